What follows belongs to an exercise in optimizing a design on an open flow for a short achievable clock period and few clock cycles per item; a production flow would make more cautious choices. The RTL was checked by simulation tests, not by an equivalence proof against the original design. The runs stand in the order in which they began. Some may have run side by side, so a run need not build on the results above it, and the first need not be the original design. The series may have gaps, and a smaller design here may also do less where the tests do not look. No driver is modelled on the clock port, so clocking that relies on it looks cheaper here than on a real chip. Power figures rest on the tool's default switching activity, not on a simulated workload.

==> flow/design.v <==
`timescale 1ns/10ps
`default_nettype none
module xbus_filter_cache (
    input  logic        clk,
    input  logic        arst_n,
    input  logic [65:0] in_pkt,
    input  logic        rd_en,
    input  logic [5:0]  rd_step,
    output logic [65:0] dout,
    output logic [5:0]  count,
    output logic        empty,
    output logic        prog_full
);
    localparam int CACHE_DEPTH = 32;
    localparam int CACHE_PROG_FULL = 24;
    localparam int CACHE_RD_LATENCY = 3;
    logic [65:0] mem [0:CACHE_DEPTH-1];
    logic [65:0] rd_pipe [0:CACHE_RD_LATENCY-1];
    logic [65:0] wr_data;
    logic        wr_en;
    logic [4:0]  wr_ptr;
    logic [4:0]  rd_ptr;
    logic [4:0]  rd_ptr_next;
    logic [4:0]  rd_last;
    logic [5:0]  count_next;
    always_ff @(posedge clk or negedge arst_n) begin
        if (!arst_n) begin
            wr_en <= 1'b0;
        end else begin
            wr_en <= in_pkt[65:64] != 2'd0;
        end
    end
    always_ff @(posedge clk) begin
        wr_data <= in_pkt;
    end
    always_comb begin
        rd_ptr_next = rd_ptr;
        count_next = count;
        if (rd_en) begin
            rd_ptr_next = rd_ptr + rd_step[4:0];
            count_next = count - rd_step;
        end
        if (wr_en) begin
            count_next = count_next + 6'd1;
        end
    end
    always_ff @(posedge clk or negedge arst_n) begin
        if (!arst_n) begin
            wr_ptr <= '0;
            rd_ptr <= '0;
            count <= '0;
            empty <= 1'b1;
            prog_full <= 1'b0;
        end else begin
            if (wr_en) begin
                wr_ptr <= wr_ptr + 5'd1;
            end
            rd_ptr <= rd_ptr_next;
            count <= count_next;
            empty <= count_next == '0;
            prog_full <= count_next > 6'(CACHE_PROG_FULL);
        end
    end
    always_ff @(posedge clk) begin
        if (wr_en) begin
            mem[wr_ptr] <= wr_data;
        end
    end
    assign rd_last = rd_ptr_next - 5'd1;
    always_ff @(posedge clk) begin
        if (rd_en) begin
            rd_pipe[0] <= mem[rd_last];
        end
        for (int i = 1; i < CACHE_RD_LATENCY; i++) begin
            rd_pipe[i] <= rd_pipe[i-1];
        end
    end
    assign dout = rd_pipe[CACHE_RD_LATENCY-1];
endmodule
`default_nettype wire
`timescale 1ns/10ps
`default_nettype none
module xbus_filter_cmd_gen (
    input  logic        clk,
    input  logic        arst_n,
    input  logic        gen_start,
    input  logic [15:0] win_x,
    input  logic [15:0] win_y,
    output logic        cmd_valid,
    input  logic        cmd_ready,
    output logic [9:0]  cmd
);
    localparam int IMG_H = 6;
    localparam int IMG_W = 6;
    localparam int KH = 3;
    localparam int KW = 3;
    localparam int PAD_U = 1;
    localparam int PAD_L = 1;
    localparam int WORDS_PER_IMAGE = IMG_H * IMG_W / 4;
    localparam logic [1:0] CMD_Z = 2'd0;
    localparam logic [1:0] CMD_X = 2'd1;
    localparam logic [1:0] CMD_E = 2'd2;
    localparam logic [2:0] G_IDLE  = 3'd0;
    localparam logic [2:0] G_FIRST = 3'd1;
    localparam logic [2:0] G_CMD   = 3'd2;
    localparam logic [2:0] G_END   = 3'd3;
    localparam logic [2:0] G_DONE  = 3'd4;
    logic [2:0]  state;
    logic [15:0] kh_cnt;
    logic [15:0] kw_cnt;
    logic        adv;
    logic        walk;
    logic        last_pos;
    logic [1:5]  vld;
    logic [1:4]  first_p;
    logic [1:2]  end_p;
    logic [15:0] x1;
    logic [15:0] y1;
    logic        pad2;
    logic [15:0] xi2;
    logic [15:0] yi2;
    logic [1:0]  op3;
    logic [15:0] row3;
    logic [15:0] xi3;
    logic [15:0] pix;
    logic [1:0]  op4;
    logic [5:0]  word4;
    logic [1:0]  lane4;
    logic        have_fetch;
    logic        seen;
    logic [5:0]  prev_word;
    logic [1:0]  op5;
    logic [5:0]  step5;
    logic [1:0]  lane5;
    assign adv = !cmd_valid || cmd_ready;
    assign walk = state == G_FIRST || state == G_CMD || state == G_END;
    assign last_pos = kh_cnt == 16'(KH - 1) && kw_cnt == 16'(KW - 1);
    assign pix = row3 + xi3;
    assign seen = have_fetch && !first_p[4];
    always_ff @(posedge clk or negedge arst_n) begin
        if (!arst_n) begin
            state <= G_IDLE;
            kh_cnt <= '0;
            kw_cnt <= '0;
        end else begin
            case (state)
                G_IDLE: if (gen_start) state <= G_FIRST;
                G_FIRST: if (adv) state <= G_CMD;
                G_CMD: if (adv && last_pos) state <= G_END;
                G_END: if (adv) state <= G_DONE;
                default: state <= G_IDLE;
            endcase
            if (adv && (state == G_FIRST || state == G_CMD)) begin
                if (kw_cnt == 16'(KW - 1)) begin
                    kw_cnt <= '0;
                    kh_cnt <= last_pos ? '0 : kh_cnt + 16'd1;
                end else begin
                    kw_cnt <= kw_cnt + 16'd1;
                end
            end
        end
    end
    always_ff @(posedge clk or negedge arst_n) begin
        if (!arst_n) begin
            vld <= '0;
            cmd_valid <= 1'b0;
            have_fetch <= 1'b0;
        end else if (adv) begin
            vld <= {walk, vld[1:4]};
            cmd_valid <= vld[5];
            if (vld[4]) begin
                if (op4 == CMD_X) begin
                    have_fetch <= 1'b1;
                end else if (first_p[4] || op4 == CMD_E) begin
                    have_fetch <= 1'b0;
                end
            end
        end
    end
    always_ff @(posedge clk) begin
        if (adv) begin
            first_p <= {state == G_FIRST, first_p[1:3]};
            end_p <= {state == G_END, end_p[1]};
            x1 <= win_x + kw_cnt;
            y1 <= win_y + kh_cnt;
            pad2 <= (x1 < 16'(PAD_L)) || (x1 >= 16'(PAD_L + IMG_W))
                || (y1 < 16'(PAD_U)) || (y1 >= 16'(PAD_U + IMG_H));
            xi2 <= x1 - 16'(PAD_L);
            yi2 <= y1 - 16'(PAD_U);
            op3 <= end_p[2] ? CMD_E : (pad2 ? CMD_Z : CMD_X);
            row3 <= yi2 * 16'(IMG_W);
            xi3 <= xi2;
            op4 <= op3;
            word4 <= pix[7:2];
            lane4 <= pix[1:0];
            op5 <= op4;
            lane5 <= (op4 == CMD_X) ? lane4 : 2'd0;
            case (op4)
                CMD_X: step5 <= seen ? word4 - prev_word : word4 + 6'd1;
                CMD_E: step5 <= seen ? 6'(WORDS_PER_IMAGE) - prev_word - 6'd1
                                     : 6'(WORDS_PER_IMAGE);
                default: step5 <= '0;
            endcase
            if (vld[4] && op4 == CMD_X) begin
                prev_word <= word4;
            end
            cmd <= {op5, step5, lane5};
        end
    end
endmodule
`default_nettype wire
`timescale 1ns/10ps
`default_nettype none
module xbus_filter_exec (
    input  logic        clk,
    input  logic        arst_n,
    input  logic [7:0]  pad_value,
    input  logic [65:0] cache_dout,
    input  logic [5:0]  cache_count,
    input  logic        cache_empty,
    output logic        rd_en,
    output logic [5:0]  rd_step,
    output logic        gen_start,
    output logic [15:0] win_x,
    output logic [15:0] win_y,
    input  logic        cmd_valid,
    output logic        cmd_ready,
    input  logic [9:0]  cmd,
    output logic        vec_wr_en,
    output logic [15:0] vec_din,
    input  logic        vec_full
);
    localparam int Q = 4;
    localparam int S = 2;
    localparam int CACHE_RD_LATENCY = 3;
    localparam logic [1:0] TAG_HEAD = 2'd1;
    localparam logic [1:0] TAG_END  = 2'd3;
    localparam logic [1:0] CMD_Z = 2'd0;
    localparam logic [1:0] CMD_X = 2'd1;
    localparam logic [1:0] CMD_E = 2'd2;
    localparam logic [2:0] E_IDLE      = 3'd0;
    localparam logic [2:0] E_RD_HEAD   = 3'd1;
    localparam logic [2:0] E_WAIT_HEAD = 3'd2;
    localparam logic [2:0] E_EXEC_CMD  = 3'd3;
    localparam logic [2:0] E_DONE      = 3'd4;
    logic [2:0]                  state;
    logic [9:0]                  pend;
    logic                        pend_valid;
    logic [9:0]                  act;
    logic [1:0]                  act_opcode;
    logic [5:0]                  act_step;
    logic [1:0]                  act_lane;
    logic                        act_valid;
    logic [5:0]                  in_flight;
    logic                        head_fits;
    logic                        cmd_fits;
    logic                        go;
    logic                        head_seen;
    logic                        end_seen;
    logic [CACHE_RD_LATENCY-1:0] rd_vld;
    logic [3:0]                  new_task;
    logic [3:0]                  wr_pipe [0:CACHE_RD_LATENCY];
    logic [3:0]                  wr_out;
    always_comb begin
        act_valid = 1'b0;
        act = pend;
        if (cmd_valid && cmd_ready) begin
            act_valid = 1'b1;
            act = cmd;
        end else if (pend_valid) begin
            act_valid = 1'b1;
        end
    end
    assign act_opcode = act[9:8];
    assign act_step = act[7:2];
    assign act_lane = act[1:0];
    assign in_flight = rd_en ? rd_step : '0;
    assign head_fits = {1'b0, cache_count} >= {1'b0, in_flight} + 7'd1;
    assign cmd_fits = {1'b0, cache_count} >= {1'b0, in_flight} + {1'b0, act_step};
    always_comb begin
        case (act_opcode)
            CMD_Z: go = !vec_full;
            CMD_X: go = cmd_fits && !vec_full;
            default: go = cmd_fits;
        endcase
        go = go && act_valid && state == E_EXEC_CMD;
    end
    assign head_seen = state == E_WAIT_HEAD && rd_vld[CACHE_RD_LATENCY-1]
        && cache_dout[65:64] == TAG_HEAD;
    assign end_seen = state == E_WAIT_HEAD && rd_vld[CACHE_RD_LATENCY-1]
        && cache_dout[65:64] == TAG_END;
    always_ff @(posedge clk or negedge arst_n) begin
        if (!arst_n) begin
            state <= E_IDLE;
        end else begin
            case (state)
                E_IDLE: if (!cache_empty) state <= E_RD_HEAD;
                E_RD_HEAD: if (head_fits) state <= E_WAIT_HEAD;
                E_WAIT_HEAD: begin
                    if (head_seen) begin
                        state <= E_EXEC_CMD;
                    end else if (end_seen) begin
                        state <= E_DONE;
                    end
                end
                E_EXEC_CMD: if (go && act_opcode == CMD_E) state <= E_RD_HEAD;
                default: state <= E_IDLE;
            endcase
        end
    end
    always_ff @(posedge clk or negedge arst_n) begin
        if (!arst_n) begin
            rd_en <= 1'b0;
            cmd_ready <= 1'b0;
            pend_valid <= 1'b0;
            gen_start <= 1'b0;
            rd_vld <= '0;
        end else begin
            gen_start <= head_seen;
            rd_vld <= {rd_vld[CACHE_RD_LATENCY-2:0], rd_en};
            case (state)
                E_RD_HEAD: begin
                    rd_en <= head_fits;
                    cmd_ready <= 1'b0;
                    pend_valid <= 1'b0;
                end
                E_WAIT_HEAD: begin
                    rd_en <= 1'b0;
                    cmd_ready <= 1'b1;
                    pend_valid <= 1'b0;
                end
                E_EXEC_CMD: begin
                    rd_en <= go && act_opcode != CMD_Z && act_step != '0;
                    if (act_valid) begin
                        cmd_ready <= go && act_opcode != CMD_E;
                        pend_valid <= !go;
                    end
                end
                default: begin
                    rd_en <= 1'b0;
                    cmd_ready <= 1'b0;
                    pend_valid <= 1'b0;
                end
            endcase
        end
    end
    always_ff @(posedge clk) begin
        if (head_seen) begin
            win_x <= cache_dout[15:0];
            win_y <= cache_dout[31:16];
        end
        if (cmd_valid && cmd_ready) begin
            pend <= cmd;
        end
        if (state == E_RD_HEAD) begin
            rd_step <= 6'd1;
        end else if (state == E_EXEC_CMD && act_valid) begin
            rd_step <= act_step;
        end
    end
    assign new_task = {go && act_opcode != CMD_E, act_opcode == CMD_X, act_lane};
    always_ff @(posedge clk or negedge arst_n) begin
        if (!arst_n) begin
            for (int i = 0; i <= CACHE_RD_LATENCY; i++) begin
                wr_pipe[i] <= '0;
            end
        end else begin
            wr_pipe[0] <= new_task;
            for (int i = 1; i <= CACHE_RD_LATENCY; i++) begin
                wr_pipe[i] <= wr_pipe[i-1];
            end
        end
    end
    assign wr_out = wr_pipe[CACHE_RD_LATENCY];
    assign vec_wr_en = wr_out[3];
    always_comb begin
        for (int j = 0; j < S; j++) begin
            if (wr_out[2]) begin
                vec_din[j*8 +: 8] = cache_dout[(j * Q + wr_out[1:0]) * 8 +: 8];
            end else begin
                vec_din[j*8 +: 8] = pad_value;
            end
        end
    end
endmodule
`default_nettype wire
`timescale 1ns/10ps
`default_nettype none
module xbus_filter (
    input  logic        clk,
    input  logic        arst_n,
    input  logic [65:0] in_pkt,
    input  logic [7:0]  pad_value,
    output logic        vec_wr_en,
    output logic [15:0] vec_din,
    input  logic        vec_full,
    output logic        cache_full
);
    logic [65:0] cache_dout;
    logic [5:0]  cache_count;
    logic        cache_empty;
    logic        rd_en;
    logic [5:0]  rd_step;
    logic        gen_start;
    logic [15:0] win_x;
    logic [15:0] win_y;
    logic        cmd_valid;
    logic        cmd_ready;
    logic [9:0]  cmd;
    xbus_filter_cache xbus_filter_cache_inst (
        .clk       (clk),
        .arst_n    (arst_n),
        .in_pkt    (in_pkt),
        .rd_en     (rd_en),
        .rd_step   (rd_step),
        .dout      (cache_dout),
        .count     (cache_count),
        .empty     (cache_empty),
        .prog_full (cache_full)
    );
    xbus_filter_cmd_gen xbus_filter_cmd_gen_inst (
        .clk       (clk),
        .arst_n    (arst_n),
        .gen_start (gen_start),
        .win_x     (win_x),
        .win_y     (win_y),
        .cmd_valid (cmd_valid),
        .cmd_ready (cmd_ready),
        .cmd       (cmd)
    );
    xbus_filter_exec xbus_filter_exec_inst (
        .clk         (clk),
        .arst_n      (arst_n),
        .pad_value   (pad_value),
        .cache_dout  (cache_dout),
        .cache_count (cache_count),
        .cache_empty (cache_empty),
        .rd_en       (rd_en),
        .rd_step     (rd_step),
        .gen_start   (gen_start),
        .win_x       (win_x),
        .win_y       (win_y),
        .cmd_valid   (cmd_valid),
        .cmd_ready   (cmd_ready),
        .cmd         (cmd),
        .vec_wr_en   (vec_wr_en),
        .vec_din     (vec_din),
        .vec_full    (vec_full)
    );
endmodule
`default_nettype wire
==> flow/run.sh <==
#!/bin/bash
# synth_recipe.tcl (not shown) runs the flow's synth.tcl, then flattens the netlist and writes it again
# the make line also repeats each setting of config.mk as NAME=value (left out here)
make -C /OpenROAD-flow-scripts/flow DESIGN_CONFIG=/design/flow/config.mk WORK_HOME=/design/flow/orfs CLKGATE_MAP_FILE= SYNTH_SCRIPT=/design/flow/synth_recipe.tcl finish
==> flow/config.mk <==
export PLATFORM = sky130hd
export DESIGN_NAME = xbus_filter
export DESIGN_NICKNAME = xbus_filter
export VERILOG_FILES = /design/flow/design.v
export SDC_FILE = /design/flow/constraint.sdc
export NUM_CORES = 4
export LEC_CHECK = 0
export CAP_MARGIN = 20
export CORE_MARGIN = 2
export CORE_UTILIZATION = 40
export SLEW_MARGIN = 20
==> flow/constraint.sdc <==
create_clock -name core_clock -period 4.5 [get_ports {clk}]
set_input_delay 0.9000 -clock core_clock [delete_from_list [all_inputs] [get_ports {clk}]]
set_output_delay 0.9000 -clock core_clock [all_outputs]
set_load 0.01 [all_outputs]
==> out/summary.txt, run 1 <==
initial antenna violation count: 18
Area contributors post-synth: edfxtp_1 (70%), mux4_2 (14%), dfxtp_1 (4.3%)
Max Slew Vio Count: 0
data required time of the worst path: 3.60 ns
Sw Ratio: 0.309
met3 Usage GRT: 0.0295
clk buf depth: 4
latest clock arrival within the worst-skew pair: 0.93 ns
Die Y: 502 um
Post-Route WL: 242000 um
# Max-Cap Violations: 0
P_int: 62.3 mW
Fin Setup TNS: 0 ns
Sw Pwr: 27.9 mW
Worst Skew: 0.0562 ns
# clock sinks: 2618
Initial Util: 0.403
Core ar.: 246000 um^2
M1 GR Usage: 0.270
Root Buffer: clkbuf_16
Placed Area: 106000 um^2
largest net degree at the start of global routing: 78
Pleak: 37.4 nW
Setup Fix Bufs, Post-CTS: 0
Chip Width: 502 um
Total Routing Usage GR: 0.192
Worst-Margin Slew: 1.07 ns
RSZ-0062 raised after global routing: false
first-pass GRT wire length: 345000 um
PD cells: 787 nW/um^2
cell area after synthesis: 99300 um^2
Primary FF master, synth: edfxtp_1
Mapped Nets: 4696
worst vdd ir: 0.936 mV
Yosys top cell area share: 0.701
# hold bufs at CTS: 0
routed vias: 46000
Yosys reg bits: 2618
run status: timing/DRC/antenna clean
overflow left after global routing: 0
Tcrit/Tclk final: 0.898
average size of a mapped cell: 22.0 um^2
Final setup viols: 0
endpoint type of the worst setup path: output pin
Post-DRT Antenna Nets: 0
Final Non-Filler Cells: 8372
drt wl/cell: 28.9 um
fin crit period: 4.04 ns
1st-pass router iterations: 6
area leader, netlist: edfxtp_1
Fin. Hold Viols: 0
post-DP HPWL: 125000 um
Vias/cell: 5.50
H-tree depth: 5
DIE AREA: 252000 um^2
sequential area share after synthesis: 0.766
Remaining DRCs: 0
vias in the first global route: 46900
Final Instance Area: 115000 um^2
Rel. slew slack: 0.283
Hold Crit Class: input port to async pin
share of total power in the clock network: 0.250
synth unique cells: 70
YS warnings: 5
post_cts resized: 0
Post-synth EDFFs: 2317
RD Place Congestion: 0.780
hold slack final: 0.136 ns
CP startpoint kind: register
Reg area: 76000 um^2
Mapped Cells: 4521
grt met2 use: 0.312
most frequent cell after synthesis: edfxtp_1
CTS Buf Count: 282
area occupied by multi-input gates: 22300 um^2
GR peak layer: met2
1st-iter DRT viols: 5141
CTS tree: done
I/O pin total: 95
fraction of layout cells with a size suffix above 1: 0.290
Reg power frac: 0.364
layout overhead on the synthesized area: 15.5%
most frequent cells after synthesis: edfxtp_1 (2317), mux4_2 (610), mux2_2 (271)
fin nets: 5028
FP Rows: 182
maximum operating frequency: 0.248 GHz
CP Class: register to output pin
asr flop ratio synth: 0.0332
total power: 90.2 mW
Port-buffer cells: 94
Comb pwr share: 0.386
Worst EP arrival: 3.14 ns
Worst Path Max Fanout: 16
fillers: 20200
Clock transition at path regs: 0.06 ns
placed insts: 7881
state kept, by name (all words and copies together), names as in the netlist, 7 cells and up:
register / flops
xbus_filter_cache_inst.mem: 2112
xbus_filter_cache_inst.rd_pipe: 198
xbus_filter_cache_inst.wr_data: 66
xbus_filter_cmd_gen_inst.cmd: 10
xbus_filter_cmd_gen_inst.kh_cnt: 16
xbus_filter_cmd_gen_inst.kw_cnt: 16
xbus_filter_cmd_gen_inst.row3: 7
xbus_filter_cmd_gen_inst.x1: 16
xbus_filter_cmd_gen_inst.xi2: 8
xbus_filter_cmd_gen_inst.xi3: 8
xbus_filter_cmd_gen_inst.y1: 16
xbus_filter_cmd_gen_inst.yi2: 7
xbus_filter_exec_inst.pend: 10
xbus_filter_exec_inst.win_x: 16
xbus_filter_exec_inst.win_y: 16
xbus_filter_exec_inst.wr_pipe: 16
placed cells by master, fill, tap and decap left out, drive strengths merged, types with 32 or more instances in the layout:
cell type	count
edfxtp	2317
mux4	610
clkbuf	383
mux2	272
dfxtp	214
buf	138
nand2	104
inv	96
clkdlybuf4s50	93
ha	91
dfrtp	86
nor2	82
clkinv	70
xnor2	63
a21oi	46
xor2	37
o21ai	36
nor3	32
final timing paths:
check	startpoint	end	slack, ns	cells after the start
worst max-delay path	xbus_filter_exec_inst.wr_pipe[3][0]$_DFF_PN0_	vec_din[9]	0.46	5
worst min register to register	xbus_filter_cache_inst.rd_pipe[1][49]$_DFF_P_	xbus_filter_cache_inst.rd_pipe[2][49]$_DFF_P_	0.33	0
max in group asynchronous	arst_n	xbus_filter_cmd_gen_inst.kw_cnt[12]$_DFFE_PN0P_	3.54	2
worst max register to register	xbus_filter_exec_inst.rd_step[0]$_SDFFE_PP1P_	xbus_filter_cache_inst.rd_pipe[0][42]$_DFFE_PP_	0.68	9
min in group core_clock	xbus_filter_cache_inst.rd_pipe[1][49]$_DFF_P_	xbus_filter_cache_inst.rd_pipe[2][49]$_DFF_P_	0.33	0
worst min-delay path	arst_n	xbus_filter_exec_inst.wr_pipe[0][3]$_DFF_PN0_	0.14	1
kinds of logic (layout without fill, tap and decap cells):
| group | Yosys count | after routing | share of synthesized area |
|---|---|---|---|
| AOI/OAI and AO/OA | 169 | 169 | 0.0111 |
| xor gates and xnor gates | 101 | 101 | 0.00906 |
| adders and majority gates | 99 | 99 | 0.0130 |
| buffers and inverters | 271 | 806 | 0.0122 |
| DFF | 2618 | 2618 | 0.766 |
| muxes | 889 | 889 | 0.170 |
| other | 0 | 4 | 0 |
| and+or+nand+nor | 374 | 374 | 0.0188 |
power by group through the flow:
| stage | logic [mW] | registers (mW) | clock network (mW) |
|---|---|---|---|
| 2_1_floorplan | 25.5 | 32.4 | 0 |
| 3_3_place_gp | 35.0 | 33.2 | 0 |
| 3_5_place_dp | 35.3 | 33.4 | 0 |
| 4_1_cts | 35.5 | 32.9 | 23.0 |
| 5_1_grt | 37.2 | 33.1 | 23.9 |
| 6_report | 34.8 | 32.8 | 22.5 |
worst max-delay path, cell delays in order (launching register included):
cell and delay [ns]:
dfrtp_1 0.37, buf_4 0.41, mux4_2 0.73, nand2_1 0.13, nand2_1 0.06, clkdlybuf4s50_1 0.47
per-layer routing:
layer  part of all wire  routed length, um
met3              0.059              14200
met5            0.00017                 41
met1               0.43             105000
met4              0.022               5340
met2               0.49             118000
per-stage QoR:
stage	setup WS (ns)	utilization
after floorplan	-1.52	-
after global placement	0.669	0.429
after detailed placement	0.683	0.429
after CTS	0.357	0.465
after global routing	0.327	0.465
final	0.460	0.465
final cells by class:
cell class,count,share of cell area
clock buffers,383,0.0693
well taps,3312,0.0361
repair buffers,231,0.0248
flip-flops and latches,2618,0.663
inverters,88,0.00297
multi-input cells,1632,0.194
clock inverters,104,0.00891
diodes,4,0.0000873
Testbench counts, summed over its fixed seeds: cycles 8,496, windows 384.
==> run 2: changes to the inputs <==
==> flow/design.v (replaced) <==
`timescale 1ns/10ps
`default_nettype none
module xbus_filter_cache (
    input  logic        clk,
    input  logic        arst_n,
    input  logic [65:0] in_pkt,
    input  logic        pop,
    output logic        head_valid,
    output logic [65:0] head_pkt,
    output logic        prog_full
);
    localparam int DEPTH = 4;
    localparam int PROG_FULL = DEPTH - 2;
    localparam logic [1:0] TAG_HEAD = 2'd1;
    logic [65:0] in_q;
    logic        in_vld;
    logic [62:0] info;
    logic [65:0] wr_data;
    logic [65:0] mem [0:DEPTH-1];
    logic [1:0]  wr_ptr;
    logic [1:0]  rd_ptr;
    logic [2:0]  count;
    logic [2:0]  count_next;
    always_ff @(posedge clk or negedge arst_n) begin
        if (!arst_n) begin
            in_vld <= 1'b0;
        end else begin
            in_vld <= in_pkt[65:64] != 2'd0;
        end
    end
    always_ff @(posedge clk) begin
        in_q <= in_pkt;
    end
    xbus_filter_cmd_gen xbus_filter_cmd_gen_inst (
        .win_x (in_q[15:0]),
        .win_y (in_q[31:16]),
        .info  (info)
    );
    assign wr_data = (in_q[65:64] == TAG_HEAD) ? {in_q[65:64], 1'b0, info} : in_q;
    always_ff @(posedge clk) begin
        if (in_vld) begin
            mem[wr_ptr] <= wr_data;
        end
    end
    assign count_next = count + 3'(in_vld) - 3'(pop);
    always_ff @(posedge clk or negedge arst_n) begin
        if (!arst_n) begin
            wr_ptr <= '0;
            rd_ptr <= '0;
            count <= '0;
            head_valid <= 1'b0;
            prog_full <= 1'b0;
        end else begin
            if (in_vld) wr_ptr <= wr_ptr + 2'd1;
            if (pop) rd_ptr <= rd_ptr + 2'd1;
            count <= count_next;
            head_valid <= count_next != '0;
            prog_full <= count_next >= 3'(PROG_FULL);
        end
    end
    assign head_pkt = mem[rd_ptr];
endmodule
`default_nettype wire
`timescale 1ns/10ps
`default_nettype none
module xbus_filter_cmd_gen (
    input  logic [15:0] win_x,
    input  logic [15:0] win_y,
    output logic [62:0] info
);
    localparam int IMG_H = 6;
    localparam int IMG_W = 6;
    localparam int PAD_U = 1;
    localparam int PAD_L = 1;
    logic [15:0] col [0:2];
    logic [15:0] row [0:2];
    logic [2:0]  col_ok;
    logic [2:0]  row_ok;
    logic [8:0]  pad;
    logic [35:0] word;
    logic [17:0] lane;
    always_comb begin
        for (int i = 0; i < 3; i++) begin
            col[i] = win_x + 16'(i) - 16'(PAD_L);
            row[i] = win_y + 16'(i) - 16'(PAD_U);
            col_ok[i] = col[i] < 16'(IMG_W);
            row_ok[i] = row[i] < 16'(IMG_H);
        end
        for (int kh = 0; kh < 3; kh++) begin
            for (int kw = 0; kw < 3; kw++) begin
                logic [5:0] p;
                p = 6'(row[kh][2:0]) * 6'(IMG_W) + 6'(col[kw][2:0]);
                pad[kh*3+kw] = !(row_ok[kh] && col_ok[kw]);
                word[(kh*3+kw)*4 +: 4] = p[5:2];
                lane[(kh*3+kw)*2 +: 2] = p[1:0];
            end
        end
    end
    assign info = {pad, word, lane};
endmodule
`default_nettype wire
`timescale 1ns/10ps
`default_nettype none
module xbus_filter_exec (
    input  logic        clk,
    input  logic        arst_n,
    input  logic [7:0]  pad_value,
    input  logic        head_valid,
    input  logic [65:0] head_pkt,
    output logic        pop,
    output logic        vec_wr_en,
    output logic [15:0] vec_din,
    input  logic        vec_full
);
    localparam int NB = 3;
    localparam int NK = 9;
    localparam int NS = NB * NK;
    localparam int Q = 4;
    localparam logic [1:0] TAG_HEAD = 2'd1;
    localparam logic [1:0] TAG_BODY = 2'd2;
    logic [8:0]    h_pad;
    logic [35:0]   h_word;
    logic [17:0]   h_lane;
    logic          is_head;
    logic          is_body;
    logic          busy_na;
    logic          head_exec;
    logic          body_exec;
    logic [NB-1:0] na;
    logic [NB-1:0] cb;
    logic [NB-1:0] busy;
    logic [8:0]    pk1h [0:NK-1];
    logic [1:0]    lane_r [0:NK-1];
    logic [15:0]   lane_vec [0:NK-1];
    logic [NS-1:0] we;
    logic [NS-1:0] rdy;
    logic [15:0]   data [0:NS-1];
    logic [NS-1:0] sel;
    logic          vf_q;
    logic          take;
    logic          issue;
    logic [15:0]   rd_data;
    assign h_pad = head_pkt[62:54];
    assign h_word = head_pkt[53:18];
    assign h_lane = head_pkt[17:0];
    assign is_head = head_pkt[65:64] == TAG_HEAD;
    assign is_body = head_pkt[65:64] == TAG_BODY;
    assign busy_na = |(busy & na);
    assign head_exec = head_valid && is_head && !busy_na;
    assign body_exec = head_valid && is_body;
    assign pop = head_valid && !(is_head && busy_na);
    always_ff @(posedge clk or negedge arst_n) begin
        if (!arst_n) begin
            na <= NB'(1);
            cb <= '0;
            for (int k = 0; k < NK; k++) begin
                pk1h[k] <= '0;
            end
        end else begin
            if (head_exec) begin
                na <= {na[NB-2:0], na[NB-1]};
                cb <= na;
                for (int k = 0; k < NK; k++) begin
                    pk1h[k] <= h_pad[k] ? 9'd0 : 9'd1 << h_word[k*4 +: 4];
                end
            end else if (body_exec) begin
                for (int k = 0; k < NK; k++) begin
                    pk1h[k] <= pk1h[k] >> 1;
                end
            end
        end
    end
    always_ff @(posedge clk) begin
        if (head_exec) begin
            for (int k = 0; k < NK; k++) begin
                lane_r[k] <= h_lane[k*2 +: 2];
            end
        end
    end
    always_comb begin
        for (int k = 0; k < NK; k++) begin
            lane_vec[k] = {head_pkt[(Q + lane_r[k]) * 8 +: 8], head_pkt[lane_r[k] * 8 +: 8]};
        end
        for (int b = 0; b < NB; b++) begin
            for (int k = 0; k < NK; k++) begin
                we[b*NK+k] = (body_exec && cb[b] && pk1h[k][0])
                    || (head_exec && na[b] && h_pad[k]);
            end
        end
    end
    always_ff @(posedge clk) begin
        for (int b = 0; b < NB; b++) begin
            for (int k = 0; k < NK; k++) begin
                if (we[b*NK+k]) begin
                    data[b*NK+k] <= is_head ? {pad_value, pad_value} : lane_vec[k];
                end
            end
        end
    end
    assign take = !vf_q;
    assign issue = |(sel & rdy) && take;
    always_comb begin
        rd_data = '0;
        for (int i = 0; i < NS; i++) begin
            rd_data = rd_data | (data[i] & {16{sel[i]}});
        end
    end
    always_ff @(posedge clk or negedge arst_n) begin
        if (!arst_n) begin
            rdy <= '0;
            sel <= NS'(1);
            busy <= '0;
            vf_q <= 1'b1;
            vec_wr_en <= 1'b0;
        end else begin
            vf_q <= vec_full;
            rdy <= we | (rdy & ~(sel & {NS{take}}));
            if (issue) begin
                sel <= {sel[NS-2:0], sel[NS-1]};
            end
            for (int b = 0; b < NB; b++) begin
                if (head_exec && na[b]) begin
                    busy[b] <= 1'b1;
                end else if (issue && sel[b*NK+NK-1]) begin
                    busy[b] <= 1'b0;
                end
            end
            vec_wr_en <= issue;
        end
    end
    always_ff @(posedge clk) begin
        vec_din <= rd_data;
    end
endmodule
`default_nettype wire
`timescale 1ns/10ps
`default_nettype none
module xbus_filter (
    input  logic        clk,
    input  logic        arst_n,
    input  logic [65:0] in_pkt,
    input  logic [7:0]  pad_value,
    output logic        vec_wr_en,
    output logic [15:0] vec_din,
    input  logic        vec_full,
    output logic        cache_full
);
    logic        head_valid;
    logic [65:0] head_pkt;
    logic        pop;
    xbus_filter_cache xbus_filter_cache_inst (
        .clk        (clk),
        .arst_n     (arst_n),
        .in_pkt     (in_pkt),
        .pop        (pop),
        .head_valid (head_valid),
        .head_pkt   (head_pkt),
        .prog_full  (cache_full)
    );
    xbus_filter_exec xbus_filter_exec_inst (
        .clk        (clk),
        .arst_n     (arst_n),
        .pad_value  (pad_value),
        .head_valid (head_valid),
        .head_pkt   (head_pkt),
        .pop        (pop),
        .vec_wr_en  (vec_wr_en),
        .vec_din    (vec_din),
        .vec_full   (vec_full)
    );
endmodule
`default_nettype wire
==> out/summary.txt, run 2 <==
Clock transition at path regs: 0.07 ns (was 0.06 ns)
M1 GR Usage: 0.342 (was 0.270)
data required time of the worst path: 4.93 ns (was 3.60 ns)
Post-Route WL: 131000 um (was 242000 um)
vias in the first global route: 26900 (was 46900)
Tcrit/Tclk final: 0.809 (was 0.898)
CTS Buf Count: 93 (was 282)
Biggest register: xbus_filter_exec_inst.data (was xbus_filter_cache_inst.mem)
grt met2 use: 0.366 (was 0.312)
Fin Setup TNS: 0 ns (unchanged)
Hold Crit Class: input port to async pin (unchanged)
Die Y: 328 um (was 502 um)
most frequent cell after synthesis: edfxtp_1 (unchanged)
RSZ-0062 raised after global routing: false (unchanged)
latest clock arrival within the worst-skew pair: 0.68 ns (was 0.93 ns)
Placed Area: 44400 um^2 (was 106000 um^2)
Fin. Hold Viols: 0 (unchanged)
largest net degree at the start of global routing: 153 (was 78)
Core ar.: 104000 um^2 (was 246000 um^2)
Initial Util: 0.405 (was 0.403)
Setup Fix Bufs, Post-CTS: 0 (unchanged)
1st-pass router iterations: 7 (was 6)
post_cts resized: 0 (unchanged)
PD cells: 714 nW/um^2 (was 787 nW/um^2)
CTS tree: done (unchanged)
initial antenna violation count: 1 (was 18)
fillers: 9447 (was 20200)
Post-synth EDFFs: 714 (was 2317)
GR peak layer: met2 (unchanged)
Worst-Margin Slew: 1.06 ns (was 1.07 ns)
CP startpoint kind: register (unchanged)
Mapped Cells: 3363 (was 4521)
commonest non-fill, non-tap cell in the layout: edfxtp_1 (unchanged)
YS warnings: 9 (was 5)
most frequent cells after synthesis: edfxtp_1 (714), o21ai_0 (438), nand2_1 (329) (was edfxtp_1 (2317), mux4_2 (610), mux2_2 (271))
Worst Skew: 0.0282 ns (was 0.0562 ns)
1st-iter DRT viols: 3758 (was 5141)
first-pass GRT wire length: 188000 um (was 345000 um)
Max Slew Vio Count: 0 (unchanged)
Mapped Nets: 3488 (was 4696)
Pleak: 17.0 nW (was 37.4 nW)
Port-buffer cells: 94 (unchanged)
asr flop ratio synth: 0.162 (was 0.0332)
top flop regs: xbus_filter_exec_inst.data (432), xbus_filter_cache_inst.mem (264), xbus_filter_exec_inst.pk1h (81) (was xbus_filter_cache_inst.mem (2112), xbus_filter_cache_inst.rd_pipe (198), xbus_filter_cache_inst.wr_data (66))
Largest stage delay, worst path: 0.67 ns (was 0.73 ns)
CP Class: register to register (was register to output pin)
CP Cell Sequence: inv_1 -> ha_1 -> inv_1 -> fa_1 -> inv_1 -> or2_2 -> nor2_1 -> xor2_1 -> o21ai_0 (was buf_4 -> mux4_2 -> nand2_1 -> nand2_1 -> clkdlybuf4s50_1)
# Max-Cap Violations: 0 (unchanged)
Primary FF master, synth: edfxtp_1 (unchanged)
fin nets: 3514 (was 5028)
Chip Width: 328 um (was 502 um)
most frequent cells in the layout: edfxtp_1 (714), o21ai_0 (436), nand2_1 (329) (was edfxtp_1 (2317), mux4_2 (610), clkbuf_16 (292))
# clock sinks: 950 (was 2618)
FP Rows: 118 (was 182)
CP max-delay cell: ha_1 (was mux4_2)
number of flip-flops in the largest register: 432 (was 2112)
Area contributors post-synth: edfxtp_1 (51%), dfrtp_1 (9.0%), o21ai_0 (5.2%) (was edfxtp_1 (70%), mux4_2 (14%), dfxtp_1 (4.3%))
Root Buffer: clkbuf_16 (unchanged)
area leader, netlist: edfxtp_1 (unchanged)
maximum operating frequency: 0.275 GHz (was 0.248 GHz)
# hold bufs at CTS: 0 (unchanged)
Yosys reg bits: 950 (was 2618)
hold slack final: 0.247 ns (was 0.136 ns)
fraction of layout cells with a size suffix above 1: 0.102 (was 0.290)
Worst EP arrival: 4.08 ns (was 3.14 ns)
crit-path most repeated cell: inv_1 (was nand2_1)
synth unique cells: 72 (was 70)
sequential area share after synthesis: 0.640 (was 0.766)
worst vdd ir: 0.519 mV (was 0.936 mV)
Final setup viols: 0 (unchanged)
Final Instance Area: 47300 um^2 (was 115000 um^2)
cell area after synthesis: 42100 um^2 (was 99300 um^2)
fin crit period: 3.64 ns (was 4.04 ns)
average size of a mapped cell: 12.5 um^2 (was 22.0 um^2)
Vias/cell: 5.92 (was 5.50)
Post-DRT Antenna Nets: 0 (unchanged)
endpoint type of the worst setup path: register (was output pin)
I/O pin total: 95 (unchanged)
Total Routing Usage GR: 0.239 (was 0.192)
DIE AREA: 108000 um^2 (was 252000 um^2)
drt wl/cell: 27.0 um (was 28.9 um)
RD Place Congestion: 0.906 (was 0.780)
overflow left after global routing: 0 (unchanged)
Remaining DRCs: 0 (unchanged)
Rel. slew slack: 0.285 (was 0.283)
layout overhead on the synthesized area: 12.4% (was 15.5%)
clk buf depth: 3 (was 4)
H-tree depth: 3 (was 5)
Worst Path Max Fanout: 11 (was 16)
post-DP HPWL: 84500 um (was 125000 um)
met3 Usage GRT: 0.0483 (was 0.0295)
run status: timing/DRC/antenna clean (unchanged)
routed vias: 28700 (was 46000)
Yosys top cell area share: 0.509 (was 0.701)
[run 2: routing by layer]
metal / vias up / routed length (um)
li1: 12700 / -
met1: 14200 / 55300
met2: 1541 / 58600
met3: 204 / 12700
met4: 2 / 4000
met5: - / 13
[run 2: critical path, delay by kind of cell (launching register included)]
family | cells | cell delay (ns)
compound gates | 1 | 0.37
xor+xnor | 1 | 0.07
fa+ha+maj | 2 | 1.34
buf+inv | 3 | 0.63
flops | 1 | 0.55
simple gates | 2 | 0.45
[run 2: report_power, final]
group / internal [mW] / switching, mW / leakage, nW
clock: 4.09 / 3.32 / 1.40
combinational: 3.78 / 9.76 / 6.25
sequential: 12.3 / 0.585 / 9.31
[run 2: path summary, 6_finish.rpt]
check                                                     startpoint                                     endpoint  slack, ns  cells after the start
max                          xbus_filter_cache_inst.in_q[17]$_DFF_P_  xbus_filter_cache_inst.mem[3][25]$_DFFE_PP_       0.86                      9
max in group asynchronous                                     arst_n         xbus_filter_exec_inst.vf_q$_DFF_PN1_       3.29                      2
max reg2reg                  xbus_filter_cache_inst.in_q[17]$_DFF_P_  xbus_filter_cache_inst.mem[3][25]$_DFFE_PP_       0.86                      9
min reg2reg                xbus_filter_exec_inst.busy[2]$_DFFE_PN0P_    xbus_filter_exec_inst.busy[2]$_DFFE_PN0P_       0.48                      1
min                                                           arst_n     xbus_filter_exec_inst.sel[9]$_DFFE_PN0P_       0.25                      1
min in group core_clock    xbus_filter_exec_inst.busy[2]$_DFFE_PN0P_    xbus_filter_exec_inst.busy[2]$_DFFE_PN0P_       0.48                      1
[run 2: metrics by stage]
stage	std cells	setup slack, ns	util	power, mW
2_1_floorplan	3363	1.29	-	21.6
4_1_cts	4847	0.919	0.455	33.5
6_report	4848	0.859	0.455	33.8
5_1_grt	4847	0.519	0.455	35.4
3_5_place_dp	4674	0.930	0.427	26.2
3_3_place_gp	4674	0.992	0.427	26.0
[run 2: layout make-up]
class	instances	area (um^2)	area share
multi-input combinational	2059	13600	0.288
timing repair buffer	213	1870	0.0396
clock inverter	53	404	0.00854
clock buffer	120	2480	0.0523
inverter	72	273	0.00576
antenna	1	2.50	0.0000529
sequential	950	26900	0.570
tap	1380	1730	0.0365
[run 2: cells by family (layout without fill, tap and decap cells)]
| family | after synthesis | count (layout) | synth area share |
|---|---|---|---|
| AOI/OAI and AO/OA | 999 | 999 | 0.147 |
| muxes | 241 | 241 | 0.0726 |
| buffers and inverters | 354 | 458 | 0.0376 |
| adders and majority gates | 50 | 50 | 0.0171 |
| other | 0 | 1 | 0 |
| DFF | 950 | 950 | 0.640 |
| xor gates and xnor gates | 48 | 48 | 0.00999 |
| and+or+nand+nor | 721 | 721 | 0.0760 |
Testbench counts for the RTL of run 2, summed over its fixed seeds: cycles 3,910, windows 384.
==> run 3: changes to the inputs <==
==> flow/design.v (replaced) <==
`timescale 1ns/10ps
`default_nettype none
module xbus_filter_cache #(
    parameter int NB = 3
) (
    input  logic             clk,
    input  logic             arst_n,
    input  logic [65:0]      in_pkt,
    input  logic [NB*9-1:0]  take,
    input  logic [NB-1:0]    release_bank,
    output logic [NB*9-1:0]  rdy,
    output logic [NB*144-1:0] data,
    output logic [NB*9-1:0]  pad,
    output logic             prog_full
);
    localparam int NK = 9;
    localparam int NS = NB * NK;
    localparam int Q = 4;
    localparam logic [1:0] TAG_HEAD = 2'd1;
    logic [80:0]   h_word1h;
    logic [17:0]   h_lane;
    logic [8:0]    h_pad;
    logic          in_head;
    logic          in_body;
    logic          inwin;
    logic [3:0]    nbody;
    logic          inwin_next;
    logic [3:0]    nbody_next;
    logic [NB-1:0] na;
    logic [NB-1:0] cb;
    logic [NB-1:0] busy;
    logic [8:0]    pk1h [0:NK-1];
    logic [1:0]    lane_r [0:NK-1];
    logic [15:0]   lane_vec [0:NK-1];
    logic [NS-1:0] we;
    logic [NS-1:0] we_head;
    xbus_filter_cmd_gen xbus_filter_cmd_gen_inst (
        .win_x  (in_pkt[15:0]),
        .win_y  (in_pkt[31:16]),
        .word1h (h_word1h),
        .lane   (h_lane),
        .pad    (h_pad)
    );
    assign in_head = !inwin && in_pkt[65:64] == TAG_HEAD;
    assign in_body = inwin && in_pkt[65:64] != 2'd0;
    always_comb begin
        inwin_next = inwin;
        nbody_next = nbody;
        if (in_head) begin
            inwin_next = 1'b1;
            nbody_next = '0;
        end else if (in_body) begin
            nbody_next = nbody + 4'd1;
            if (nbody == 4'd8) inwin_next = 1'b0;
        end
    end
    always_ff @(posedge clk or negedge arst_n) begin
        if (!arst_n) begin
            inwin <= 1'b0;
            nbody <= '0;
            na <= NB'(1);
            cb <= '0;
            prog_full <= 1'b0;
            for (int k = 0; k < NK; k++) begin
                pk1h[k] <= '0;
            end
        end else begin
            inwin <= inwin_next;
            nbody <= nbody_next;
            if (in_head) begin
                na <= {na[NB-2:0], na[NB-1]};
                cb <= na;
                for (int k = 0; k < NK; k++) begin
                    pk1h[k] <= h_word1h[k*9 +: 9];
                end
            end else if (in_body) begin
                for (int k = 0; k < NK; k++) begin
                    pk1h[k] <= pk1h[k] >> 1;
                end
            end
            prog_full <= |(busy & (in_head ? {na[NB-2:0], na[NB-1]} : na))
                && (!inwin_next || nbody_next == 4'd8);
        end
    end
    always_ff @(posedge clk) begin
        if (in_head) begin
            for (int k = 0; k < NK; k++) begin
                lane_r[k] <= h_lane[k*2 +: 2];
            end
        end
    end
    always_comb begin
        for (int k = 0; k < NK; k++) begin
            lane_vec[k] = {in_pkt[(Q + lane_r[k]) * 8 +: 8], in_pkt[lane_r[k] * 8 +: 8]};
        end
        for (int b = 0; b < NB; b++) begin
            for (int k = 0; k < NK; k++) begin
                we[b*NK+k] = in_body && cb[b] && pk1h[k][0];
                we_head[b*NK+k] = in_head && na[b];
            end
        end
    end
    always_ff @(posedge clk) begin
        for (int i = 0; i < NS; i++) begin
            if (we[i]) begin
                data[i*16 +: 16] <= lane_vec[i % NK];
            end
            if (we_head[i]) begin
                pad[i] <= h_pad[i % NK];
            end
        end
    end
    always_ff @(posedge clk or negedge arst_n) begin
        if (!arst_n) begin
            rdy <= '0;
            busy <= '0;
        end else begin
            rdy <= we | (we_head & {NB{h_pad}}) | (rdy & ~take);
            for (int b = 0; b < NB; b++) begin
                if (in_head && na[b]) begin
                    busy[b] <= 1'b1;
                end else if (release_bank[b]) begin
                    busy[b] <= 1'b0;
                end
            end
        end
    end
endmodule
`default_nettype wire
`timescale 1ns/10ps
`default_nettype none
module xbus_filter_cmd_gen (
    input  logic [15:0] win_x,
    input  logic [15:0] win_y,
    output logic [80:0] word1h,
    output logic [17:0] lane,
    output logic [8:0]  pad
);
    localparam int IMG_H = 6;
    localparam int IMG_W = 6;
    localparam int PAD_U = 1;
    localparam int PAD_L = 1;
    logic [IMG_H-1:0] row1h [0:2];
    logic [IMG_W-1:0] col1h [0:2];
    always_comb begin
        for (int i = 0; i < 3; i++) begin
            for (int r = 0; r < IMG_H; r++) begin
                row1h[i][r] = win_y == 16'(r + PAD_U - i);
            end
            for (int c = 0; c < IMG_W; c++) begin
                col1h[i][c] = win_x == 16'(c + PAD_L - i);
            end
        end
        for (int kh = 0; kh < 3; kh++) begin
            for (int kw = 0; kw < 3; kw++) begin
                logic [2:0] ccol;
                logic [2:0] crow;
                ccol = win_x[2:0] + 3'(kw) - 3'(PAD_L);
                crow = win_y[2:0] + 3'(kh) - 3'(PAD_U);
                pad[kh*3+kw] = !(|row1h[kh] && |col1h[kw]);
                lane[(kh*3+kw)*2 +: 2] = {crow[0] ^ ccol[1], ccol[0]};
                for (int j = 0; j < 9; j++) begin
                    logic hit;
                    hit = 1'b0;
                    for (int r = 0; r < IMG_H; r++) begin
                        for (int c = 0; c < IMG_W; c++) begin
                            if ((r * IMG_W + c) / 4 == j) begin
                                hit = hit || (row1h[kh][r] && col1h[kw][c]);
                            end
                        end
                    end
                    word1h[(kh*3+kw)*9+j] = hit;
                end
            end
        end
    end
endmodule
`default_nettype wire
`timescale 1ns/10ps
`default_nettype none
module xbus_filter_exec #(
    parameter int NB = 3
) (
    input  logic             clk,
    input  logic             arst_n,
    input  logic [NB*9-1:0]  rdy,
    input  logic [NB*144-1:0] data,
    input  logic [NB*9-1:0]  pad,
    input  logic [7:0]       pad_value,
    output logic [NB*9-1:0]  take,
    output logic [NB-1:0]    release_bank,
    output logic             vec_wr_en,
    output logic [15:0]      vec_din,
    input  logic             vec_full
);
    localparam int NK = 9;
    localparam int NS = NB * NK;
    logic [NS-1:0] sel;
    logic          vf_q;
    logic          issue;
    logic [15:0]   rd_data;
    assign take = vf_q ? '0 : sel;
    assign issue = |(take & rdy);
    always_comb begin
        for (int b = 0; b < NB; b++) begin
            release_bank[b] = issue && sel[b*NK+NK-1];
        end
        rd_data = '0;
        for (int i = 0; i < NS; i++) begin
            rd_data = rd_data | (data[i*16 +: 16] & {16{sel[i]}});
        end
        if (|(pad & sel)) begin
            rd_data = {pad_value, pad_value};
        end
    end
    always_ff @(posedge clk or negedge arst_n) begin
        if (!arst_n) begin
            sel <= NS'(1);
            vf_q <= 1'b1;
            vec_wr_en <= 1'b0;
        end else begin
            vf_q <= vec_full;
            if (issue) begin
                sel <= {sel[NS-2:0], sel[NS-1]};
            end
            vec_wr_en <= issue;
        end
    end
    always_ff @(posedge clk) begin
        vec_din <= rd_data;
    end
endmodule
`default_nettype wire
`timescale 1ns/10ps
`default_nettype none
module xbus_filter (
    input  logic        clk,
    input  logic        arst_n,
    input  logic [65:0] in_pkt,
    input  logic [7:0]  pad_value,
    output logic        vec_wr_en,
    output logic [15:0] vec_din,
    input  logic        vec_full,
    output logic        cache_full
);
    localparam int NB = 2;
    logic [NB*9-1:0] rdy;
    logic [NB*144-1:0] data;
    logic [NB*9-1:0] pad;
    logic [NB*9-1:0] take;
    logic [NB-1:0]   release_bank;
    xbus_filter_cache #(.NB(NB)) xbus_filter_cache_inst (
        .clk          (clk),
        .arst_n       (arst_n),
        .in_pkt       (in_pkt),
        .take         (take),
        .release_bank (release_bank),
        .rdy          (rdy),
        .data         (data),
        .pad          (pad),
        .prog_full    (cache_full)
    );
    xbus_filter_exec #(.NB(NB)) xbus_filter_exec_inst (
        .clk          (clk),
        .arst_n       (arst_n),
        .rdy          (rdy),
        .data         (data),
        .pad          (pad),
        .pad_value    (pad_value),
        .take         (take),
        .release_bank (release_bank),
        .vec_wr_en    (vec_wr_en),
        .vec_din      (vec_din),
        .vec_full     (vec_full)
    );
endmodule
`default_nettype wire
--- a/flow/config.mk
+++ b/flow/config.mk
@@ -7,5 +7,7 @@
 export LEC_CHECK = 0
 export CAP_MARGIN = 20
 export CORE_MARGIN = 2
-export CORE_UTILIZATION = 40
+export CORE_UTILIZATION = 55
+export SETUP_SLACK_MARGIN = 2.4
 export SLEW_MARGIN = 20
+export TNS_END_PERCENT = 20
==> out/summary.txt, run 3 <==
Post-synth EDFFs: 314 (was 714)
fin nets: 1625 (was 3514)
1st-iter DRT viols: 1652 (was 3758)
Post-Route WL: 65200 um (was 131000 um)
Mapped Cells: 1409 (was 3363)
area leader, netlist: edfxtp_1 (unchanged)
Core ar.: 36700 um^2 (was 104000 um^2)
# Max-Cap Violations: 0 (unchanged)
Remaining DRCs: 0 (unchanged)
Max Slew Vio Count: 0 (unchanged)
Yosys top cell area share: 0.459 (was 0.509)
YS warnings: 8 (was 9)
total power: 10.6 mW (was 33.8 mW)
cell area after synthesis: 20500 um^2 (was 42100 um^2)
Pleak: 9.05 nW (was 17.0 nW)
cell family with most CP delay: simple AND/OR/NAND/NOR gates (was adder cells)
P_int: 7.85 mW (was 20.1 mW)
fillers: 2651 (was 9447)
initial antenna violation count: 0 (was 1)
Chip Width: 197 um (was 328 um)
Worst Skew: 0.0191 ns (was 0.0282 ns)
endpoint type of the worst setup path: register (unchanged)
Reg power frac: 0.490 (was 0.380)
synth unique cells: 58 (was 72)
overflow left after global routing: 0 (unchanged)
Hold Crit Class: input port to async pin (unchanged)
Die Y: 197 um (was 328 um)
most frequent cells after synthesis: edfxtp_1 (314), dfrtp_1 (128), nor2_1 (99) (was edfxtp_1 (714), o21ai_0 (438), nand2_1 (329))
first-pass GRT wire length: 94300 um (was 188000 um)
# clock sinks: 461 (was 950)
latest clock arrival within the worst-skew pair: 0.59 ns (was 0.68 ns)
RD Place Congestion: 0.865 (was 0.906)
1st-pass router iterations: 5 (was 7)
Rel. slew slack: 0.402 (was 0.285)
fin crit period: 2.27 ns (was 3.64 ns)
maximum operating frequency: 0.441 GHz (was 0.275 GHz)
ant diodes: 0 (was 1)
Initial Util: 0.559 (was 0.405)
DIE AREA: 38900 um^2 (was 108000 um^2)
average size of a mapped cell: 14.6 um^2 (was 12.5 um^2)
Comb pwr share: 0.145 (was 0.400)
Total Routing Usage GR: 0.342 (was 0.239)
final core utilization: 0.673 (was 0.455)
CP Cell Sequence: buf_6 -> a22o_1 -> a221oi_1 -> and3_1 -> nand4_1 -> mux2_4 (was inv_1 -> ha_1 -> inv_1 -> fa_1 -> inv_1 -> or2_2 -> nor2_1 -> xor2_1 -> o21ai_0)
CP Class: register to register (unchanged)
run status: timing/DRC/antenna clean (unchanged)
hold slack final: 0.401 ns (was 0.247 ns)
top flop regs: xbus_filter_cache_inst.data (288), xbus_filter_cache_inst.pk1h (81) (was xbus_filter_exec_inst.data (432), xbus_filter_cache_inst.mem (264), xbus_filter_exec_inst.pk1h (81))
I/O pin total: 95 (unchanged)
Biggest register: xbus_filter_cache_inst.data (was xbus_filter_exec_inst.data)
CP max-delay cell: dfrtp_1 (was ha_1)
sequential area share after synthesis: 0.635 (was 0.640)
share of total power in the clock network: 0.365 (was 0.219)
Final Instance Area: 24700 um^2 (was 47300 um^2)
Placed Area: 22100 um^2 (was 44400 um^2)
largest net degree at the start of global routing: 99 (was 153)
most frequent cells in the layout: edfxtp_1 (314), dfrtp_1 (123), mux4_2 (89) (was edfxtp_1 (714), o21ai_0 (436), nand2_1 (329))
Fin Setup TNS: 0 ns (unchanged)
PD cells: 429 nW/um^2 (was 714 nW/um^2)
Final setup viols: 0 (unchanged)
Clock transition at path regs: 0.06 ns (was 0.07 ns)
commonest non-fill, non-tap cell in the layout: edfxtp_1 (unchanged)
Post-DRT Antenna Nets: 0 (unchanged)
Worst EP arrival: 2.73 ns (was 4.08 ns)
Fin. Hold Viols: 0 (unchanged)
H-tree depth: 2 (was 3)
RSZ-0062 raised after global routing: true (was false)
vias in the first global route: 13800 (was 26900)
CTS Buf Count: 47 (was 93)
Worst Path Max Fanout: 16 (was 11)
Yosys reg bits: 461 (was 950)
Tcrit/Tclk final: 0.504 (was 0.809)
FP Rows: 70 (was 118)
post-DP HPWL: 38200 um (was 84500 um)
# hold bufs at CTS: 0 (unchanged)
fraction of layout cells with a size suffix above 1: 0.268 (was 0.102)
Sw Pwr: 2.74 mW (was 13.7 mW)
Primary FF master, synth: edfxtp_1 (unchanged)
Largest stage delay, worst path: 0.48 ns (was 0.67 ns)
Sw Ratio: 0.258 (was 0.404)
drt wl/cell: 31.8 um (was 27.0 um)
worst vdd ir: 0.368 mV (was 0.519 mV)
data required time of the worst path: 4.96 ns (was 4.93 ns)
number of flip-flops in the largest register: 288 (was 432)
most frequent cell after synthesis: edfxtp_1 (unchanged)
Vias/cell: 7.00 (was 5.92)
Worst-Margin Slew: 0.897 ns (was 1.06 ns)
asr flop ratio synth: 0.284 (was 0.162)
Port-buffer cells: 94 (unchanged)
CP bufs+invs: 1 (was 3)
layout overhead on the synthesized area: 20.3% (was 12.4%)
CP startpoint kind: register (unchanged)
CTS tree: done (unchanged)
Mapped Nets: 1492 (was 3488)
Root Buffer: clkbuf_16 (unchanged)
clk buf depth: 3 (unchanged)
Area contributors post-synth: edfxtp_1 (46%), dfrtp_1 (16%), mux4_2 (9.8%) (was edfxtp_1 (51%), dfrtp_1 (9.0%), o21ai_0 (5.2%))
routed vias: 14300 (was 28700)
-- run 3: cell count changes in the layout (fill, tap and decap cells not counted), moves of 53 or more --
cell / change
buf_4: -53
a22oi_1: -119
mux2i_1: -174
nor2_1: -107
a21oi_1: -70
dfxtp_1: -66
edfxtp_1: -400
o21ai_0: -379
nand2_1: -274
-- run 3: worst paths after layout --
kind,from,slack [ns],end,cells past startpoint
max in group asynchronous,arst_n,3.20,xbus_filter_exec_inst.sel[0]$_DFFE_PN1N_,2
worst min register to register,xbus_filter_cache_inst.pk1h[3][8]$_DFFE_PN0P_,0.46,xbus_filter_cache_inst.pk1h[3][8]$_DFFE_PN0P_,2
min in group core_clock,xbus_filter_cache_inst.pk1h[3][8]$_DFFE_PN0P_,0.46,xbus_filter_cache_inst.pk1h[3][8]$_DFFE_PN0P_,2
worst max-delay path,xbus_filter_exec_inst.sel[3]$_DFFE_PN0N_,2.23,xbus_filter_exec_inst.vec_din[0]$_DFF_P_,6
worst min-delay path,arst_n,0.40,xbus_filter_cache_inst.pk1h[0][5]$_DFFE_PN0P_,1
worst max register to register,xbus_filter_exec_inst.sel[3]$_DFFE_PN0N_,2.23,xbus_filter_exec_inst.vec_din[0]$_DFF_P_,6
-- run 3: kinds of logic after synthesis --
| kind of cell | share of synthesized area |
|---|---|
| fa+ha+maj | 0.00366 |
| buf+inv | 0.0288 |
| mux | 0.127 |
| simple gates | 0.0787 |
| compound gates | 0.124 |
| xor+xnor | 0.00213 |
| flops | 0.635 |
-- run 3: repair_timing --
| item | 4_1_cts | 5_1_grt |
|---|---|---|
| hold endpoints to repair | 0 | 0 |
| endpoints found under the setup margin | 562 | 536 |
| pin swaps | 25 | 16 |
| gates resized for setup | 162 | 110 |
| gates cloned | 6 | 0 |
| setup buffers | 33 | 16 |
-- run 3: through the flow --
| stage | setup slack (ns) | instances |
|---|---|---|
| floorplan | 2.27 | 1409 |
| global placement | 1.09 | 1903 |
| detailed placement | 1.07 | 1906 |
| CTS | 2.17 | 2032 |
| global route | 2.14 | 2048 |
| finish | 2.23 | 2048 |
-- run 3: metal layers --
| layer | up-vias | track usage | part of all wire |
|---|---|---|---|
| met4 | 0 | 0.0986 | 0.028 |
| met1 | 7312 | 0.486 | 0.39 |
| met5 | - | 0 | 0 |
| li1 | 5930 | - | - |
| met3 | 141 | 0.0917 | 0.12 |
| met2 | 953 | 0.524 | 0.46 |
-- run 3: power by group through the flow --
| stage | registers, mW | logic [mW] | clock network [mW] |
|---|---|---|---|
| floorplan | 5.17 | 1.02 | 0 |
| global placement | 5.26 | 1.38 | 0 |
| detailed placement | 5.26 | 1.43 | 0 |
| CTS | 5.18 | 1.49 | 3.89 |
| global route | 5.23 | 1.70 | 4.06 |
| finish | 5.19 | 1.54 | 3.86 |
-- run 3: final cells by class --
cell class	count	area, um^2	area share
inverter	23	105	0.00426
timing repair buffer	192	1990	0.0806
tap	468	586	0.0237
multi-input combinational	816	7440	0.302
timing repair inverter	1	7.51	0.000304
clock inverter	17	155	0.00629
sequential	461	13000	0.528
clock buffer	70	1360	0.0549
-- run 3: worst register-to-register path: cells and delay by family, from the launching register on --
| kind | cells | cell delay, ns |
|---|---|---|
| AND/OR/NAND/NOR | 2 | 0.56 |
| buffers and inverters | 1 | 0.25 |
| multiplexers | 1 | 0.43 |
| flip-flops | 1 | 0.48 |
| AO/OA/AOI/OAI | 2 | 0.44 |
Testbench counts for the RTL of run 3, summed over its fixed seeds: cycles 3,894, windows 384.
==> run 4: changes to the inputs <==
--- a/flow/config.mk
+++ b/flow/config.mk
@@ -7,7 +7,5 @@
 export LEC_CHECK = 0
 export CAP_MARGIN = 20
 export CORE_MARGIN = 2
-export CORE_UTILIZATION = 55
-export SETUP_SLACK_MARGIN = 2.4
+export CORE_UTILIZATION = 40
 export SLEW_MARGIN = 20
-export TNS_END_PERCENT = 20
==> out/summary.txt, run 4 <==
run status: timing/DRC/antenna clean (unchanged)
CP Cell Sequence: clkdlybuf4s50_1 -> inv_1 -> ha_1 -> nor4_1 -> nor2_1 -> o21ai_0 -> nor2_1 -> o21ai_0 (was buf_6 -> a22o_1 -> a221oi_1 -> and3_1 -> nand4_1 -> mux2_4)
DIE AREA: 53100 um^2 (was 38900 um^2)
CTS Buf Count: 49 (was 47)
cell area after synthesis: 20500 um^2 (unchanged)
Post-synth EDFFs: 314 (unchanged)
data required time of the worst path: 5.00 ns (was 4.96 ns)
FP Rows: 83 (was 70)
post_cts resized: 0 (was 162)
commonest non-fill, non-tap cell in the layout: edfxtp_1 (unchanged)
fin nets: 1588 (was 1625)
overflow left after global routing: 0 (unchanged)
Final Instance Area: 23800 um^2 (was 24700 um^2)
Post-DRT Antenna Nets: 0 (unchanged)
Remaining DRCs: 0 (unchanged)
Final setup viols: 0 (unchanged)
Worst-Margin Slew: 0.998 ns (was 0.897 ns)
Yosys reg bits: 461 (unchanged)
clk buf depth: 3 (unchanged)
sequential area share after synthesis: 0.635 (unchanged)
RSZ-0062 raised after global routing: false (was true)
1st-pass router iterations: 5 (unchanged)
M1 GR Usage: 0.337 (was 0.486)
H-tree depth: 2 (unchanged)
Port-buffer cells: 94 (unchanged)
post-synthesis mux area share: 0.127 (unchanged)
P_int: 7.77 mW (was 7.85 mW)
Tcrit/Tclk final: 0.706 (was 0.504)
most frequent cells after synthesis: edfxtp_1 (314), dfrtp_1 (128), nor2_1 (99) (unchanged)
Sw Pwr: 2.75 mW (was 2.74 mW)
ant diodes: 0 (unchanged)
Clock transition at path regs: 0.06 ns (about the same)
CP startpoint kind: input port (was register)
# hold bufs at CTS: 0 (unchanged)
number of flip-flops in the largest register: 288 (unchanged)
Hold Crit Class: input port to async pin (unchanged)
Mapped Cells: 1409 (unchanged)
XOR/XNOR share of the synthesized area: 0.00213 (unchanged)
CP bufs+invs: 2 (was 1)
fin crit period: 3.18 ns (was 2.27 ns)
reg-to-reg endpoint: xbus_filter_exec_inst.vec_din[6]$_DFF_P_ (was xbus_filter_exec_inst.vec_din[0]$_DFF_P_)
reg2reg start: xbus_filter_exec_inst.sel[5]$_DFFE_PN0N_ (was xbus_filter_exec_inst.sel[3]$_DFFE_PN0N_)
endpoint type of the worst setup path: register (unchanged)
Setup WS post-layout: 1.32 ns (was 2.23 ns)
Compound-Gate Fraction of Synth Area: 0.124 (unchanged)
Placed Area: 22300 um^2 (was 22100 um^2)
synth unique cells: 58 (unchanged)
Worst Path Max Fanout: 10 (was 16)
most frequent cell after synthesis: edfxtp_1 (unchanged)
first-pass GRT wire length: 93900 um (was 94300 um)
I/O pin total: 95 (unchanged)
maximum operating frequency: 0.315 GHz (was 0.441 GHz)
Post-Route WL: 65300 um (was 65200 um)
largest net degree at the start of global routing: 105 (was 99)
cell family with most CP delay: buffers and inverters (was simple AND/OR/NAND/NOR gates)
Mapped Nets: 1492 (unchanged)
vias in the first global route: 13600 (was 13800)
drt wl/cell: 29.3 um (was 31.8 um)
# clock sinks: 461 (unchanged)
GR peak layer: met2 (unchanged)
Fin Setup TNS: 0 ns (unchanged)
post-synthesis simple-gate area fraction: 0.0787 (unchanged)
worst vdd ir: 0.320 mV (was 0.368 mV)
# Max-Cap Violations: 0 (unchanged)
CTS tree: done (unchanged)
Total Routing Usage GR: 0.245 (was 0.342)
grt met2 use: 0.381 (was 0.524)
Die Y: 231 um (was 197 um)
PD cells: 441 nW/um^2 (was 429 nW/um^2)
average size of a mapped cell: 14.6 um^2 (unchanged)
largest family of logic cells by synthesized area: multiplexers (unchanged)
Comb pwr share: 0.134 (was 0.145)
R2R cell count: 5 (was 6)
initial antenna violation count: 2 (was 0)
Core ar.: 51000 um^2 (was 36700 um^2)
1st-iter DRT viols: 1804 (was 1652)
CP max-delay cell: clkdlybuf4s50_1 (was dfrtp_1)
pre-CTS WS: 0.797 ns (was 1.07 ns)
post-DP HPWL: 40000 um (was 38200 um)
Initial Util: 0.402 (was 0.559)
Pleak: 8.35 nW (was 9.05 nW)
Rel. slew slack: 0.335 (was 0.402)
Worst Skew: 0.0235 ns (was 0.0191 ns)
hold slack final: 0.410 ns (was 0.401 ns)
final core utilization: 0.467 (was 0.673)
Primary FF master, synth: edfxtp_1 (unchanged)
Root Buffer: clkbuf_16 (unchanged)
most frequent cells in the layout: edfxtp_1 (314), dfrtp_1 (128), nor2_1 (99) (was edfxtp_1 (314), dfrtp_1 (123), mux4_2 (89))
Reg power frac: 0.494 (was 0.490)
Biggest register: xbus_filter_cache_inst.data (unchanged)
reg2reg setup slack: 1.77 ns (was 2.23 ns)
Setup Fix Bufs, Post-CTS: 0 (was 33)
Vias/cell: 6.29 (was 7.00)
fraction of layout cells with a size suffix above 1: 0.179 (was 0.268)
Chip Width: 231 um (was 197 um)
share of total power in the clock network: 0.373 (was 0.365)
layout overhead on the synthesized area: 16.1% (was 20.3%)
Fin. Hold Viols: 0 (unchanged)
post-synthesis adder-cell area fraction: 0.00366 (unchanged)
YS warnings: 8 (unchanged)
asr flop ratio synth: 0.284 (unchanged)
Worst EP arrival: 3.67 ns (was 2.73 ns)
Largest stage delay, worst path: 0.69 ns (was 0.48 ns)
area leader, netlist: edfxtp_1 (unchanged)
Area contributors post-synth: edfxtp_1 (46%), dfrtp_1 (16%), mux4_2 (9.8%) (unchanged)
met3 Usage GRT: 0.0625 (was 0.0917)
routed vias: 14000 (was 14300)
Sw Ratio: 0.261 (was 0.258)
Max Slew Vio Count: 0 (unchanged)
latest clock arrival within the worst-skew pair: 0.61 ns (was 0.59 ns)
Yosys top cell area share: 0.459 (unchanged)
top flop regs: xbus_filter_cache_inst.data (288), xbus_filter_cache_inst.pk1h (81) (unchanged)
CP Class: input port to register (was register to register)
RD Place Congestion: 0.842 (was 0.865)
==> run 4: logic make-up (layout without fill, tap and decap cells) <==
group                    Yosys count  after routing
AO/OA/AOI/OAI                    361            361
flip-flops                       461            461
multiplexers                     134            134
adder cells (fa/ha/maj)            6              6
XOR/XNOR                           5              5
AND/OR/NAND/NOR                  308            308
buffers and inverters            134            269
==> run 4: cell type report <==
class | instances | area [um^2]
clock buffer | 62 | 1310
clock inverter | 28 | 231
fill | 4418 | 27200
inverter | 23 | 86.3
multi-input combinational | 814 | 6920
sequential | 461 | 13000
tap | 680 | 851
timing repair buffer | 156 | 1410
==> run 4: how the worst max path moves through the flow <==
stage | depth (start not counted) | from | endpoint | slack [ns]
after global routing | 8 | in_pkt[0] | xbus_filter_cache_inst.rdy[1]$_DFF_PN0_ | 1.15
after global placement | 8 | in_pkt[0] | xbus_filter_cache_inst.rdy[1]$_DFF_PN0_ | 0.92
after floorplan | 6 | in_pkt[0] | xbus_filter_cache_inst.pad[11]$_DFFE_PP_ | 2.09
after CTS | 8 | in_pkt[0] | xbus_filter_cache_inst.rdy[4]$_DFF_PN0_ | 1.42
after detailed placement | 8 | in_pkt[0] | xbus_filter_cache_inst.rdy[4]$_DFF_PN0_ | 0.80
final | 8 | in_pkt[0] | xbus_filter_cache_inst.rdy[4]$_DFF_PN0_ | 1.32
==> run 4: through the flow <==
stage	instances	power, mW
2_1_floorplan	1409	6.18
3_3_place_gp	2134	6.62
3_5_place_dp	2134	6.66
4_1_cts	2224	10.6
5_1_grt	2224	10.9
6_report	2224	10.5
==> run 4: power by group through the flow <==
stage                     Combinational (mW)  Clock, mW  Sequential, mW
after floorplan                         1.01          0            5.17
after global placement                  1.37          0            5.26
after detailed placement                1.39          0            5.27
after CTS                               1.40       3.96            5.19
after global routing                    1.55       4.13            5.23
final                                   1.41       3.92            5.19
==> run 4: routing by layer <==
metal	routed length [um]	vias up
met5	11	-
met4	2160	2
met3	7090	139
met2	29700	801
met1	26300	7213
li1	-	5842
==> run 5: changes to the inputs <==
--- a/flow/config.mk
+++ b/flow/config.mk
@@ -7,5 +7,7 @@
 export LEC_CHECK = 0
 export CAP_MARGIN = 20
 export CORE_MARGIN = 2
-export CORE_UTILIZATION = 40
+export CORE_UTILIZATION = 55
+export SETUP_SLACK_MARGIN = 2.8
 export SLEW_MARGIN = 20
+export TNS_END_PERCENT = 100
==> out/summary.txt, run 5 <==
run status: timing/DRC/antenna clean (unchanged)
routed vias: 15500 (was 14000)
Area contributors post-synth: edfxtp_1 (46%), dfrtp_1 (16%), mux4_2 (9.8%) (unchanged)
Final setup viols: 0 (unchanged)
commonest non-fill, non-tap cell in the layout: edfxtp_1 (unchanged)
DIE AREA: 38900 um^2 (was 53100 um^2)
data required time of the worst path: 4.97 ns (was 5.00 ns)
clk buf depth: 3 (unchanged)
Port-buffer cells: 94 (unchanged)
I/O pin total: 95 (unchanged)
Primary FF master, synth: edfxtp_1 (unchanged)
Pleak: 10.1 nW (was 8.35 nW)
RSZ-0062 raised after global routing: true (was false)
Vias/cell: 7.10 (was 6.29)
layout overhead on the synthesized area: 35.4% (was 16.1%)
Worst Skew: 0.0313 ns (was 0.0235 ns)
fraction of layout cells with a size suffix above 1: 0.429 (was 0.179)
Root Buffer: clkbuf_16 (unchanged)
post-DP HPWL: 37600 um (was 40000 um)
most frequent cells in the layout: edfxtp_1 (314), dfrtp_1 (120), buf_4 (94) (was edfxtp_1 (314), dfrtp_1 (128), nor2_1 (99))
worst vdd ir: 0.366 mV (was 0.320 mV)
synth unique cells: 58 (unchanged)
Post-DRT Antenna Nets: 0 (unchanged)
total power: 11.3 mW (was 10.5 mW)
Remaining DRCs: 0 (unchanged)
fin nets: 1761 (was 1588)
FP Rows: 70 (was 83)
CP startpoint kind: register (was input port)
Die Y: 197 um (was 231 um)
most frequent cells after synthesis: edfxtp_1 (314), dfrtp_1 (128), nor2_1 (99) (unchanged)
Tcrit/Tclk final: 0.501 (was 0.706)
area leader, netlist: edfxtp_1 (unchanged)
Chip Width: 197 um (was 231 um)
RD Place Congestion: 0.848 (was 0.842)
average size of a mapped cell: 14.6 um^2 (unchanged)
Total Routing Usage GR: 0.363 (was 0.245)
Fin. Hold Viols: 0 (unchanged)
overflow left after global routing: 0 (unchanged)
most frequent cell after synthesis: edfxtp_1 (unchanged)
Fin Setup TNS: 0 ns (unchanged)
1st-pass router iterations: 5 (unchanged)
CTS Buf Count: 47 (was 49)
first-pass GRT wire length: 101000 um (was 93900 um)
vias in the first global route: 15100 (was 13600)
1st-iter DRT viols: 1880 (was 1804)
CTS tree: done (unchanged)
Core ar.: 36700 um^2 (was 51000 um^2)
YS warnings: 8 (unchanged)
Clock transition at path regs: 0.06 ns (about the same)
Post-synth EDFFs: 314 (unchanged)
endpoint type of the worst setup path: register (unchanged)
Yosys top cell area share: 0.459 (unchanged)
Hold Crit Class: input port to async pin (unchanged)
cell area after synthesis: 20500 um^2 (unchanged)
latest clock arrival within the worst-skew pair: 0.58 ns (was 0.61 ns)
Worst EP arrival: 2.72 ns (was 3.67 ns)
Rel. slew slack: 0.480 (was 0.335)
# Max-Cap Violations: 0 (unchanged)
Mapped Cells: 1409 (unchanged)
PD cells: 406 nW/um^2 (was 441 nW/um^2)
maximum operating frequency: 0.444 GHz (was 0.315 GHz)
sequential area share after synthesis: 0.635 (unchanged)
Max Slew Vio Count: 0 (unchanged)
# clock sinks: 461 (unchanged)
CP Class: register to register (was input port to register)
Post-Route WL: 72600 um (was 65300 um)
asr flop ratio synth: 0.284 (unchanged)
fin crit period: 2.25 ns (was 3.18 ns)
fillers: 2158 (was 4418)
number of flip-flops in the largest register: 288 (unchanged)
H-tree depth: 2 (unchanged)
Yosys reg bits: 461 (unchanged)
Biggest register: xbus_filter_cache_inst.data (unchanged)
Initial Util: 0.559 (was 0.402)
largest net degree at the start of global routing: 84 (was 105)
Mapped Nets: 1492 (unchanged)
Worst Path Max Fanout: 6 (was 10)
initial antenna violation count: 2 (unchanged)
# hold bufs at CTS: 0 (unchanged)
top flop regs: xbus_filter_cache_inst.data (288), xbus_filter_cache_inst.pk1h (81) (unchanged)
drt wl/cell: 33.3 um (was 29.3 um)
Worst-Margin Slew: 0.780 ns (was 0.998 ns)
## run 5: metal layers
metal  wire [um]  vias up  GRT usage  part of all wire
li1            -     6234          -                 -
met1       26900     7876      0.500              0.37
met2       34300     1205      0.577              0.47
met3        8920      188     0.0854              0.12
met4        2430        2      0.123             0.033
met5           9        -          0           0.00012
## run 5: cell type report
| class | instances | area (um^2) | share of cell area |
|---|---|---|---|
| antenna | 1 | 2.50 | 0.0000900 |
| clock buffer | 61 | 1300 | 0.0468 |
| clock inverter | 24 | 248 | 0.00891 |
| inverter | 23 | 125 | 0.00450 |
| multi-input combinational | 816 | 8360 | 0.301 |
| sequential | 461 | 13100 | 0.470 |
| tap | 468 | 586 | 0.0211 |
| timing repair buffer | 326 | 4090 | 0.147 |
| timing repair inverter | 3 | 30.0 | 0.00108 |
## run 5: path summary, 6_finish.rpt
| path | cells after the start | slack (ns) | endpoint | from |
|---|---|---|---|---|
| worst max-delay path | 6 | 2.25 | xbus_filter_exec_inst.vec_din[1]$_DFF_P_ | xbus_filter_exec_inst.sel[5]$_DFFE_PN0N_ |
| min in group core_clock | 2 | 0.49 | xbus_filter_cache_inst.pk1h[3][8]$_DFFE_PN0P_ | xbus_filter_cache_inst.pk1h[3][8]$_DFFE_PN0P_ |
| worst max register to register | 6 | 2.25 | xbus_filter_exec_inst.vec_din[1]$_DFF_P_ | xbus_filter_exec_inst.sel[5]$_DFFE_PN0N_ |
| worst min register to register | 2 | 0.49 | xbus_filter_cache_inst.pk1h[3][8]$_DFFE_PN0P_ | xbus_filter_cache_inst.pk1h[3][8]$_DFFE_PN0P_ |
| worst min-delay path | 1 | 0.36 | xbus_filter_cache_inst.pk1h[1][5]$_DFFE_PN0P_ | arst_n |
| max in group asynchronous | 2 | 3.17 | xbus_filter_exec_inst.vf_q$_DFF_PN1_ | arst_n |
## run 5: cells by family (layout without fill, tap and decap cells)
family | Yosys count | in the layout | synth area share
flip-flops | 461 | 461 | 0.635
AO/OA/AOI/OAI | 361 | 362 | 0.124
AND/OR/NAND/NOR | 308 | 308 | 0.0787
multiplexers | 134 | 135 | 0.127
buffers and inverters | 134 | 437 | 0.0288
adder cells (fa/ha/maj) | 6 | 6 | 0.00366
XOR/XNOR | 5 | 5 | 0.00213
other | 0 | 1 | 0
## run 5: power by group
group / internal, mW / switching, mW / total [mW]
clock network: 2.32 / 1.64 / 3.97
registers: 4.96 / 0.259 / 5.21
logic: 0.962 / 1.13 / 2.09
## run 5: repair_timing
item / 4_1_cts / 5_1_grt
setup endpoints to repair: 790 / 554
pin swaps: 142 / 98
setup buffers: 144 / 26
cloned: 14 / 11
gates resized for setup: 535 / 134
## run 5: worst max-delay path, cell delays in order, from the launching register on
cell and delay [ns]:
dfrtp_4 0.55, buf_12 0.19, a22o_1 0.22, a221oi_2 0.21, and3_1 0.21, nand4_1 0.35
mux2_4 0.42
## run 5: metrics by stage
stage           util  instances  setup WS, ns  area, um^2  hold slack (ns)
2_1_floorplan      -       1409          2.27       21100            0.440
3_3_place_gp   0.608       1902          1.13       22300            0.459
3_5_place_dp   0.608       1902          1.13       22300            0.460
4_1_cts        0.731       2145          2.39       26800            0.389
5_1_grt        0.757       2182          2.27       27800            0.430
6_report       0.757       2183          2.25       27800            0.360
==> run 6: changes to the inputs <==
--- a/flow/design.v
+++ b/flow/design.v
@@ -1,17 +1,17 @@
 `timescale 1ns/10ps
 `default_nettype none
 module xbus_filter_cache #(
-    parameter int NB = 3
+    parameter int NB = 2
 ) (
-    input  logic             clk,
-    input  logic             arst_n,
-    input  logic [65:0]      in_pkt,
-    input  logic [NB*9-1:0]  take,
-    input  logic [NB-1:0]    release_bank,
-    output logic [NB*9-1:0]  rdy,
+    input  logic              clk,
+    input  logic              arst_n,
+    input  logic [65:0]       in_pkt,
+    input  logic [7:0]        pad_value,
+    input  logic [NB*9-1:0]   take,
+    input  logic [NB-1:0]     release_bank,
+    output logic [NB*9-1:0]   rdy,
     output logic [NB*144-1:0] data,
-    output logic [NB*9-1:0]  pad,
-    output logic             prog_full
+    output logic              prog_full
 );
     localparam int NK = 9;
     localparam int NS = NB * NK;
@@ -20,20 +20,22 @@
     logic [80:0]   h_word1h;
     logic [17:0]   h_lane;
     logic [8:0]    h_pad;
+    logic          in_vld;
     logic          in_head;
-    logic          in_body;
     logic          inwin;
     logic [3:0]    nbody;
-    logic          inwin_next;
-    logic [3:0]    nbody_next;
+    logic          at7;
+    logic          at8;
+    logic          na_busy;
     logic [NB-1:0] na;
     logic [NB-1:0] cb;
     logic [NB-1:0] busy;
     logic [8:0]    pk1h [0:NK-1];
     logic [1:0]    lane_r [0:NK-1];
     logic [15:0]   lane_vec [0:NK-1];
-    logic [NS-1:0] we;
-    logic [NS-1:0] we_head;
+    logic [NS-1:0] fill;
+    logic [NS-1:0] clear;
+    logic [NS-1:0] set_rdy;
     xbus_filter_cmd_gen xbus_filter_cmd_gen_inst (
         .win_x  (in_pkt[15:0]),
         .win_y  (in_pkt[31:16]),
@@ -41,19 +43,11 @@
         .lane   (h_lane),
         .pad    (h_pad)
     );
+    assign in_vld = in_pkt[65:64] != 2'd0;
     assign in_head = !inwin && in_pkt[65:64] == TAG_HEAD;
-    assign in_body = inwin && in_pkt[65:64] != 2'd0;
-    always_comb begin
-        inwin_next = inwin;
-        nbody_next = nbody;
-        if (in_head) begin
-            inwin_next = 1'b1;
-            nbody_next = '0;
-        end else if (in_body) begin
-            nbody_next = nbody + 4'd1;
-            if (nbody == 4'd8) inwin_next = 1'b0;
-        end
-    end
+    assign at7 = inwin && nbody == 4'd7;
+    assign at8 = inwin && nbody == 4'd8;
+    assign na_busy = |(busy & na);
     always_ff @(posedge clk or negedge arst_n) begin
         if (!arst_n) begin
             inwin <= 1'b0;
@@ -65,25 +59,30 @@
                 pk1h[k] <= '0;
             end
         end else begin
-            inwin <= inwin_next;
-            nbody <= nbody_next;
+            if (!inwin) begin
+                for (int k = 0; k < NK; k++) begin
+                    pk1h[k] <= h_word1h[k*9 +: 9];
+                end
+            end else if (in_vld) begin
+                for (int k = 0; k < NK; k++) begin
+                    pk1h[k] <= pk1h[k] >> 1;
+                end
+            end
             if (in_head) begin
+                inwin <= 1'b1;
+                nbody <= '0;
                 na <= {na[NB-2:0], na[NB-1]};
                 cb <= na;
-                for (int k = 0; k < NK; k++) begin
-                    pk1h[k] <= h_word1h[k*9 +: 9];
-                end
-            end else if (in_body) begin
-                for (int k = 0; k < NK; k++) begin
-                    pk1h[k] <= pk1h[k] >> 1;
-                end
-            end
-            prog_full <= |(busy & (in_head ? {na[NB-2:0], na[NB-1]} : na))
-                && (!inwin_next || nbody_next == 4'd8);
+            end else if (inwin && in_vld) begin
+                nbody <= nbody + 4'd1;
+                if (at8) inwin <= 1'b0;
+            end
+            prog_full <= na_busy
+                && ((!inwin && !in_head) || at8 || (at7 && in_vld));
         end
     end
     always_ff @(posedge clk) begin
-        if (in_head) begin
+        if (!inwin) begin
             for (int k = 0; k < NK; k++) begin
                 lane_r[k] <= h_lane[k*2 +: 2];
             end
@@ -95,18 +94,16 @@
         end
         for (int b = 0; b < NB; b++) begin
             for (int k = 0; k < NK; k++) begin
-                we[b*NK+k] = in_body && cb[b] && pk1h[k][0];
-                we_head[b*NK+k] = in_head && na[b];
+                fill[b*NK+k] = inwin ? (cb[b] && pk1h[k][0]) : (na[b] && !busy[b]);
+                set_rdy[b*NK+k] = inwin ? (in_vld && cb[b] && pk1h[k][0])
+                                        : (in_head && na[b] && h_pad[k]);
             end
         end
     end
     always_ff @(posedge clk) begin
         for (int i = 0; i < NS; i++) begin
-            if (we[i]) begin
-                data[i*16 +: 16] <= lane_vec[i % NK];
-            end
-            if (we_head[i]) begin
-                pad[i] <= h_pad[i % NK];
+            if (fill[i]) begin
+                data[i*16 +: 16] <= inwin ? lane_vec[i % NK] : {pad_value, pad_value};
             end
         end
     end
@@ -115,7 +112,7 @@
             rdy <= '0;
             busy <= '0;
         end else begin
-            rdy <= we | (we_head & {NB{h_pad}}) | (rdy & ~take);
+            rdy <= set_rdy | (rdy & ~take);
             for (int b = 0; b < NB; b++) begin
                 if (in_head && na[b]) begin
                     busy[b] <= 1'b1;
@@ -153,12 +150,16 @@
         end
         for (int kh = 0; kh < 3; kh++) begin
             for (int kw = 0; kw < 3; kw++) begin
-                logic [2:0] ccol;
-                logic [2:0] crow;
-                ccol = win_x[2:0] + 3'(kw) - 3'(PAD_L);
-                crow = win_y[2:0] + 3'(kh) - 3'(PAD_U);
+                logic       row0;
+                logic [1:0] col2;
+                row0 = (kh == 1) ? win_y[0] : !win_y[0];
+                case (kw)
+                    0: col2 = {win_x[1] ~^ win_x[0], !win_x[0]};
+                    1: col2 = win_x[1:0];
+                    default: col2 = {win_x[1] ^ win_x[0], !win_x[0]};
+                endcase
                 pad[kh*3+kw] = !(|row1h[kh] && |col1h[kw]);
-                lane[(kh*3+kw)*2 +: 2] = {crow[0] ^ ccol[1], ccol[0]};
+                lane[(kh*3+kw)*2 +: 2] = {row0 ^ col2[1], col2[0]};
                 for (int j = 0; j < 9; j++) begin
                     logic hit;
                     hit = 1'b0;
@@ -179,14 +180,12 @@
 `timescale 1ns/10ps
 `default_nettype none
 module xbus_filter_exec #(
-    parameter int NB = 3
+    parameter int NB = 2
 ) (
     input  logic             clk,
     input  logic             arst_n,
     input  logic [NB*9-1:0]  rdy,
     input  logic [NB*144-1:0] data,
-    input  logic [NB*9-1:0]  pad,
-    input  logic [7:0]       pad_value,
     output logic [NB*9-1:0]  take,
     output logic [NB-1:0]    release_bank,
     output logic             vec_wr_en,
@@ -209,9 +208,6 @@
         for (int i = 0; i < NS; i++) begin
             rd_data = rd_data | (data[i*16 +: 16] & {16{sel[i]}});
         end
-        if (|(pad & sel)) begin
-            rd_data = {pad_value, pad_value};
-        end
     end
     always_ff @(posedge clk or negedge arst_n) begin
         if (!arst_n) begin
@@ -246,18 +242,17 @@
     localparam int NB = 2;
     logic [NB*9-1:0] rdy;
     logic [NB*144-1:0] data;
-    logic [NB*9-1:0] pad;
     logic [NB*9-1:0] take;
     logic [NB-1:0]   release_bank;
     xbus_filter_cache #(.NB(NB)) xbus_filter_cache_inst (
         .clk          (clk),
         .arst_n       (arst_n),
         .in_pkt       (in_pkt),
+        .pad_value    (pad_value),
         .take         (take),
         .release_bank (release_bank),
         .rdy          (rdy),
         .data         (data),
-        .pad          (pad),
         .prog_full    (cache_full)
     );
     xbus_filter_exec #(.NB(NB)) xbus_filter_exec_inst (
@@ -265,8 +260,6 @@
         .arst_n       (arst_n),
         .rdy          (rdy),
         .data         (data),
-        .pad          (pad),
-        .pad_value    (pad_value),
         .take         (take),
         .release_bank (release_bank),
         .vec_wr_en    (vec_wr_en),
==> flow/flow/run.sh (new file) <==
#!/bin/bash
# The standard layout, with the port buffers made plain buffers (buf_4
# rather than the delay buffers ORFS picks) and the resizer free to swap a
# cell for one of another footprint, so it can size the port buffers too.
set -euo pipefail
bash standard.sh \
    "BUFFER_PORTS_ARGS=-buffer_cell sky130_fd_sc_hd__buf_4" \
    MATCH_CELL_FOOTPRINT=0 \
    finish > standard.log 2>&1
==> flow/standard.sh (new file) <==
#!/bin/bash
# synth_recipe.tcl (not shown) runs the flow's synth.tcl, then flattens the netlist and writes it again
# the make line also repeats each setting of config.mk as NAME=value (left out here)
make -C /OpenROAD-flow-scripts/flow DESIGN_CONFIG=/design/flow/config.mk WORK_HOME=/design/flow/orfs CLKGATE_MAP_FILE= SYNTH_SCRIPT=/design/flow/synth_recipe.tcl "${@:-finish}"
--- a/flow/config.mk
+++ b/flow/config.mk
@@ -10,4 +10,4 @@
 export CORE_UTILIZATION = 55
 export SETUP_SLACK_MARGIN = 2.8
 export SLEW_MARGIN = 20
-export TNS_END_PERCENT = 100
+export TNS_END_PERCENT = 20
removed: flow/run.sh
==> out/summary.txt, run 6 <==
commonest non-fill, non-tap cell in the layout: edfxtp_1 (unchanged)
fin crit period: 2.49 ns (was 2.25 ns)
Tcrit/Tclk final: 0.554 (was 0.501)
RSZ-0062 raised after global routing: true (unchanged)
Mapped Cells: 1662 (was 1409)
I/O pin total: 95 (unchanged)
endpoint type of the worst setup path: register (unchanged)
Post-Route WL: 67100 um (was 72600 um)
initial antenna violation count: 2 (unchanged)
Chip Width: 192 um (was 197 um)
Post-synth EDFFs: 296 (was 314)
synth unique cells: 52 (was 58)
CP Class: input port to register (was register to register)
DIE AREA: 37000 um^2 (was 38900 um^2)
# Max-Cap Violations: 0 (unchanged)
Rel. slew slack: 0.204 (was 0.480)
clk buf depth: 3 (unchanged)
fraction of layout cells with a size suffix above 1: 0.279 (was 0.429)
1st-pass router iterations: 5 (unchanged)
Primary FF master, synth: edfxtp_1 (unchanged)
layout overhead on the synthesized area: 24.9% (was 35.4%)
overflow left after global routing: 0 (unchanged)
Total Routing Usage GR: 0.363 (about the same)
Mapped Nets: 1745 (was 1492)
Yosys top cell area share: 0.455 (was 0.459)
run status: timing/DRC/antenna clean (unchanged)
Port-buffer cells: 94 (unchanged)
Root Buffer: clkbuf_16 (unchanged)
CP max-delay cell: or4_4 (was dfrtp_4)
total power: 11.3 mW (about the same)
cell area after synthesis: 19500 um^2 (was 20500 um^2)
Fin. Hold Viols: 0 (unchanged)
worst vdd ir: 0.347 mV (was 0.366 mV)
Remaining DRCs: 0 (unchanged)
Fin Setup TNS: 0 ns (unchanged)
Clock transition at path regs: 0.06 ns (about the same)
1st-iter DRT viols: 1808 (was 1880)
Worst EP arrival: 3.01 ns (was 2.72 ns)
top flop regs: xbus_filter_cache_inst.data (288), xbus_filter_cache_inst.pk1h (81) (unchanged)
largest net degree at the start of global routing: 91 (was 84)
first-pass GRT wire length: 95500 um (was 101000 um)
CP startpoint kind: input port (was register)
H-tree depth: 2 (unchanged)
Post-DRT Antenna Nets: 0 (unchanged)
Die Y: 192 um (was 197 um)
number of flip-flops in the largest register: 288 (unchanged)
most frequent cells in the layout: edfxtp_1 (296), o21ai_0 (215), nand2_1 (179) (was edfxtp_1 (314), dfrtp_1 (120), buf_4 (94))
hold slack final: 0.382 ns (was 0.360 ns)
average size of a mapped cell: 11.8 um^2 (was 14.6 um^2)
fillers: 2574 (was 2158)
Reg area: 12500 um^2 (was 13100 um^2)
vias in the first global route: 14400 (was 15100)
YS warnings: 8 (unchanged)
PD cells: 463 nW/um^2 (was 406 nW/um^2)
most frequent cells after synthesis: edfxtp_1 (296), o21ai_0 (283), nand2_1 (201) (was edfxtp_1 (314), dfrtp_1 (128), nor2_1 (99))
Worst Path Max Fanout: 6 (unchanged)
Worst-Margin Slew: 1.18 ns (was 0.780 ns)
maximum operating frequency: 0.401 GHz (was 0.444 GHz)
CTS tree: done (unchanged)
data required time of the worst path: 5.01 ns (was 4.97 ns)
placed insts: 2128 (was 1902)
Max Slew Vio Count: 0 (unchanged)
CP Cell Sequence: buf_6 -> or4_4 -> or4_4 -> buf_6 -> or4_4 -> nand2b_4 -> a21oi_2 (was buf_12 -> a22o_1 -> a221oi_2 -> and3_1 -> nand4_1 -> mux2_4)
FP Rows: 69 (was 70)
crit-path most repeated cell: or4_4
Hold Crit Class: input port to async pin (unchanged)
Vias/cell: 6.65 (was 7.10)
Core ar.: 35300 um^2 (was 36700 um^2)
latest clock arrival within the worst-skew pair: 0.60 ns (was 0.58 ns)
Largest stage delay, worst path: 0.54 ns (was 0.55 ns)
most frequent cell after synthesis: edfxtp_1 (unchanged)
post-DP HPWL: 40500 um (was 37600 um)
RD Place Congestion: 0.900 (was 0.848)
Initial Util: 0.553 (was 0.559)
Worst Skew: 0.0323 ns (was 0.0313 ns)
area occupied by multi-input gates: 7520 um^2 (was 8360 um^2)
Yosys reg bits: 442 (was 461)
Area contributors post-synth: edfxtp_1 (46%), dfrtp_1 (16%), o21ai_0 (7.3%) (was edfxtp_1 (46%), dfrtp_1 (16%), mux4_2 (9.8%))
Biggest register: xbus_filter_cache_inst.data (unchanged)
routed vias: 15400 (was 15500)
# hold bufs at CTS: 0 (unchanged)
CTS Buf Count: 46 (was 47)
area leader, netlist: edfxtp_1 (unchanged)
sequential area share after synthesis: 0.638 (was 0.635)
drt wl/cell: 29.0 um (was 33.3 um)
R2R cell count: 3 (was 6)
asr flop ratio synth: 0.294 (was 0.284)
# clock sinks: 442 (was 461)
Final setup viols: 0 (unchanged)
Final Non-Filler Cells: 2312 (was 2183)
Pleak: 9.05 nW (was 10.1 nW)
fin nets: 1896 (was 1761)
[run 6: changes by cell type after synthesis, moves of 17 or more]
cell / delta
a21o_1: +21
a21oi_1: -32
a221oi_1: -23
and3_1: -20
buf_2: -17
clkbuf_1: +25
edfxtp_1: -18
mux2i_1: +62
mux4_2: -89
nand2_1: +142
nand4_1: +19
nor2_1: -36
o21ai_0: +224
[run 6: area by class of cell]
type,instances,area share
Clock inverter,26,0.0110
Clock buffer,59,0.0508
Inverter,31,0.00544
Multi-Input combinational cell,1066,0.308
Timing Repair Buffer,226,0.0895
Antenna cell,1,0.000103
Sequential cell,442,0.511
Tap cell,461,0.0236
[run 6: logic make-up (layout without fill, tap and decap cells)]
logic type,Yosys count,count (layout),synth area share
compound gates,554,554,0.176
mux,101,101,0.0541
flops,442,442,0.638
other cells,0,1,0
simple gates,400,402,0.0959
buf+inv,156,342,0.0304
xor+xnor,3,3,0.00135
fa+ha+maj,6,6,0.00384
[run 6: worst paths after layout]
kind | start | end | slack (ns)
setup / recovery | in_pkt[28] | xbus_filter_cache_inst.pk1h[8][2]$_DFFE_PN0P_ | 2.01
hold reg to reg | xbus_filter_cache_inst.pk1h[6][8]$_DFFE_PN0P_ | xbus_filter_cache_inst.pk1h[6][8]$_DFFE_PN0P_ | 0.46
min in group core_clock | vec_full | xbus_filter_exec_inst.vf_q$_DFF_PN1_ | 0.42
hold / removal | arst_n | xbus_filter_cache_inst.pk1h[6][8]$_DFFE_PN0P_ | 0.38
max in group asynchronous | arst_n | xbus_filter_cache_inst.pk1h[7][8]$_DFFE_PN0P_ | 3.23
setup reg to reg | xbus_filter_cache_inst.na[0]$_DFFE_PN1P_ | xbus_filter_cache_inst.data[39]$_DFFE_PP_ | 2.09
[run 6: report_power, final]
group | internal [mW] | switching (mW)
sequential | 4.95 | 0.248
combinational | 0.765 | 1.47
clock | 2.24 | 1.62
total | 7.95 | 3.34
[run 6: repair_timing]
item | in CTS | in global routing
pin swaps | 25 | 38
endpoints found under the setup margin | 732 | 739
gates cloned | 4 | 4
gates resized for setup | 99 | 222
setup buffers | 56 | 34
[run 6: per-layer routing]
metal  global-route usage  vias to the layer above  share of wire
li1                     -                     6645              -
met1                0.520                     7588           0.40
met2                0.535                      993           0.44
met3                0.112                      148           0.13
met4                0.102                        0          0.028
met5                    0                        -              0
[run 6: worst max-delay path, delay by kind of cell]
family	cells	cell delay (ns)
AND/OR/NAND/NOR	4	1.72
buffers and inverters	2	0.25
AO/OA/AOI/OAI	1	0.12
[run 6: stage by stage]
stage | instance area (um^2) | setup WS [ns] | util
after floorplan | 19700 | 1.67 | -
after global placement | 20800 | 1.04 | 0.588
after detailed placement | 20800 | 1.16 | 0.589
after CTS | 23300 | 1.98 | 0.660
after global routing | 24400 | 1.99 | 0.691
final | 24400 | 2.01 | 0.691
Testbench counts for the RTL of run 6, summed over its fixed seeds: cycles 3,894, windows 384.
==> run 7: changes to the inputs <==
--- a/flow/design.v
+++ b/flow/design.v
@@ -19,7 +19,9 @@
     localparam logic [1:0] TAG_HEAD = 2'd1;
     logic [80:0]   h_word1h;
     logic [17:0]   h_lane;
-    logic [8:0]    h_pad;
+    logic [8:0]    h_inimg;
+    logic [8:0]    inimg;
+    logic          head_q;
     logic          in_vld;
     logic          in_head;
     logic          inwin;
@@ -41,7 +43,7 @@
         .win_y  (in_pkt[31:16]),
         .word1h (h_word1h),
         .lane   (h_lane),
-        .pad    (h_pad)
+        .inimg (h_inimg)
     );
     assign in_vld = in_pkt[65:64] != 2'd0;
     assign in_head = !inwin && in_pkt[65:64] == TAG_HEAD;
@@ -55,6 +57,7 @@
             na <= NB'(1);
             cb <= '0;
             prog_full <= 1'b0;
+            head_q <= 1'b0;
             for (int k = 0; k < NK; k++) begin
                 pk1h[k] <= '0;
             end
@@ -68,6 +71,7 @@
                     pk1h[k] <= pk1h[k] >> 1;
                 end
             end
+            head_q <= in_head;
             if (in_head) begin
                 inwin <= 1'b1;
                 nbody <= '0;
@@ -86,6 +90,7 @@
             for (int k = 0; k < NK; k++) begin
                 lane_r[k] <= h_lane[k*2 +: 2];
             end
+            inimg <= h_inimg;
         end
     end
     always_comb begin
@@ -94,9 +99,10 @@
         end
         for (int b = 0; b < NB; b++) begin
             for (int k = 0; k < NK; k++) begin
-                fill[b*NK+k] = inwin ? (cb[b] && pk1h[k][0]) : (na[b] && !busy[b]);
-                set_rdy[b*NK+k] = inwin ? (in_vld && cb[b] && pk1h[k][0])
-                                        : (in_head && na[b] && h_pad[k]);
+                fill[b*NK+k] = inwin ? (cb[b] && inimg[k] && pk1h[k][0])
+                                     : (na[b] && !busy[b]);
+                set_rdy[b*NK+k] = cb[b] && (inimg[k] ? (inwin && in_vld && pk1h[k][0])
+                                                      : head_q);
             end
         end
     end
@@ -129,23 +135,29 @@
 module xbus_filter_cmd_gen (
     input  logic [15:0] win_x,
     input  logic [15:0] win_y,
+    output logic [8:0]  inimg,
     output logic [80:0] word1h,
-    output logic [17:0] lane,
-    output logic [8:0]  pad
+    output logic [17:0] lane
 );
     localparam int IMG_H = 6;
     localparam int IMG_W = 6;
     localparam int PAD_U = 1;
     localparam int PAD_L = 1;
+    logic [2:0] row_ok;
+    logic [2:0] col_ok;
     logic [IMG_H-1:0] row1h [0:2];
     logic [IMG_W-1:0] col1h [0:2];
     always_comb begin
         for (int i = 0; i < 3; i++) begin
+            row_ok[i] = 1'b0;
+            col_ok[i] = 1'b0;
             for (int r = 0; r < IMG_H; r++) begin
-                row1h[i][r] = win_y == 16'(r + PAD_U - i);
+                row_ok[i] = row_ok[i] || win_y == 16'(r + PAD_U - i);
+                row1h[i][r] = win_y[2:0] == 3'(r + PAD_U - i);
             end
             for (int c = 0; c < IMG_W; c++) begin
-                col1h[i][c] = win_x == 16'(c + PAD_L - i);
+                col_ok[i] = col_ok[i] || win_x == 16'(c + PAD_L - i);
+                col1h[i][c] = win_x[2:0] == 3'(c + PAD_L - i);
             end
         end
         for (int kh = 0; kh < 3; kh++) begin
@@ -158,7 +170,7 @@
                     1: col2 = win_x[1:0];
                     default: col2 = {win_x[1] ^ win_x[0], !win_x[0]};
                 endcase
-                pad[kh*3+kw] = !(|row1h[kh] && |col1h[kw]);
+                inimg[kh*3+kw] = row_ok[kh] && col_ok[kw];
                 lane[(kh*3+kw)*2 +: 2] = {row0 ^ col2[1], col2[0]};
                 for (int j = 0; j < 9; j++) begin
                     logic hit;
==> out/summary.txt, run 7 <==
run status: timing/DRC/antenna clean (unchanged)
Tcrit/Tclk final: 0.439 (was 0.554)
Post-Route WL: 71200 um (was 67100 um)
Hold Crit Class: input port to async pin (unchanged)
latest clock arrival within the worst-skew pair: 0.59 ns (was 0.60 ns)
placed insts: 2087 (was 2128)
clk buf depth: 3 (unchanged)
asr flop ratio synth: 0.290 (was 0.294)
largest net degree at the start of global routing: 108 (was 91)
Mapped Nets: 1702 (was 1745)
1st-iter DRT viols: 2007 (was 1808)
# Max-Cap Violations: 0 (unchanged)
1st-pass router iterations: 8 (was 5)
endpoint type of the worst setup path: register (unchanged)
fraction of layout cells with a size suffix above 1: 0.286 (was 0.279)
Initial Util: 0.560 (was 0.553)
CP startpoint kind: input port (unchanged)
DIE AREA: 37700 um^2 (was 37000 um^2)
Final Non-Filler Cells: 2299 (was 2312)
Worst-Margin Slew: 0.806 ns (was 1.18 ns)
top flop regs: xbus_filter_cache_inst.data (288), xbus_filter_cache_inst.pk1h (81) (unchanged)
Post-DRT Antenna Nets: 0 (unchanged)
pre-CTS WS: 1.44 ns (was 1.16 ns)
# clock sinks: 452 (was 442)
RD Place Congestion: 0.881 (was 0.900)
cell area after synthesis: 19900 um^2 (was 19500 um^2)
drt wl/cell: 31.0 um (was 29.0 um)
Placed Area: 21200 um^2 (was 20800 um^2)
number of flip-flops in the largest register: 288 (unchanged)
data required time of the worst path: 4.97 ns (was 5.01 ns)
Area contributors post-synth: edfxtp_1 (46%), dfrtp_1 (16%), o21ai_0 (6.3%) (was edfxtp_1 (46%), dfrtp_1 (16%), o21ai_0 (7.3%))
Root Buffer: clkbuf_16 (unchanged)
average size of a mapped cell: 12.3 um^2 (was 11.8 um^2)
Post-synth EDFFs: 305 (was 296)
fin crit period: 1.98 ns (was 2.49 ns)
Port-buffer cells: 94 (unchanged)
post-DP HPWL: 39400 um (was 40500 um)
commonest non-fill, non-tap cell in the layout: edfxtp_1 (unchanged)
Rel. slew slack: 0.462 (was 0.204)
Worst Skew: 0.0202 ns (was 0.0323 ns)
final core utilization: 0.707 (was 0.691)
PD cells: 487 nW/um^2 (was 463 nW/um^2)
fin nets: 1883 (was 1896)
CP Class: input port to register (unchanged)
# hold bufs at CTS: 0 (unchanged)
H-tree depth: 2 (unchanged)
Final Instance Area: 25200 um^2 (was 24400 um^2)
Clock transition at path regs: 0.06 ns (about the same)
first-pass GRT wire length: 99500 um (was 95500 um)
Core ar.: 35600 um^2 (was 35300 um^2)
Total Routing Usage GR: 0.362 (was 0.363)
Worst Path Max Fanout: 7 (was 6)
Yosys reg bits: 452 (was 442)
Setup WS post-layout: 2.52 ns (was 2.01 ns)
Mapped Cells: 1619 (was 1662)
Vias/cell: 6.92 (was 6.65)
most frequent cells in the layout: edfxtp_1 (305), buf_4 (182), o21ai_0 (180) (was edfxtp_1 (296), o21ai_0 (215), nand2_1 (179))
RSZ-0062 raised after global routing: true (unchanged)
Pleak: 9.35 nW (was 9.05 nW)
maximum operating frequency: 0.506 GHz (was 0.401 GHz)
Final setup viols: 0 (unchanged)
synth unique cells: 65 (was 52)
hold slack final: 0.181 ns (was 0.382 ns)
Fin Setup TNS: 0 ns (unchanged)
routed vias: 15900 (was 15400)
total power: 12.2 mW (was 11.3 mW)
Fin. Hold Viols: 0 (unchanged)
FP Rows: 69 (unchanged)
area leader, netlist: edfxtp_1 (unchanged)
sequential area share after synthesis: 0.641 (was 0.638)
most frequent cell after synthesis: edfxtp_1 (unchanged)
CTS Buf Count: 48 (was 46)
I/O pin total: 95 (unchanged)
initial antenna violation count: 2 (unchanged)
Biggest register: xbus_filter_cache_inst.data (unchanged)
Yosys top cell area share: 0.460 (was 0.455)
most frequent cells after synthesis: edfxtp_1 (305), o21ai_0 (251), nand2_1 (190) (was edfxtp_1 (296), o21ai_0 (283), nand2_1 (201))
CTS tree: done (unchanged)
worst vdd ir: 0.406 mV (was 0.347 mV)
Die Y: 194 um (was 192 um)
YS warnings: 8 (unchanged)
Worst EP arrival: 2.45 ns (was 3.01 ns)
vias in the first global route: 14600 (was 14400)
Chip Width: 194 um (was 192 um)
Max Slew Vio Count: 0 (unchanged)
overflow left after global routing: 0 (unchanged)
Primary FF master, synth: edfxtp_1 (unchanged)
layout overhead on the synthesized area: 26.4% (was 24.9%)
Remaining DRCs: 0 (unchanged)
run 7: worst paths after layout:
check                                                      startpoint                                            end  slack, ns  cells after the start
min in group core_clock                                      vec_full           xbus_filter_exec_inst.vf_q$_DFF_PN1_       0.43                      1
min reg2reg                xbus_filter_cache_inst.data[284]$_DFFE_PP_      xbus_filter_exec_inst.vec_din[12]$_DFF_P_       0.49                      2
max reg2reg                  xbus_filter_cache_inst.inwin$_DFFE_PN0P_     xbus_filter_cache_inst.data[225]$_DFFE_PP_       2.53                      6
max                                                         in_pkt[0]  xbus_filter_cache_inst.pk1h[0][6]$_DFFE_PN0P_       2.52                      7
max in group asynchronous                                      arst_n  xbus_filter_cache_inst.pk1h[2][8]$_DFFE_PN0P_       3.30                      3
min                                                            arst_n  xbus_filter_cache_inst.pk1h[1][2]$_DFFE_PN0P_       0.18                      1
run 7: cell families (layout without fill, tap and decap cells):
family / after synthesis / count (layout) / share of synthesized area
AO/OA/AOI/OAI: 544 / 547 / 0.177
flip-flops: 452 / 452 / 0.641
AND/OR/NAND/NOR: 346 / 346 / 0.0815
buffers and inverters: 148 / 362 / 0.0317
multiplexers: 119 / 120 / 0.0631
adder cells (fa/ha/maj): 6 / 6 / 0.00377
XOR/XNOR: 4 / 4 / 0.00176
other: 0 / 1 / 0
run 7: worst max-delay path, cell delays in order:
cell,delay [ns]
buf_12,0.10
clkinvlp_4,0.14
ha_4,0.21
or3_4,0.37
mux2_4,0.38
a221oi_2,0.26
nor2_1,0.07
run 7: where the power goes:
group	switching [mW]	internal [mW]
clock network	1.62	2.26
logic	1.90	1.06
registers	0.244	5.16
total	3.76	8.48
run 7: metal layers:
metal	GRT usage	vias to the layer above	wire length (um)
li1	-	6617	-
met4	0.139	2	3080
met5	0	-	10
met3	0.0816	215	9020
met2	0.556	1163	32600
met1	0.505	7901	26500
run 7: repair_timing:
item / 4_1_cts / 5_1_grt
gates resized for setup: 87 / 191
pin swaps: 13 / 31
endpoints found under the setup margin: 749 / 729
setup buffers: 58 / 51
cloned: 10 / 4
run 7: layout make-up:
class	instances	area, um^2
diodes	1	2.50
repair buffers	256	2620
flip-flops and latches	452	12800
inverters	19	95.1
clock buffers	70	1400
multi-input cells	1023	7550
clock inverters	17	143
well taps	461	577
fillers	2478	10400
Testbench counts for the RTL of run 7, summed over its fixed seeds: cycles 3,894, windows 384.
==> run 8: changes to the inputs <==
==> flow/run.sh (new file) <==
#!/bin/bash
# synth_recipe.tcl (not shown) runs the flow's synth.tcl, then flattens the netlist and writes it again
# the make line also repeats each setting of config.mk as NAME=value (left out here)
make -C /OpenROAD-flow-scripts/flow DESIGN_CONFIG=/design/flow/config.mk WORK_HOME=/design/flow/orfs CLKGATE_MAP_FILE= SYNTH_SCRIPT=/design/flow/synth_recipe.tcl finish
removed: flow/flow/run.sh
removed: flow/standard.sh
==> out/summary.txt, run 8 <==
I/O pin total: 95 (unchanged)
Pleak: 9.31 nW (was 9.35 nW)
CP Class: register to output pin (was input port to register)
# Max-Cap Violations: 0 (unchanged)
Post-Route WL: 70000 um (was 71200 um)
layout overhead on the synthesized area: 26.4% (about the same)
maximum operating frequency: 0.509 GHz (was 0.506 GHz)
Area contributors post-synth: edfxtp_1 (46%), dfrtp_1 (16%), o21ai_0 (6.3%) (unchanged)
FP Rows: 69 (unchanged)
asr flop ratio synth: 0.290 (unchanged)
# hold bufs at CTS: 0 (unchanged)
initial antenna violation count: 0 (was 2)
largest net degree at the start of global routing: 113 (was 108)
vias in the first global route: 14800 (was 14600)
CTS Buf Count: 47 (was 48)
data required time of the worst path: 3.60 ns (was 4.97 ns)
Primary FF master, synth: edfxtp_1 (unchanged)
area leader, netlist: edfxtp_1 (unchanged)
reg2reg start: xbus_filter_exec_inst.sel[9]$_DFFE_PN0N_ (was xbus_filter_cache_inst.inwin$_DFFE_PN0P_)
Chip Width: 194 um (unchanged)
Tcrit/Tclk final: 0.436 (was 0.439)
Mapped Cells: 1619 (unchanged)
placed insts: 2091 (was 2087)
Fin Setup TNS: 0 ns (unchanged)
total power: 11.9 mW (was 12.2 mW)
Total Routing Usage GR: 0.360 (was 0.362)
final core utilization: 0.707 (about the same)
Worst Skew: 0.0139 ns (was 0.0202 ns)
CTS tree: done (unchanged)
1st-iter DRT viols: 1988 (was 2007)
1st-pass router iterations: 6 (was 8)
average size of a mapped cell: 12.3 um^2 (unchanged)
Setup WS post-layout: 2.54 ns (was 2.52 ns)
Hold Crit Class: input port to async pin (unchanged)
synth unique cells: 65 (unchanged)
Clock transition at path regs: 0.06 ns (about the same)
reg2reg setup slack: 2.55 ns (was 2.53 ns)
reg-to-reg endpoint: xbus_filter_exec_inst.sel[7]$_DFFE_PN0N_ (was xbus_filter_cache_inst.data[225]$_DFFE_PP_)
Worst Path Max Fanout: 1 (was 7)
number of flip-flops in the largest register: 288 (unchanged)
Post-DRT Antenna Nets: 0 (unchanged)
most frequent cells after synthesis: edfxtp_1 (305), o21ai_0 (251), nand2_1 (190) (unchanged)
# clock sinks: 452 (unchanged)
pre-CTS WS: 0.945 ns (was 1.44 ns)
Worst EP arrival: 1.06 ns (was 2.45 ns)
sequential area share after synthesis: 0.641 (unchanged)
Final setup viols: 0 (unchanged)
cell family with most CP delay: flip-flops (was simple AND/OR/NAND/NOR gates)
Die Y: 194 um (unchanged)
fin nets: 1862 (was 1883)
Yosys top cell area share: 0.460 (unchanged)
Placed Area: 21400 um^2 (was 21200 um^2)
routed vias: 15600 (was 15900)
Port-buffer cells: 94 (unchanged)
fraction of layout cells with a size suffix above 1: 0.248 (was 0.286)
R2R cell count: 5 (was 6)
run status: timing/DRC/antenna clean (unchanged)
CP max-delay cell: dfxtp_4 (was mux2_4)
most frequent cell after synthesis: edfxtp_1 (unchanged)
Rel. slew slack: 0.306 (was 0.462)
fin crit period: 1.96 ns (was 1.98 ns)
CP Cell Sequence: buf_6 (was buf_12 -> clkinvlp_4 -> ha_4 -> or3_4 -> mux2_4 -> a221oi_2 -> nor2_1)
hold slack final: 0.465 ns (was 0.181 ns)
PD cells: 475 nW/um^2 (was 487 nW/um^2)
Critical Path Sink: vec_din[1] (was xbus_filter_cache_inst.pk1h[0][6]$_DFFE_PN0P_)
Yosys reg bits: 452 (unchanged)
CP bufs+invs: 1 (was 2)
Root Buffer: clkbuf_16 (unchanged)
Initial Util: 0.560 (unchanged)
Final Non-Filler Cells: 2278 (was 2299)
RSZ-0062 raised after global routing: true (unchanged)
most frequent cells in the layout: edfxtp_1 (305), o21ai_0 (185), nand2_1 (178) (was edfxtp_1 (305), buf_4 (182), o21ai_0 (180))
critical path depth: 1 (was 7)
Core ar.: 35600 um^2 (unchanged)
H-tree depth: 2 (unchanged)
CP startpoint kind: register (was input port)
drt wl/cell: 30.7 um (was 31.0 um)
Fin. Hold Viols: 0 (unchanged)
ant diodes: 0 (was 1)
post-DP HPWL: 38400 um (was 39400 um)
top flop regs: xbus_filter_cache_inst.data (288), xbus_filter_cache_inst.pk1h (81) (unchanged)
clk buf depth: 3 (unchanged)
YS warnings: 8 (unchanged)
Final Instance Area: 25200 um^2 (about the same)
commonest non-fill, non-tap cell in the layout: edfxtp_1 (unchanged)
Worst-Margin Slew: 1.04 ns (was 0.806 ns)
Biggest register: xbus_filter_cache_inst.data (unchanged)
Remaining DRCs: 0 (unchanged)
DIE AREA: 37700 um^2 (unchanged)
overflow left after global routing: 0 (unchanged)
RD Place Congestion: 0.846 (was 0.881)
Mapped Nets: 1702 (unchanged)
worst vdd ir: 0.352 mV (was 0.406 mV)
Vias/cell: 6.83 (was 6.92)
worst setup path start: xbus_filter_exec_inst.vec_din[1]$_DFF_P_ (was in_pkt[0])
Post-synth EDFFs: 305 (unchanged)
Largest stage delay, worst path: 0.39 ns (was 0.38 ns)
Max Slew Vio Count: 0 (unchanged)
first-pass GRT wire length: 99500 um (about the same)
latest clock arrival within the worst-skew pair: 0.57 ns (was 0.59 ns)
cell area after synthesis: 19900 um^2 (unchanged)
endpoint type of the worst setup path: output pin (was register)
[run 8: changes by cell type in the layout (fill, tap and decap cells not counted), sizes merged, moves of 4 or more]
cell	change
clkdlybuf4s50	+40
bufbuf	+4
dlygate4sd2	+16
clkdlybuf4s15	+8
clkinvlp	-4
buf	-88
[run 8: cells by family (layout without fill, tap and decap cells)]
family | after synthesis | count (layout) | synth area share
compound gates | 544 | 547 | 0.177
flops | 452 | 452 | 0.641
simple gates | 346 | 346 | 0.0815
buf+inv | 148 | 342 | 0.0317
mux | 119 | 120 | 0.0631
fa+ha+maj | 6 | 6 | 0.00377
xor+xnor | 4 | 4 | 0.00176
[run 8: timing repair]
action | 4_1_cts | 5_1_grt
gates cloned | 12 | 4
resized for setup | 327 | 119
setup endpoints to repair | 738 | 658
setup buffers | 66 | 18
pin swaps | 47 | 11
[run 8: worst min-delay path by stage]
stage                                                  start                                             to  slack (ns)  cells past startpoint
4_1_cts        xbus_filter_cache_inst.pk1h[0][8]$_DFFE_PN0P_  xbus_filter_cache_inst.pk1h[0][8]$_DFFE_PN0P_        0.48                      2
3_5_place_dp   xbus_filter_cache_inst.pk1h[0][8]$_DFFE_PN0P_  xbus_filter_cache_inst.pk1h[0][8]$_DFFE_PN0P_        0.47                      2
6_report                                              arst_n  xbus_filter_cache_inst.pk1h[6][7]$_DFFE_PN0P_        0.47                      1
2_1_floorplan  xbus_filter_cache_inst.pk1h[7][8]$_DFFE_PN0P_  xbus_filter_cache_inst.pk1h[7][8]$_DFFE_PN0P_        0.45                      2
3_3_place_gp   xbus_filter_cache_inst.pk1h[0][8]$_DFFE_PN0P_  xbus_filter_cache_inst.pk1h[0][8]$_DFFE_PN0P_        0.47                      2
5_1_grt                                               arst_n  xbus_filter_cache_inst.pk1h[6][4]$_DFFE_PN0P_        0.50                      1
[run 8: where the power goes]
part | internal (mW) | switching (mW)
registers | 5.16 | 0.225
clock network | 2.17 | 1.62
logic | 0.984 | 1.77
[run 8: area by class of cell]
type	instances	area, um^2
tap	461	577
multi-input combinational	1023	7520
clock buffer	70	1380
inverter	19	105
sequential	452	12800
fill	2475	10400
timing repair inverter	1	8.76
timing repair buffer	235	2670
clock inverter	17	114
[run 8: layer usage]
layer / vias up / track usage / share of wire
met3: 205 / 0.0623 / 0.11
met4: 0 / 0.133 / 0.043
li1: 6584 / - / -
met2: 1036 / 0.569 / 0.46
met5: - / 0 / 0
met1: 7742 / 0.506 / 0.39
==> run 9: changes to the inputs <==
--- a/flow/design.v
+++ b/flow/design.v
@@ -7,9 +7,8 @@
     input  logic              arst_n,
     input  logic [65:0]       in_pkt,
     input  logic [7:0]        pad_value,
-    input  logic [NB*9-1:0]   take,
     input  logic [NB-1:0]     release_bank,
-    output logic [NB*9-1:0]   rdy,
+    output logic [NB*9-1:0]   set_rdy,
     output logic [NB*144-1:0] data,
     output logic              prog_full
 );
@@ -37,7 +36,6 @@
     logic [15:0]   lane_vec [0:NK-1];
     logic [NS-1:0] fill;
     logic [NS-1:0] clear;
-    logic [NS-1:0] set_rdy;
     xbus_filter_cmd_gen xbus_filter_cmd_gen_inst (
         .win_x  (in_pkt[15:0]),
         .win_y  (in_pkt[31:16]),
@@ -115,10 +113,8 @@
     end
     always_ff @(posedge clk or negedge arst_n) begin
         if (!arst_n) begin
-            rdy <= '0;
             busy <= '0;
         end else begin
-            rdy <= set_rdy | (rdy & ~take);
             for (int b = 0; b < NB; b++) begin
                 if (in_head && na[b]) begin
                     busy[b] <= 1'b1;
@@ -194,24 +190,28 @@
 module xbus_filter_exec #(
     parameter int NB = 2
 ) (
-    input  logic             clk,
-    input  logic             arst_n,
-    input  logic [NB*9-1:0]  rdy,
+    input  logic              clk,
+    input  logic              arst_n,
+    input  logic [NB*9-1:0]   set_rdy,
     input  logic [NB*144-1:0] data,
-    output logic [NB*9-1:0]  take,
-    output logic [NB-1:0]    release_bank,
-    output logic             vec_wr_en,
-    output logic [15:0]      vec_din,
-    input  logic             vec_full
+    output logic [NB-1:0]     release_bank,
+    output logic              vec_wr_en,
+    output logic [15:0]       vec_din,
+    input  logic              vec_full
 );
     localparam int NK = 9;
     localparam int NS = NB * NK;
+    logic [NS-1:0] rdy;
     logic [NS-1:0] sel;
+    logic [NS-1:0] sel_next;
+    logic [NS-1:0] rdy_next;
+    logic [NS-1:0] go;
     logic          vf_q;
     logic          issue;
     logic [15:0]   rd_data;
-    assign take = vf_q ? '0 : sel;
-    assign issue = |(take & rdy);
+    assign issue = |go && !vf_q;
+    assign sel_next = issue ? {sel[NS-2:0], sel[NS-1]} : sel;
+    assign rdy_next = set_rdy | (rdy & ~(go & {NS{!vf_q}}));
     always_comb begin
         for (int b = 0; b < NB; b++) begin
             release_bank[b] = issue && sel[b*NK+NK-1];
@@ -224,13 +224,15 @@
     always_ff @(posedge clk or negedge arst_n) begin
         if (!arst_n) begin
             sel <= NS'(1);
+            rdy <= '0;
+            go <= '0;
             vf_q <= 1'b1;
             vec_wr_en <= 1'b0;
         end else begin
             vf_q <= vec_full;
-            if (issue) begin
-                sel <= {sel[NS-2:0], sel[NS-1]};
-            end
+            sel <= sel_next;
+            rdy <= rdy_next;
+            go <= sel_next & rdy_next;
             vec_wr_en <= issue;
         end
     end
@@ -252,27 +254,24 @@
     output logic        cache_full
 );
     localparam int NB = 2;
-    logic [NB*9-1:0] rdy;
+    logic [NB*9-1:0] set_rdy;
     logic [NB*144-1:0] data;
-    logic [NB*9-1:0] take;
     logic [NB-1:0]   release_bank;
     xbus_filter_cache #(.NB(NB)) xbus_filter_cache_inst (
         .clk          (clk),
         .arst_n       (arst_n),
         .in_pkt       (in_pkt),
         .pad_value    (pad_value),
-        .take         (take),
         .release_bank (release_bank),
-        .rdy          (rdy),
+        .set_rdy      (set_rdy),
         .data         (data),
         .prog_full    (cache_full)
     );
     xbus_filter_exec #(.NB(NB)) xbus_filter_exec_inst (
         .clk          (clk),
         .arst_n       (arst_n),
-        .rdy          (rdy),
+        .set_rdy      (set_rdy),
         .data         (data),
-        .take         (take),
         .release_bank (release_bank),
         .vec_wr_en    (vec_wr_en),
         .vec_din      (vec_din),
==> out/summary.txt, run 9 <==
post-DP HPWL: 39500 um (was 38400 um)
CP Cell Sequence: buf_2 (was buf_6)
Clock transition at path regs: 0.06 ns (about the same)
layout overhead on the synthesized area: 26.9% (was 26.4%)
top flop regs: xbus_filter_cache_inst.data (288), xbus_filter_cache_inst.pk1h (81) (unchanged)
sequential area share after synthesis: 0.639 (was 0.641)
commonest non-fill, non-tap cell in the layout: edfxtp_1 (unchanged)
Worst EP arrival: 1.10 ns (was 1.06 ns)
DIE AREA: 39200 um^2 (was 37700 um^2)
RD Place Congestion: 0.850 (was 0.846)
clk buf depth: 3 (unchanged)
total power: 12.8 mW (was 11.9 mW)
# Max-Cap Violations: 0 (unchanged)
1st-pass router iterations: 6 (unchanged)
Core ar.: 37300 um^2 (was 35600 um^2)
Post-Route WL: 69500 um (was 70000 um)
YS warnings: 8 (unchanged)
cell family with most CP delay: flip-flops (unchanged)
FP Rows: 71 (was 69)
Largest stage delay, worst path: 0.37 ns (was 0.39 ns)
vias in the first global route: 15100 (was 14800)
pre-CTS WS: 0.880 ns (was 0.945 ns)
Total Routing Usage GR: 0.351 (was 0.360)
CP bufs+invs: 1 (unchanged)
PD cells: 486 nW/um^2 (was 475 nW/um^2)
Mapped Cells: 1697 (was 1619)
drt wl/cell: 29.0 um (was 30.7 um)
Die Y: 198 um (was 194 um)
Primary FF master, synth: edfxtp_1 (unchanged)
Area contributors post-synth: edfxtp_1 (44%), dfrtp_1 (18%), o21ai_0 (7.1%) (was edfxtp_1 (46%), dfrtp_1 (16%), o21ai_0 (6.3%))
H-tree depth: 2 (unchanged)
fin crit period: 2.00 ns (was 1.96 ns)
hold slack final: 0.419 ns (was 0.465 ns)
area leader, netlist: edfxtp_1 (unchanged)
Root Buffer: clkbuf_16 (unchanged)
Post-synth EDFFs: 305 (unchanged)
Biggest register: xbus_filter_cache_inst.data (unchanged)
CTS Buf Count: 49 (was 47)
Pleak: 9.72 nW (was 9.31 nW)
Fin Setup TNS: 0 ns (unchanged)
Worst Path Max Fanout: 1 (unchanged)
cell area after synthesis: 20700 um^2 (was 19900 um^2)
overflow left after global routing: 0 (unchanged)
1st-iter DRT viols: 1894 (was 1988)
RSZ-0062 raised after global routing: true (unchanged)
Remaining DRCs: 0 (unchanged)
Max Slew Vio Count: 0 (unchanged)
Post-DRT Antenna Nets: 0 (unchanged)
endpoint type of the worst setup path: output pin (unchanged)
routed vias: 16100 (was 15600)
Mapped Nets: 1780 (was 1702)
CP startpoint kind: register (unchanged)
fin nets: 1970 (was 1862)
Tcrit/Tclk final: 0.445 (was 0.436)
average size of a mapped cell: 12.2 um^2 (was 12.3 um^2)
CP max-delay cell: dfrtp_1 (was dfxtp_4)
# clock sinks: 470 (was 452)
Chip Width: 198 um (was 194 um)
asr flop ratio synth: 0.317 (was 0.290)
CTS tree: done (unchanged)
Rel. slew slack: 0.381 (was 0.306)
Yosys top cell area share: 0.443 (was 0.460)
initial antenna violation count: 0 (unchanged)
data required time of the worst path: 3.60 ns (about the same)
Port-buffer cells: 94 (unchanged)
run status: timing/DRC/antenna clean (unchanged)
Final setup viols: 0 (unchanged)
most frequent cells in the layout: edfxtp_1 (305), o21ai_0 (230), nand2_1 (162) (was edfxtp_1 (305), o21ai_0 (185), nand2_1 (178))
ant diodes: 0 (unchanged)
Setup WS post-layout: 2.50 ns (was 2.54 ns)
worst setup path start: xbus_filter_cache_inst.prog_full$_DFF_PN0_ (was xbus_filter_exec_inst.vec_din[1]$_DFF_P_)
maximum operating frequency: 0.500 GHz (was 0.509 GHz)
first-pass GRT wire length: 98500 um (was 99500 um)
reg2reg start: xbus_filter_cache_inst.inwin$_DFFE_PN0P_ (was xbus_filter_exec_inst.sel[9]$_DFFE_PN0N_)
Yosys reg bits: 470 (was 452)
Placed Area: 22300 um^2 (was 21400 um^2)
Vias/cell: 6.73 (was 6.83)
Initial Util: 0.554 (was 0.560)
Hold Crit Class: input port to async pin (unchanged)
synth unique cells: 63 (was 65)
Final Instance Area: 26200 um^2 (was 25200 um^2)
number of flip-flops in the largest register: 288 (unchanged)
I/O pin total: 95 (unchanged)
Fin. Hold Viols: 0 (unchanged)
most frequent cell after synthesis: edfxtp_1 (unchanged)
fraction of layout cells with a size suffix above 1: 0.263 (was 0.248)
CP Class: register to output pin (unchanged)
most frequent cells after synthesis: edfxtp_1 (305), o21ai_0 (293), nand2_1 (174) (was edfxtp_1 (305), o21ai_0 (251), nand2_1 (190))
largest net degree at the start of global routing: 114 (was 113)
worst vdd ir: 0.330 mV (was 0.352 mV)
Worst Skew: 0.0234 ns (was 0.0139 ns)
Worst-Margin Slew: 0.929 ns (was 1.04 ns)
latest clock arrival within the worst-skew pair: 0.60 ns (was 0.57 ns)
run 9: repair_timing:
item                                    CTS  global route
pin swaps                                44            11
hold buffers                              0             0
resized for setup                       312           134
cloned                                    7             7
endpoints found under the setup margin  768           738
setup buffers                            69            46
run 9: final timing paths:
check | slack [ns] | end | depth (start not counted)
worst max register to register | 2.60 | xbus_filter_cache_inst.pk1h[0][7]$_DFFE_PN0P_ | 7
max in group asynchronous | 3.32 | xbus_filter_cache_inst.pk1h[5][7]$_DFFE_PN0P_ | 2
min in group core_clock | 0.48 | xbus_filter_cache_inst.pk1h[0][8]$_DFFE_PN0P_ | 2
worst max-delay path | 2.50 | cache_full | 1
worst min register to register | 0.48 | xbus_filter_cache_inst.pk1h[0][8]$_DFFE_PN0P_ | 2
worst min-delay path | 0.42 | xbus_filter_exec_inst.sel[1]$_DFF_PN0_ | 1
run 9: cells by family after synthesis:
logic type | share of synthesized area
multiplexers | 0.0525
AND/OR/NAND/NOR | 0.0815
XOR/XNOR | 0.00169
buffers and inverters | 0.0310
flip-flops | 0.639
AO/OA/AOI/OAI | 0.191
adder cells (fa/ha/maj) | 0.00363
run 9: area by class of cell:
| class | count | area, um^2 |
|---|---|---|
| clock buffers | 65 | 1330 |
| fillers | 2626 | 11100 |
| multi-input cells | 1073 | 7740 |
| inverters | 22 | 135 |
| repair buffers | 270 | 2980 |
| clock inverters | 25 | 205 |
| flip-flops and latches | 470 | 13200 |
| well taps | 474 | 593 |
| repair inverters | 1 | 11.3 |
run 9: where the power goes:
| group | switching (mW) | total [mW] | internal, mW |
|---|---|---|---|
| clock network | 1.70 | 3.90 | 2.20 |
| registers | 0.273 | 5.69 | 5.41 |
| logic | 1.97 | 3.17 | 1.20 |
| total | 3.94 | 12.8 | 8.81 |
run 9: routing by layer:
layer | part of all wire | vias up | global-route usage
li1 | - | 6916 | -
met1 | 0.39 | 8091 | 0.478
met2 | 0.46 | 969 | 0.538
met3 | 0.12 | 168 | 0.0996
met4 | 0.035 | 0 | 0.131
met5 | 0 | - | 0
run 9: stage by stage:
step | utilization | instances
floorplan | - | 1697
global placement | 0.599 | 2181
detailed placement | 0.599 | 2181
CTS | 0.676 | 2347
global route | 0.703 | 2400
finish | 0.703 | 2400
Testbench counts for the RTL of run 9, summed over its fixed seeds: cycles 3,894, windows 384.
==> run 10: changes to the inputs <==
--- a/flow/config.mk
+++ b/flow/config.mk
@@ -8,6 +8,6 @@
 export CAP_MARGIN = 20
 export CORE_MARGIN = 2
 export CORE_UTILIZATION = 55
-export SETUP_SLACK_MARGIN = 2.8
+export SETUP_SLACK_MARGIN = 3.0
 export SLEW_MARGIN = 20
 export TNS_END_PERCENT = 20
==> out/summary.txt, run 10 <==
CP startpoint kind: register (unchanged)
H-tree depth: 2 (unchanged)
data required time of the worst path: 4.80 ns (was 3.60 ns)
most frequent cell after synthesis: edfxtp_1 (unchanged)
FP Rows: 71 (unchanged)
GR peak layer: met2 (unchanged)
endpoint type of the worst setup path: register (was output pin)
asr flop ratio synth: 0.317 (unchanged)
Worst-Margin Slew: 0.860 ns (was 0.929 ns)
clk buf depth: 3 (unchanged)
Die Y: 198 um (unchanged)
CTS tree: done (unchanged)
Worst Skew: 0.0381 ns (was 0.0234 ns)
post-DP HPWL: 39700 um (was 39500 um)
XOR/XNOR share of the synthesized area: 0.00169 (unchanged)
synth unique cells: 63 (unchanged)
Initial Util: 0.554 (unchanged)
met3 Usage GRT: 0.0974 (was 0.0996)
Vias/cell: 6.89 (was 6.73)
layout overhead on the synthesized area: 33.9% (was 26.9%)
R2R cell count: 9 (was 7)
Port-buffer cells: 94 (unchanged)
grt met2 use: 0.593 (was 0.538)
Post-synth EDFFs: 305 (unchanged)
sequential area share after synthesis: 0.639 (unchanged)
CP bufs+invs: 5 (was 1)
average size of a mapped cell: 12.2 um^2 (unchanged)
Fin. Hold Viols: 0 (unchanged)
Hold Crit Class: input port to async pin (unchanged)
Tcrit/Tclk final: 0.443 (was 0.445)
PD cells: 495 nW/um^2 (was 486 nW/um^2)
post-synthesis adder-cell area fraction: 0.00363 (unchanged)
YS warnings: 8 (unchanged)
overflow left after global routing: 0 (unchanged)
most frequent cells after synthesis: edfxtp_1 (305), o21ai_0 (293), nand2_1 (174) (unchanged)
commonest non-fill, non-tap cell in the layout: edfxtp_1 (unchanged)
RD Place Congestion: 0.862 (was 0.850)
# hold bufs at CTS: 0 (unchanged)
run status: timing/DRC/antenna clean (unchanged)
Chip Width: 198 um (unchanged)
worst vdd ir: 0.416 mV (was 0.330 mV)
Rel. slew slack: 0.427 (was 0.381)
Final setup viols: 0 (unchanged)
most frequent cells in the layout: edfxtp_1 (305), nand2_1 (157), dfrtp_1 (141) (was edfxtp_1 (305), o21ai_0 (230), nand2_1 (162))
RSZ-0062 raised after global routing: true (unchanged)
CP Cell Sequence: buf_6 -> buf_12 -> buf_16 -> buf_12 -> buf_6 -> mux2i_4 -> nand2_2 -> o21ai_2 -> o21ai_2 (was buf_2)
Clock transition at path regs: 0.06 ns (about the same)
fraction of layout cells with a size suffix above 1: 0.339 (was 0.263)
post-synthesis mux area share: 0.0525 (unchanged)
Remaining DRCs: 0 (unchanged)
first-pass GRT wire length: 108000 um (was 98500 um)
reg2reg setup slack: 2.51 ns (was 2.60 ns)
# clock sinks: 470 (unchanged)
Largest stage delay, worst path: 0.43 ns (was 0.37 ns)
Mapped Nets: 1780 (unchanged)
reg-to-reg endpoint: xbus_filter_cache_inst.data[129]$_DFFE_PP_ (was xbus_filter_cache_inst.pk1h[0][7]$_DFFE_PN0P_)
latest clock arrival within the worst-skew pair: 0.60 ns (about the same)
Worst EP arrival: 2.29 ns (was 1.10 ns)
M1 GR Usage: 0.525 (was 0.478)
area leader, netlist: edfxtp_1 (unchanged)
Core ar.: 37300 um^2 (unchanged)
Total Routing Usage GR: 0.385 (was 0.351)
largest family of logic cells by synthesized area: compound AO/OA/AOI/OAI gates (unchanged)
top flop regs: xbus_filter_cache_inst.data (288), xbus_filter_cache_inst.pk1h (81) (unchanged)
1st-pass router iterations: 8 (was 6)
placed insts: 2177 (was 2181)
fin crit period: 1.99 ns (was 2.00 ns)
Yosys reg bits: 470 (unchanged)
Fin Setup TNS: 0 ns (unchanged)
routed vias: 16900 (was 16100)
largest net degree at the start of global routing: 94 (was 114)
Post-Route WL: 75300 um (was 69500 um)
DIE AREA: 39200 um^2 (unchanged)
CP Class: register to register (was register to output pin)
Worst Path Max Fanout: 6 (was 1)
Biggest register: xbus_filter_cache_inst.data (unchanged)
cell family with most CP delay: buffers and inverters (was flip-flops)
number of flip-flops in the largest register: 288 (unchanged)
post-synthesis simple-gate area fraction: 0.0815 (unchanged)
initial antenna violation count: 2 (was 0)
I/O pin total: 95 (unchanged)
Pleak: 10.3 nW (was 9.72 nW)
reg2reg start: xbus_filter_cache_inst.lane_r[5][0]$_DFFE_PN_ (was xbus_filter_cache_inst.inwin$_DFFE_PN0P_)
fin nets: 2013 (was 1970)
vias in the first global route: 16400 (was 15100)
CP max-delay cell: edfxtp_1 (was dfrtp_1)
Root Buffer: clkbuf_16 (unchanged)
drt wl/cell: 30.8 um (was 29.0 um)
Primary FF master, synth: edfxtp_1 (unchanged)
Area contributors post-synth: edfxtp_1 (44%), dfrtp_1 (18%), o21ai_0 (7.1%) (unchanged)
Post-DRT Antenna Nets: 0 (unchanged)
cell area after synthesis: 20700 um^2 (unchanged)
Mapped Cells: 1697 (unchanged)
Max Slew Vio Count: 0 (unchanged)
# Max-Cap Violations: 0 (unchanged)
Yosys top cell area share: 0.443 (unchanged)
Compound-Gate Fraction of Synth Area: 0.191 (unchanged)
1st-iter DRT viols: 2201 (was 1894)
Final Non-Filler Cells: 2447 (was 2400)
maximum operating frequency: 0.502 GHz (was 0.500 GHz)
CTS Buf Count: 49 (unchanged)
==> run 10: worst max-delay path by stage <==
stage / start / to / slack (ns) / depth (start not counted)
finish: xbus_filter_cache_inst.lane_r[5][0]$_DFFE_PN_ / xbus_filter_cache_inst.data[129]$_DFFE_PP_ / 2.51 / 9
global route: xbus_filter_cache_inst.lane_r[5][0]$_DFFE_PN_ / xbus_filter_cache_inst.data[129]$_DFFE_PP_ / 2.48 / 9
CTS: xbus_filter_cache_inst.prog_full$_DFF_PN0_ / cache_full / 2.51 / 1
detailed placement: in_pkt[1] / xbus_filter_cache_inst.pk1h[1][5]$_DFFE_PN0P_ / 0.93 / 7
global placement: in_pkt[1] / xbus_filter_cache_inst.pk1h[7][2]$_DFFE_PN0P_ / 1.01 / 7
floorplan: in_pkt[1] / xbus_filter_cache_inst.pk1h[0][6]$_DFFE_PN0P_ / 2.11 / 8
==> run 10: report_power, final <==
group | leakage (nW) | switching, mW | internal (mW)
clock | 0.736 | 1.71 | 2.17
combinational | 4.77 | 2.40 | 1.74
sequential | 4.82 | 0.267 | 5.41
total | 10.3 | 4.38 | 9.31
==> run 10: worst reg2reg max path, stage by stage (launching register included) <==
cell,delay [ns]
edfxtp_1,0.43
buf_6,0.17
buf_12,0.13
buf_16,0.14
buf_12,0.15
buf_6,0.12
mux2i_4,0.25
nand2_2,0.10
o21ai_2,0.08
o21ai_2,0.11
==> run 10: through the flow <==
stage	utilization	hold WS [ns]	power [mW]	instance area [um^2]	worst slack [ns]
5_1_grt	0.742	0.475	14.2	27700	2.48
3_5_place_dp	0.599	0.472	8.12	22400	0.934
4_1_cts	0.712	0.434	13.1	26600	2.51
6_report	0.742	0.414	13.7	27700	2.51
3_3_place_gp	0.599	0.464	8.06	22400	1.01
2_1_floorplan	-	0.450	7.30	21000	2.11
==> run 10: per-layer routing <==
metal	wire [um]	part of all wire
met2	34200	0.45
met4	3510	0.047
met5	115	0.0015
met3	9090	0.12
met1	28400	0.38
==> run 10: final cells by class <==
type	instances	area, um^2
Antenna cell	3	7.51
Clock buffer	70	1400
Clock inverter	21	123
Fill cell	2446	9640
Inverter	22	114
Multi-Input combinational cell	1073	8480
Sequential cell	470	13200
Tap cell	474	593
Timing Repair Buffer	314	3730
==> run 10: what timing repair did <==
action / in CTS / in global routing
gates cloned: 20 / 3
resized for setup: 541 / 265
setup buffers: 128 / 25
endpoints found under the setup margin: 773 / 805
pin swaps: 65 / 19
==> run 10: kinds of logic after synthesis <==
family,after synthesis
compound gates,599
flops,470
simple gates,361
buf+inv,155
mux,102
fa+ha+maj,6
xor+xnor,4
==> run 11: changes to the inputs <==
--- a/flow/config.mk
+++ b/flow/config.mk
@@ -7,7 +7,7 @@
 export LEC_CHECK = 0
 export CAP_MARGIN = 20
 export CORE_MARGIN = 2
-export CORE_UTILIZATION = 55
-export SETUP_SLACK_MARGIN = 3.0
+export CORE_UTILIZATION = 65
+export SETUP_SLACK_MARGIN = 2.8
 export SLEW_MARGIN = 20
 export TNS_END_PERCENT = 20
==> out/summary.txt, run 11 <==
Remaining DRCs: 0 (unchanged)
Mapped Nets: 1780 (unchanged)
most frequent cells after synthesis: edfxtp_1 (305), o21ai_0 (293), nand2_1 (174) (unchanged)
Tcrit/Tclk final: 0.434 (was 0.443)
clk buf depth: 3 (unchanged)
top flop regs: xbus_filter_cache_inst.data (288), xbus_filter_cache_inst.pk1h (81) (unchanged)
Initial Util: 0.657 (was 0.554)
asr flop ratio synth: 0.317 (unchanged)
PD cells: 498 nW/um^2 (was 495 nW/um^2)
Mapped Cells: 1697 (unchanged)
Final setup viols: 0 (unchanged)
Post-Route WL: 70200 um (was 75300 um)
Die Y: 182 um (was 198 um)
YS warnings: 8 (unchanged)
hold slack final: 0.464 ns (was 0.414 ns)
CP max-delay cell: dfrtp_1 (was edfxtp_1)
Biggest register: xbus_filter_cache_inst.data (unchanged)
FP Rows: 65 (was 71)
run status: timing/DRC/antenna clean (unchanged)
1st-iter DRT viols: 2849 (was 2201)
Clock transition at path regs: 0.06 ns (about the same)
Worst-Margin Slew: 0.934 ns (was 0.860 ns)
Hold Crit Class: input port to async pin (unchanged)
CP bufs+invs: 1 (was 5)
Area contributors post-synth: edfxtp_1 (44%), dfrtp_1 (18%), o21ai_0 (7.1%) (unchanged)
Root Buffer: clkbuf_16 (unchanged)
Largest stage delay, worst path: 0.37 ns (was 0.43 ns)
1st-pass router iterations: 6 (was 8)
sequential area share after synthesis: 0.639 (unchanged)
most frequent cells in the layout: edfxtp_1 (305), o21ai_0 (191), nand2_1 (166) (was edfxtp_1 (305), nand2_1 (157), dfrtp_1 (141))
Vias/cell: 7.30 (was 6.89)
RSZ-0062 raised after global routing: true (unchanged)
Primary FF master, synth: edfxtp_1 (unchanged)
data required time of the worst path: 3.60 ns (was 4.80 ns)
largest net degree at the start of global routing: 102 (was 94)
# clock sinks: 470 (unchanged)
Max Slew Vio Count: 0 (unchanged)
DIE AREA: 33200 um^2 (was 39200 um^2)
Total Routing Usage GR: 0.402 (was 0.385)
initial antenna violation count: 2 (unchanged)
Fin Setup TNS: 0 ns (unchanged)
routed vias: 16700 (was 16900)
# Max-Cap Violations: 0 (unchanged)
first-pass GRT wire length: 97800 um (was 108000 um)
Pleak: 9.50 nW (was 10.3 nW)
commonest non-fill, non-tap cell in the layout: edfxtp_1 (unchanged)
number of flip-flops in the largest register: 288 (unchanged)
cell area after synthesis: 20700 um^2 (unchanged)
Worst Path Max Fanout: 1 (was 6)
cell family with most CP delay: flip-flops (was buffers and inverters)
RD Place Congestion: 0.873 (was 0.862)
post-DP HPWL: 37700 um (was 39700 um)
CTS tree: done (unchanged)
worst vdd ir: 0.314 mV (was 0.416 mV)
CP startpoint kind: register (unchanged)
overflow left after global routing: 0 (unchanged)
CTS Buf Count: 47 (was 49)
Core ar.: 31500 um^2 (was 37300 um^2)
Yosys reg bits: 470 (unchanged)
Worst EP arrival: 1.05 ns (was 2.29 ns)
area leader, netlist: edfxtp_1 (unchanged)
average size of a mapped cell: 12.2 um^2 (unchanged)
maximum operating frequency: 0.512 GHz (was 0.502 GHz)
most frequent cell after synthesis: edfxtp_1 (unchanged)
Post-DRT Antenna Nets: 0 (unchanged)
Fin. Hold Viols: 0 (unchanged)
Yosys top cell area share: 0.443 (unchanged)
layout overhead on the synthesized area: 24.6% (was 33.9%)
CP Class: register to output pin (was register to register)
Post-synth EDFFs: 305 (unchanged)
synth unique cells: 63 (unchanged)
fin crit period: 1.95 ns (was 1.99 ns)
Port-buffer cells: 94 (unchanged)
Worst Skew: 0.0209 ns (was 0.0381 ns)
fin nets: 1928 (was 2013)
vias in the first global route: 15500 (was 16400)
H-tree depth: 2 (unchanged)
CP Cell Sequence: buf_2 (was buf_6 -> buf_12 -> buf_16 -> buf_12 -> buf_6 -> mux2i_4 -> nand2_2 -> o21ai_2 -> o21ai_2)
endpoint type of the worst setup path: output pin (was register)
drt wl/cell: 30.7 um (was 30.8 um)
Chip Width: 182 um (was 198 um)
latest clock arrival within the worst-skew pair: 0.57 ns (was 0.60 ns)
# hold bufs at CTS: 0 (unchanged)
fraction of layout cells with a size suffix above 1: 0.261 (was 0.339)
I/O pin total: 95 (unchanged)
Rel. slew slack: 0.377 (was 0.427)
-- run 11: final timing paths --
kind                            slack, ns  depth (start not counted)                                            end                                     startpoint
worst min register to register       0.49                          2  xbus_filter_cache_inst.pk1h[3][8]$_DFFE_PN0P_  xbus_filter_cache_inst.pk1h[3][8]$_DFFE_PN0P_
worst min-delay path                 0.46                          1        xbus_filter_exec_inst.sel[10]$_DFF_PN0_                                         arst_n
min in group core_clock              0.49                          2  xbus_filter_cache_inst.pk1h[3][8]$_DFFE_PN0P_  xbus_filter_cache_inst.pk1h[3][8]$_DFFE_PN0P_
worst max register to register       2.56                          4     xbus_filter_cache_inst.data[178]$_DFFE_PP_       xbus_filter_cache_inst.inwin$_DFFE_PN0P_
max in group asynchronous            3.13                          2  xbus_filter_cache_inst.pk1h[8][6]$_DFFE_PN0P_                                         arst_n
worst max-delay path                 2.55                          1                                      vec_wr_en      xbus_filter_exec_inst.vec_wr_en$_DFF_PN0_
-- run 11: power breakdown --
| part | internal, mW | total [mW] | leakage (nW) | switching [mW] |
|---|---|---|---|---|
| Clock | 2.25 | 3.90 | 0.755 | 1.65 |
| Combinational | 1.16 | 3.21 | 3.92 | 2.05 |
| Sequential | 5.41 | 5.71 | 4.82 | 0.294 |
-- run 11: layout make-up --
class                   count  area [um^2]
clock inverters            23          203
multi-input cells        1073         7890
fillers                  1707         5710
flip-flops and latches    470        13200
well taps                 402          503
repair buffers            231         2480
inverters                  22          123
diodes                      1         2.50
clock buffers              65         1340
-- run 11: cells by family (layout without fill, tap and decap cells) --
family / Yosys count / after routing / share of synthesized area
multiplexers: 102 / 103 / 0.0525
other: 0 / 1 / 0
AND/OR/NAND/NOR: 361 / 361 / 0.0815
AO/OA/AOI/OAI: 599 / 599 / 0.191
buffers and inverters: 155 / 341 / 0.0310
XOR/XNOR: 4 / 4 / 0.00169
adder cells (fa/ha/maj): 6 / 6 / 0.00363
flip-flops: 470 / 470 / 0.639
-- run 11: metrics by stage --
stage	setup WS, ns	power (mW)	util	instances	instance area (um^2)
floorplan	2.11	7.28	-	1697	20900
global placement	1.15	7.94	0.706	2106	22200
detailed placement	1.02	8.05	0.706	2106	22200
CTS	2.53	12.1	0.790	2256	24900
global route	2.52	13.2	0.818	2286	25800
finish	2.55	12.8	0.819	2287	25800
-- run 11: what timing repair did --
| action | CTS | global route |
|---|---|---|
| setup endpoints to repair | 764 | 721 |
| cloned | 3 | 10 |
| resized for setup | 297 | 197 |
| setup buffers | 59 | 20 |
| pin swaps | 47 | 20 |
-- run 11: metal layers --
metal | track usage | wire length [um] | up-vias
met5 | 0.0178 | 133 | -
li1 | - | - | 6856
met3 | 0.108 | 10100 | 320
met4 | 0.135 | 3190 | 6
met2 | 0.641 | 32200 | 1415
met1 | 0.540 | 24500 | 8109
==> run 12: changes to the inputs <==
==> flow/flow/run.sh (new file) <==
#!/bin/bash
# The standard layout, with clock tree synthesis clustering the flip-flops
# into groups of at most 20 within 60 um and balancing buffer levels.
set -euo pipefail
bash standard.sh \
    "CTS_ARGS=-sink_clustering_enable -repair_clock_nets -sink_clustering_size 20 -sink_clustering_max_diameter 60 -balance_levels" \
    finish > standard.log 2>&1
==> flow/standard.sh (new file) <==
#!/bin/bash
# synth_recipe.tcl (not shown) runs the flow's synth.tcl, then flattens the netlist and writes it again
# the make line also repeats each setting of config.mk as NAME=value (left out here)
make -C /OpenROAD-flow-scripts/flow DESIGN_CONFIG=/design/flow/config.mk WORK_HOME=/design/flow/orfs CLKGATE_MAP_FILE= SYNTH_SCRIPT=/design/flow/synth_recipe.tcl "${@:-finish}"
--- a/flow/config.mk
+++ b/flow/config.mk
@@ -7,7 +7,7 @@
 export LEC_CHECK = 0
 export CAP_MARGIN = 20
 export CORE_MARGIN = 2
-export CORE_UTILIZATION = 65
+export CORE_UTILIZATION = 55
 export SETUP_SLACK_MARGIN = 2.8
 export SLEW_MARGIN = 20
 export TNS_END_PERCENT = 20
removed: flow/run.sh
==> out/summary.txt, run 12 <==
Post-synth EDFFs: 305 (unchanged)
Root Buffer: clkbuf_16 (unchanged)
met3 wire length: 7790 um (was 10100 um)
CTS Buf Count: 38 (was 47)
Rel. slew slack: 0.388 (was 0.377)
Worst Path Max Fanout: 1 (unchanged)
worst vdd ir: 0.297 mV (was 0.314 mV)
CP bufs+invs: 1 (unchanged)
sequential area share after synthesis: 0.639 (unchanged)
Placed Area: 22300 um^2 (was 22200 um^2)
fin nets: 1953 (was 1928)
Vias/cell: 6.73 (was 7.30)
Pleak: 9.56 nW (was 9.50 nW)
YS warnings: 8 (unchanged)
Worst Skew: 0.0183 ns (was 0.0209 ns)
Primary FF master, synth: edfxtp_1 (unchanged)
cell area after synthesis: 20700 um^2 (unchanged)
endpoint type of the worst setup path: output pin (unchanged)
Sw Pwr: 3.93 mW (was 3.99 mW)
Remaining DRCs: 0 (unchanged)
RD Place Congestion: 0.850 (was 0.873)
Yosys top cell area share: 0.443 (unchanged)
Comb pwr share: 0.248 (was 0.250)
P_int: 8.51 mW (was 8.83 mW)
# Max-Cap Violations: 0 (unchanged)
M1 WL: 27100 um (was 24500 um)
reg2reg start: xbus_filter_cache_inst.inwin$_DFFE_PN0P_ (unchanged)
Sw Ratio: 0.316 (was 0.311)
maximum operating frequency: 0.506 GHz (was 0.512 GHz)
vias in the first global route: 15000 (was 15500)
DIE AREA: 39200 um^2 (was 33200 um^2)
Post-Route WL: 68800 um (was 70200 um)
overflow left after global routing: 0 (unchanged)
hold slack final: 0.459 ns (was 0.464 ns)
Setup WS post-layout: 2.53 ns (was 2.55 ns)
number of flip-flops in the largest register: 288 (unchanged)
asr flop ratio synth: 0.317 (unchanged)
fin crit period: 1.97 ns (was 1.95 ns)
CP Cell Sequence: buf_2 (unchanged)
synth unique cells: 63 (unchanged)
Final Non-Filler Cells: 2375 (was 2287)
area leader, netlist: edfxtp_1 (unchanged)
Worst-Margin Slew: 0.918 ns (was 0.934 ns)
Port-buffer cells: 94 (unchanged)
most frequent cells after synthesis: edfxtp_1 (305), o21ai_0 (293), nand2_1 (174) (unchanged)
average size of a mapped cell: 12.2 um^2 (unchanged)
final core utilization: 0.696 (was 0.819)
Initial Util: 0.554 (was 0.657)
largest net degree at the start of global routing: 114 (was 102)
reg-to-reg endpoint: xbus_filter_cache_inst.data[266]$_DFFE_PP_ (was xbus_filter_cache_inst.data[178]$_DFFE_PP_)
PD cells: 479 nW/um^2 (was 498 nW/um^2)
Max Slew Vio Count: 0 (unchanged)
Core ar.: 37300 um^2 (was 31500 um^2)
clk buf depth: 3 (unchanged)
Chip Width: 198 um (was 182 um)
Die Y: 198 um (was 182 um)
Total Routing Usage GR: 0.346 (was 0.402)
post-DP HPWL: 39500 um (was 37700 um)
CP Class: register to output pin (unchanged)
data required time of the worst path: 3.60 ns (about the same)
Fin. Hold Viols: 0 (unchanged)
CTS tree: done (unchanged)
top sig layer: met5 (unchanged)
Largest stage delay, worst path: 0.37 ns (about the same)
Critical Path Sink: cache_full (was vec_wr_en)
Hold Crit Class: input port to async pin (unchanged)
commonest non-fill, non-tap cell in the layout: edfxtp_1 (unchanged)
initial antenna violation count: 1 (was 2)
H-tree depth: 2 (unchanged)
reg2reg setup slack: 2.65 ns (was 2.56 ns)
wire length on met2: 31500 um (was 32200 um)
total power: 12.4 mW (was 12.8 mW)
first-pass GRT wire length: 97500 um (was 97800 um)
cell family with most CP delay: flip-flops (unchanged)
fraction of layout cells with a size suffix above 1: 0.271 (was 0.261)
Reg power frac: 0.456 (was 0.445)
top flop regs: xbus_filter_cache_inst.data (288), xbus_filter_cache_inst.pk1h (81) (unchanged)
most frequent cells in the layout: edfxtp_1 (305), o21ai_0 (219), nand2_1 (164) (was edfxtp_1 (305), o21ai_0 (191), nand2_1 (166))
Area contributors post-synth: edfxtp_1 (44%), dfrtp_1 (18%), o21ai_0 (7.1%) (unchanged)
layout overhead on the synthesized area: 25.7% (was 24.6%)
worst setup path start: xbus_filter_cache_inst.prog_full$_DFF_PN0_ (was xbus_filter_exec_inst.vec_wr_en$_DFF_PN0_)
Yosys reg bits: 470 (unchanged)
RSZ-0062 raised after global routing: true (unchanged)
pre-CTS WS: 0.880 ns (was 1.02 ns)
Final setup viols: 0 (unchanged)
FP Rows: 71 (was 65)
I/O pin total: 95 (unchanged)
Post-DRT Antenna Nets: 0 (unchanged)
Mapped Cells: 1697 (unchanged)
R2R cell count: 5 (was 4)
1st-pass router iterations: 7 (was 6)
Final Instance Area: 26000 um^2 (was 25800 um^2)
Clock transition at path regs: 0.08 ns (was 0.06 ns)
CP startpoint kind: register (unchanged)
Fin Setup TNS: 0 ns (unchanged)
critical path depth: 1 (unchanged)
Mapped Nets: 1780 (unchanged)
most frequent cell after synthesis: edfxtp_1 (unchanged)
routed vias: 16000 (was 16700)
# clock sinks: 470 (unchanged)
share of total power in the clock network: 0.296 (was 0.304)
placed insts: 2181 (was 2106)
Worst EP arrival: 1.07 ns (was 1.05 ns)
drt wl/cell: 29.0 um (was 30.7 um)
1st-iter DRT viols: 1709 (was 2849)
run status: timing/DRC/antenna clean (unchanged)
Biggest register: xbus_filter_cache_inst.data (unchanged)
latest clock arrival within the worst-skew pair: 0.58 ns (was 0.57 ns)
Tcrit/Tclk final: 0.439 (was 0.434)
CP max-delay cell: dfrtp_1 (unchanged)
-- run 12: cell counts after synthesis --
Identical to the previous run, type by type.
-- run 12: worst reg2reg max path: cells and delay by family (launching register included) --
kind	cells	cell delay, ns
and+or+nand+nor	1	0.28
buffers and inverters	3	0.49
AOI/OAI and AO/OA	1	0.30
DFF	1	0.53
-- run 12: cells by family after synthesis --
kind of cell,after synthesis,share of synthesized area
adder cells (fa/ha/maj),6,0.00363
XOR/XNOR,4,0.00169
AND/OR/NAND/NOR,361,0.0815
AO/OA/AOI/OAI,599,0.191
multiplexers,102,0.0525
buffers and inverters,155,0.0310
flip-flops,470,0.639
-- run 12: layout make-up --
cell class | instances | area [um^2]
sequential | 470 | 13200
fill | 2619 | 11300
multi-input combinational | 1073 | 7810
timing repair buffer | 264 | 2810
clock buffer | 47 | 1090
tap | 474 | 593
clock inverter | 23 | 298
inverter | 22 | 135
timing repair inverter | 1 | 8.76
antenna | 1 | 2.50
-- run 12: worst min-delay path by stage --
stage | startpoint | end | slack (ns) | depth (start not counted)
2_1_floorplan | xbus_filter_cache_inst.pk1h[0][2]$_DFFE_PN0P_ | xbus_filter_cache_inst.pk1h[0][2]$_DFFE_PN0P_ | 0.45 | 2
3_3_place_gp | xbus_filter_cache_inst.pk1h[0][8]$_DFFE_PN0P_ | xbus_filter_cache_inst.pk1h[0][8]$_DFFE_PN0P_ | 0.47 | 2
3_5_place_dp | xbus_filter_cache_inst.pk1h[0][2]$_DFFE_PN0P_ | xbus_filter_cache_inst.pk1h[0][2]$_DFFE_PN0P_ | 0.47 | 2
4_1_cts | xbus_filter_cache_inst.pk1h[6][8]$_DFFE_PN0P_ | xbus_filter_cache_inst.pk1h[6][8]$_DFFE_PN0P_ | 0.49 | 2
5_1_grt | arst_n | xbus_filter_exec_inst.rdy[10]$_DFF_PN0_ | 0.51 | 1
6_report | arst_n | xbus_filter_exec_inst.sel[1]$_DFF_PN0_ | 0.46 | 1
-- run 12: repair_timing --
item,4_1_cts,5_1_grt
gates resized for setup,317,179
hold endpoints to repair,0,0
endpoints found under the setup margin,772,714
pin swaps,41,26
hold buffers,0,0
setup buffers,63,48
cloned,5,7
-- run 12: routing by layer --
metal | vias to the layer above | GRT usage
li1 | 6883 | -
met2 | 920 | 0.538
met3 | 188 | 0.0887
met1 | 7989 | 0.476
met5 | - | 0
met4 | 2 | 0.123
-- run 12: power by group through the flow --
| stage | Clock, mW | Combinational, mW | Sequential (mW) |
|---|---|---|---|
| after global routing | 3.88 | 3.34 | 5.71 |
| after global placement | 0 | 2.27 | 5.78 |
| final | 3.69 | 3.08 | 5.67 |
| after detailed placement | 0 | 2.33 | 5.78 |
| after CTS | 3.72 | 2.81 | 5.66 |
| after floorplan | 0 | 1.64 | 5.64 |
==> run 13: changes to the inputs <==
--- a/flow/design.v
+++ b/flow/design.v
@@ -54,7 +54,6 @@
             nbody <= '0;
             na <= NB'(1);
             cb <= '0;
-            prog_full <= 1'b0;
             head_q <= 1'b0;
             for (int k = 0; k < NK; k++) begin
                 pk1h[k] <= '0;
@@ -79,9 +78,10 @@
                 nbody <= nbody + 4'd1;
                 if (at8) inwin <= 1'b0;
             end
-            prog_full <= na_busy
-                && ((!inwin && !in_head) || at8 || (at7 && in_vld));
-        end
+        end
+    end
+    always_ff @(posedge clk) begin
+        prog_full <= na_busy && ((!inwin && !in_head) || at8 || (at7 && in_vld));
     end
     always_ff @(posedge clk) begin
         if (!inwin) begin
==> out/summary.txt, run 13 <==
most frequent cells in the layout: edfxtp_1 (305), o21ai_0 (209), nand2_1 (155) (was edfxtp_1 (305), o21ai_0 (219), nand2_1 (164))
largest net degree at the start of global routing: 106 (was 114)
Pleak: 9.68 nW (was 9.56 nW)
post-synthesis mux area share: 0.0663 (was 0.0525)
cell area after synthesis: 20600 um^2 (was 20700 um^2)
sequential area share after synthesis: 0.641 (was 0.639)
Primary FF master, synth: edfxtp_1 (unchanged)
Worst Skew: 0.0201 ns (was 0.0183 ns)
Port-buffer cells: 94 (unchanged)
largest family of logic cells by synthesized area: compound AO/OA/AOI/OAI gates (unchanged)
RD Place Congestion: 0.880 (was 0.850)
Yosys top cell area share: 0.444 (was 0.443)
ant diodes: 0 (was 1)
vias in the first global route: 15200 (was 15000)
# clock sinks: 470 (unchanged)
Biggest register: xbus_filter_cache_inst.data (unchanged)
worst vdd ir: 0.359 mV (was 0.297 mV)
# hold bufs at CTS: 0 (unchanged)
synth unique cells: 54 (was 63)
final core utilization: 0.701 (was 0.696)
Mapped Nets: 1777 (was 1780)
overflow left after global routing: 0 (unchanged)
commonest non-fill, non-tap cell in the layout: edfxtp_1 (unchanged)
fin nets: 1942 (was 1953)
Total Routing Usage GR: 0.356 (was 0.346)
Post-DRT Antenna Nets: 0 (unchanged)
CP Class: register to register (was register to output pin)
reg-to-reg endpoint: xbus_filter_cache_inst.data[174]$_DFFE_PP_ (was xbus_filter_cache_inst.data[266]$_DFFE_PP_)
Clock transition at path regs: 0.08 ns (about the same)
Die Y: 198 um (about the same)
Compound-Gate Fraction of Synth Area: 0.176 (was 0.191)
1st-iter DRT viols: 1815 (was 1709)
Hold Crit Class: input port to async pin (unchanged)
area occupied by multi-input gates: 7810 um^2 (about the same)
YS warnings: 8 (unchanged)
Vias/cell: 6.81 (was 6.73)
maximum operating frequency: 0.509 GHz (was 0.506 GHz)
number of flip-flops in the largest register: 288 (unchanged)
Worst-Margin Slew: 0.995 ns (was 0.918 ns)
most frequent cell after synthesis: edfxtp_1 (unchanged)
H-tree depth: 2 (unchanged)
Fin Setup TNS: 0 ns (unchanged)
Setup WS post-layout: 2.53 ns (about the same)
XOR/XNOR share of the synthesized area: 0.00127 (was 0.00169)
reg2reg setup slack: 2.53 ns (was 2.65 ns)
Mapped Cells: 1694 (was 1697)
top flop regs: xbus_filter_cache_inst.data (288), xbus_filter_cache_inst.pk1h (81) (unchanged)
fin crit period: 1.97 ns (about the same)
pre-CTS WS: 1.28 ns (was 0.880 ns)
Yosys reg bits: 470 (unchanged)
1st-pass router iterations: 6 (was 7)
CTS Buf Count: 36 (was 38)
R2R cell count: 6 (was 5)
Core ar.: 36800 um^2 (was 37300 um^2)
first-pass GRT wire length: 100000 um (was 97500 um)
hold slack final: 0.459 ns (about the same)
drt wl/cell: 29.9 um (was 29.0 um)
Tcrit/Tclk final: 0.437 (was 0.439)
post-DP HPWL: 39300 um (was 39500 um)
Remaining DRCs: 0 (unchanged)
average size of a mapped cell: 12.2 um^2 (about the same)
Area contributors post-synth: edfxtp_1 (44%), dfrtp_1 (18%), o21ai_0 (7.3%) (was edfxtp_1 (44%), dfrtp_1 (18%), o21ai_0 (7.1%))
endpoint type of the worst setup path: register (was output pin)
post-synthesis simple-gate area fraction: 0.0822 (was 0.0815)
Fin. Hold Viols: 0 (unchanged)
post-synthesis adder-cell area fraction: 0.00364 (was 0.00363)
routed vias: 16000 (about the same)
Reg area: 13200 um^2 (about the same)
fraction of layout cells with a size suffix above 1: 0.251 (was 0.271)
fillers: 2553 (was 2619)
CTS tree: done (unchanged)
Rel. slew slack: 0.337 (was 0.388)
PD cells: 527 nW/um^2 (was 479 nW/um^2)
data required time of the worst path: 4.77 ns (was 3.60 ns)
Post-Route WL: 70300 um (was 68800 um)
RSZ-0062 raised after global routing: true (unchanged)
DIE AREA: 39000 um^2 (was 39200 um^2)
Worst Path Max Fanout: 5 (was 1)
Final setup viols: 0 (unchanged)
latest clock arrival within the worst-skew pair: 0.57 ns (was 0.58 ns)
clk buf depth: 3 (unchanged)
FP Rows: 70 (was 71)
Worst EP arrival: 2.23 ns (was 1.07 ns)
asr flop ratio synth: 0.315 (was 0.317)
area leader, netlist: edfxtp_1 (unchanged)
# Max-Cap Violations: 0 (unchanged)
Post-synth EDFFs: 305 (unchanged)
reg2reg start: xbus_filter_cache_inst.inwin$_DFFE_PN0P_ (unchanged)
Root Buffer: clkbuf_16 (unchanged)
Initial Util: 0.560 (was 0.554)
Max Slew Vio Count: 0 (unchanged)
initial antenna violation count: 0 (was 1)
most frequent cells after synthesis: edfxtp_1 (305), o21ai_0 (299), nand2_1 (168) (was edfxtp_1 (305), o21ai_0 (293), nand2_1 (174))
CP startpoint kind: register (unchanged)
run status: timing/DRC/antenna clean (unchanged)
Chip Width: 198 um (about the same)
I/O pin total: 95 (unchanged)
layout overhead on the synthesized area: 25.2% (was 25.7%)
==> run 13: how the worst max path moves through the flow <==
stage | startpoint | end | slack, ns | depth (start not counted)
after global routing | xbus_filter_cache_inst.lane_r[5][0]$_DFFE_PN_ | xbus_filter_cache_inst.data[97]$_DFFE_PP_ | 2.51 | 5
after detailed placement | in_pkt[65] | xbus_filter_cache_inst.pk1h[7][1]$_DFFE_PN0P_ | 1.28 | 5
after global placement | in_pkt[0] | xbus_filter_cache_inst.pk1h[1][8]$_DFFE_PN0P_ | 1.37 | 6
after floorplan | in_pkt[0] | xbus_filter_cache_inst.pk1h[2][3]$_DFFE_PN0P_ | 2.36 | 6
after CTS | xbus_filter_exec_inst.vec_wr_en$_DFF_PN0_ | vec_wr_en | 2.53 | 1
final | xbus_filter_cache_inst.inwin$_DFFE_PN0P_ | xbus_filter_cache_inst.data[174]$_DFFE_PP_ | 2.53 | 6
==> run 13: report_power, final <==
part | switching [mW] | internal, mW
sequential | 0.360 | 5.84
combinational | 2.50 | 1.42
clock | 1.64 | 1.82
total | 4.50 | 9.09
==> run 13: cell type report <==
type,count,area share
Clock buffer,44,0.0393
Clock inverter,20,0.00868
Inverter,17,0.00349
Multi-Input combinational cell,1085,0.303
Sequential cell,470,0.512
Tap cell,468,0.0227
Timing Repair Buffer,249,0.111
==> run 13: critical path: stages (launching register included) <==
cell     delay, ns
dfrtp_2       0.52
buf_12        0.18
buf_6         0.11
or3_4         0.42
buf_4         0.16
o21ai_4       0.07
buf_4         0.21
==> run 13: layer usage <==
metal | global-route usage | routed length [um] | part of all wire
met1 | 0.488 | 26800 | 0.38
met2 | 0.556 | 32000 | 0.46
met3 | 0.0825 | 8020 | 0.11
met4 | 0.140 | 3470 | 0.049
met5 | 0 | 0 | 0
==> run 13: kinds of logic (layout without fill, tap and decap cells) <==
kind of cell / Yosys count / in the layout
adders and majority gates: 6 / 6
AOI/OAI and AO/OA: 587 / 587
DFF: 470 / 470
muxes: 130 / 130
and+or+nand+nor: 356 / 359
xor gates and xnor gates: 3 / 3
buffers and inverters: 142 / 330
==> run 13: per-stage QoR <==
stage	instances	area (um^2)	power [mW]
finish	2353	25800	13.6
detailed placement	2171	22200	8.96
global route	2353	25800	14.0
global placement	2171	22200	8.89
floorplan	1694	20800	7.85
CTS	2308	24600	13.0
==> run 13: repair_timing <==
item / 4_1_cts / 5_1_grt
setup buffers: 62 / 44
pin swaps: 28 / 30
cloned: 11 / 1
setup endpoints to repair: 768 / 739
gates resized for setup: 197 / 260
Testbench counts for the RTL of run 13, summed over its fixed seeds: cycles 3,894, windows 384.
==> run 14: changes to the inputs <==
--- a/flow/design.v
+++ b/flow/design.v
@@ -29,7 +29,7 @@
     logic          at8;
     logic          na_busy;
     logic [NB-1:0] na;
-    logic [NB-1:0] cb;
+    logic [NB-1:0] wbody;
     logic [NB-1:0] busy;
     logic [8:0]    pk1h [0:NK-1];
     logic [1:0]    lane_r [0:NK-1];
@@ -53,7 +53,7 @@
             inwin <= 1'b0;
             nbody <= '0;
             na <= NB'(1);
-            cb <= '0;
+            wbody <= '0;
             head_q <= 1'b0;
             for (int k = 0; k < NK; k++) begin
                 pk1h[k] <= '0;
@@ -73,10 +73,13 @@
                 inwin <= 1'b1;
                 nbody <= '0;
                 na <= {na[NB-2:0], na[NB-1]};
-                cb <= na;
+                wbody <= na;
             end else if (inwin && in_vld) begin
                 nbody <= nbody + 4'd1;
-                if (at8) inwin <= 1'b0;
+                if (at8) begin
+                    inwin <= 1'b0;
+                    wbody <= '0;
+                end
             end
         end
     end
@@ -97,17 +100,15 @@
         end
         for (int b = 0; b < NB; b++) begin
             for (int k = 0; k < NK; k++) begin
-                fill[b*NK+k] = inwin ? (cb[b] && inimg[k] && pk1h[k][0])
-                                     : (na[b] && !busy[b]);
-                set_rdy[b*NK+k] = cb[b] && (inimg[k] ? (inwin && in_vld && pk1h[k][0])
-                                                      : head_q);
+                fill[b*NK+k] = (wbody[b] && inimg[k] && pk1h[k][0]) || (na[b] && !busy[b]);
+                set_rdy[b*NK+k] = wbody[b] && (inimg[k] ? (in_vld && pk1h[k][0]) : head_q);
             end
         end
     end
     always_ff @(posedge clk) begin
         for (int i = 0; i < NS; i++) begin
             if (fill[i]) begin
-                data[i*16 +: 16] <= inwin ? lane_vec[i % NK] : {pad_value, pad_value};
+                data[i*16 +: 16] <= na[i / NK] ? {pad_value, pad_value} : lane_vec[i % NK];
             end
         end
     end
@@ -206,12 +207,11 @@
     logic [NS-1:0] sel_next;
     logic [NS-1:0] rdy_next;
     logic [NS-1:0] go;
-    logic          vf_q;
     logic          issue;
     logic [15:0]   rd_data;
-    assign issue = |go && !vf_q;
+    assign issue = |go;
     assign sel_next = issue ? {sel[NS-2:0], sel[NS-1]} : sel;
-    assign rdy_next = set_rdy | (rdy & ~(go & {NS{!vf_q}}));
+    assign rdy_next = set_rdy | (rdy & ~go);
     always_comb begin
         for (int b = 0; b < NB; b++) begin
             release_bank[b] = issue && sel[b*NK+NK-1];
@@ -226,13 +226,11 @@
             sel <= NS'(1);
             rdy <= '0;
             go <= '0;
-            vf_q <= 1'b1;
             vec_wr_en <= 1'b0;
         end else begin
-            vf_q <= vec_full;
             sel <= sel_next;
             rdy <= rdy_next;
-            go <= sel_next & rdy_next;
+            go <= sel_next & rdy_next & {NS{!vec_full}};
             vec_wr_en <= issue;
         end
     end
==> flow/flow/run.sh (replaced) <==
#!/bin/bash
# The standard layout, with three changes:
# - the port buffers are plain buffers (buf_4) rather than the delay buffers
#   ORFS picks by default,
# - the resizer may swap a cell for one of another footprint, so it can size
#   those port buffers,
# - clock tree synthesis clusters the flip-flops into groups of at most 20
#   within 60 um and balances buffer levels.
set -euo pipefail
bash standard.sh \
    "BUFFER_PORTS_ARGS=-buffer_cell sky130_fd_sc_hd__buf_4" \
    MATCH_CELL_FOOTPRINT=0 \
    "CTS_ARGS=-sink_clustering_enable -repair_clock_nets -sink_clustering_size 20 -sink_clustering_max_diameter 60 -balance_levels" \
    finish > standard.log 2>&1
==> out/summary.txt, run 14 <==
most frequent cells in the layout: edfxtp_1 (305), o21ai_0 (287), buf_4 (168) (was edfxtp_1 (305), o21ai_0 (209), nand2_1 (155))
Die Y: 208 um (was 198 um)
# hold bufs at CTS: 0 (unchanged)
Placed Area: 24000 um^2 (was 22200 um^2)
DIE AREA: 43300 um^2 (was 39000 um^2)
initial antenna violation count: 1 (was 0)
share of total power in the clock network: 0.285 (was 0.255)
PD cells: 437 nW/um^2 (was 527 nW/um^2)
CTS tree: done (unchanged)
cell family with most CP delay: compound AO/OA/AOI/OAI gates (was buffers and inverters)
reg-to-reg endpoint: xbus_filter_cache_inst.data[202]$_DFFE_PP_ (was xbus_filter_cache_inst.data[174]$_DFFE_PP_)
Root Buffer: clkbuf_16 (unchanged)
fraction of layout cells with a size suffix above 1: 0.267 (was 0.251)
Hold Crit Class: input port to async pin (unchanged)
layout overhead on the synthesized area: 18.8% (was 25.2%)
Critical Path Sink: xbus_filter_cache_inst.data[202]$_DFFE_PP_ (was xbus_filter_cache_inst.data[174]$_DFFE_PP_)
Reg area: 13200 um^2 (about the same)
most frequent cells after synthesis: o21ai_0 (381), edfxtp_1 (305), nand2_1 (190) (was edfxtp_1 (305), o21ai_0 (299), nand2_1 (168))
Biggest register: xbus_filter_cache_inst.data (unchanged)
Fin. Hold Viols: 0 (unchanged)
CTS Buf Count: 36 (unchanged)
top flop regs: xbus_filter_cache_inst.data (288), xbus_filter_cache_inst.pk1h (81) (unchanged)
Yosys top cell area share: 0.400 (was 0.444)
P_int: 8.05 mW (was 9.09 mW)
routed vias: 18100 (was 16000)
Rel. slew slack: 0.304 (was 0.337)
CP Class: register to register (unchanged)
# Max-Cap Violations: 0 (unchanged)
asr flop ratio synth: 0.315 (unchanged)
fin nets: 2195 (was 1942)
Port-buffer cells: 94 (unchanged)
final core utilization: 0.664 (was 0.701)
Final setup viols: 0 (unchanged)
Worst EP arrival: 2.38 ns (was 2.23 ns)
endpoint type of the worst setup path: register (unchanged)
largest net degree at the start of global routing: 110 (was 106)
drt wl/cell: 29.8 um (was 29.9 um)
latest clock arrival within the worst-skew pair: 0.59 ns (was 0.57 ns)
Primary FF master, synth: edfxtp_1 (unchanged)
cell area after synthesis: 22900 um^2 (was 20600 um^2)
RD Place Congestion: 0.908 (was 0.880)
Sw Pwr: 3.84 mW (was 4.50 mW)
commonest non-fill, non-tap cell in the layout: edfxtp_1 (unchanged)
sequential area share after synthesis: 0.576 (was 0.641)
synth unique cells: 66 (was 54)
Core ar.: 41000 um^2 (was 36800 um^2)
Sw Ratio: 0.323 (was 0.331)
Vias/cell: 6.78 (was 6.81)
1st-pass router iterations: 5 (was 6)
fillers: 3132 (was 2553)
worst setup path start: xbus_filter_cache_inst.lane_r[3][1]$_DFFE_PN_ (was xbus_filter_cache_inst.inwin$_DFFE_PN0P_)
Post-Route WL: 79500 um (was 70300 um)
Yosys reg bits: 470 (unchanged)
Chip Width: 208 um (was 198 um)
total power: 11.9 mW (was 13.6 mW)
YS warnings: 8 (unchanged)
CP startpoint kind: register (unchanged)
placed insts: 2525 (was 2171)
Area contributors post-synth: edfxtp_1 (40%), dfrtp_1 (16%), o21ai_0 (8.3%) (was edfxtp_1 (44%), dfrtp_1 (18%), o21ai_0 (7.3%))
area occupied by multi-input gates: 9800 um^2 (was 7810 um^2)
Worst-Margin Slew: 1.03 ns (was 0.995 ns)
Mapped Cells: 2031 (was 1694)
reg2reg setup slack: 2.43 ns (was 2.53 ns)
reg2reg start: xbus_filter_cache_inst.lane_r[3][1]$_DFFE_PN_ (was xbus_filter_cache_inst.inwin$_DFFE_PN0P_)
Post-DRT Antenna Nets: 0 (unchanged)
Initial Util: 0.559 (was 0.560)
H-tree depth: 2 (unchanged)
Post-synth EDFFs: 305 (unchanged)
CP bufs+invs: 1 (was 4)
ant diodes: 0 (unchanged)
Largest stage delay, worst path: 0.80 ns (was 0.52 ns)
Remaining DRCs: 0 (unchanged)
Fin Setup TNS: 0 ns (unchanged)
critical path depth: 4 (was 6)
area leader, netlist: edfxtp_1 (unchanged)
FP Rows: 74 (was 70)
maximum operating frequency: 0.483 GHz (was 0.509 GHz)
worst vdd ir: 0.373 mV (was 0.359 mV)
Reg power frac: 0.456 (about the same)
Final Instance Area: 27200 um^2 (was 25800 um^2)
fin crit period: 2.07 ns (was 1.97 ns)
crit-path most repeated cell: o21ai_0 (was buf_4)
1st-iter DRT viols: 2294 (was 1815)
vias in the first global route: 17100 (was 15200)
CP max-delay cell: o21ai_0 (was dfrtp_2)
Pleak: 10.4 nW (was 9.68 nW)
number of flip-flops in the largest register: 288 (unchanged)
most frequent cell after synthesis: o21ai_0 (was edfxtp_1)
Final Non-Filler Cells: 2671 (was 2353)
CP Cell Sequence: buf_12 -> mux2_2 -> o21ai_0 -> o21ai_0 (was buf_12 -> buf_6 -> or3_4 -> buf_4 -> o21ai_4 -> buf_4)
clk buf depth: 3 (unchanged)
# clock sinks: 470 (unchanged)
Mapped Nets: 2114 (was 1777)
Worst Path Max Fanout: 9 (was 5)
Worst Skew: 0.0329 ns (was 0.0201 ns)
RSZ-0062 raised after global routing: true (unchanged)
data required time of the worst path: 4.81 ns (was 4.77 ns)
post-DP HPWL: 49100 um (was 39300 um)
I/O pin total: 95 (unchanged)
overflow left after global routing: 0 (unchanged)
Total Routing Usage GR: 0.358 (was 0.356)
R2R cell count: 4 (was 6)
Clock transition at path regs: 0.08 ns (about the same)
Max Slew Vio Count: 0 (unchanged)
Tcrit/Tclk final: 0.460 (was 0.437)
first-pass GRT wire length: 114000 um (was 100000 um)
Comb pwr share: 0.260 (was 0.288)
run status: timing/DRC/antenna clean (unchanged)
average size of a mapped cell: 11.3 um^2 (was 12.2 um^2)
run 14: cell type report:
cell class,instances,area share
clock buffers,46,0.0368
clock inverters,19,0.00772
inverters,36,0.00556
multi-input cells,1346,0.360
flip-flops and latches,470,0.486
well taps,532,0.0244
repair buffers,222,0.0801
run 14: power by group through the flow:
stage                     Sequential (mW)  Clock [mW]  Combinational (mW)
after global routing                 5.45        3.56                3.30
after detailed placement             5.58           0                2.25
after floorplan                      5.35           0                1.60
after CTS                            5.40        3.41                2.79
after global placement               5.57           0                2.20
final                                5.42        3.38                3.09
run 14: cell families (layout without fill, tap and decap cells):
group | after synthesis | after routing | share of synthesized area
compound gates | 657 | 657 | 0.172
xor+xnor | 4 | 4 | 0.00153
fa+ha+maj | 6 | 6 | 0.00328
buf+inv | 217 | 323 | 0.0386
flops | 470 | 470 | 0.576
mux | 250 | 251 | 0.118
simple gates | 427 | 428 | 0.0907
run 14: what timing repair did:
action                                  in CTS  in global routing
pin swaps                                   18                 12
endpoints found under the setup margin     717                754
cloned                                       4                  7
resized for setup                          196                169
setup buffers                               53                 17
run 14: worst min-delay path by stage:
stage	from	end	slack [ns]	depth (start not counted)
after floorplan	xbus_filter_cache_inst.pk1h[8][8]$_DFFE_PN0P_	xbus_filter_cache_inst.pk1h[8][8]$_DFFE_PN0P_	0.44	2
after CTS	xbus_filter_cache_inst.pk1h[8][8]$_DFFE_PN0P_	xbus_filter_cache_inst.pk1h[8][8]$_DFFE_PN0P_	0.48	2
after global routing	arst_n	xbus_filter_cache_inst.pk1h[2][4]$_DFFE_PN0P_	0.50	1
final	arst_n	xbus_filter_cache_inst.pk1h[2][5]$_DFFE_PN0P_	0.44	1
after detailed placement	xbus_filter_cache_inst.pk1h[8][8]$_DFFE_PN0P_	xbus_filter_cache_inst.pk1h[8][8]$_DFFE_PN0P_	0.47	2
after global placement	xbus_filter_cache_inst.pk1h[6][8]$_DFFE_PN0P_	xbus_filter_cache_inst.pk1h[6][8]$_DFFE_PN0P_	0.46	2
run 14: stage by stage:
step	setup slack, ns	hold WS [ns]
floorplan	2.27	0.441
global placement	1.71	0.462
detailed placement	1.66	0.469
CTS	2.50	0.484
global route	2.49	0.497
finish	2.43	0.445
run 14: layer usage:
layer	vias to the layer above	wire, um	global-route usage
met5	-	116	0.0189
met4	2	2300	0.104
met3	164	10300	0.120
met2	1117	34700	0.517
met1	9037	32100	0.512
li1	7801	-	-
Testbench counts for the RTL of run 14, summed over its fixed seeds: cycles 3,894, windows 384.
==> run 15: changes to the inputs <==
--- a/flow/config.mk
+++ b/flow/config.mk
@@ -10,4 +10,4 @@
 export CORE_UTILIZATION = 55
 export SETUP_SLACK_MARGIN = 2.8
 export SLEW_MARGIN = 20
-export TNS_END_PERCENT = 20
+export TNS_END_PERCENT = 100
==> out/summary.txt, run 15 <==
FP Rows: 74 (unchanged)
Fin Setup TNS: 0 ns (unchanged)
overflow left after global routing: 0 (unchanged)
CP startpoint kind: register (unchanged)
commonest non-fill, non-tap cell in the layout: edfxtp_1 (unchanged)
PD cells: 433 nW/um^2 (was 437 nW/um^2)
Final Non-Filler Cells: 2707 (was 2671)
area leader, netlist: edfxtp_1 (unchanged)
RSZ-0062 raised after global routing: true (unchanged)
Remaining DRCs: 0 (unchanged)
Tcrit/Tclk final: 0.438 (was 0.460)
Fin. Hold Viols: 0 (unchanged)
clk buf depth: 3 (unchanged)
post-DP HPWL: 49000 um (was 49100 um)
maximum operating frequency: 0.507 GHz (was 0.483 GHz)
Root Buffer: clkbuf_16 (unchanged)
1st-iter DRT viols: 2755 (was 2294)
1st-pass router iterations: 7 (was 5)
Worst-Margin Slew: 0.848 ns (was 1.03 ns)
ant diodes: 0 (unchanged)
sequential area share after synthesis: 0.576 (unchanged)
Total Routing Usage GR: 0.371 (was 0.358)
synth unique cells: 66 (unchanged)
YS warnings: 8 (unchanged)
Max Slew Vio Count: 0 (unchanged)
Mapped Nets: 2114 (unchanged)
most frequent cells after synthesis: o21ai_0 (381), edfxtp_1 (305), nand2_1 (190) (unchanged)
# clock sinks: 470 (unchanged)
Hold Crit Class: input port to async pin (unchanged)
worst vdd ir: 0.408 mV (was 0.373 mV)
H-tree depth: 2 (unchanged)
RD Place Congestion: 0.900 (was 0.908)
layout overhead on the synthesized area: 24.4% (was 18.8%)
CP max-delay cell: dfrtp_1 (was o21ai_0)
run status: timing/DRC/antenna clean (unchanged)
Core ar.: 41000 um^2 (unchanged)
largest net degree at the start of global routing: 110 (unchanged)
fraction of layout cells with a size suffix above 1: 0.338 (was 0.267)
CP Class: register to output pin (was register to register)
average size of a mapped cell: 11.3 um^2 (unchanged)
DIE AREA: 43300 um^2 (unchanged)
Vias/cell: 6.82 (was 6.78)
first-pass GRT wire length: 118000 um (was 114000 um)
Worst Path Max Fanout: 1 (was 9)
top flop regs: xbus_filter_cache_inst.data (288), xbus_filter_cache_inst.pk1h (81) (unchanged)
Rel. slew slack: 0.435 (was 0.304)
reg2reg start: xbus_filter_cache_inst.na[0]$_DFFE_PN1P_ (was xbus_filter_cache_inst.lane_r[3][1]$_DFFE_PN_)
Worst Skew: 0.0311 ns (was 0.0329 ns)
I/O pin total: 95 (unchanged)
Final setup viols: 0 (unchanged)
vias in the first global route: 17600 (was 17100)
routed vias: 18500 (was 18100)
Post-Route WL: 82400 um (was 79500 um)
placed insts: 2521 (was 2525)
latest clock arrival within the worst-skew pair: 0.59 ns (about the same)
Pleak: 10.9 nW (was 10.4 nW)
initial antenna violation count: 2 (was 1)
Yosys top cell area share: 0.400 (unchanged)
fin nets: 2231 (was 2195)
Area contributors post-synth: edfxtp_1 (40%), dfrtp_1 (16%), o21ai_0 (8.3%) (unchanged)
Yosys reg bits: 470 (unchanged)
Mapped Cells: 2031 (unchanged)
# Max-Cap Violations: 0 (unchanged)
number of flip-flops in the largest register: 288 (unchanged)
asr flop ratio synth: 0.315 (unchanged)
Post-DRT Antenna Nets: 0 (unchanged)
CTS Buf Count: 37 (was 36)
CTS tree: done (unchanged)
endpoint type of the worst setup path: output pin (was register)
most frequent cells in the layout: edfxtp_1 (305), o21ai_0 (191), buf_4 (161) (was edfxtp_1 (305), o21ai_0 (287), buf_4 (168))
Chip Width: 208 um (unchanged)
data required time of the worst path: 3.60 ns (was 4.81 ns)
drt wl/cell: 30.4 um (was 29.8 um)
most frequent cell after synthesis: o21ai_0 (unchanged)
Primary FF master, synth: edfxtp_1 (unchanged)
Port-buffer cells: 94 (unchanged)
Worst EP arrival: 1.07 ns (was 2.38 ns)
Die Y: 208 um (unchanged)
Initial Util: 0.559 (unchanged)
fin crit period: 1.97 ns (was 2.07 ns)
CP Cell Sequence: buf_6 (was buf_12 -> mux2_2 -> o21ai_0 -> o21ai_0)
CP bufs+invs: 1 (unchanged)
Post-synth EDFFs: 305 (unchanged)
Clock transition at path regs: 0.08 ns (about the same)
cell family with most CP delay: flip-flops (was compound AO/OA/AOI/OAI gates)
# hold bufs at CTS: 0 (unchanged)
Largest stage delay, worst path: 0.38 ns (was 0.80 ns)
worst setup path start: xbus_filter_exec_inst.vec_wr_en$_DFF_PN0_ (was xbus_filter_cache_inst.lane_r[3][1]$_DFFE_PN_)
Biggest register: xbus_filter_cache_inst.data (unchanged)
cell area after synthesis: 22900 um^2 (unchanged)
## run 15: cell count changes in the layout (fill, tap and decap cells not counted), moves of 14 or more
cell / change
o21ai_0: -96
o21ai_1: +65
buf_6: +41
nor2_1: -22
o21ai_4: +22
nor2_2: +19
dfxtp_1: -15
dfxtp_2: +15
or2_2: -15
or2_4: +15
nand2_1: -14
## run 15: worst register-to-register path, delay by kind of cell, from the launching register on
kind             cells  cell delay (ns)
DFF                  1             0.72
and+or+nand+nor      2             0.74
## run 15: area by class of cell
cell class	instances	area [um^2]
clock buffers	40	957
clock inverters	26	307
fillers	2984	12500
inverters	36	175
multi-input cells	1346	10600
flip-flops and latches	470	13200
well taps	532	666
repair buffers	257	2580
## run 15: path summary, 6_finish.rpt
path	to	slack [ns]	depth (start not counted)
worst max-delay path	vec_wr_en	2.53	1
worst min-delay path	xbus_filter_cache_inst.pk1h[0][4]$_DFFE_PN0P_	0.36	1
worst max register to register	xbus_filter_cache_inst.data[125]$_DFFE_PP_	2.67	2
worst min register to register	xbus_filter_exec_inst.vec_din[4]$_DFF_P_	0.46	2
max in group asynchronous	xbus_filter_cache_inst.wbody[0]$_DFFE_PN0P_	3.20	2
min in group core_clock	xbus_filter_exec_inst.vec_din[4]$_DFF_P_	0.46	2
## run 15: what timing repair did
| item | in CTS | in global routing |
|---|---|---|
| setup endpoints to repair | 757 | 389 |
| cloned | 6 | 3 |
| resized for setup | 330 | 220 |
| pin swaps | 27 | 59 |
| setup buffers | 73 | 38 |
## run 15: power breakdown
part | internal, mW | total (mW) | switching [mW]
clock | 1.79 | 3.51 | 1.72
sequential | 5.12 | 5.42 | 0.299
combinational | 1.39 | 3.41 | 2.02
total | 8.31 | 12.3 | 4.04
## run 15: stage by stage
step	total power, mW	hold WS, ns	setup WS [ns]	instance area (um^2)	util
floorplan	7.00	0.441	2.27	23400	-
global route	12.8	0.432	2.50	28500	0.695
CTS	11.9	0.408	2.50	27300	0.666
detailed placement	7.91	0.464	1.74	24200	0.591
finish	12.3	0.361	2.53	28500	0.695
global placement	7.85	0.462	1.78	24200	0.591
## run 15: routing by layer
layer | routed length, um | track usage
met5 | 30 | 0
met4 | 2700 | 0.119
met3 | 11100 | 0.134
met2 | 35800 | 0.534
met1 | 32700 | 0.526
## run 15: cell families after synthesis
| group | Yosys count | synth area share |
|---|---|---|
| flops | 470 | 0.576 |
| fa+ha+maj | 6 | 0.00328 |
| compound gates | 657 | 0.172 |
| xor+xnor | 4 | 0.00153 |
| mux | 250 | 0.118 |
| buf+inv | 217 | 0.0386 |
| simple gates | 427 | 0.0907 |
==> run 16: changes to the inputs <==
==> flow/design.v: back to that of run 13 <==
==> out/summary.txt, run 16 <==
I/O pin total: 95 (unchanged)
cell area after synthesis: 20600 um^2 (was 22900 um^2)
Root Buffer: clkbuf_16 (unchanged)
Post-synth EDFFs: 305 (unchanged)
Worst Skew: 0.0264 ns (was 0.0311 ns)
Core ar.: 36800 um^2 (was 41000 um^2)
CP startpoint kind: register (unchanged)
XOR/XNOR share of the synthesized area: 0.00127 (was 0.00153)
# Max-Cap Violations: 0 (unchanged)
fin crit period: 1.94 ns (was 1.97 ns)
Mapped Cells: 1694 (was 2031)
data required time of the worst path: 3.60 ns (about the same)
FP Rows: 70 (was 74)
# hold bufs at CTS: 0 (unchanged)
Fin. Hold Viols: 0 (unchanged)
Biggest register: xbus_filter_cache_inst.data (unchanged)
YS warnings: 8 (unchanged)
latest clock arrival within the worst-skew pair: 0.57 ns (was 0.59 ns)
overflow left after global routing: 0 (unchanged)
Sw Ratio: 0.345 (was 0.327)
Pleak: 9.81 nW (was 10.9 nW)
clk buf depth: 3 (unchanged)
post-DP HPWL: 41100 um (was 49000 um)
initial antenna violation count: 0 (was 2)
Compound-Gate Fraction of Synth Area: 0.176 (was 0.172)
RSZ-0062 raised after global routing: true (unchanged)
PD cells: 516 nW/um^2 (was 433 nW/um^2)
Tcrit/Tclk final: 0.430 (was 0.438)
Die Y: 198 um (was 208 um)
DIE AREA: 39000 um^2 (was 43300 um^2)
Vias/cell: 6.86 (was 6.82)
fillers: 2382 (was 2984)
Hold Crit Class: input port to register (was input port to async pin)
Comb pwr share: 0.321 (was 0.276)
Final Non-Filler Cells: 2374 (was 2707)
reg2reg setup slack: 2.64 ns (was 2.67 ns)
Total Routing Usage GR: 0.364 (was 0.371)
post-synthesis simple-gate area fraction: 0.0822 (was 0.0907)
Post-DRT Antenna Nets: 0 (unchanged)
CP Class: register to output pin (unchanged)
1st-iter DRT viols: 1775 (was 2755)
layout overhead on the synthesized area: 32.1% (was 24.4%)
Max Slew Vio Count: 0 (unchanged)
routed vias: 16300 (was 18500)
first-pass GRT wire length: 102000 um (was 118000 um)
asr flop ratio synth: 0.315 (unchanged)
most frequent cell after synthesis: edfxtp_1 (was o21ai_0)
top flop regs: xbus_filter_cache_inst.data (288), xbus_filter_cache_inst.pk1h (81) (unchanged)
Reg power frac: 0.443 (was 0.439)
endpoint type of the worst setup path: output pin (unchanged)
Worst Path Max Fanout: 1 (unchanged)
Final setup viols: 0 (unchanged)
CP max-delay cell: dfrtp_1 (unchanged)
most frequent cells in the layout: edfxtp_1 (305), nand2_1 (139), dfrtp_1 (136) (was edfxtp_1 (305), o21ai_0 (191), buf_4 (161))
post-synthesis adder-cell area fraction: 0.00364 (was 0.00328)
number of flip-flops in the largest register: 288 (unchanged)
Mapped Nets: 1777 (was 2114)
Post-Route WL: 72600 um (was 82400 um)
average size of a mapped cell: 12.2 um^2 (was 11.3 um^2)
Initial Util: 0.560 (was 0.559)
ant diodes: 0 (unchanged)
cell family with most CP delay: flip-flops (unchanged)
fraction of layout cells with a size suffix above 1: 0.391 (was 0.338)
maximum operating frequency: 0.517 GHz (was 0.507 GHz)
Sw Pwr: 4.85 mW (was 4.04 mW)
RD Place Congestion: 0.893 (was 0.900)
most frequent cells after synthesis: edfxtp_1 (305), o21ai_0 (299), nand2_1 (168) (was o21ai_0 (381), edfxtp_1 (305), nand2_1 (190))
drt wl/cell: 30.6 um (was 30.4 um)
Area contributors post-synth: edfxtp_1 (44%), dfrtp_1 (18%), o21ai_0 (7.3%) (was edfxtp_1 (40%), dfrtp_1 (16%), o21ai_0 (8.3%))
H-tree depth: 2 (unchanged)
CP Cell Sequence: buf_6 (unchanged)
CP bufs+invs: 1 (unchanged)
largest net degree at the start of global routing: 114 (was 110)
Port-buffer cells: 94 (unchanged)
P_int: 9.20 mW (was 8.31 mW)
Chip Width: 198 um (was 208 um)
CTS tree: done (unchanged)
# clock sinks: 470 (unchanged)
run status: timing/DRC/antenna clean (unchanged)
placed insts: 2168 (was 2521)
synth unique cells: 54 (was 66)
commonest non-fill, non-tap cell in the layout: edfxtp_1 (unchanged)
Fin Setup TNS: 0 ns (unchanged)
post-synthesis mux area share: 0.0663 (was 0.118)
area leader, netlist: edfxtp_1 (unchanged)
worst vdd ir: 0.429 mV (was 0.408 mV)
Yosys reg bits: 470 (unchanged)
fin nets: 1964 (was 2231)
Primary FF master, synth: edfxtp_1 (unchanged)
Clock transition at path regs: 0.07 ns (was 0.08 ns)
Rel. slew slack: 0.406 (was 0.435)
Largest stage delay, worst path: 0.37 ns (was 0.38 ns)
share of total power in the clock network: 0.236 (was 0.284)
Yosys top cell area share: 0.444 (was 0.400)
CTS Buf Count: 36 (was 37)
1st-pass router iterations: 6 (was 7)
Worst-Margin Slew: 0.891 ns (was 0.848 ns)
sequential area share after synthesis: 0.641 (was 0.576)
Remaining DRCs: 0 (unchanged)
Worst EP arrival: 1.04 ns (was 1.07 ns)
vias in the first global route: 15600 (was 17600)
largest family of logic cells by synthesized area: compound AO/OA/AOI/OAI gates (unchanged)
## run 16: power groups by stage
stage	Combinational (mW)	Clock (mW)	Sequential [mW]
after floorplan	1.91	0	6.17
after global placement	2.76	0	6.30
after detailed placement	2.84	0	6.32
after CTS	3.73	3.33	6.20
after global routing	4.72	3.50	6.28
final	4.51	3.32	6.22
## run 16: worst paths after layout
path	to	depth (start not counted)	startpoint
max reg2reg	xbus_filter_cache_inst.data[67]$_DFFE_PP_	7	xbus_filter_cache_inst.lane_r[4][0]$_DFFE_PN_
min in group asynchronous	xbus_filter_exec_inst.sel[9]$_DFF_PN0_	1	arst_n
max in group asynchronous	xbus_filter_cache_inst.pk1h[4][4]$_DFFE_PN0P_	2	arst_n
max	vec_wr_en	1	xbus_filter_exec_inst.vec_wr_en$_DFF_PN0_
min	xbus_filter_exec_inst.vf_q$_DFF_PN1_	1	vec_full
min reg2reg	xbus_filter_cache_inst.pk1h[8][8]$_DFFE_PN0P_	2	xbus_filter_cache_inst.pk1h[8][8]$_DFFE_PN0P_
## run 16: cell families after synthesis
kind of cell    count (synthesis)
compound gates                587
simple gates                  356
fa+ha+maj                       6
mux                           130
xor+xnor                        3
flops                         470
buf+inv                       142
## run 16: final cells by class
class                   count  area [um^2]  share of cell area
inverters                  17          113             0.00414
multi-input cells        1085         8900               0.327
clock inverters            21          208             0.00763
repair buffers            270         3180               0.117
repair inverters            1         11.3            0.000414
flip-flops and latches    470        13300               0.487
well taps                 468          586              0.0215
clock buffers              42          976              0.0358
## run 16: what timing repair did
item                                    4_1_cts  5_1_grt
resized for setup                           247      391
setup buffers                               104       21
cloned                                       11        7
pin swaps                                    36       68
endpoints found under the setup margin      773      698
## run 16: metrics by stage
stage	hold WS [ns]	setup slack [ns]	util	area [um^2]	total power [mW]
detailed placement	0.469	1.74	0.608	22400	9.15
global route	0.441	2.54	0.740	27200	14.5
finish	0.456	2.56	0.740	27200	14.1
global placement	0.463	1.78	0.608	22400	9.06
CTS	0.434	2.54	0.699	25700	13.3
floorplan	0.446	2.37	-	21500	8.08
## run 16: routing by layer
| layer | wire [um] | track usage | up-vias |
|---|---|---|---|
| met5 | 0 | 0 | - |
| met4 | 3670 | 0.156 | 0 |
| met3 | 7770 | 0.0661 | 245 |
| met2 | 34100 | 0.578 | 1046 |
| met1 | 27000 | 0.497 | 8133 |
| li1 | - | - | 6867 |
Testbench counts for the RTL of run 16, summed over its fixed seeds: cycles 3,894, windows 384.
==> run 17: changes to the inputs <==
--- a/flow/design.v
+++ b/flow/design.v
@@ -21,15 +21,19 @@
     logic [8:0]    h_inimg;
     logic [8:0]    inimg;
     logic          head_q;
+    logic [65:0]   in_q;
     logic          in_vld;
     logic          in_head;
     logic          inwin;
     logic [3:0]    nbody;
+    logic          at6;
     logic          at7;
     logic          at8;
+    logic          p_vld;
+    logic          p_head;
     logic          na_busy;
     logic [NB-1:0] na;
-    logic [NB-1:0] cb;
+    logic [NB-1:0] wbody;
     logic [NB-1:0] busy;
     logic [8:0]    pk1h [0:NK-1];
     logic [1:0]    lane_r [0:NK-1];
@@ -37,14 +41,20 @@
     logic [NS-1:0] fill;
     logic [NS-1:0] clear;
     xbus_filter_cmd_gen xbus_filter_cmd_gen_inst (
-        .win_x  (in_pkt[15:0]),
-        .win_y  (in_pkt[31:16]),
+        .win_x  (in_q[15:0]),
+        .win_y  (in_q[31:16]),
         .word1h (h_word1h),
         .lane   (h_lane),
         .inimg (h_inimg)
     );
-    assign in_vld = in_pkt[65:64] != 2'd0;
-    assign in_head = !inwin && in_pkt[65:64] == TAG_HEAD;
+    always_ff @(posedge clk) begin
+        in_q <= in_pkt;
+    end
+    assign in_vld = in_q[65:64] != 2'd0;
+    assign in_head = !inwin && in_q[65:64] == TAG_HEAD;
+    assign p_vld = in_pkt[65:64] != 2'd0;
+    assign p_head = in_pkt[65:64] == TAG_HEAD;
+    assign at6 = inwin && nbody == 4'd6;
     assign at7 = inwin && nbody == 4'd7;
     assign at8 = inwin && nbody == 4'd8;
     assign na_busy = |(busy & na);
@@ -53,7 +63,7 @@
             inwin <= 1'b0;
             nbody <= '0;
             na <= NB'(1);
-            cb <= '0;
+            wbody <= '0;
             head_q <= 1'b0;
             for (int k = 0; k < NK; k++) begin
                 pk1h[k] <= '0;
@@ -73,15 +83,21 @@
                 inwin <= 1'b1;
                 nbody <= '0;
                 na <= {na[NB-2:0], na[NB-1]};
-                cb <= na;
+                wbody <= na;
             end else if (inwin && in_vld) begin
                 nbody <= nbody + 4'd1;
-                if (at8) inwin <= 1'b0;
-            end
-        end
-    end
-    always_ff @(posedge clk) begin
-        prog_full <= na_busy && ((!inwin && !in_head) || at8 || (at7 && in_vld));
+                if (at8) begin
+                    inwin <= 1'b0;
+                    wbody <= '0;
+                end
+            end
+        end
+    end
+    always_ff @(posedge clk) begin
+        prog_full <= na_busy && (
+            (((!inwin && !in_head) || (at8 && in_vld)) && !p_head)
+            || (at8 && !in_vld) || (at7 && in_vld)
+            || (((at7 && !in_vld) || (at6 && in_vld)) && p_vld));
     end
     always_ff @(posedge clk) begin
         if (!inwin) begin
@@ -93,21 +109,19 @@
     end
     always_comb begin
         for (int k = 0; k < NK; k++) begin
-            lane_vec[k] = {in_pkt[(Q + lane_r[k]) * 8 +: 8], in_pkt[lane_r[k] * 8 +: 8]};
+            lane_vec[k] = {in_q[(Q + lane_r[k]) * 8 +: 8], in_q[lane_r[k] * 8 +: 8]};
         end
         for (int b = 0; b < NB; b++) begin
             for (int k = 0; k < NK; k++) begin
-                fill[b*NK+k] = inwin ? (cb[b] && inimg[k] && pk1h[k][0])
-                                     : (na[b] && !busy[b]);
-                set_rdy[b*NK+k] = cb[b] && (inimg[k] ? (inwin && in_vld && pk1h[k][0])
-                                                      : head_q);
+                fill[b*NK+k] = (wbody[b] && inimg[k] && pk1h[k][0]) || (na[b] && !busy[b]);
+                set_rdy[b*NK+k] = wbody[b] && (inimg[k] ? (in_vld && pk1h[k][0]) : head_q);
             end
         end
     end
     always_ff @(posedge clk) begin
         for (int i = 0; i < NS; i++) begin
             if (fill[i]) begin
-                data[i*16 +: 16] <= inwin ? lane_vec[i % NK] : {pad_value, pad_value};
+                data[i*16 +: 16] <= na[i / NK] ? {pad_value, pad_value} : lane_vec[i % NK];
             end
         end
     end
@@ -206,12 +220,11 @@
     logic [NS-1:0] sel_next;
     logic [NS-1:0] rdy_next;
     logic [NS-1:0] go;
-    logic          vf_q;
     logic          issue;
     logic [15:0]   rd_data;
-    assign issue = |go && !vf_q;
+    assign issue = |go;
     assign sel_next = issue ? {sel[NS-2:0], sel[NS-1]} : sel;
-    assign rdy_next = set_rdy | (rdy & ~(go & {NS{!vf_q}}));
+    assign rdy_next = set_rdy | (rdy & ~go);
     always_comb begin
         for (int b = 0; b < NB; b++) begin
             release_bank[b] = issue && sel[b*NK+NK-1];
@@ -226,13 +239,11 @@
             sel <= NS'(1);
             rdy <= '0;
             go <= '0;
-            vf_q <= 1'b1;
             vec_wr_en <= 1'b0;
         end else begin
-            vf_q <= vec_full;
             sel <= sel_next;
             rdy <= rdy_next;
-            go <= sel_next & rdy_next;
+            go <= sel_next & rdy_next & {NS{!vec_full}};
             vec_wr_en <= issue;
         end
     end
==> flow/flow/run.sh (replaced) <==
#!/bin/bash
# The standard layout, with four changes:
# - the port buffers are plain buffers (buf_4) rather than the delay buffers
#   ORFS picks by default,
# - the resizer may swap a cell for one of another footprint, so it can size
#   those port buffers,
# - clock tree synthesis clusters the flip-flops into groups of at most 20
#   within 60 um and balances buffer levels,
# - after clock tree synthesis, post_cts.tcl lets the clock port drive the
#   tree's four first-level buffers itself (no single root buffer).
set -euo pipefail
here=$(pwd)
bash standard.sh \
    "BUFFER_PORTS_ARGS=-buffer_cell sky130_fd_sc_hd__buf_4" \
    MATCH_CELL_FOOTPRINT=0 \
    "CTS_ARGS=-sink_clustering_enable -repair_clock_nets -sink_clustering_size 20 -sink_clustering_max_diameter 60 -balance_levels" \
    "POST_CTS_TCL=$here/flow/post_cts.tcl" \
    CLOCK_PORT_NAME=clk \
    finish > standard.log 2>&1
==> flow/flow/post_cts.tcl (new file) <==
# After clock tree synthesis: the clock port drives the tree's first level
# of buffers (four of them) itself, in place of the single root buffer CTS
# puts next to the port. The flip-flops still get the clock through two
# levels of buffers, balanced as CTS built them.
proc bypass_clock_root {port_name max_loads} {
  set block [ord::get_db_block]
  set bterm [$block findBTerm $port_name]
  set in_net [$bterm getNet]
  set loads [$in_net getITerms]
  if {[llength $loads] != 1} {
    puts "bypass_clock_root: port drives [llength $loads] pins, left as is"
    return
  }
  set root [[lindex $loads 0] getInst]
  set out_net ""
  foreach it [$root getITerms] {
    if {[$it isOutputSignal]} { set out_net [$it getNet] }
  }
  if {$out_net eq "" || $out_net eq "NULL"} {
    puts "bypass_clock_root: root has no output net, left as is"
    return
  }
  set sinks {}
  foreach it [$out_net getITerms] {
    if {[$it getInst] ne $root} { lappend sinks $it }
  }
  if {[llength $sinks] > $max_loads || [llength [$out_net getBTerms]] > 0} {
    puts "bypass_clock_root: root drives [llength $sinks] pins, left as is"
    return
  }
  puts "bypass_clock_root: removing [$root getName],\
    moving [llength $sinks] pins to [$in_net getName]"
  foreach it $sinks {
    $it disconnect
    $it connect $in_net
  }
  foreach it [$root getITerms] { catch { $it disconnect } }
  odb::dbInst_destroy $root
  odb::dbNet_destroy $out_net
}

bypass_clock_root $::env(CLOCK_PORT_NAME) 4
--- a/flow/config.mk
+++ b/flow/config.mk
@@ -8,6 +8,6 @@
 export CAP_MARGIN = 20
 export CORE_MARGIN = 2
 export CORE_UTILIZATION = 55
-export SETUP_SLACK_MARGIN = 2.8
+export SETUP_SLACK_MARGIN = 3.0
 export SLEW_MARGIN = 20
 export TNS_END_PERCENT = 100
==> out/summary.txt, run 17 <==
run status: timing/DRC/antenna clean (unchanged)
DIE AREA: 45700 um^2 (was 39000 um^2)
1st-pass router iterations: 6 (unchanged)
first-pass GRT wire length: 131000 um (was 102000 um)
Final Instance Area: 34300 um^2 (was 27200 um^2)
1st-iter DRT viols: 3123 (was 1775)
Post-DRT Antenna Nets: 0 (unchanged)
hold slack final: 0.456 ns (about the same)
maximum operating frequency: 0.488 GHz (was 0.517 GHz)
Area contributors post-synth: edfxtp_1 (38%), dfrtp_1 (15%), o21ai_0 (8.4%) (was edfxtp_1 (44%), dfrtp_1 (18%), o21ai_0 (7.3%))
routed vias: 20900 (was 16300)
CP startpoint kind: register (unchanged)
fin nets: 2489 (was 1964)
YS warnings: 8 (unchanged)
Pleak: 13.2 nW (was 9.81 nW)
ant diodes: 0 (unchanged)
largest family of logic cells by synthesized area: compound AO/OA/AOI/OAI gates (unchanged)
Post-Route WL: 96200 um (was 72600 um)
post-synthesis mux area share: 0.107 (was 0.0663)
PD cells: 348 nW/um^2 (was 516 nW/um^2)
post-synthesis adder-cell area fraction: 0.00362 (was 0.00364)
number of flip-flops in the largest register: 288 (unchanged)
drt wl/cell: 31.9 um (was 30.6 um)
Yosys reg bits: 536 (was 470)
Mapped Cells: 2113 (was 1694)
I/O pin total: 95 (unchanged)
Die Y: 214 um (was 198 um)
top flop regs: xbus_filter_cache_inst.data (288), xbus_filter_cache_inst.pk1h (81), xbus_filter_cache_inst.in_q (66) (was xbus_filter_cache_inst.data (288), xbus_filter_cache_inst.pk1h (81))
Core ar.: 43300 um^2 (was 36800 um^2)
Worst EP arrival: 2.17 ns (was 1.04 ns)
Total Routing Usage GR: 0.398 (was 0.364)
Max Slew Vio Count: 0 (unchanged)
worst vdd ir: 0.312 mV (was 0.429 mV)
CP Class: register to register (was register to output pin)
# Max-Cap Violations: 0 (unchanged)
Final setup viols: 0 (unchanged)
crit-path most repeated cell: buf_6
average size of a mapped cell: 11.5 um^2 (was 12.2 um^2)
fin crit period: 2.05 ns (was 1.94 ns)
CP Cell Sequence: buf_6 -> buf_6 -> buf_6 -> buf_8 -> buf_6 -> buf_6 -> mux2i_1 -> nand2_1 -> o21ai_2 -> o21ai_2 (was buf_6)
latest clock arrival within the worst-skew pair: 0.40 ns (was 0.57 ns)
most frequent cells in the layout: edfxtp_1 (305), buf_4 (182), o21ai_2 (141), mux2i_1 (141), nand2_1 (134) (was edfxtp_1 (305), nand2_1 (139), dfrtp_1 (136))
Vias/cell: 6.92 (was 6.86)
Mapped Nets: 2197 (was 1777)
RD Place Congestion: 0.907 (was 0.893)
fraction of layout cells with a size suffix above 1: 0.470 (was 0.391)
Port-buffer cells: 94 (unchanged)
Fin. Hold Viols: 0 (unchanged)
endpoint type of the worst setup path: register (was output pin)
most frequent cell after synthesis: o21ai_0 (was edfxtp_1)
largest net degree at the start of global routing: 96 (was 114)
Largest stage delay, worst path: 0.46 ns (was 0.37 ns)
RSZ-0062 raised after global routing: true (unchanged)
Initial Util: 0.560 (about the same)
# clock sinks: 536 (was 470)
Worst Skew: 0.0282 ns (was 0.0264 ns)
layout overhead on the synthesized area: 41.6% (was 32.1%)
Worst Path Max Fanout: 4 (was 1)
Placed Area: 25600 um^2 (was 22400 um^2)
sequential area share after synthesis: 0.600 (was 0.641)
synth unique cells: 67 (was 54)
fillers: 2388 (was 2382)
total power: 11.9 mW (was 14.1 mW)
Hold Crit Class: input port to async pin (was input port to register)
area occupied by multi-input gates: 12200 um^2 (was 8900 um^2)
Compound-Gate Fraction of Synth Area: 0.169 (was 0.176)
cell area after synthesis: 24200 um^2 (was 20600 um^2)
post-synthesis simple-gate area fraction: 0.0817 (was 0.0822)
Remaining DRCs: 0 (unchanged)
Fin Setup TNS: 0 ns (unchanged)
Yosys top cell area share: 0.378 (was 0.444)
commonest non-fill, non-tap cell in the layout: edfxtp_1 (unchanged)
Chip Width: 214 um (was 198 um)
CP max-delay cell: edfxtp_1 (was dfrtp_1)
vias in the first global route: 19600 (was 15600)
XOR/XNOR share of the synthesized area: 0.00181 (was 0.00127)
FP Rows: 76 (was 70)
Worst-Margin Slew: 0.805 ns (was 0.891 ns)
post-DP HPWL: 48900 um (was 41100 um)
data required time of the worst path: 4.63 ns (was 3.60 ns)
Tcrit/Tclk final: 0.455 (was 0.430)
Clock transition at path regs: 0.08 ns (was 0.07 ns)
Post-synth EDFFs: 305 (unchanged)
Rel. slew slack: 0.459 (was 0.406)
area leader, netlist: edfxtp_1 (unchanged)
asr flop ratio synth: 0.276 (was 0.315)
overflow left after global routing: 0 (unchanged)
Reg area: 14600 um^2 (was 13300 um^2)
Primary FF master, synth: edfxtp_1 (unchanged)
Biggest register: xbus_filter_cache_inst.data (unchanged)
initial antenna violation count: 1 (was 0)
most frequent cells after synthesis: o21ai_0 (408), edfxtp_1 (305), nand2_1 (179) (was edfxtp_1 (305), o21ai_0 (299), nand2_1 (168))
CTS tree: done (unchanged)
[run 17: cells by family after synthesis]
logic type | count (synthesis)
compound gates | 688
xor+xnor | 5
fa+ha+maj | 7
buf+inv | 217
flops | 536
mux | 246
simple gates | 414
[run 17: critical path, delay by kind of cell (launching register included)]
family | cells | cell delay [ns]
compound gates | 2 | 0.22
simple gates | 1 | 0.14
mux | 1 | 0.25
buf+inv | 6 | 0.74
flops | 1 | 0.46
[run 17: cell type report]
cell class,instances,area share
tap,585,0.0214
inverter,32,0.00475
clock buffer,49,0.0295
timing repair buffer,437,0.154
multi-input combinational,1361,0.356
clock inverter,17,0.00825
sequential,536,0.427
[run 17: worst paths after layout]
check                           depth (start not counted)                                       endpoint  slack, ns                                           from
worst max-delay path                                   10      xbus_filter_cache_inst.data[35]$_DFFE_PP_       2.45  xbus_filter_cache_inst.lane_r[2][1]$_DFFE_PN_
worst min-delay path                                    1         xbus_filter_exec_inst.rdy[2]$_DFF_PN0_       0.46                                         arst_n
worst max register to register                         10      xbus_filter_cache_inst.data[35]$_DFFE_PP_       2.45  xbus_filter_cache_inst.lane_r[2][1]$_DFFE_PN_
worst min register to register                          1  xbus_filter_cache_inst.pk1h[4][8]$_DFFE_PN0P_       0.49  xbus_filter_cache_inst.pk1h[4][8]$_DFFE_PN0P_
max in group asynchronous                               2  xbus_filter_cache_inst.pk1h[2][8]$_DFFE_PN0P_       3.24                                         arst_n
min in group core_clock                                 1  xbus_filter_cache_inst.pk1h[4][8]$_DFFE_PN0P_       0.49  xbus_filter_cache_inst.pk1h[4][8]$_DFFE_PN0P_
[run 17: power by group]
part           switching [mW]  leakage [nW]  total [mW]  internal [mW]
sequential              0.274          5.38        5.78           5.50
clock                    1.77         0.630        3.70           1.93
combinational            1.34          7.24        2.46           1.12
[run 17: metrics by stage]
stage	util	worst slack, ns	std cells
floorplan	-	2.81	2113
global placement	0.591	1.90	2653
detailed placement	0.591	1.87	2653
global route	0.792	2.47	3017
finish	0.792	2.45	3017
[run 17: per-layer routing]
metal | GRT usage | vias up | part of all wire
li1 | - | 8539 | -
met1 | 0.568 | 10300 | 0.38
met2 | 0.596 | 1628 | 0.43
met3 | 0.109 | 395 | 0.14
met4 | 0.123 | 0 | 0.049
met5 | 0 | - | 0
Testbench counts for the RTL of run 17, summed over its fixed seeds: cycles 3,908, windows 384.
==> run 18: changes to the inputs <==
--- a/flow/design.v
+++ b/flow/design.v
@@ -22,6 +22,10 @@
     logic [8:0]    inimg;
     logic          head_q;
     logic [65:0]   in_q;
+    logic          q_xhi0;
+    logic          q_xhi1;
+    logic          q_yhi0;
+    logic          q_yhi1;
     logic          in_vld;
     logic          in_head;
     logic          inwin;
@@ -43,12 +47,20 @@
     xbus_filter_cmd_gen xbus_filter_cmd_gen_inst (
         .win_x  (in_q[15:0]),
         .win_y  (in_q[31:16]),
+        .x_hi0  (q_xhi0),
+        .x_hi1  (q_xhi1),
+        .y_hi0  (q_yhi0),
+        .y_hi1  (q_yhi1),
         .word1h (h_word1h),
         .lane   (h_lane),
         .inimg (h_inimg)
     );
     always_ff @(posedge clk) begin
         in_q <= in_pkt;
+        q_xhi0 <= in_pkt[15:3] == '0;
+        q_xhi1 <= &in_pkt[15:3];
+        q_yhi0 <= in_pkt[31:19] == '0;
+        q_yhi1 <= &in_pkt[31:19];
     end
     assign in_vld = in_q[65:64] != 2'd0;
     assign in_head = !inwin && in_q[65:64] == TAG_HEAD;
@@ -145,6 +157,10 @@
 module xbus_filter_cmd_gen (
     input  logic [15:0] win_x,
     input  logic [15:0] win_y,
+    input  logic        x_hi0,
+    input  logic        x_hi1,
+    input  logic        y_hi0,
+    input  logic        y_hi1,
     output logic [8:0]  inimg,
     output logic [80:0] word1h,
     output logic [17:0] lane
@@ -162,11 +178,13 @@
             row_ok[i] = 1'b0;
             col_ok[i] = 1'b0;
             for (int r = 0; r < IMG_H; r++) begin
-                row_ok[i] = row_ok[i] || win_y == 16'(r + PAD_U - i);
+                row_ok[i] = row_ok[i] || (((r + PAD_U - i) < 0 ? y_hi1 : y_hi0)
+                    && win_y[2:0] == 3'(r + PAD_U - i));
                 row1h[i][r] = win_y[2:0] == 3'(r + PAD_U - i);
             end
             for (int c = 0; c < IMG_W; c++) begin
-                col_ok[i] = col_ok[i] || win_x == 16'(c + PAD_L - i);
+                col_ok[i] = col_ok[i] || (((c + PAD_L - i) < 0 ? x_hi1 : x_hi0)
+                    && win_x[2:0] == 3'(c + PAD_L - i));
                 col1h[i][c] = win_x[2:0] == 3'(c + PAD_L - i);
             end
         end
@@ -223,11 +241,11 @@
     logic          issue;
     logic [15:0]   rd_data;
     assign issue = |go;
-    assign sel_next = issue ? {sel[NS-2:0], sel[NS-1]} : sel;
+    assign sel_next = {go[NS-2:0], go[NS-1]} | (sel & ~go);
     assign rdy_next = set_rdy | (rdy & ~go);
     always_comb begin
         for (int b = 0; b < NB; b++) begin
-            release_bank[b] = issue && sel[b*NK+NK-1];
+            release_bank[b] = go[b*NK+NK-1];
         end
         rd_data = '0;
         for (int i = 0; i < NS; i++) begin
==> out/summary.txt, run 18 <==
run status: timing/DRC/antenna clean (unchanged)
DIE AREA: 44900 um^2 (was 45700 um^2)
most frequent cells after synthesis: o21ai_0 (350), edfxtp_1 (305), nand2_1 (165) (was o21ai_0 (408), edfxtp_1 (305), nand2_1 (179))
first-pass GRT wire length: 126000 um (was 131000 um)
CP startpoint kind: register (unchanged)
Fin Setup TNS: 0 ns (unchanged)
largest net degree at the start of global routing: 95 (was 96)
# clock sinks: 540 (was 536)
Worst Skew: 0.0298 ns (was 0.0282 ns)
Mapped Cells: 1967 (was 2113)
# Max-Cap Violations: 0 (unchanged)
Max Slew Vio Count: 0 (unchanged)
Worst Path Max Fanout: 4 (unchanged)
FP Rows: 76 (unchanged)
CTS tree: done (unchanged)
1st-iter DRT viols: 3349 (was 3123)
Yosys top cell area share: 0.385 (was 0.378)
worst setup path start: xbus_filter_cache_inst.lane_r[0][1]$_DFFE_PN_ (was xbus_filter_cache_inst.lane_r[2][1]$_DFFE_PN_)
top flop regs: xbus_filter_cache_inst.data (288), xbus_filter_cache_inst.pk1h (81), xbus_filter_cache_inst.in_q (66) (unchanged)
I/O pin total: 95 (unchanged)
Worst-Margin Slew: 0.554 ns (was 0.805 ns)
most frequent cell after synthesis: o21ai_0 (unchanged)
placed insts: 2520 (was 2653)
hold slack final: 0.401 ns (was 0.456 ns)
Final Instance Area: 33600 um^2 (was 34300 um^2)
Fin. Hold Viols: 0 (unchanged)
Total Routing Usage GR: 0.390 (was 0.398)
Chip Width: 212 um (was 214 um)
routed vias: 20200 (was 20900)
data required time of the worst path: 4.63 ns (about the same)
Hold Crit Class: input port to async pin (unchanged)
post-DP HPWL: 48800 um (was 48900 um)
CP Class: register to register (unchanged)
Core ar.: 42900 um^2 (was 43300 um^2)
RD Place Congestion: 0.872 (was 0.907)
fin nets: 2394 (was 2489)
Rel. slew slack: 0.631 (was 0.459)
Primary FF master, synth: edfxtp_1 (unchanged)
final core utilization: 0.784 (was 0.792)
sequential area share after synthesis: 0.614 (was 0.600)
synth unique cells: 68 (was 67)
cell area after synthesis: 23800 um^2 (was 24200 um^2)
Die Y: 212 um (was 214 um)
Vias/cell: 6.92 (about the same)
average size of a mapped cell: 12.1 um^2 (was 11.5 um^2)
Post-DRT Antenna Nets: 0 (unchanged)
number of flip-flops in the largest register: 288 (unchanged)
layout overhead on the synthesized area: 41.4% (was 41.6%)
most frequent cells in the layout: edfxtp_1 (305), buf_4 (211), o21ai_2 (144) (was edfxtp_1 (305), buf_4 (182), o21ai_2 (141), mux2i_1 (141), nand2_1 (134))
fin crit period: 1.92 ns (was 2.05 ns)
Yosys reg bits: 540 (was 536)
Final Non-Filler Cells: 2925 (was 3017)
Post-synth EDFFs: 305 (unchanged)
RSZ-0062 raised after global routing: true (unchanged)
drt wl/cell: 32.1 um (was 31.9 um)
initial antenna violation count: 0 (was 1)
ant diodes: 0 (unchanged)
Post-Route WL: 93900 um (was 96200 um)
area leader, netlist: edfxtp_1 (unchanged)
Final setup viols: 0 (unchanged)
PD cells: 360 nW/um^2 (was 348 nW/um^2)
Tcrit/Tclk final: 0.426 (was 0.455)
Initial Util: 0.555 (was 0.560)
Biggest register: xbus_filter_cache_inst.data (unchanged)
Clock transition at path regs: 0.08 ns (about the same)
worst vdd ir: 0.428 mV (was 0.312 mV)
YS warnings: 8 (unchanged)
asr flop ratio synth: 0.274 (was 0.276)
reg2reg start: xbus_filter_cache_inst.lane_r[0][1]$_DFFE_PN_ (was xbus_filter_cache_inst.lane_r[2][1]$_DFFE_PN_)
endpoint type of the worst setup path: register (unchanged)
Pleak: 13.2 nW (about the same)
Placed Area: 25100 um^2 (was 25600 um^2)
Remaining DRCs: 0 (unchanged)
vias in the first global route: 18400 (was 19600)
overflow left after global routing: 0 (unchanged)
Mapped Nets: 2051 (was 2197)
1st-pass router iterations: 8 (was 6)
Port-buffer cells: 94 (unchanged)
fraction of layout cells with a size suffix above 1: 0.476 (was 0.470)
Worst EP arrival: 2.05 ns (was 2.17 ns)
commonest non-fill, non-tap cell in the layout: edfxtp_1 (unchanged)
Area contributors post-synth: edfxtp_1 (38%), dfrtp_1 (15%), o21ai_0 (7.4%) (was edfxtp_1 (38%), dfrtp_1 (15%), o21ai_0 (8.4%))
latest clock arrival within the worst-skew pair: 0.41 ns (was 0.40 ns)
maximum operating frequency: 0.521 GHz (was 0.488 GHz)
fillers: 2436 (was 2388)
==> run 18: changes by cell type after synthesis, sizes merged, moves of 21 or more <==
cell,change
mux2i,-22
a22o,+22
nor2b,-21
nor2,-24
clkbuf,-31
o21ai,-60
==> run 18: worst paths after layout <==
kind	to	slack, ns	cells after the start
setup / recovery	xbus_filter_cache_inst.data[14]$_DFFE_PP_	2.58	7
hold / removal	xbus_filter_cache_inst.pk1h[8][8]$_DFFE_PN0P_	0.40	1
setup reg to reg	xbus_filter_cache_inst.data[14]$_DFFE_PP_	2.58	7
hold reg to reg	xbus_filter_exec_inst.sel[5]$_DFF_PN0_	0.47	1
max in group asynchronous	xbus_filter_exec_inst.sel[0]$_DFF_PN1_	3.21	2
min in group core_clock	xbus_filter_exec_inst.sel[5]$_DFF_PN0_	0.47	1
==> run 18: where the power goes <==
group	leakage (nW)	internal (mW)	switching (mW)
clock network	0.624	1.82	1.83
registers	5.40	5.57	0.276
logic	7.23	1.23	1.40
==> run 18: critical path, cell delays in order, from the launching register on <==
cell	delay [ns]
edfxtp_1	0.46
buf_12	0.18
buf_8	0.12
buf_6	0.11
buf_6	0.11
mux2_4	0.31
o21ai_4	0.22
o21ai_1	0.13
==> run 18: kinds of logic after synthesis <==
group / share of synthesized area
and+or+nand+nor: 0.0704
AOI/OAI and AO/OA: 0.168
DFF: 0.614
muxes: 0.105
buffers and inverters: 0.0380
xor gates and xnor gates: 0.00147
adders and majority gates: 0.00368
==> run 18: layout make-up <==
type	instances	area [um^2]	share of cell area
sequential	540	14700	0.436
timing repair buffer	466	5500	0.164
multi-input combinational	1218	11200	0.332
timing repair inverter	3	36.3	0.00108
inverter	43	225	0.00669
clock inverter	25	270	0.00803
clock buffer	45	1010	0.0300
tap	585	732	0.0218
==> run 18: metrics by stage <==
step	setup slack, ns	power, mW
2_1_floorplan	2.81	6.78
3_3_place_gp	1.97	7.23
3_5_place_dp	1.94	7.27
5_1_grt	2.56	12.4
6_report	2.58	12.1
==> run 18: routing by layer <==
| metal | up-vias | part of all wire | global-route usage |
|---|---|---|---|
| met4 | 0 | 0.043 | 0.110 |
| met5 | - | 0 | 0 |
| li1 | 8198 | - | - |
| met3 | 322 | 0.13 | 0.100 |
| met1 | 10000 | 0.38 | 0.572 |
| met2 | 1683 | 0.44 | 0.576 |
Testbench counts for the RTL of run 18, summed over its fixed seeds: cycles 3,908, windows 384.
==> run 19: changes to the inputs <==
--- a/flow/design.v
+++ b/flow/design.v
@@ -22,10 +22,10 @@
     logic [8:0]    inimg;
     logic          head_q;
     logic [65:0]   in_q;
-    logic          q_xhi0;
-    logic          q_xhi1;
-    logic          q_yhi0;
-    logic          q_yhi1;
+    logic [17:0]   p_row1h;
+    logic [17:0]   p_col1h;
+    logic [17:0]   q_row1h;
+    logic [17:0]   q_col1h;
     logic          in_vld;
     logic          in_head;
     logic          inwin;
@@ -40,27 +40,31 @@
     logic [NB-1:0] wbody;
     logic [NB-1:0] busy;
     logic [8:0]    pk1h [0:NK-1];
-    logic [1:0]    lane_r [0:NK-1];
+    logic [Q-1:0]  lane1h [0:NK-1];
     logic [15:0]   lane_vec [0:NK-1];
     logic [NS-1:0] fill;
     logic [NS-1:0] clear;
     xbus_filter_cmd_gen xbus_filter_cmd_gen_inst (
-        .win_x  (in_q[15:0]),
-        .win_y  (in_q[31:16]),
-        .x_hi0  (q_xhi0),
-        .x_hi1  (q_xhi1),
-        .y_hi0  (q_yhi0),
-        .y_hi1  (q_yhi1),
+        .row1h  (q_row1h),
+        .col1h  (q_col1h),
+        .win_x  (in_q[1:0]),
+        .win_y  (in_q[16]),
         .word1h (h_word1h),
         .lane   (h_lane),
         .inimg (h_inimg)
     );
+    xbus_filter_match_corner xbus_filter_match_x_inst (
+        .win (in_pkt[15:0]),
+        .hit (p_col1h)
+    );
+    xbus_filter_match_corner xbus_filter_match_y_inst (
+        .win (in_pkt[31:16]),
+        .hit (p_row1h)
+    );
     always_ff @(posedge clk) begin
         in_q <= in_pkt;
-        q_xhi0 <= in_pkt[15:3] == '0;
-        q_xhi1 <= &in_pkt[15:3];
-        q_yhi0 <= in_pkt[31:19] == '0;
-        q_yhi1 <= &in_pkt[31:19];
+        q_row1h <= p_row1h;
+        q_col1h <= p_col1h;
     end
     assign in_vld = in_q[65:64] != 2'd0;
     assign in_head = !inwin && in_q[65:64] == TAG_HEAD;
@@ -114,14 +118,18 @@
     always_ff @(posedge clk) begin
         if (!inwin) begin
             for (int k = 0; k < NK; k++) begin
-                lane_r[k] <= h_lane[k*2 +: 2];
+                lane1h[k] <= Q'(1) << h_lane[k*2 +: 2];
             end
             inimg <= h_inimg;
         end
     end
     always_comb begin
         for (int k = 0; k < NK; k++) begin
-            lane_vec[k] = {in_q[(Q + lane_r[k]) * 8 +: 8], in_q[lane_r[k] * 8 +: 8]};
+            lane_vec[k] = '0;
+            for (int l = 0; l < Q; l++) begin
+                lane_vec[k] = lane_vec[k]
+                    | ({in_q[(Q + l) * 8 +: 8], in_q[l * 8 +: 8]} & {16{lane1h[k][l]}});
+            end
         end
         for (int b = 0; b < NB; b++) begin
             for (int k = 0; k < NK; k++) begin
@@ -155,50 +163,28 @@
 `timescale 1ns/10ps
 `default_nettype none
 module xbus_filter_cmd_gen (
-    input  logic [15:0] win_x,
-    input  logic [15:0] win_y,
-    input  logic        x_hi0,
-    input  logic        x_hi1,
-    input  logic        y_hi0,
-    input  logic        y_hi1,
+    input  logic [17:0] row1h,
+    input  logic [17:0] col1h,
+    input  logic [1:0]  win_x,
+    input  logic        win_y,
     output logic [8:0]  inimg,
     output logic [80:0] word1h,
     output logic [17:0] lane
 );
     localparam int IMG_H = 6;
     localparam int IMG_W = 6;
-    localparam int PAD_U = 1;
-    localparam int PAD_L = 1;
-    logic [2:0] row_ok;
-    logic [2:0] col_ok;
-    logic [IMG_H-1:0] row1h [0:2];
-    logic [IMG_W-1:0] col1h [0:2];
     always_comb begin
-        for (int i = 0; i < 3; i++) begin
-            row_ok[i] = 1'b0;
-            col_ok[i] = 1'b0;
-            for (int r = 0; r < IMG_H; r++) begin
-                row_ok[i] = row_ok[i] || (((r + PAD_U - i) < 0 ? y_hi1 : y_hi0)
-                    && win_y[2:0] == 3'(r + PAD_U - i));
-                row1h[i][r] = win_y[2:0] == 3'(r + PAD_U - i);
-            end
-            for (int c = 0; c < IMG_W; c++) begin
-                col_ok[i] = col_ok[i] || (((c + PAD_L - i) < 0 ? x_hi1 : x_hi0)
-                    && win_x[2:0] == 3'(c + PAD_L - i));
-                col1h[i][c] = win_x[2:0] == 3'(c + PAD_L - i);
-            end
-        end
         for (int kh = 0; kh < 3; kh++) begin
             for (int kw = 0; kw < 3; kw++) begin
                 logic       row0;
                 logic [1:0] col2;
-                row0 = (kh == 1) ? win_y[0] : !win_y[0];
+                row0 = (kh == 1) ? win_y : !win_y;
                 case (kw)
                     0: col2 = {win_x[1] ~^ win_x[0], !win_x[0]};
                     1: col2 = win_x[1:0];
                     default: col2 = {win_x[1] ^ win_x[0], !win_x[0]};
                 endcase
-                inimg[kh*3+kw] = row_ok[kh] && col_ok[kw];
+                inimg[kh*3+kw] = |row1h[kh*IMG_H +: IMG_H] && |col1h[kw*IMG_W +: IMG_W];
                 lane[(kh*3+kw)*2 +: 2] = {row0 ^ col2[1], col2[0]};
                 for (int j = 0; j < 9; j++) begin
                     logic hit;
@@ -206,7 +192,7 @@
                     for (int r = 0; r < IMG_H; r++) begin
                         for (int c = 0; c < IMG_W; c++) begin
                             if ((r * IMG_W + c) / 4 == j) begin
-                                hit = hit || (row1h[kh][r] && col1h[kw][c]);
+                                hit = hit || (row1h[kh*IMG_H+r] && col1h[kw*IMG_W+c]);
                             end
                         end
                     end
@@ -215,6 +201,20 @@
             end
         end
     end
+endmodule
+module xbus_filter_match_corner (
+    input  logic [15:0] win,
+    output logic [17:0] hit
+);
+    localparam int N = 6;
+    localparam int PAD = 1;
+    always_comb begin
+        for (int i = 0; i < 3; i++) begin
+            for (int n = 0; n < N; n++) begin
+                hit[i*N+n] = win == 16'(n + PAD - i);
+            end
+        end
+    end
 endmodule
 `default_nettype wire
 `timescale 1ns/10ps
==> out/summary.txt, run 19 <==
run status: timing/DRC/antenna clean (unchanged)
Worst EP arrival: 0.89 ns (was 2.05 ns)
Final setup viols: 0 (unchanged)
most frequent cells in the layout: edfxtp_1 (321), nand2_1 (210), a22oi_1 (206) (was edfxtp_1 (305), buf_4 (211), o21ai_2 (144))
# clock sinks: 568 (was 540)
Worst Path Max Fanout: 1 (was 4)
Rel. slew slack: 0.444 (was 0.631)
RD Place Congestion: 0.908 (was 0.872)
initial antenna violation count: 2 (was 0)
Fin. Hold Viols: 0 (unchanged)
fin crit period: 1.79 ns (was 1.92 ns)
Largest stage delay, worst path: 0.39 ns (was 0.46 ns)
Fin Setup TNS: 0 ns (unchanged)
RSZ-0062 raised after global routing: true (unchanged)
most frequent cells after synthesis: edfxtp_1 (321), nand2_1 (276), a22oi_1 (243) (was o21ai_0 (350), edfxtp_1 (305), nand2_1 (165))
data required time of the worst path: 3.60 ns (was 4.63 ns)
PD cells: 418 nW/um^2 (was 360 nW/um^2)
Total Routing Usage GR: 0.372 (was 0.390)
commonest non-fill, non-tap cell in the layout: edfxtp_1 (unchanged)
Core ar.: 43300 um^2 (was 42900 um^2)
Worst Skew: 0.0204 ns (was 0.0298 ns)
top flop regs: xbus_filter_cache_inst.data (288), xbus_filter_cache_inst.pk1h (81), xbus_filter_cache_inst.in_q (66) (unchanged)
CP Class: register to output pin (was register to register)
FP Rows: 76 (unchanged)
sequential area share after synthesis: 0.634 (was 0.614)
average size of a mapped cell: 12.0 um^2 (was 12.1 um^2)
Vias/cell: 6.94 (was 6.92)
synth unique cells: 57 (was 68)
fin nets: 2209 (was 2394)
routed vias: 19000 (was 20200)
Initial Util: 0.559 (was 0.555)
Post-DRT Antenna Nets: 0 (unchanged)
cell area after synthesis: 24200 um^2 (was 23800 um^2)
latest clock arrival within the worst-skew pair: 0.39 ns (was 0.41 ns)
1st-pass router iterations: 6 (was 8)
Remaining DRCs: 0 (unchanged)
Area contributors post-synth: edfxtp_1 (40%), dfrtp_1 (15%), dfxtp_1 (8.2%) (was edfxtp_1 (38%), dfrtp_1 (15%), o21ai_0 (7.4%))
drt wl/cell: 31.5 um (was 32.1 um)
largest net degree at the start of global routing: 105 (was 95)
asr flop ratio synth: 0.261 (was 0.274)
Post-synth EDFFs: 321 (was 305)
CP max-delay cell: dfrtp_1 (was edfxtp_1)
worst vdd ir: 0.365 mV (was 0.428 mV)
area leader, netlist: edfxtp_1 (unchanged)
Yosys top cell area share: 0.399 (was 0.385)
I/O pin total: 95 (unchanged)
Pleak: 11.1 nW (was 13.2 nW)
Max Slew Vio Count: 0 (unchanged)
YS warnings: 7 (was 8)
Mapped Cells: 2020 (was 1967)
Die Y: 214 um (was 212 um)
DIE AREA: 45700 um^2 (was 44900 um^2)
Chip Width: 214 um (was 212 um)
post-DP HPWL: 50700 um (was 48800 um)
CP Cell Sequence: buf_6 (was buf_12 -> buf_8 -> buf_6 -> buf_6 -> mux2_4 -> o21ai_4 -> o21ai_1)
Post-Route WL: 86600 um (was 93900 um)
maximum operating frequency: 0.557 GHz (was 0.521 GHz)
vias in the first global route: 17600 (was 18400)
CP bufs+invs: 1 (was 4)
layout overhead on the synthesized area: 23.0% (was 41.4%)
Primary FF master, synth: edfxtp_1 (unchanged)
Mapped Nets: 2100 (was 2051)
Hold Crit Class: register to register (was input port to async pin)
number of flip-flops in the largest register: 288 (unchanged)
Biggest register: xbus_filter_cache_inst.data (unchanged)
fillers: 3141 (was 2436)
Clock transition at path regs: 0.08 ns (about the same)
overflow left after global routing: 0 (unchanged)
Yosys reg bits: 568 (was 540)
endpoint type of the worst setup path: output pin (was register)
CP startpoint kind: register (unchanged)
1st-iter DRT viols: 3466 (was 3349)
ant diodes: 0 (unchanged)
Tcrit/Tclk final: 0.399 (was 0.426)
Worst-Margin Slew: 0.834 ns (was 0.554 ns)
fraction of layout cells with a size suffix above 1: 0.269 (was 0.476)
Port-buffer cells: 94 (unchanged)
first-pass GRT wire length: 122000 um (was 126000 um)
hold slack final: 0.480 ns (was 0.401 ns)
most frequent cell after synthesis: edfxtp_1 (was o21ai_0)
cell family with most CP delay: flip-flops (was buffers and inverters)
CTS tree: done (unchanged)
# Max-Cap Violations: 0 (unchanged)
## run 19: cell count changes after synthesis, moves of 18 or more
cell     before  now
a31oi_1       2   36
mux2_2       80    0
o21a_1        1  192
mux2i_1     128   34
nand2_1     165  276
a22o_1       72   48
and3b_1      18    0
a22oi_1      50  243
o21ai_0     350   35
nand3_1      10   38
## run 19: power by group
group,internal (mW),switching [mW],total (mW),leakage [nW]
Clock,1.84,1.85,3.69,0.635
Sequential,5.97,0.343,6.32,5.64
Combinational,1.02,1.42,2.44,4.80
## run 19: area by class of cell
| type | instances | area, um^2 | share of cell area |
|---|---|---|---|
| Timing Repair Buffer | 234 | 2700 | 0.0908 |
| Sequential cell | 568 | 15400 | 0.519 |
| Inverter | 47 | 196 | 0.00661 |
| Tap cell | 585 | 732 | 0.0246 |
| Clock inverter | 15 | 149 | 0.00501 |
| Multi-Input combinational cell | 1239 | 9390 | 0.316 |
| Clock buffer | 56 | 1140 | 0.0385 |
## run 19: metal layers
layer  vias up  share of wire  GRT usage
met5         -        0.00015          0
met4         2          0.040     0.0970
met3       237           0.14      0.115
met2      1434           0.42      0.527
met1      9444           0.40      0.557
li1       7925              -          -
## run 19: cell families after synthesis
kind of cell    count (synthesis)  synth area share
xor+xnor                        2          0.000725
simple gates                  478            0.0936
mux                            34            0.0141
flops                         568             0.634
compound gates                706             0.216
buf+inv                       229            0.0403
fa+ha+maj                       3           0.00155
## run 19: final timing paths
| path | slack [ns] | depth (start not counted) | from | endpoint |
|---|---|---|---|---|
| worst min register to register | 0.48 | 2 | xbus_filter_exec_inst.rdy[0]$_DFF_PN0_ | xbus_filter_exec_inst.rdy[0]$_DFF_PN0_ |
| max in group asynchronous | 3.12 | 2 | arst_n | xbus_filter_exec_inst.sel[0]$_DFF_PN1_ |
| min in group asynchronous | 0.53 | 1 | arst_n | xbus_filter_cache_inst.pk1h[0][5]$_DFFE_PN0P_ |
| worst max-delay path | 2.71 | 1 | xbus_filter_exec_inst.vec_wr_en$_DFF_PN0_ | vec_wr_en |
| worst max register to register | 2.80 | 3 | xbus_filter_exec_inst.sel[0]$_DFF_PN1_ | xbus_filter_exec_inst.vec_din[0]$_DFF_P_ |
| worst min-delay path | 0.48 | 2 | xbus_filter_exec_inst.rdy[0]$_DFF_PN0_ | xbus_filter_exec_inst.rdy[0]$_DFF_PN0_ |
## run 19: per-stage QoR
step	area (um^2)	util	total power, mW	std cells	setup WS (ns)
after floorplan	24700	-	7.63	2020	2.63
final	29700	0.687	12.4	2744	2.71
after global routing	29700	0.687	12.8	2744	2.68
after detailed placement	25400	0.586	8.31	2532	2.13
after global placement	25400	0.586	8.26	2532	2.17
## run 19: worst register-to-register path, delay by kind of cell, from the launching register on
kind,cells,cell delay [ns]
AOI/OAI and AO/OA,1,0.23
DFF,1,1.00
and+or+nand+nor,2,0.36
Testbench counts for the RTL of run 19, summed over its fixed seeds: cycles 3,908, windows 384.
==> run 20: changes to the inputs <==
--- a/flow/config.mk
+++ b/flow/config.mk
@@ -7,7 +7,7 @@
 export LEC_CHECK = 0
 export CAP_MARGIN = 20
 export CORE_MARGIN = 2
-export CORE_UTILIZATION = 55
+export CORE_UTILIZATION = 65
 export SETUP_SLACK_MARGIN = 3.0
 export SLEW_MARGIN = 20
 export TNS_END_PERCENT = 100
==> out/summary.txt, run 20 <==
Post-DRT Antenna Nets: 0 (unchanged)
Total Routing Usage GR: 0.411 (was 0.372)
CP max-delay cell: dfrtp_1 (unchanged)
I/O pin total: 95 (unchanged)
YS warnings: 7 (unchanged)
Core ar.: 36600 um^2 (was 43300 um^2)
average size of a mapped cell: 12.0 um^2 (unchanged)
routed vias: 19300 (was 19000)
Die Y: 197 um (was 214 um)
Worst Path Max Fanout: 1 (unchanged)
most frequent cells after synthesis: edfxtp_1 (321), nand2_1 (276), a22oi_1 (243) (unchanged)
Rel. slew slack: 0.519 (was 0.444)
Remaining DRCs: 0 (unchanged)
Post-Route WL: 82700 um (was 86600 um)
CP startpoint kind: register (unchanged)
area occupied by multi-input gates: 9340 um^2 (was 9390 um^2)
latest clock arrival within the worst-skew pair: 0.38 ns (was 0.39 ns)
Mapped Nets: 2100 (unchanged)
largest net degree at the start of global routing: 100 (was 105)
Primary FF master, synth: edfxtp_1 (unchanged)
pre-CTS WS: 2.30 ns (was 2.13 ns)
Placed Area: 25200 um^2 (was 25400 um^2)
run status: timing/DRC/antenna clean (unchanged)
area leader, netlist: edfxtp_1 (unchanged)
Initial Util: 0.660 (was 0.559)
layout overhead on the synthesized area: 20.3% (was 23.0%)
# Max-Cap Violations: 0 (unchanged)
DIE AREA: 38800 um^2 (was 45700 um^2)
Chip Width: 197 um (was 214 um)
fin nets: 2188 (was 2209)
synth unique cells: 57 (unchanged)
Max Slew Vio Count: 0 (unchanged)
fillers: 2151 (was 3141)
Tcrit/Tclk final: 0.393 (was 0.399)
Final Non-Filler Cells: 2600 (was 2744)
Mapped Cells: 2020 (unchanged)
Setup WS post-layout: 2.73 ns (was 2.71 ns)
post-DP HPWL: 47200 um (was 50700 um)
worst vdd ir: 0.407 mV (was 0.365 mV)
Vias/cell: 7.42 (was 6.94)
CP Class: register to output pin (unchanged)
placed insts: 2418 (was 2532)
most frequent cell after synthesis: edfxtp_1 (unchanged)
Fin. Hold Viols: 0 (unchanged)
FP Rows: 70 (was 76)
Area contributors post-synth: edfxtp_1 (40%), dfrtp_1 (15%), dfxtp_1 (8.2%) (unchanged)
PD cells: 415 nW/um^2 (was 418 nW/um^2)
Fin Setup TNS: 0 ns (unchanged)
sequential area share after synthesis: 0.634 (unchanged)
first-pass GRT wire length: 116000 um (was 122000 um)
Reg area: 15400 um^2 (about the same)
commonest non-fill, non-tap cell in the layout: edfxtp_1 (unchanged)
top flop regs: xbus_filter_cache_inst.data (288), xbus_filter_cache_inst.pk1h (81), xbus_filter_cache_inst.in_q (66) (unchanged)
Port-buffer cells: 94 (unchanged)
1st-pass router iterations: 8 (was 6)
CP bufs+invs: 1 (unchanged)
ant diodes: 0 (unchanged)
RD Place Congestion: 0.923 (was 0.908)
vias in the first global route: 17700 (was 17600)
Hold Crit Class: input port to async pin (was register to register)
CTS tree: done (unchanged)
Yosys top cell area share: 0.399 (unchanged)
overflow left after global routing: 0 (unchanged)
number of flip-flops in the largest register: 288 (unchanged)
total power: 12.1 mW (was 12.4 mW)
Post-synth EDFFs: 321 (unchanged)
1st-iter DRT viols: 3865 (was 3466)
Worst EP arrival: 0.87 ns (was 0.89 ns)
Largest stage delay, worst path: 0.38 ns (was 0.39 ns)
CP Cell Sequence: buf_6 (unchanged)
Yosys reg bits: 568 (unchanged)
Worst-Margin Slew: 0.722 ns (was 0.834 ns)
Final setup viols: 0 (unchanged)
data required time of the worst path: 3.60 ns (about the same)
Biggest register: xbus_filter_cache_inst.data (unchanged)
Final Instance Area: 29100 um^2 (was 29700 um^2)
Pleak: 10.8 nW (was 11.1 nW)
cell family with most CP delay: flip-flops (unchanged)
Worst Skew: 0.0181 ns (was 0.0204 ns)
asr flop ratio synth: 0.261 (unchanged)
cell area after synthesis: 24200 um^2 (unchanged)
drt wl/cell: 31.8 um (was 31.5 um)
RSZ-0062 raised after global routing: true (unchanged)
most frequent cells in the layout: edfxtp_1 (321), nand2_1 (210), o21a_1 (192) (was edfxtp_1 (321), nand2_1 (210), a22oi_1 (206))
Clock transition at path regs: 0.08 ns (about the same)
maximum operating frequency: 0.565 GHz (was 0.557 GHz)
fraction of layout cells with a size suffix above 1: 0.263 (was 0.269)
endpoint type of the worst setup path: output pin (unchanged)
fin crit period: 1.77 ns (was 1.79 ns)
initial antenna violation count: 1 (was 2)
# clock sinks: 568 (unchanged)
-- run 20: cell types whose count changed in the layout (fill, tap and decap cells not counted), sizes merged --
cell	before	now
clkinv	9	8
nor2	44	43
nand2	284	280
clkbuf	65	61
clkinvlp	2	0
buf	225	211
inv	51	50
-- run 20: layout make-up --
class	count	area share
clock buffer	51	0.0350
clock inverter	11	0.00275
inverter	47	0.00633
multi-input combinational	1234	0.321
sequential	568	0.530
tap	468	0.0201
timing repair buffer	221	0.0841
-- run 20: worst paths after layout --
| path | cells after the start | to | slack (ns) | from |
|---|---|---|---|---|
| worst max-delay path | 1 | vec_wr_en | 2.73 | xbus_filter_exec_inst.vec_wr_en$_DFF_PN0_ |
| worst min-delay path | 1 | xbus_filter_cache_inst.pk1h[5][8]$_DFFE_PN0P_ | 0.44 | arst_n |
| worst max register to register | 5 | xbus_filter_exec_inst.vec_din[8]$_DFF_P_ | 2.81 | xbus_filter_exec_inst.sel[8]$_DFF_PN0_ |
| worst min register to register | 2 | xbus_filter_exec_inst.rdy[2]$_DFF_PN0_ | 0.49 | xbus_filter_exec_inst.rdy[2]$_DFF_PN0_ |
| max in group asynchronous | 2 | xbus_filter_cache_inst.pk1h[7][2]$_DFFE_PN0P_ | 3.25 | arst_n |
| min in group core_clock | 2 | xbus_filter_exec_inst.rdy[2]$_DFF_PN0_ | 0.49 | xbus_filter_exec_inst.rdy[2]$_DFF_PN0_ |
-- run 20: metal layers --
layer,global-route usage,wire (um),vias to the layer above
met3,0.164,13900,321
li1,-,-,7869
met1,0.576,29800,9341
met4,0.121,3700,2
met5,0,17,-
met2,0.595,35300,1750
-- run 20: where the power goes --
group / leakage, nW / internal [mW] / switching, mW
combinational: 4.65 / 0.994 / 1.43
clock: 0.543 / 1.61 / 1.71
sequential: 5.64 / 5.97 / 0.349
total: 10.8 / 8.58 / 3.50
-- run 20: cells by family after synthesis --
logic type                 Yosys count  share of synthesized area
AOI/OAI and AO/OA                  706                      0.216
DFF                                568                      0.634
and+or+nand+nor                    478                     0.0936
buffers and inverters              229                     0.0403
muxes                               34                     0.0141
adders and majority gates            3                    0.00155
xor gates and xnor gates             2                   0.000725
-- run 20: per-stage QoR --
step	hold WS (ns)	utilization
detailed placement	0.462	0.689
global route	0.494	0.794
global placement	0.450	0.689
finish	0.444	0.794
floorplan	0.438	-
==> run 21: changes to the inputs <==
--- a/flow/design.v
+++ b/flow/design.v
@@ -282,7 +282,7 @@
     input  logic        vec_full,
     output logic        cache_full
 );
-    localparam int NB = 2;
+    localparam int NB = 3;
     logic [NB*9-1:0] set_rdy;
     logic [NB*144-1:0] data;
     logic [NB-1:0]   release_bank;
==> out/summary.txt, run 21 <==
worst vdd ir: 0.401 mV (was 0.407 mV)
final core utilization: 0.838 (was 0.794)
Vias/cell: 7.95 (was 7.42)
Yosys top cell area share: 0.450 (was 0.399)
number of flip-flops in the largest register: 432 (was 288)
routed vias: 27100 (was 19300)
run status: timing/DRC/antenna clean (unchanged)
latest clock arrival within the worst-skew pair: 0.45 ns (was 0.38 ns)
1st-iter DRT viols: 5903 (was 3865)
maximum operating frequency: 0.514 GHz (was 0.565 GHz)
post-DP HPWL: 65200 um (was 47200 um)
vias in the first global route: 24200 (was 17700)
Max Slew Vio Count: 0 (unchanged)
hold slack final: 0.417 ns (was 0.444 ns)
placed insts: 3035 (was 2418)
Remaining DRCs: 0 (unchanged)
sequential area share after synthesis: 0.657 (was 0.634)
Tcrit/Tclk final: 0.432 (was 0.393)
1st-pass router iterations: 12 (was 8)
Fin Setup TNS: 0 ns (unchanged)
Total Routing Usage GR: 0.474 (was 0.411)
Primary FF master, synth: edfxtp_1 (unchanged)
most frequent cells in the layout: edfxtp_1 (465), o21a_1 (287), a22oi_1 (231) (was edfxtp_1 (321), nand2_1 (210), o21a_1 (192))
grt met2 use: 0.696 (was 0.595)
Worst Path Max Fanout: 8 (was 1)
met3 Usage GRT: 0.187 (was 0.164)
Post-synth EDFFs: 465 (was 321)
PD cells: 385 nW/um^2 (was 415 nW/um^2)
CP Class: register to register (was register to output pin)
CP startpoint kind: register (unchanged)
DIE AREA: 49500 um^2 (was 38800 um^2)
FP Rows: 80 (was 70)
Post-Route WL: 133000 um (was 82700 um)
Yosys reg bits: 742 (was 568)
endpoint type of the worst setup path: register (was output pin)
Port-buffer cells: 94 (unchanged)
fin crit period: 1.94 ns (was 1.77 ns)
YS warnings: 7 (unchanged)
Initial Util: 0.654 (was 0.660)
CTS tree: done (unchanged)
Post-DRT Antenna Nets: 0 (unchanged)
M1 GR Usage: 0.606 (was 0.576)
Fin. Hold Viols: 0 (unchanged)
Worst-Margin Slew: 0.791 ns (was 0.722 ns)
layout overhead on the synthesized area: 28.1% (was 20.3%)
# Max-Cap Violations: 0 (unchanged)
asr flop ratio synth: 0.240 (was 0.261)
Final Non-Filler Cells: 3405 (was 2600)
first-pass GRT wire length: 168000 um (was 116000 um)
top flop regs: xbus_filter_cache_inst.data (432), xbus_filter_cache_inst.pk1h (81), xbus_filter_cache_inst.in_q (66) (was xbus_filter_cache_inst.data (288), xbus_filter_cache_inst.pk1h (81), xbus_filter_cache_inst.in_q (66))
data required time of the worst path: 4.81 ns (was 3.60 ns)
overflow left after global routing: 0 (unchanged)
fin nets: 2825 (was 2188)
Worst EP arrival: 2.25 ns (was 0.87 ns)
initial antenna violation count: 6 (was 1)
commonest non-fill, non-tap cell in the layout: edfxtp_1 (unchanged)
Worst Skew: 0.0412 ns (was 0.0181 ns)
average size of a mapped cell: 12.4 um^2 (was 12.0 um^2)
Area contributors post-synth: edfxtp_1 (45%), dfrtp_1 (14%), a22oi_1 (8.5%) (was edfxtp_1 (40%), dfrtp_1 (15%), dfxtp_1 (8.2%))
cell area after synthesis: 31000 um^2 (was 24200 um^2)
area leader, netlist: edfxtp_1 (unchanged)
Mapped Nets: 2589 (was 2100)
most frequent cells after synthesis: edfxtp_1 (465), a22oi_1 (352), o21a_1 (288) (was edfxtp_1 (321), nand2_1 (276), a22oi_1 (243))
Final setup viols: 0 (unchanged)
largest net degree at the start of global routing: 101 (was 100)
Biggest register: xbus_filter_cache_inst.data (unchanged)
most frequent cell after synthesis: edfxtp_1 (unchanged)
total power: 15.3 mW (was 12.1 mW)
Chip Width: 223 um (was 197 um)
Core ar.: 47400 um^2 (was 36600 um^2)
Clock transition at path regs: 0.09 ns (was 0.08 ns)
I/O pin total: 95 (unchanged)
RD Place Congestion: 0.979 (was 0.923)
Hold Crit Class: input port to async pin (unchanged)
drt wl/cell: 38.9 um (was 31.8 um)
# clock sinks: 742 (was 568)
Pleak: 14.5 nW (was 10.8 nW)
Mapped Cells: 2509 (was 2020)
GR peak layer: met2 (unchanged)
Die Y: 223 um (was 197 um)
Rel. slew slack: 0.468 (was 0.519)
synth unique cells: 53 (was 57)
fraction of layout cells with a size suffix above 1: 0.323 (was 0.263)
RSZ-0062 raised after global routing: true (unchanged)
-- run 21: cell types whose count changed after synthesis, moves of 20 or more --
cell	previous run	this run
a21oi_1	28	53
a221oi_1	69	32
a22o_1	48	17
a22oi_1	243	352
clkbuf_1	108	162
dfrtp_1	146	176
edfxtp_1	321	465
inv_1	46	67
nand3_1	38	18
nand4_1	26	59
o21a_1	192	288
o21ai_0	35	56
-- run 21: where the power goes --
group	internal (mW)	leakage, nW	total [mW]	switching [mW]
Sequential	7.66	7.29	8.02	0.355
Combinational	1.03	6.47	2.56	1.54
Clock	2.29	0.776	4.73	2.44
Total	11.0	14.5	15.3	4.33
-- run 21: worst paths after layout --
check                                                         from                                             to  slack [ns]  depth (start not counted)
min in group core_clock    xbus_filter_exec_inst.rdy[11]$_DFF_PN0_        xbus_filter_exec_inst.rdy[11]$_DFF_PN0_        0.49                          2
max in group asynchronous                                   arst_n         xbus_filter_exec_inst.sel[0]$_DFF_PN1_        3.30                          2
min reg2reg                xbus_filter_exec_inst.rdy[11]$_DFF_PN0_        xbus_filter_exec_inst.rdy[11]$_DFF_PN0_        0.49                          2
max                        xbus_filter_exec_inst.sel[24]$_DFF_PN0_       xbus_filter_exec_inst.vec_din[8]$_DFF_P_        2.56                          5
min                                                         arst_n  xbus_filter_cache_inst.pk1h[7][6]$_DFFE_PN0P_        0.42                          1
max reg2reg                xbus_filter_exec_inst.sel[24]$_DFF_PN0_       xbus_filter_exec_inst.vec_din[8]$_DFF_P_        2.56                          5
-- run 21: cell type report --
cell class              instances  area [um^2]
clock buffers                  71         1380
multi-input cells            1498        11800
fillers                      2315         7680
repair inverters                1         8.76
repair buffers                386         4770
inverters                      68          283
clock inverters                19          213
diodes                          5         12.5
well taps                     615          769
flip-flops and latches        742        20500
-- run 21: cell families after synthesis --
kind of cell / Yosys count / share of synthesized area
AOI/OAI and AO/OA: 914 / 0.214
DFF: 742 / 0.657
and+or+nand+nor: 528 / 0.0793
buffers and inverters: 286 / 0.0367
muxes: 33 / 0.0107
xor gates and xnor gates: 3 / 0.000847
adders and majority gates: 3 / 0.00121
-- run 21: per-stage QoR --
stage / worst slack, ns / area [um^2]
finish: 2.56 / 39800
global placement: 2.24 / 32500
floorplan: 2.59 / 31800
global route: 2.54 / 39800
detailed placement: 2.19 / 32500
-- run 21: layer usage --
layer / wire length [um] / vias to the layer above
met2: 54900 / 3117
met1: 40500 / 12800
met3: 24100 / 1040
met4: 12800 / 10
met5: 262 / -
li1: - / 10100
-- run 21: worst max-delay path: stages, from the launching register on --
cell and delay [ns]:
dfrtp_2 0.52, buf_12 0.21, a22o_1 0.23, a221oi_2 0.22
nand4_1 0.20, or3_4 0.40
Testbench counts for the RTL of run 21, summed over its fixed seeds: cycles 3,902, windows 384.
==> run 22: changes to the inputs <==
--- a/flow/design.v
+++ b/flow/design.v
@@ -282,7 +282,7 @@
     input  logic        vec_full,
     output logic        cache_full
 );
-    localparam int NB = 3;
+    localparam int NB = 2;
     logic [NB*9-1:0] set_rdy;
     logic [NB*144-1:0] data;
     logic [NB-1:0]   release_bank;
--- a/flow/config.mk
+++ b/flow/config.mk
@@ -8,6 +8,6 @@
 export CAP_MARGIN = 20
 export CORE_MARGIN = 2
 export CORE_UTILIZATION = 65
-export SETUP_SLACK_MARGIN = 3.0
+export SETUP_SLACK_MARGIN = 3.2
 export SLEW_MARGIN = 20
 export TNS_END_PERCENT = 100
==> out/summary.txt, run 22 <==
Tcrit/Tclk final: 0.417 (was 0.432)
Hold Crit Class: input port to async pin (unchanged)
DIE AREA: 38800 um^2 (was 49500 um^2)
initial antenna violation count: 6 (unchanged)
Core ar.: 36600 um^2 (was 47400 um^2)
# Max-Cap Violations: 0 (unchanged)
Final Non-Filler Cells: 2787 (was 3405)
area leader, netlist: edfxtp_1 (unchanged)
largest net degree at the start of global routing: 94 (was 101)
synth unique cells: 57 (was 53)
Pleak: 12.5 nW (was 14.5 nW)
Fin. Hold Viols: 0 (unchanged)
first-pass GRT wire length: 140000 um (was 168000 um)
Mapped Nets: 2100 (was 2589)
reg2reg start: xbus_filter_exec_inst.sel[7]$_DFF_PN0_ (was xbus_filter_exec_inst.sel[24]$_DFF_PN0_)
RSZ-0062 raised after global routing: true (unchanged)
Biggest register: xbus_filter_cache_inst.data (unchanged)
Initial Util: 0.660 (was 0.654)
Yosys top cell area share: 0.399 (was 0.450)
grt met2 use: 0.720 (was 0.696)
Rel. slew slack: 0.498 (was 0.468)
PD cells: 411 nW/um^2 (was 385 nW/um^2)
Yosys reg bits: 568 (was 742)
CP startpoint kind: register (unchanged)
worst vdd ir: 0.413 mV (was 0.401 mV)
R2R cell count: 4 (was 5)
worst setup path start: xbus_filter_exec_inst.sel[7]$_DFF_PN0_ (was xbus_filter_exec_inst.sel[24]$_DFF_PN0_)
most frequent cells in the layout: edfxtp_1 (321), o21a_1 (191), buf_4 (180) (was edfxtp_1 (465), o21a_1 (287), a22oi_1 (231))
Vias/cell: 8.55 (was 7.95)
most frequent cells after synthesis: edfxtp_1 (321), nand2_1 (276), a22oi_1 (243) (was edfxtp_1 (465), a22oi_1 (352), o21a_1 (288))
post-DP HPWL: 48400 um (was 65200 um)
Chip Width: 197 um (was 223 um)
Die Y: 197 um (was 223 um)
commonest non-fill, non-tap cell in the layout: edfxtp_1 (unchanged)
top flop regs: xbus_filter_cache_inst.data (288), xbus_filter_cache_inst.pk1h (81), xbus_filter_cache_inst.in_q (66) (was xbus_filter_cache_inst.data (432), xbus_filter_cache_inst.pk1h (81), xbus_filter_cache_inst.in_q (66))
most frequent cell after synthesis: edfxtp_1 (unchanged)
fin nets: 2368 (was 2825)
latest clock arrival within the worst-skew pair: 0.41 ns (was 0.45 ns)
Critical Path Sink: xbus_filter_exec_inst.vec_din[15]$_DFF_P_ (was xbus_filter_exec_inst.vec_din[8]$_DFF_P_)
Worst Path Max Fanout: 8 (unchanged)
Worst-Margin Slew: 0.752 ns (was 0.791 ns)
drt wl/cell: 41.6 um (was 38.9 um)
Total Routing Usage GR: 0.505 (was 0.474)
Post-DRT Antenna Nets: 0 (unchanged)
fin crit period: 1.87 ns (was 1.94 ns)
routed vias: 23800 (was 27100)
cell area after synthesis: 24200 um^2 (was 31000 um^2)
1st-pass router iterations: 14 (was 12)
vias in the first global route: 20500 (was 24200)
reg-to-reg endpoint: xbus_filter_exec_inst.vec_din[15]$_DFF_P_ (was xbus_filter_exec_inst.vec_din[8]$_DFF_P_)
# clock sinks: 568 (was 742)
M1 GR Usage: 0.643 (was 0.606)
maximum operating frequency: 0.533 GHz (was 0.514 GHz)
fraction of layout cells with a size suffix above 1: 0.450 (was 0.323)
Final setup viols: 0 (unchanged)
Setup WS post-layout: 2.63 ns (was 2.56 ns)
average size of a mapped cell: 12.0 um^2 (was 12.4 um^2)
Post-synth EDFFs: 321 (was 465)
CP Class: register to register (unchanged)
YS warnings: 7 (unchanged)
layout overhead on the synthesized area: 38.7% (was 28.1%)
I/O pin total: 95 (unchanged)
Max Slew Vio Count: 0 (unchanged)
Clock transition at path regs: 0.08 ns (was 0.09 ns)
pre-CTS WS: 2.35 ns (was 2.19 ns)
hold slack final: 0.405 ns (was 0.417 ns)
Remaining DRCs: 0 (unchanged)
Mapped Cells: 2020 (was 2509)
placed insts: 2412 (was 3035)
overflow left after global routing: 0 (unchanged)
run status: timing/DRC/antenna clean (unchanged)
CTS tree: done (unchanged)
Fin Setup TNS: 0 ns (unchanged)
Primary FF master, synth: edfxtp_1 (unchanged)
Worst EP arrival: 2.09 ns (was 2.25 ns)
RD Place Congestion: 0.925 (was 0.979)
data required time of the worst path: 4.71 ns (was 4.81 ns)
GR peak layer: met2 (unchanged)
FP Rows: 70 (was 80)
Port-buffer cells: 94 (unchanged)
Area contributors post-synth: edfxtp_1 (40%), dfrtp_1 (15%), dfxtp_1 (8.2%) (was edfxtp_1 (45%), dfrtp_1 (14%), a22oi_1 (8.5%))
Post-Route WL: 116000 um (was 133000 um)
number of flip-flops in the largest register: 288 (was 432)
sequential area share after synthesis: 0.634 (was 0.657)
reg2reg setup slack: 2.63 ns (was 2.56 ns)
1st-iter DRT viols: 5880 (was 5903)
endpoint type of the worst setup path: register (unchanged)
asr flop ratio synth: 0.261 (was 0.240)
met3 Usage GRT: 0.241 (was 0.187)
Worst Skew: 0.0319 ns (was 0.0412 ns)
run 22: cell types whose count changed in the layout (fill, tap and decap cells not counted), sizes merged, moves of 24 or more:
cell    change
a21oi      -25
a221oi     +37
a22o       +31
a22oi     -109
buf        -24
dfrtp      -30
edfxtp    -144
inv        -25
nand4      -32
o21a       -96
run 22: critical path, cell delays in order (launching register included):
cell and delay (ns):
dfrtp_4 0.59, a22o_1 0.43, a221oi_2 0.27, and3_1 0.20, nand4_1 0.19
run 22: kinds of logic (layout without fill, tap and decap cells):
| family | after synthesis | count (layout) | synth area share |
|---|---|---|---|
| flip-flops | 568 | 568 | 0.634 |
| XOR/XNOR | 2 | 2 | 0.000725 |
| multiplexers | 34 | 34 | 0.0141 |
| adder cells (fa/ha/maj) | 3 | 3 | 0.00155 |
| AO/OA/AOI/OAI | 706 | 706 | 0.216 |
| AND/OR/NAND/NOR | 478 | 512 | 0.0936 |
| other | 0 | 4 | 0 |
| buffers and inverters | 229 | 490 | 0.0403 |
run 22: stage by stage:
step	utilization	total power, mW	cell area (um^2)
2_1_floorplan	-	7.65	25000
3_3_place_gp	0.692	8.20	25300
3_5_place_dp	0.692	8.27	25300
5_1_grt	0.916	13.9	33500
6_report	0.916	13.8	33500
run 22: report_power, final:
part / switching (mW) / total, mW / internal [mW]
Combinational: 2.09 / 3.59 / 1.50
Clock: 1.96 / 3.72 / 1.76
Sequential: 0.508 / 6.48 / 5.97
Total: 4.55 / 13.8 / 9.24
run 22: metal layers:
metal	up-vias	part of all wire
met5	-	0.0050
met4	16	0.12
met3	1280	0.19
met2	3161	0.39
met1	11100	0.30
li1	8284	-
run 22: worst min path at each step:
| stage | start | to | slack, ns |
|---|---|---|---|
| after floorplan | xbus_filter_exec_inst.go[13]$_DFF_PN0_ | xbus_filter_exec_inst.sel[14]$_DFF_PN0_ | 0.44 |
| after global placement | xbus_filter_exec_inst.rdy[1]$_DFF_PN0_ | xbus_filter_exec_inst.rdy[1]$_DFF_PN0_ | 0.46 |
| after detailed placement | xbus_filter_exec_inst.rdy[17]$_DFF_PN0_ | xbus_filter_exec_inst.rdy[17]$_DFF_PN0_ | 0.46 |
| after global routing | arst_n | xbus_filter_cache_inst.pk1h[8][8]$_DFFE_PN0P_ | 0.47 |
| final | arst_n | xbus_filter_cache_inst.pk1h[8][8]$_DFFE_PN0P_ | 0.41 |
run 22: area by class of cell:
cell class	instances	area, um^2
Sequential cell	568	15500
Multi-Input combinational cell	1257	11500
Timing Repair Buffer	374	4550
Fill cell	1176	3070
Clock buffer	47	1050
Tap cell	468	586
Inverter	47	199
Clock inverter	20	176
Timing Repair inverter	2	16.3
Antenna cell	4	10.0
Testbench counts for the RTL of run 22, summed over its fixed seeds: cycles 3,908, windows 384.

## port drivers added, routing unchanged
How much do the figures lean on ideal ports? The routed layouts below were timed once more, with nothing changed but the port constraints. Step 1: set_driving_cell puts a clkbuf_16 on clk and a buf_2 on each other input, an assumption about the parent block. Step 2 adds t to the input delays and takes it off the output delays; t is the mean of the earliest and latest rising clock arrival at the registers after step 1. Input paths then give back, and output paths get back, about the clock's delay inside the block. a / b / c = no drivers / after step 1 / after step 2; a / b = the first two.
| run | shift t [ns] | setup slack, ns | worst hold slack (ns) |
|---|---|---|---|
| run 1 | 0.997 | 0.460 / 0.369 / 0.684 | 0.136 / 0.072 / 0.325 |
| run 2 | 0.730 | 0.859 / 0.859 / 0.859 | 0.247 / 0.217 / 0.484 |
| run 3 | 0.629 | 2.232 / 2.232 / 1.734 | 0.401 / 0.386 / 0.462 |
| run 4 | 0.652 | 1.324 / 1.356 / 0.704 | 0.410 / 0.393 / 0.470 |
| run 5 | 0.617 | 2.246 / 2.246 / 1.813 | 0.360 / 0.349 / 0.485 |
| run 6 | 0.639 | 2.008 / 2.029 / 1.391 | 0.382 / 0.368 / 0.461 |
| run 7 | 0.645 | 2.522 / 2.474 / 1.875 | 0.181 / 0.157 / 0.489 |
| run 8 | 0.615 | 2.537 / 2.481 / 2.010 | 0.465 / 0.446 / 0.484 |
| run 9 | 0.649 | 2.499 / 2.441 / 1.951 | 0.419 / 0.398 / 0.480 |
| run 10 | 0.641 | 2.508 / 2.476 / 1.960 | 0.414 / 0.396 / 0.484 |
| run 11 | 0.611 | 2.547 / 2.492 / 1.978 | 0.464 / 0.449 / 0.485 |
| run 12 | 0.624 | 2.526 / 2.469 / 1.978 | 0.459 / 0.440 / 0.484 |
| run 13 | 0.619 | 2.534 / 2.495 / 2.002 | 0.459 / 0.443 / 0.484 |
| run 14 | 0.629 | 2.429 / 2.429 / 1.900 | 0.445 / 0.419 / 0.485 |
| run 15 | 0.632 | 2.528 / 2.469 / 1.899 | 0.361 / 0.340 / 0.459 |
| run 16 | 0.613 | 2.564 / 2.510 / 2.095 | 0.456 / 0.425 / 0.482 |
| run 17 | 0.514 | 2.451 / 2.451 / 2.451 | 0.456 / 0.392 / 0.486 |
| run 18 | 0.522 | 2.581 / 2.581 / 2.498 | 0.401 / 0.335 / 0.474 |
| run 19 | 0.504 | 2.706 / 2.582 / 2.410 | 0.480 / 0.451 / 0.480 |
| run 20 | 0.491 | 2.731 / 2.610 / 2.386 | 0.444 / 0.383 / 0.488 |
| run 21 | 0.563 | 2.555 / 2.506 / 2.314 | 0.417 / 0.340 / 0.486 |
| run 22 | 0.538 | 2.625 / 2.555 / 2.426 | 0.405 / 0.342 / 0.490 |
After both steps every run listed still meets setup and hold. The setup slack of run 7, which loses most, moves by -0.048 ns with the drivers and by -0.647 ns with both steps.
